From an optimization exercise on the open Yosys and OpenROAD flow, aimed at small area, a short achievable clock period and few clock cycles per item; shortcuts taken in it are not production practice.
Where RTL was checked, it was by simulation tests only, not by an equivalence proof against the original.
The runs stand in the order in which they began. Some may have run side by side, so a run need not build on the results above it, and the first need not be the original design.
Not every run is shown, and edits may drop behaviour that the tests do not exercise.
The RTL of runs 1 to 5, 7, 8 and 18 was laid out without a check of its function.
Power is estimated from default activity; no workload was simulated.

File: flow/run.sh
#!/bin/bash
# synth_recipe.tcl (not shown) runs the flow's synth.tcl, then flattens the netlist and writes it again
# the make line also repeats each setting of config.mk as NAME=value (left out here)
make -C /OpenROAD-flow-scripts/flow DESIGN_CONFIG=/design/flow/config.mk WORK_HOME=/design/flow/orfs CLKGATE_MAP_FILE= SYNTH_SCRIPT=/design/flow/synth_recipe.tcl finish
File: flow/config.mk
export PLATFORM = sky130hd
export DESIGN_NAME = fc_layer_top
export DESIGN_NICKNAME = fc_layer_top
export VERILOG_FILES = /design/flow/design.v
export SDC_FILE = /design/flow/constraint.sdc
export NUM_CORES = 4
export LEC_CHECK = 0
export CAP_MARGIN = 20
export CORE_MARGIN = 2
export CORE_UTILIZATION = 40
export PLACE_DENSITY = 0.6
export SLEW_MARGIN = 20
File: flow/constraint.sdc
create_clock -name core_clock -period 12.0 [get_ports {clk}]
set_input_delay 2.4000 -clock core_clock [delete_from_list [all_inputs] [get_ports {clk}]]
set_output_delay 2.4000 -clock core_clock [all_outputs]
set_load 0.01 [all_outputs]
File: flow/design.v
package fc_layer_pkg;
   localparam int DATA_W = 16;
   localparam int N_INPUTS = 8;
   localparam int N_LANES = 16;
   typedef logic signed [DATA_W-1:0] data_t;
   localparam data_t DATA_MAX = data_t'(2 ** (DATA_W - 1) - 1);
   localparam data_t DATA_MIN = data_t'(-(2 ** (DATA_W - 1)));
   typedef enum logic [2:0] {
      st_load,
      st_settle,
      st_compute,
      st_output,
      st_clear
   } seq_state_t;
endpackage
`timescale 1ns/1ps
module fc_weight_rom #(
   parameter int pos = 0
) (
   input  logic [3:0]         l,
   output logic signed [7:0]  w8,
   output logic signed [15:0] w15,
   output logic [14:0]        tp,
   output logic [14:0]        tn,
   output logic               wneg
);
   localparam [1023:0] T_W8 = {
      {16'h4317, 16'h3879, 16'h4db2, 16'h5dd9, 16'h336c, 16'h3ea5, 16'h46bf, 16'h6529},
      {16'h762a, 16'h25b6, 16'h065b, 16'h0f35, 16'h2ab6, 16'h3d49, 16'h0934, 16'h28a3},
      {16'h3dee, 16'h6fe6, 16'h187a, 16'h611e, 16'h7ebe, 16'h7b5a, 16'h1a00, 16'h604f},
      {16'h7658, 16'h389d, 16'h46a8, 16'h4a61, 16'h5fb3, 16'h3b97, 16'h08d0, 16'h7ce3},
      {16'h6329, 16'h5b88, 16'h29b1, 16'h2464, 16'h7eaf, 16'h24c6, 16'h31d9, 16'h7939},
      {16'h739e, 16'h5326, 16'h6ea1, 16'h1324, 16'h516d, 16'h2c3c, 16'h02fc, 16'h69d6},
      {16'h202c, 16'h7716, 16'h70ee, 16'h7be2, 16'h107d, 16'h2a10, 16'h2ce0, 16'h7c35},
      {16'h7107, 16'h0859, 16'h5827, 16'h1945, 16'h1ea1, 16'h13be, 16'h3a95, 16'h1341}
   };
   localparam [1919:0] T_TP = {
      {16'h0000, 16'h0000, 16'h0000, 16'h0010, 16'h0000, 16'h0481, 16'h7b7f, 16'h6100, 16'h15ca, 16'h7078, 16'h8ec7, 16'h6b8f, 16'h93f7, 16'h0ea5, 16'h6725},
      {16'h0000, 16'h0000, 16'h0000, 16'h0400, 16'h0802, 16'h2461, 16'h53fe, 16'h26c2, 16'h03ad, 16'h0d2d, 16'h0122, 16'h1555, 16'h837c, 16'ha641, 16'h8b20},
      {16'h0001, 16'h0003, 16'h0001, 16'h0003, 16'h0861, 16'h2d97, 16'h7a2d, 16'h334b, 16'h45ad, 16'h635b, 16'h0861, 16'h3dcf, 16'h1a61, 16'h9013, 16'h14e9},
      {16'h0000, 16'h0000, 16'h0000, 16'h0102, 16'h0008, 16'h3130, 16'h4ec7, 16'h5316, 16'h4e07, 16'h27e5, 16'h0c22, 16'h6d72, 16'h40f0, 16'h31b0, 16'he294},
      {16'h0000, 16'h0000, 16'h0000, 16'h0002, 16'h0544, 16'h421a, 16'h38f1, 16'h3477, 16'h6368, 16'h399a, 16'h7c44, 16'h2bba, 16'h1020, 16'h440e, 16'hc3e1},
      {16'h0000, 16'h0000, 16'h0000, 16'h0240, 16'h4000, 16'h1d47, 16'h7ffd, 16'h4444, 16'h2984, 16'h3ac5, 16'h5809, 16'h251a, 16'h0e38, 16'h1459, 16'h9809},
      {16'h0000, 16'h0000, 16'h0000, 16'h2001, 16'h2805, 16'h20c1, 16'h5f3e, 16'h0fb4, 16'h0428, 16'h645b, 16'h296d, 16'h35b1, 16'h92ca, 16'h92a0, 16'h4590},
      {16'h0000, 16'h0000, 16'h0001, 16'h0681, 16'h0400, 16'h0420, 16'h7ddf, 16'h167d, 16'h543a, 16'h15ae, 16'h5555, 16'h9e25, 16'h6cd2, 16'h0504, 16'h4409}
   };
   localparam [1919:0] T_TN = {
      {16'h0000, 16'h0000, 16'h0000, 16'h0010, 16'h0000, 16'h0481, 16'h7b7f, 16'h6100, 16'h15ca, 16'h7078, 16'h8ec7, 16'h6b87, 16'h03ad, 16'h967f, 16'h98da},
      {16'h0000, 16'h0000, 16'h0000, 16'h0400, 16'h0802, 16'h2461, 16'h13fe, 16'h66c2, 16'h432d, 16'h4dad, 16'h41a0, 16'h45d7, 16'hd3e2, 16'hd29e, 16'h34df},
      {16'h0001, 16'h0003, 16'h0001, 16'h0003, 16'h0861, 16'h2d97, 16'h7a2d, 16'h334b, 16'h45ad, 16'h235b, 16'h4861, 16'h5ccb, 16'h7165, 16'h7b05, 16'heb17},
      {16'h0000, 16'h0000, 16'h0000, 16'h0102, 16'h0000, 16'h3138, 16'h4ecf, 16'h531e, 16'h4e0f, 16'h27ec, 16'h0c2b, 16'h6179, 16'h4cbb, 16'h2cdb, 16'h1d63},
      {16'h0000, 16'h0000, 16'h0000, 16'h0002, 16'h0544, 16'h421a, 16'h38f1, 16'h3477, 16'h6368, 16'h399a, 16'h7c44, 16'h03aa, 16'h2830, 16'h7810, 16'h3c1e},
      {16'h0000, 16'h0000, 16'h0000, 16'h0240, 16'h4000, 16'h1d47, 16'h7ffd, 16'h4444, 16'h2984, 16'h3a41, 16'h188d, 16'h449c, 16'h6d9e, 16'h73af, 16'h67f6},
      {16'h0000, 16'h0000, 16'h0000, 16'h2001, 16'h2805, 16'h20c1, 16'h5f3e, 16'h0fb4, 16'h0428, 16'h645b, 16'h2169, 16'h1db4, 16'hba85, 16'h28cf, 16'hba6f},
      {16'h0000, 16'h0000, 16'h0001, 16'h0681, 16'h0400, 16'h0420, 16'h7ddf, 16'h167d, 16'h543a, 16'h15ae, 16'h5555, 16'h0c05, 16'hd620, 16'hbef2, 16'hbff6}
   };
   localparam [127:0] T_WNEG = {
      {16'h4317},
      {16'hf62a},
      {16'hbdee},
      {16'hf658},
      {16'he329},
      {16'h739e},
      {16'ha02c},
      {16'hf107}
   };
   localparam [127:0] T_W15 = {
      16'h0653, 16'hee49, 16'hc5bc, 16'hbe14, 16'h9e54, 16'h541c, 16'heda5, 16'hf175
   };
   always_comb begin
      for (int b = 0; b < 8; b++)  w8[b] = T_W8[(pos*8 + b)*16 + l];
      for (int b = 0; b < 15; b++) tp[b] = T_TP[(pos*15 + b)*16 + l];
      for (int b = 0; b < 15; b++) tn[b] = T_TN[(pos*15 + b)*16 + l];
      wneg = T_WNEG[pos*16 + l];
      w15  = T_W15[pos*16 +: 16];
   end
endmodule
`timescale 1ns/1ps
module fc_mac_lane #(
   parameter int pos  = 0,
   parameter bit relu = 1'b0
) (
   input  logic [15:0] x,
   input  logic [3:0]  l,
   input  logic [15:0] s,
   output logic [15:0] s_out
);
   logic signed [7:0]  w8;
   logic signed [15:0] w15;
   logic [14:0]        tp, tn, mag;
   logic               wneg, is15, ovf, pos_sat;
   logic [15:0]        a;
   logic [7:0]         b;
   logic [3:0]         one, two, neg;
   logic [3:0][16:0]   row;
   logic [16:0]        u, v, tsum;
   logic [15:0]        sat_sum, dec, sat_ovf, res;
   logic t1, t2, t3, t4, t5, t6, t7, t8, t9, t10, t11, t12, t13, t14, t15, t16, t17, t18, t19, t20, t21, t22, t23, t24, t25, t26, t27, t28, t29, t30, t31, t32, t33, t34, t35, t36, t37, t38, t39, t40, t41, t42, t43, t44, t45, t46, t47, t48, t49, t50, t51, t52, t53, t54, t55, t56, t57, t58, t59, t60, t61, t62, t63, t64, t65, t66, t67, t68, t69, t70, t71, t72, t73, t74, t75, t76, t77, t78, t79, t80, t81, t82, t83, t84, t85, t86, t87, t88, t89, t90, t91, t92, t93, t94, t95, t96, t97, t98, t99, t100, t101, t102, t103, t104, t105, t106, t107, t108, t109, t110, t111, t112;
   fc_weight_rom #(.pos(pos)) u_rom (.l, .w8, .w15, .tp, .tn, .wneg);
   assign is15 = (l == 4'd15);
   assign a    = is15 ? w15 : x;
   assign b    = is15 ? x[7:0] : w8;
   always_comb begin
      for (int r = 0; r < 4; r++) begin
         logic bl, bm, bh;
         bl = (r == 0) ? 1'b0 : b[2*r-1];
         bm = b[2*r];
         bh = b[2*r+1];
         one[r] = bm ^ bl;
         two[r] = (bh & ~bm & ~bl) | (~bh & bm & bl);
         neg[r] = bh & ~(bm & bl);
         for (int i = 0; i < 17; i++) begin
            logic ai, am;
            ai = (i == 16) ? a[15] : a[i];
            am = (i == 0) ? 1'b0 : a[i-1];
            row[r][i] = ((one[r] & ai) | (two[r] & am)) ^ neg[r];
         end
      end
   end
   assign t1 = row[0][4] ^ row[1][2];
   assign t2 = row[0][4] & row[1][2];
   assign t3 = row[0][5] ^ row[1][3];
   assign t4 = row[0][5] & row[1][3];
   assign t5 = row[0][6] ^ row[1][4] ^ row[2][2];
   assign t6 = (row[0][6] & row[1][4]) | (row[0][6] & row[2][2]) | (row[1][4] & row[2][2]);
   assign t7 = row[3][0] ^ neg[3];
   assign t8 = row[3][0] & neg[3];
   assign t9 = row[0][7] ^ row[1][5] ^ row[2][3];
   assign t10 = (row[0][7] & row[1][5]) | (row[0][7] & row[2][3]) | (row[1][5] & row[2][3]);
   assign t11 = row[3][1] ^ s[7];
   assign t12 = row[3][1] & s[7];
   assign t13 = row[0][8] ^ row[1][6] ^ row[2][4];
   assign t14 = (row[0][8] & row[1][6]) | (row[0][8] & row[2][4]) | (row[1][6] & row[2][4]);
   assign t15 = row[3][2] ^ s[8];
   assign t16 = row[3][2] & s[8];
   assign t17 = row[0][9] ^ row[1][7] ^ row[2][5];
   assign t18 = (row[0][9] & row[1][7]) | (row[0][9] & row[2][5]) | (row[1][7] & row[2][5]);
   assign t19 = row[3][3] ^ s[9];
   assign t20 = row[3][3] & s[9];
   assign t21 = row[0][10] ^ row[1][8] ^ row[2][6];
   assign t22 = (row[0][10] & row[1][8]) | (row[0][10] & row[2][6]) | (row[1][8] & row[2][6]);
   assign t23 = row[3][4] ^ s[10];
   assign t24 = row[3][4] & s[10];
   assign t25 = row[0][11] ^ row[1][9] ^ row[2][7];
   assign t26 = (row[0][11] & row[1][9]) | (row[0][11] & row[2][7]) | (row[1][9] & row[2][7]);
   assign t27 = row[3][5] ^ s[11];
   assign t28 = row[3][5] & s[11];
   assign t29 = row[0][12] ^ row[1][10] ^ row[2][8];
   assign t30 = (row[0][12] & row[1][10]) | (row[0][12] & row[2][8]) | (row[1][10] & row[2][8]);
   assign t31 = row[3][6] ^ s[12];
   assign t32 = row[3][6] & s[12];
   assign t33 = row[0][13] ^ row[1][11] ^ row[2][9];
   assign t34 = (row[0][13] & row[1][11]) | (row[0][13] & row[2][9]) | (row[1][11] & row[2][9]);
   assign t35 = row[3][7] ^ s[13];
   assign t36 = row[3][7] & s[13];
   assign t37 = row[0][14] ^ row[1][12] ^ row[2][10];
   assign t38 = (row[0][14] & row[1][12]) | (row[0][14] & row[2][10]) | (row[1][12] & row[2][10]);
   assign t39 = row[3][8] ^ s[14];
   assign t40 = row[3][8] & s[14];
   assign t41 = row[0][15] ^ row[1][13] ^ row[2][11];
   assign t42 = (row[0][15] & row[1][13]) | (row[0][15] & row[2][11]) | (row[1][13] & row[2][11]);
   assign t43 = row[3][9] ^ s[15];
   assign t44 = row[3][9] & s[15];
   assign t45 = row[0][16] ^ row[1][14] ^ row[2][12];
   assign t46 = (row[0][16] & row[1][14]) | (row[0][16] & row[2][12]) | (row[1][14] & row[2][12]);
   assign t47 = row[3][10] ^ s[15];
   assign t48 = row[3][10] & s[15];
   assign t49 = row[0][2] ^ row[1][0];
   assign t50 = row[0][2] & row[1][0];
   assign t51 = row[0][3] ^ row[1][1];
   assign t52 = row[0][3] & row[1][1];
   assign t53 = t1 ^ row[2][0] ^ neg[2];
   assign t54 = (t1 & row[2][0]) | (t1 & neg[2]) | (row[2][0] & neg[2]);
   assign t55 = t2 ^ t3 ^ row[2][1];
   assign t56 = (t2 & t3) | (t2 & row[2][1]) | (t3 & row[2][1]);
   assign t57 = t4 ^ t5 ^ t7;
   assign t58 = (t4 & t5) | (t4 & t7) | (t5 & t7);
   assign t59 = t6 ^ t8 ^ t9;
   assign t60 = (t6 & t8) | (t6 & t9) | (t8 & t9);
   assign t61 = t10 ^ t12 ^ t13;
   assign t62 = (t10 & t12) | (t10 & t13) | (t12 & t13);
   assign t63 = t14 ^ t16 ^ t17;
   assign t64 = (t14 & t16) | (t14 & t17) | (t16 & t17);
   assign t65 = t18 ^ t20 ^ t21;
   assign t66 = (t18 & t20) | (t18 & t21) | (t20 & t21);
   assign t67 = t22 ^ t24 ^ t25;
   assign t68 = (t22 & t24) | (t22 & t25) | (t24 & t25);
   assign t69 = t26 ^ t28 ^ t29;
   assign t70 = (t26 & t28) | (t26 & t29) | (t28 & t29);
   assign t71 = t30 ^ t32 ^ t33;
   assign t72 = (t30 & t32) | (t30 & t33) | (t32 & t33);
   assign t73 = t34 ^ t36 ^ t37;
   assign t74 = (t34 & t36) | (t34 & t37) | (t36 & t37);
   assign t75 = t38 ^ t40 ^ t41;
   assign t76 = (t38 & t40) | (t38 & t41) | (t40 & t41);
   assign t77 = t42 ^ t44 ^ t45;
   assign t78 = (t42 & t44) | (t42 & t45) | (t44 & t45);
   assign t79 = row[0][0] ^ neg[0];
   assign t80 = row[0][0] & neg[0];
   assign t81 = row[0][1] ^ s[1];
   assign t82 = row[0][1] & s[1];
   assign t83 = t49 ^ neg[1] ^ s[2];
   assign t84 = (t49 & neg[1]) | (t49 & s[2]) | (neg[1] & s[2]);
   assign t85 = t50 ^ t51 ^ s[3];
   assign t86 = (t50 & t51) | (t50 & s[3]) | (t51 & s[3]);
   assign t87 = t52 ^ t53 ^ s[4];
   assign t88 = (t52 & t53) | (t52 & s[4]) | (t53 & s[4]);
   assign t89 = t54 ^ t55 ^ s[5];
   assign t90 = (t54 & t55) | (t54 & s[5]) | (t55 & s[5]);
   assign t91 = t56 ^ t57 ^ s[6];
   assign t92 = (t56 & t57) | (t56 & s[6]) | (t57 & s[6]);
   assign t93 = t58 ^ t59 ^ t11;
   assign t94 = (t58 & t59) | (t58 & t11) | (t59 & t11);
   assign t95 = t60 ^ t61 ^ t15;
   assign t96 = (t60 & t61) | (t60 & t15) | (t61 & t15);
   assign t97 = t62 ^ t63 ^ t19;
   assign t98 = (t62 & t63) | (t62 & t19) | (t63 & t19);
   assign t99 = t64 ^ t65 ^ t23;
   assign t100 = (t64 & t65) | (t64 & t23) | (t65 & t23);
   assign t101 = t66 ^ t67 ^ t27;
   assign t102 = (t66 & t67) | (t66 & t27) | (t67 & t27);
   assign t103 = t68 ^ t69 ^ t31;
   assign t104 = (t68 & t69) | (t68 & t31) | (t69 & t31);
   assign t105 = t70 ^ t71 ^ t35;
   assign t106 = (t70 & t71) | (t70 & t35) | (t71 & t35);
   assign t107 = t72 ^ t73 ^ t39;
   assign t108 = (t72 & t73) | (t72 & t39) | (t73 & t39);
   assign t109 = t74 ^ t75 ^ t43;
   assign t110 = (t74 & t75) | (t74 & t43) | (t75 & t43);
   assign t111 = t76 ^ t77 ^ t47;
   assign t112 = (t76 & t77) | (t76 & t47) | (t77 & t47);
   assign u[0] = t79;
   assign v[0] = s[0];
   assign u[1] = t80;
   assign v[1] = t81;
   assign u[2] = t82;
   assign v[2] = t83;
   assign u[3] = t84;
   assign v[3] = t85;
   assign u[4] = t86;
   assign v[4] = t87;
   assign u[5] = t88;
   assign v[5] = t89;
   assign u[6] = t90;
   assign v[6] = t91;
   assign u[7] = t92;
   assign v[7] = t93;
   assign u[8] = t94;
   assign v[8] = t95;
   assign u[9] = t96;
   assign v[9] = t97;
   assign u[10] = t98;
   assign v[10] = t99;
   assign u[11] = t100;
   assign v[11] = t101;
   assign u[12] = t102;
   assign v[12] = t103;
   assign u[13] = t104;
   assign v[13] = t105;
   assign u[14] = t106;
   assign v[14] = t107;
   assign u[15] = t108;
   assign v[15] = t109;
   assign u[16] = t110;
   assign v[16] = t111;
   assign mag     = x[15] ? ~x[14:0] : x[14:0];
   assign ovf     = x[15] ? (mag > tn) : (mag > tp);
   assign pos_sat = x[15] ^ ~wneg;
   always_comb begin
      tsum = u + v;
      if (tsum[16] == tsum[15]) sat_sum = tsum[15:0];
      else sat_sum = tsum[16] ? 16'h8000 : 16'h7fff;
      dec = s - 16'd1;
      if (pos_sat) sat_ovf = s[15] ? {~dec[15], dec[14:0]} : 16'h7fff;
      else         sat_ovf = s[15] ? 16'h8000 : {1'b1, s[14:0]};
      res = ovf ? sat_ovf : sat_sum;
      if (relu && res[15]) s_out = '0;
      else s_out = res;
   end
endmodule
`timescale 1ns/1ps
module fc_layer_top #(
   parameter int n_inputs = fc_layer_pkg::N_INPUTS,
   parameter int n_lanes  = fc_layer_pkg::N_LANES,
   parameter int data_w   = fc_layer_pkg::DATA_W,
   parameter bit relu_en  = 1'b1
) (
   input  logic                clk,
   input  logic                reset,
   input  logic                input_valid,
   output logic                input_ready,
   input  fc_layer_pkg::data_t input_data,
   output logic                output_valid,
   input  logic                output_ready,
   output fc_layer_pkg::data_t output_data
);
   logic [7:0][15:0] xs;         
   logic [7:0]       slot_par;   
   logic [7:0]       free;       
   logic [7:0]       rd15;       
   logic [7:0]       writable;
   logic [2:0]       wcnt;       
   logic             wpar;       
   logic             h_valid;    
   logic [15:0]      h_data;
   logic             wr_go;
   logic [15:0]      wr_data;
   logic [3:0]       l_inj;      
   logic             p_inj;      
   logic             fire_inj;
   logic [7:1]       bv;
   logic [7:1][3:0]  btag;
   logic [7:1]       bpar;
   logic [7:1][15:0] bs;
   logic [7:1]       wt;         
   logic [7:1]       blk;        
   logic [7:1]       fire;
   logic             out_stall;
   logic [7:0][15:0] s_new;      
   assign input_ready = ~h_valid;
   assign out_stall   = output_valid & ~output_ready;
   always_comb begin
      for (int j = 1; j < 8; j++) wt[j] = bv[j] & (bpar[j] ^ slot_par[j]);
      blk[7] = out_stall;
      for (int j = 6; j >= 1; j--) blk[j] = blk[j+1] | wt[j+1];
      for (int j = 1; j < 8; j++) fire[j] = bv[j] & ~wt[j] & ~blk[j];
      fire_inj = ~(slot_par[0] ^ p_inj) & ~(blk[1] | wt[1]);
      rd15[0] = fire_inj & (l_inj == 4'd15);
      for (int k = 1; k < 8; k++) rd15[k] = fire[k] & (btag[k] == 4'd15);
      writable = free | rd15;
      wr_data = h_valid ? h_data : input_data;
      wr_go   = (h_valid | input_valid) & writable[wcnt];
   end
   fc_mac_lane #(.pos(0)) u_mac0 (.x(xs[0]), .l(l_inj), .s(16'd0), .s_out(s_new[0]));
   for (genvar j = 1; j < 8; j++) begin : g_mac
      fc_mac_lane #(.pos(j), .relu(j == 7 && relu_en)) u_mac (
         .x(xs[j]), .l(btag[j]), .s(bs[j]), .s_out(s_new[j])
      );
   end
   always_ff @(posedge clk) begin
      if (reset) begin
         wcnt     <= '0;
         wpar     <= 1'b0;
         h_valid  <= 1'b0;
         slot_par <= '1;
         free     <= '1;
         l_inj    <= '0;
         p_inj    <= 1'b0;
         bv       <= '0;
      end else begin
         if (wr_go) begin
            slot_par[wcnt] <= wpar;
            wcnt <= wcnt + 1'b1;
            if (wcnt == 3'd7) wpar <= ~wpar;
         end
         h_valid <= h_valid ? ~writable[wcnt] : (input_valid & ~writable[wcnt]);
         for (int k = 0; k < 8; k++) begin
            if (wr_go && wcnt == 3'(k)) free[k] <= 1'b0;
            else if (rd15[k]) free[k] <= 1'b1;
         end
         if (fire_inj) begin
            l_inj <= l_inj + 1'b1;
            if (l_inj == 4'd15) p_inj <= ~p_inj;
         end
         bv[1] <= fire_inj | (bv[1] & ~fire[1]);
         for (int j = 2; j < 8; j++) bv[j] <= fire[j-1] | (bv[j] & ~fire[j]);
      end
   end
   always_ff @(posedge clk) begin
      if (~h_valid) h_data <= input_data;
      for (int k = 0; k < 8; k++) begin
         if (wr_go && wcnt == 3'(k)) xs[k] <= wr_data;
      end
      if (fire_inj) begin
         btag[1] <= l_inj;
         bpar[1] <= p_inj;
         bs[1]   <= s_new[0];
      end
      for (int j = 2; j < 8; j++) begin
         if (fire[j-1]) begin
            btag[j] <= btag[j-1];
            bpar[j] <= bpar[j-1];
            bs[j]   <= s_new[j-1];
         end
      end
   end
   logic [15:0] od;
   logic        ov;
   always_ff @(posedge clk) begin
      if (reset) ov <= 1'b0;
      else       ov <= fire[7] | (ov & ~output_ready);
      if (fire[7]) od <= s_new[7];
   end
   assign output_valid = ov;
   assign output_data  = od;
endmodule
==> results of run 1 <==
cells by family after synthesis:
logic type	after synthesis	synth area share, %
buffers and inverters	1097	8.007
and+or+nand+nor	1702	15.18
AOI/OAI and AO/OA	1795	21.53
muxes	104	2.323
xor gates and xnor gates	703	11.95
DFF	340	18.45
other	1	0.007128
adders and majority gates	784	22.55
registers in the layout (all words and copies together) (netlist names):
name      count
xs          128
bs          112
btag         28
h_data       16
od           15
free          8
slot_par      8
bpar          7
bv            7
l_inj         4
wcnt          3
h_valid       1
ov            1
p_inj         1
wpar          1
placed cells by master, fill, tap and decap left out, drive strengths merged, types with 50 or more instances in the layout:
cell / instances
edfxtp: 290
inv: 715
buf: 91
xnor2: 411
nor2b: 78
o21ai: 484
o21a: 91
nor3: 102
ha: 508
nand2: 499
fa: 274
a21oi: 466
nand2b: 114
o22ai: 86
mux2i: 52
a21o: 80
dfxtp: 50
a31oi: 70
nor2: 489
a22oi: 103
a32oi: 65
a211oi: 51
nand3: 171
xor2: 284
stage by stage:
| step | cells | hold WS (ns) | area, sq um | utilization, % |
|---|---|---|---|---|
| 2_1_floorplan | 6526 | 0.4029 | 52610 | - |
| 3_3_place_gp | 8021 | 0.4552 | 54350 | 41.50 |
| 3_5_place_dp | 8022 | 0.4575 | 54360 | 41.51 |
| 4_1_cts | 8099 | 0.4650 | 55870 | 42.66 |
| 5_1_grt | 8099 | 0.4945 | 55900 | 42.69 |
| 6_report | 8104 | 0.4658 | 55920 | 42.70 |
critical path, delay by kind of cell, from the launching register on:
family | cells | cell delay [ns]
XOR/XNOR | 1 | 0.16
flip-flops | 1 | 0.57
multiplexers | 1 | 0.60
adder cells (fa/ha/maj) | 5 | 2.10
buffers and inverters | 2 | 0.75
AND/OR/NAND/NOR | 8 | 1.79
AO/OA/AOI/OAI | 8 | 2.71
metal layers:
layer	vias to the layer above	share of wire, %
met2	1661	45
met1	22098	46
met4	0	2.4
li1	22263	-
met3	220	6.7
met5	-	0
final timing paths:
path	endpoint	slack, ns	cells after the start
worst min-delay path	bv[1]$_SDFF_PP0_	0.47	2
worst max-delay path	bs[55]$_DFFE_PP_	3.09	25
worst min register to register	bv[1]$_SDFF_PP0_	0.47	2
worst max register to register	bs[55]$_DFFE_PP_	3.09	25
cell type report:
| type | count | share of cell area (%) |
|---|---|---|
| Timing Repair Buffer | 126 | 1.844 |
| Sequential cell | 340 | 17.36 |
| Clock buffer | 48 | 1.920 |
| Antenna cell | 5 | 0.02238 |
| Tap cell | 1755 | 3.927 |
| Clock inverter | 29 | 0.7832 |
| Multi-Input combinational cell | 5089 | 69.36 |
| Inverter | 712 | 4.779 |
==> impl_metrics.csv, run 1 <==
group,metric,value,unit
grt,grtUsageTotal,22.92,%
floorplanning,die_y,366.7,microns
sta,setup_violations,0,
logic_synthesis,synthDominantCellAreaShare,16.55,%
logic_synthesis,synth_edf_count,290,
logic_synthesis,synthArstFlopShare,0,%
critical_path,startpoint,"btag[9]$_DFFE_PP_",
critical_path,crit_fanout,22,
sta,finalCritPeriodShare,74.23,%
grt,grt_max_degree,56,
routing,wire_per_inst,19.52,microns
clock_network,clockBufferDepth,3,
floorplanning,core,131000,sq um
sta,setup_slack,3.093,ns
logic_synthesis,synth_cell_types,106,
final_layout,fillers,13083,
clock_network,clock_latency,0.61,ns
logic_synthesis,syn_area,52610,sq um
logic_synthesis,synth_top_cell_by_area,"edfxtp_1",
clock_network,cts_resized,0,
sta,finalCriticalPeriod,8.907,ns
clock_network,cts_tree,"done",
final_layout,multiInputGateArea,38780,sq um
sta,finalClockSkew,0.02718,ns
final_layout,seq_area,9709,sq um
min_path,min_path_type,"reg -> reg",
clock_network,cts_setup_buffers,0,
min_path,hp-start,"bv[1]$_SDFF_PP0_",
final_layout,drive_gt1_share,4.934,%
logic_synthesis,synth.most_common_cell,"inv_1",
logic_synthesis,synth-seq-cells,340,
sta,fmax,112.3,MHz
sta,relSlewSlack,27.42,%
critical_path,crit_path_end_kind,"flip-flop",
critical_path,worstReg2RegStart,"btag[9]$_DFFE_PP_",
clock_network,h-tree-depth,2,
placed_design,port_buffers,36,
logic_synthesis,synthCells,6526,
sta,final_hold_viol_count,0,
placed_design,globalplace.congestion,0.9337,
grt,antenna_found_initial,3,
critical_path,required,12.41,ns
grt,grt_pass1_vias,43599,
routing,via_per_inst,5.706,
clock_network,cts_buffers,42,
final_layout,area_growth,6.283,%
logic_synthesis,seq_area_frac_synth,18.45,%
placed_design,hpwl,120.8,mm
logic_synthesis,syn_nets,7328,
floorplanning,start_util,40.17,%
clock_network,cts_sinks,340,
critical_path,cpMostUsedCell,"fa_1",
clock_network,clockRootBuffer,"clkbuf_16",
routing,drt_iter0_markers,4667,
grt,grt_overflow,0,
status,status,"finished clean",
floorplanning,dieArea,134400,sq um
routing,antenna_left,0,
clock_network,hold_buffers,0,
logic_synthesis,synth_area_leaders,"edfxtp_1, ha_1, fa_1",
routing,drcViolationCount,0,
critical_path,slowest_delay,0.82,ns
logic_synthesis,synth_warnings,17,
grt,grt_pass1_wl,249.7,mm
floorplanning,die_x,366.7,microns
logic_synthesis,synth_area_per_cell,8.062,sq um
grt,groute.layer.met3.usage,2.435,%
routing,drt-total-wl,158.2,mm
sta,rsz0062_at_grt,"no",
sta,tns,0,ns
job,maxCapViolCount,0,
clock_network,clk_pin_slew,0.07,ns
floorplanning,pin_count,38,
sta,slew_viol_final,0,
logic_synthesis,synth-main-ff-cell,"edfxtp_1",
floorplanning,rows,133,
sta,worst_pin_slew,1.088,ns
final_layout,nets,7113,
grt,grt-busiest-layer,"met2",
critical_path,cp-start-kind,"flip-flop",
grt,grtUsageMet2,36.22,%
routing,drtPass1Iterations,7,
logic_synthesis,netlist_top_cells_count,"inv_1, ha_1, nand2_1, nor2_1, o21ai_0",
critical_path,critPathKind,"reg -> reg",
critical_path,cpMaxStageDelayCell,"a21oi_1",
grt,grt_util_met1,33.06,%
routing,vias,46242,
placed_design,dp_slack,3.196,ns
critical_path,arrival,9.32,ns
Power of run 1 is not shown: the default activity estimate is doubtful for this run.
==> run 2, diff against run 1 <==
--- a/flow/config.mk
+++ b/flow/config.mk
@@ -6,7 +6,9 @@
 export NUM_CORES = 4
 export LEC_CHECK = 0
+export ABC_CLOCK_PERIOD_IN_PS = 5000
 export CAP_MARGIN = 20
 export CORE_MARGIN = 2
 export CORE_UTILIZATION = 40
 export PLACE_DENSITY = 0.6
+export SETUP_SLACK_MARGIN = 5
 export SLEW_MARGIN = 20
==> impl_metrics.csv, run 2 <==
group,metric,value,unit
routing,vias,47552,
final_layout,nets,7279,
routing,wire_per_inst,19.99,microns
logic_synthesis,synth_warnings,17,
final_layout,fillers,12995,
logic_synthesis,synth_edf_count,290,
floorplanning,core,131000,sq um
min_path,min_path_type,"reg -> reg",
grt,grt_overflow,0,
grt,grt_pass1_wl,254.3,mm
logic_synthesis,synth_cell_types,106,
sta,finalCritPeriodShare,57.10,%
clock_network,h-tree-depth,2,
clock_network,cts_tree,"done",
grt,grtUsageTotal,23.54,%
sta,relSlewSlack,22.24,%
final_layout,top_regs,"xs (128), bs (112), btag (28)",
clock_network,clockBufferDepth,3,
critical_path,crit_path_end_kind,"flip-flop",
logic_synthesis,netlist_top_cells_count,"inv_1, ha_1, nand2_1, nor2_1, o21ai_0",
routing,via_per_inst,5.746,
grt,antenna_found_initial,12,
logic_synthesis,synthCells,6526,
final_layout,final_common_cell,"inv_1",
sta,worst_pin_slew,1.165,ns
sta,fmax,145.9,MHz
logic_synthesis,synth_area_leaders,"edfxtp_1, ha_1, fa_1",
floorplanning,start_util,40.17,%
placed_design,port_buffers,36,
critical_path,critPathKind,"reg -> reg",
logic_synthesis,synth_top_cell_by_area,"edfxtp_1",
logic_synthesis,synth-main-ff-cell,"edfxtp_1",
sta,finalClockSkew,0.03363,ns
logic_synthesis,seq_area_frac_synth,18.45,%
critical_path,arrival,7.31,ns
logic_synthesis,syn_area,52610,sq um
status,status,"finished clean",
placed_design,hpwl,122.8,mm
routing,drtPass1Iterations,6,
logic_synthesis,synth_area_per_cell,8.062,sq um
final_layout,drive_gt1_share,10.70,%
grt,grt_pass1_vias,44099,
sta,slew_viol_final,0,
routing,drt-total-wl,165.5,mm
grt,grt_max_degree,56,
sta,tns,0,ns
critical_path,crit_fanout,16,
final_layout,final_cell_mix,"inv_1, nand2_1, nor2_1",
logic_synthesis,synth.most_common_cell,"inv_1",
sta,setup_violations,0,
routing,drt_iter0_markers,5143,
clock_network,clock_latency,0.64,ns
sta,rsz0062_at_grt,"yes",
critical_path,cp-start-kind,"flip-flop",
logic_synthesis,synth-seq-cells,340,
sta,final_hold_viol_count,0,
critical_path,required,12.46,ns
clock_network,hold_buffers,0,
final_layout,regMostFlops,"xs",
job,maxCapViolCount,0,
placed_design,globalplace.congestion,0.9544,
logic_synthesis,syn_nets,7328,
logic_synthesis,synthArstFlopShare,0,%
final_layout,largest_reg_flops,128,
sta,finalCriticalPeriod,6.852,ns
clock_network,cts_sinks,340,
floorplanning,dieArea,134400,sq um
floorplanning,pin_count,38,
floorplanning,die_y,366.7,microns
clock_network,clk_pin_slew,0.07,ns
clock_network,cts_buffers,45,
routing,drcViolationCount,0,
final_layout,area_growth,11.62,%
clock_network,clockRootBuffer,"clkbuf_16",
logic_synthesis,synthDominantCellAreaShare,16.55,%
floorplanning,rows,133,
routing,antenna_left,0,
floorplanning,die_x,366.7,microns
run 2: final cells by class:
class | count | area [sq um] | area share (%)
Inverter | 712 | 2748 | 4.679
Clock buffer | 58 | 1226 | 2.088
Timing Repair Buffer | 282 | 2344 | 3.991
Antenna cell | 8 | 20.02 | 0.03409
Sequential cell | 340 | 9717 | 16.55
Multi-Input combinational cell | 5093 | 40220 | 68.48
Tap cell | 1755 | 2196 | 3.739
Clock inverter | 25 | 244.0 | 0.4155
Timing Repair inverter | 3 | 15.01 | 0.02557
run 2: kinds of logic after synthesis:
logic type / synth area share, %
and+or+nand+nor: 15.18
xor gates and xnor gates: 11.95
other: 0.007128
buffers and inverters: 8.007
DFF: 18.45
adders and majority gates: 22.55
muxes: 2.323
AOI/OAI and AO/OA: 21.53
run 2: critical path, cell delays in order (launching register included):
cell,delay (ns)
edfxtp_1,0.53
buf_6,0.19
buf_4,0.20
ha_4,0.22
nor2b_1,0.15
mux4_2,0.55
a21oi_4,0.16
nor3_1,0.06
o21ai_1,0.18
inv_1,0.09
a221o_1,0.34
fa_2,0.59
fa_1,0.45
fa_1,0.52
ha_2,0.30
o21a_1,0.19
o21a_1,0.19
o211a_1,0.14
o21ai_2,0.14
nand2b_1,0.09
a41o_1,0.27
a31o_2,0.25
xnor3_2,0.31
nor2_4,0.23
nor2_4,0.09
a22oi_1,0.22
run 2: timing repair:
item                       4_1_cts  5_1_grt
pin swaps                        9       45
hold endpoints to repair         0        0
setup buffers                   54       96
gates cloned                     3        6
setup endpoints to repair      265      266
gates resized for setup        142      231
run 2: final timing paths:
kind	start	end	slack, ns	cells after the start
setup reg to reg	btag[20]$_DFFE_PP_	bs[97]$_DFFE_PP_	5.15	25
setup / recovery	btag[20]$_DFFE_PP_	bs[97]$_DFFE_PP_	5.15	25
hold / removal	bpar[4]$_DFFE_PP_	bpar[5]$_DFFE_PP_	0.47	0
hold reg to reg	bpar[4]$_DFFE_PP_	bpar[5]$_DFFE_PP_	0.47	0
run 2: layer usage:
| metal | track usage [%] | vias to the layer above | part of all wire, % |
|---|---|---|---|
| li1 | - | 22606 | - |
| met1 | 33.83 | 22886 | 45 |
| met2 | 36.92 | 1807 | 44 |
| met3 | 2.679 | 253 | 7.1 |
| met4 | 7.043 | 0 | 3.0 |
| met5 | 0 | - | 0 |
run 2: stage by stage:
stage                     hold WS (ns)  setup slack [ns]  utilization (%)  cells  cell area (sq um)
after floorplan                 0.4029             5.000                -   6526              52630
after global placement          0.4504             3.360            41.54   8026              54400
after detailed placement        0.4581             3.349            41.54   8026              54400
after CTS                       0.4701             5.003            43.43   8166              56880
after global routing            0.4790             4.940            44.83   8271              58710
final                           0.4708             5.148            44.84   8276              58730
Power of run 2 is not shown: default switching activity piles up to over one toggle a cycle in this logic, so the estimate is an artifact.
==> run 3, diff against run 2 <==
--- a/flow/design.v
+++ b/flow/design.v
@@ -19,5 +19,5 @@
 ) (
    input  logic [3:0]         l,
-   output logic signed [7:0]  w8,
+   output logic [11:0]        dig,
    output logic signed [15:0] w15,
    output logic [14:0]        tp,
@@ -25,13 +25,13 @@
    output logic               wneg
 );
-   localparam [1023:0] T_W8 = {
-      {16'h4317, 16'h3879, 16'h4db2, 16'h5dd9, 16'h336c, 16'h3ea5, 16'h46bf, 16'h6529},
-      {16'h762a, 16'h25b6, 16'h065b, 16'h0f35, 16'h2ab6, 16'h3d49, 16'h0934, 16'h28a3},
-      {16'h3dee, 16'h6fe6, 16'h187a, 16'h611e, 16'h7ebe, 16'h7b5a, 16'h1a00, 16'h604f},
-      {16'h7658, 16'h389d, 16'h46a8, 16'h4a61, 16'h5fb3, 16'h3b97, 16'h08d0, 16'h7ce3},
-      {16'h6329, 16'h5b88, 16'h29b1, 16'h2464, 16'h7eaf, 16'h24c6, 16'h31d9, 16'h7939},
-      {16'h739e, 16'h5326, 16'h6ea1, 16'h1324, 16'h516d, 16'h2c3c, 16'h02fc, 16'h69d6},
-      {16'h202c, 16'h7716, 16'h70ee, 16'h7be2, 16'h107d, 16'h2a10, 16'h2ce0, 16'h7c35},
-      {16'h7107, 16'h0859, 16'h5827, 16'h1945, 16'h1ea1, 16'h13be, 16'h3a95, 16'h1341}
+   localparam [1535:0] T_DIG = {
+      {16'h4307, 16'h4cb2, 16'h3148, 16'h46bf, 16'h0a24, 16'h104a, 16'h05c1, 16'h0296, 16'h75cb, 16'h6eb5, 16'h781a, 16'h6529},
+      {16'h7228, 16'h044b, 16'h22b6, 16'h0934, 16'h5010, 16'h086c, 16'h0382, 16'h0114, 16'h23ed, 16'h2583, 16'h347d, 16'h28a3},
+      {16'h358c, 16'h1860, 16'h64be, 16'h1a00, 16'h0000, 16'h6044, 16'h04a4, 16'h1a00, 16'h779c, 16'h1fa0, 16'h615a, 16'h604f},
+      {16'h7650, 16'h0488, 16'h5723, 16'h08d0, 16'h00c0, 16'h0809, 16'h4420, 16'h0010, 16'h7e35, 16'h15d2, 16'h3347, 16'h7ce3},
+      {16'h6229, 16'h0991, 16'h5e2f, 16'h31d9, 16'h0880, 16'h0514, 16'h4a60, 16'h00c0, 16'h7239, 16'h5acb, 16'h151f, 16'h7939},
+      {16'h319e, 16'h6e81, 16'h5141, 16'h02fc, 16'h0038, 16'h3d84, 16'h5111, 16'h0228, 16'h3d87, 16'h4249, 16'h2ec0, 16'h69d6},
+      {16'h0028, 16'h608e, 16'h107d, 16'h2ce0, 16'h5002, 16'h0000, 16'h380d, 16'h00c0, 16'h07f8, 16'h6b9f, 16'h06f0, 16'h7c35},
+      {16'h7106, 16'h4026, 16'h0c21, 16'h3a95, 16'h2900, 16'h4002, 16'h0414, 16'h2894, 16'h507e, 16'h07e4, 16'h292b, 16'h1341}
    };
    localparam [1919:0] T_TP = {
@@ -69,5 +69,5 @@
    };
    always_comb begin
-      for (int b = 0; b < 8; b++)  w8[b] = T_W8[(pos*8 + b)*16 + l];
+      for (int b = 0; b < 12; b++) dig[b] = T_DIG[(pos*12 + b)*16 + l];
       for (int b = 0; b < 15; b++) tp[b] = T_TP[(pos*15 + b)*16 + l];
       for (int b = 0; b < 15; b++) tn[b] = T_TN[(pos*15 + b)*16 + l];
@@ -83,13 +83,15 @@
    input  logic [15:0] x,
    input  logic [3:0]  l,
+   input  logic        is15,
+   input  logic [11:0] dig,
    input  logic [15:0] s,
    output logic [15:0] s_out
 );
-   logic signed [7:0]  w8;
+   logic [11:0]        dig_unused;
    logic signed [15:0] w15;
    logic [14:0]        tp, tn, mag;
-   logic               wneg, is15, ovf, pos_sat;
+   logic               wneg, ovf, pos_sat;
    logic [15:0]        a;
-   logic [7:0]         b;
+   logic [3:0]         xone, xtwo, xneg;
    logic [3:0]         one, two, neg;
    logic [3:0][16:0]   row;
@@ -97,17 +99,18 @@
    logic [15:0]        sat_sum, dec, sat_ovf, res;
    logic t1, t2, t3, t4, t5, t6, t7, t8, t9, t10, t11, t12, t13, t14, t15, t16, t17, t18, t19, t20, t21, t22, t23, t24, t25, t26, t27, t28, t29, t30, t31, t32, t33, t34, t35, t36, t37, t38, t39, t40, t41, t42, t43, t44, t45, t46, t47, t48, t49, t50, t51, t52, t53, t54, t55, t56, t57, t58, t59, t60, t61, t62, t63, t64, t65, t66, t67, t68, t69, t70, t71, t72, t73, t74, t75, t76, t77, t78, t79, t80, t81, t82, t83, t84, t85, t86, t87, t88, t89, t90, t91, t92, t93, t94, t95, t96, t97, t98, t99, t100, t101, t102, t103, t104, t105, t106, t107, t108, t109, t110, t111, t112;
-   fc_weight_rom #(.pos(pos)) u_rom (.l, .w8, .w15, .tp, .tn, .wneg);
-   assign is15 = (l == 4'd15);
+   fc_weight_rom #(.pos(pos)) u_rom (.l, .dig(dig_unused), .w15, .tp, .tn, .wneg);
    assign a    = is15 ? w15 : x;
-   assign b    = is15 ? x[7:0] : w8;
    always_comb begin
       for (int r = 0; r < 4; r++) begin
          logic bl, bm, bh;
-         bl = (r == 0) ? 1'b0 : b[2*r-1];
-         bm = b[2*r];
-         bh = b[2*r+1];
-         one[r] = bm ^ bl;
-         two[r] = (bh & ~bm & ~bl) | (~bh & bm & bl);
-         neg[r] = bh & ~(bm & bl);
+         bl = (r == 0) ? 1'b0 : x[2*r-1];
+         bm = x[2*r];
+         bh = x[2*r+1];
+         xone[r] = bm ^ bl;
+         xtwo[r] = (bh & ~bm & ~bl) | (~bh & bm & bl);
+         xneg[r] = bh & ~(bm & bl);
+         one[r] = is15 ? xone[r] : dig[r];
+         two[r] = is15 ? xtwo[r] : dig[4+r];
+         neg[r] = is15 ? xneg[r] : dig[8+r];
          for (int i = 0; i < 17; i++) begin
             logic ai, am;
@@ -313,4 +316,6 @@
    logic [7:1]       bpar;
    logic [7:1][15:0] bs;
+   logic [7:1][11:0] bdig;       
+   logic [7:1]       bis15;      
    logic [7:1]       wt;         
    logic [7:1]       blk;        
@@ -332,8 +337,22 @@
       wr_go   = (h_valid | input_valid) & writable[wcnt];
    end
-   fc_mac_lane #(.pos(0)) u_mac0 (.x(xs[0]), .l(l_inj), .s(16'd0), .s_out(s_new[0]));
+   logic [7:0][11:0] dig_next;   
+   logic [7:0][14:0] unused_t;
+   logic [7:0]       unused_w;
+   logic [7:0][15:0] unused_w15;
+   fc_weight_rom #(.pos(0)) u_dig0 (.l(l_inj), .dig(dig_next[0]), .w15(unused_w15[0]),
+                                    .tp(unused_t[0]), .tn(), .wneg(unused_w[0]));
+   fc_weight_rom #(.pos(1)) u_dig1 (.l(l_inj), .dig(dig_next[1]), .w15(unused_w15[1]),
+                                    .tp(unused_t[1]), .tn(), .wneg(unused_w[1]));
+   for (genvar j = 2; j < 8; j++) begin : g_dig
+      fc_weight_rom #(.pos(j)) u_dig (.l(btag[j-1]), .dig(dig_next[j]), .w15(unused_w15[j]),
+                                      .tp(unused_t[j]), .tn(), .wneg(unused_w[j]));
+   end
+   fc_mac_lane #(.pos(0)) u_mac0 (
+      .x(xs[0]), .l(l_inj), .is15(l_inj == 4'd15), .dig(dig_next[0]), .s(16'd0), .s_out(s_new[0])
+   );
    for (genvar j = 1; j < 8; j++) begin : g_mac
       fc_mac_lane #(.pos(j), .relu(j == 7 && relu_en)) u_mac (
-         .x(xs[j]), .l(btag[j]), .s(bs[j]), .s_out(s_new[j])
+         .x(xs[j]), .l(btag[j]), .is15(bis15[j]), .dig(bdig[j]), .s(bs[j]), .s_out(s_new[j])
       );
    end
@@ -374,4 +393,6 @@
       if (fire_inj) begin
          btag[1] <= l_inj;
+         bdig[1] <= dig_next[1];
+         bis15[1] <= (l_inj == 4'd15);
          bpar[1] <= p_inj;
          bs[1]   <= s_new[0];
@@ -380,4 +401,6 @@
          if (fire[j-1]) begin
             btag[j] <= btag[j-1];
+            bdig[j] <= dig_next[j];
+            bis15[j] <= bis15[j-1];
             bpar[j] <= bpar[j-1];
             bs[j]   <= s_new[j-1];
==> impl_metrics.csv, run 3 <==
group,metric,value,unit
status,status,"finished clean",
critical_path,required,12.39,ns
grt,grt_overflow,0,
clock_network,hold_buffers,0,
final_layout,area_growth,6.949,%
logic_synthesis,synth-seq-cells,428,
sta,final_hold_viol_count,0,
sta,relSlewSlack,29.54,%
grt,grtUsageTotal,22.37,%
critical_path,crit_fanout,15,
final_layout,top_regs,"xs (128), bs (112), bdig (81)",
routing,antenna_left,0,
routing,vias,45709,
sta,tns,0,ns
logic_synthesis,synth_area_per_cell,8.557,sq um
logic_synthesis,synth_top_cell_by_area,"edfxtp_1",
floorplanning,pin_count,38,
clock_network,cts_buffers,53,
placed_design,hpwl,123.3,mm
grt,grt_pass1_vias,43544,
sta,rsz0062_at_grt,"no",
final_layout,regMostFlops,"xs",
final_layout,fin_util,42.97,%
sta,fmax,150.5,MHz
critical_path,slowest_delay,0.55,ns
final_layout,largest_reg_flops,128,
final_layout,seq_area,12360,sq um
logic_synthesis,synth_area_leaders,"edfxtp_1, ha_1, fa_1",
logic_synthesis,synth-main-ff-cell,"edfxtp_1",
routing,drcViolationCount,0,
critical_path,arrival,7.04,ns
critical_path,crit_path_cell_trace,"inv_1 > ha_1 > mux2i_1 > a2bb2oi_2 > or2_1 > inv_2 > xnor2_1 > fa_1 > inv_1 > fa_1 > fa_1 > inv_1 > ha_1 > a21boi_0 > a41o_1 > a221o_1 > a221oi_2 > xnor2_2 > a21oi_4 > buf_12 > o22a_1",
routing,drt_iter0_markers,4235,
routing,wire_per_inst,19.83,microns
sta,slew_viol_final,0,
logic_synthesis,synthCells,6432,
sta,worst_pin_slew,1.056,ns
final_layout,final_common_cell,"inv_1",
floorplanning,core,137000,sq um
placed_design,port_buffers,36,
floorplanning,die_y,374.9,microns
final_layout,nets,7050,
grt,grt_pass1_wl,251.7,mm
logic_synthesis,synth_edf_count,378,
clock_network,clk_pin_slew,0.06,ns
floorplanning,die_x,374.9,microns
final_layout,multiInputGateArea,38680,sq um
logic_synthesis,seq_area_frac_synth,22.44,%
grt,grt_max_degree,64,
sta,finalCritPeriodShare,55.37,%
final_layout,final_cell_mix,"inv_1, nor2_1, xnor2_1",
logic_synthesis,synth_warnings,17,
sta,finalClockSkew,0.03014,ns
placed_design,globalplace.congestion,0.9341,
critical_path,cpMaxStageDelayCell,"fa_1",
critical_path,critPathKind,"reg -> reg",
job,maxCapViolCount,0,
clock_network,cts_tree,"done",
final_layout,fillers,13457,
critical_path,crit_path_end_kind,"flip-flop",
sta,finalCriticalPeriod,6.645,ns
sta,setup_violations,0,
floorplanning,dieArea,140600,sq um
clock_network,clock_latency,0.65,ns
clock_network,cts_sinks,428,
routing,drtPass1Iterations,6,
clock_network,clockBufferDepth,3,
grt,antenna_found_initial,7,
logic_synthesis,synth.most_common_cell,"inv_1",
min_path,hold_path_depth,2,
logic_synthesis,synthDominantCellAreaShare,20.62,%
floorplanning,rows,136,
clock_network,h-tree-depth,2,
critical_path,cp-start-kind,"flip-flop",
logic_synthesis,netlist_top_cells_count,"inv_1, nor2_1, xnor2_1, ha_1, a21oi_1",
critical_path,r2r_cells,21,
routing,via_per_inst,5.647,
floorplanning,start_util,40.18,%
logic_synthesis,syn_nets,7230,
clock_network,clockRootBuffer,"clkbuf_16",
final_layout,drive_gt1_share,6.146,%
logic_synthesis,synth_cell_types,114,
routing,drt-total-wl,160.5,mm
logic_synthesis,synthArstFlopShare,0,%
logic_synthesis,syn_area,55040,sq um
min_path,min_path_type,"reg -> reg",
## run 3: cell types whose count changed in the layout (fill, tap and decap cells not counted), sizes merged, moves of 88 or more
cell and change:
o21ai -138, nand3 -97, edfxtp +88, nor2 +107, buf -153, nand2 -136, xnor2 +104
## run 3: final timing paths
| check | from | to | slack (ns) |
|---|---|---|---|
| worst max-delay path | l_inj[0]$_SDFFE_PP0P_ | bs[2]$_DFFE_PP_ | 5.36 |
| worst min-delay path | bv[1]$_SDFF_PP0_ | bv[1]$_SDFF_PP0_ | 0.49 |
| worst max register to register | l_inj[0]$_SDFFE_PP0P_ | bs[2]$_DFFE_PP_ | 5.36 |
| worst min register to register | bv[1]$_SDFF_PP0_ | bv[1]$_SDFF_PP0_ | 0.49 |
## run 3: logic make-up (layout without fill, tap and decap cells)
group                    after synthesis  in the layout  share of synthesized area (%)
other                                  1              5                       0.006813
XOR/XNOR                             815            815                          13.24
buffers and inverters               1084            949                          7.629
adder cells (fa/ha/maj)              783            783                          21.51
flip-flops                           428            428                          22.44
AO/OA/AOI/OAI                       1657           1657                          19.77
multiplexers                          99             99                          1.989
AND/OR/NAND/NOR                     1565           1565                          13.41
## run 3: final cells by class
class	count	area share, %
Multi-Input combinational cell	4920	65.72
Sequential cell	428	20.99
Inverter	722	4.610
Tap cell	1794	3.813
Clock buffer	62	2.381
Timing Repair Buffer	127	1.847
Clock inverter	38	0.6270
Antenna cell	4	0.01700
## run 3: timing repair
action | CTS | global route
pin swaps | 0 | 4
endpoints found under the setup margin | 15 | 55
setup buffers | 0 | 10
gates resized for setup | 2 | 15
## run 3: critical path, delay by kind of cell (launching register included)
kind | cells | cell delay (ns)
adders and majority gates | 5 | 2.34
AOI/OAI and AO/OA | 7 | 1.75
buffers and inverters | 5 | 0.67
and+or+nand+nor | 1 | 0.54
DFF | 1 | 0.50
xor gates and xnor gates | 2 | 0.44
muxes | 1 | 0.14
## run 3: per-layer routing
metal | track usage [%] | up-vias | share of wire (%) | wire length, microns
li1 | - | 22002 | - | -
met1 | 32.28 | 21988 | 47 | 74830
met2 | 35.01 | 1446 | 44 | 71360
met3 | 2.687 | 267 | 6.2 | 9920
met4 | 6.444 | 6 | 2.7 | 4364
met5 | 0 | - | 0.025 | 40
## run 3: metrics by stage
step	instance area (sq um)	worst slack (ns)	hold slack [ns]	instances
5_1_grt	58860	5.001	0.5041	8091
3_5_place_dp	56840	4.767	0.4766	7980
6_report	58870	5.355	0.4867	8095
2_1_floorplan	55050	5.400	0.4206	6432
4_1_cts	58630	5.040	0.4857	8080
3_3_place_gp	56810	4.805	0.4724	7979
Power of run 3 is not shown: the default activity estimate is doubtful for this run.
==> run 4, diff against run 3 <==
==> flow/flow/run.sh (new file) <==
#!/bin/bash
set -euo pipefail
export SETUP_SLACK_MARGIN=7.5
bash standard.sh > standard_flow.log 2>&1
==> flow/standard.sh (new file) <==
#!/bin/bash
# synth_recipe.tcl (not shown) runs the flow's synth.tcl, then flattens the netlist and writes it again
# the make line also repeats each setting of config.mk as NAME=value (left out here)
make -C /OpenROAD-flow-scripts/flow DESIGN_CONFIG=/design/flow/config.mk WORK_HOME=/design/flow/orfs CLKGATE_MAP_FILE= SYNTH_SCRIPT=/design/flow/synth_recipe.tcl "${@:-finish}"
removed: flow/run.sh
==> impl_metrics.csv, run 4 <==
group,metric,value,unit
status,status,"finished clean",
routing,drt-total-wl,160.5,mm
sta,finalCriticalPeriod,6.645,ns
sta,slew_viol_final,0,
sta,final_hold_viol_count,0,
critical_path,required,12.39,ns
placed_design,globalplace.congestion,0.9341,
clock_network,cts_buffers,53,
logic_synthesis,synth_area_per_cell,8.557,sq um
logic_synthesis,synthDominantCellAreaShare,20.62,%
sta,tns,0,ns
routing,drcViolationCount,0,
final_layout,final_common_cell,"inv_1",
critical_path,crit_path_end_kind,"flip-flop",
logic_synthesis,synth_top_cell_by_area,"edfxtp_1",
grt,grt_pass1_vias,43544,
logic_synthesis,synth_area_leaders,"edfxtp_1, ha_1, fa_1",
logic_synthesis,synth.most_common_cell,"inv_1",
logic_synthesis,syn_nets,7230,
sta,setup_violations,0,
routing,drtPass1Iterations,6,
final_layout,seq_area,12360,sq um
critical_path,crit_fanout,15,
logic_synthesis,synth-main-ff-cell,"edfxtp_1",
critical_path,critPathKind,"reg -> reg",
logic_synthesis,synthCells,6432,
final_layout,fillers,13457,
clock_network,clockRootBuffer,"clkbuf_16",
grt,grt_max_degree,64,
sta,finalClockSkew,0.03014,ns
critical_path,arrival,7.04,ns
routing,antenna_left,0,
floorplanning,pin_count,38,
final_layout,final_cell_mix,"inv_1, nor2_1, xnor2_1",
routing,drt_iter0_markers,4235,
floorplanning,start_util,40.18,%
critical_path,cp-start-kind,"flip-flop",
final_layout,drive_gt1_share,6.146,%
grt,grtUsageTotal,22.37,%
floorplanning,dieArea,140600,sq um
min_path,min_path_type,"reg -> reg",
logic_synthesis,synth_cell_types,114,
final_layout,finalInstanceArea,58870,sq um
logic_synthesis,syn_area,55040,sq um
placed_design,port_buffers,36,
floorplanning,rows,136,
floorplanning,die_y,374.9,microns
sta,holdWs,0.4867,ns
final_layout,top_regs,"xs (128), bs (112), bdig (81)",
logic_synthesis,synth_edf_count,378,
logic_synthesis,netlist_top_cells_count,"inv_1, nor2_1, xnor2_1, ha_1, a21oi_1",
final_layout,nets,7050,
placed_design,placed_cell_area,56840,sq um
clock_network,cts_sinks,428,
routing,vias,45709,
routing,via_per_inst,5.647,
logic_synthesis,synth_warnings,17,
clock_network,h-tree-depth,2,
grt,grt_pass1_wl,251.7,mm
clock_network,clk_pin_slew,0.06,ns
job,maxCapViolCount,0,
logic_synthesis,synth-seq-cells,428,
sta,worst_pin_slew,1.056,ns
final_layout,largest_reg_flops,128,
critical_path,r2r_setup_slack,5.36,ns
logic_synthesis,synthArstFlopShare,0,%
sta,rsz0062_at_grt,"no",
floorplanning,core,137000,sq um
sta,finalCritPeriodShare,55.37,%
final_layout,multiInputGateArea,38680,sq um
logic_synthesis,seq_area_frac_synth,22.44,%
final_layout,area_growth,6.949,%
placed_design,dp_slack,4.767,ns
final_layout,regMostFlops,"xs",
routing,wire_per_inst,19.83,microns
clock_network,hold_buffers,0,
sta,setup_slack,5.355,ns
sta,relSlewSlack,29.54,%
grt,grt_overflow,0,
grt,antenna_found_initial,7,
clock_network,cts_tree,"done",
clock_network,clockBufferDepth,3,
placed_design,hpwl,123.3,mm
sta,fmax,150.5,MHz
floorplanning,die_x,374.9,microns
clock_network,clock_latency,0.65,ns
run 4: per-layer routing:
layer | global-route usage (%) | part of all wire [%] | vias up
met5 | 0 | 0.025 | -
met4 | 6.444 | 2.7 | 6
met3 | 2.687 | 6.2 | 267
met2 | 35.01 | 44 | 1446
met1 | 32.28 | 47 | 21988
li1 | - | - | 22002
run 4: cells by family after synthesis:
logic type	after synthesis	share of synthesized area, %
AOI/OAI and AO/OA	1657	19.77
xor gates and xnor gates	815	13.24
adders and majority gates	783	21.51
buffers and inverters	1084	7.629
DFF	428	22.44
muxes	99	1.989
other	1	0.006813
and+or+nand+nor	1565	13.41
run 4: worst paths after layout:
kind | from | end | cells after the start
worst max-delay path | l_inj[0]$_SDFFE_PP0P_ | bs[2]$_DFFE_PP_ | 21
worst min-delay path | bv[1]$_SDFF_PP0_ | bv[1]$_SDFF_PP0_ | 2
worst max register to register | l_inj[0]$_SDFFE_PP0P_ | bs[2]$_DFFE_PP_ | 21
worst min register to register | bv[1]$_SDFF_PP0_ | bv[1]$_SDFF_PP0_ | 2
run 4: area by class of cell:
| cell class | count | area share [%] |
|---|---|---|
| multi-input cells | 4920 | 65.72 |
| flip-flops and latches | 428 | 20.99 |
| inverters | 722 | 4.610 |
| well taps | 1794 | 3.813 |
| clock buffers | 62 | 2.381 |
| repair buffers | 127 | 1.847 |
| clock inverters | 38 | 0.6270 |
| diodes | 4 | 0.01700 |
run 4: stage by stage:
| stage | instances | utilization [%] |
|---|---|---|
| after CTS | 8080 | 42.80 |
| after global placement | 7979 | 41.47 |
| after detailed placement | 7980 | 41.49 |
| final | 8095 | 42.97 |
| after global routing | 8091 | 42.97 |
| after floorplan | 6432 | - |
run 4: worst max-delay path, stage by stage, from the launching register on:
cell	delay [ns]
dfxtp_2	0.50
inv_1	0.18
ha_1	0.47
mux2i_1	0.14
a2bb2oi_2	0.34
or2_1	0.54
inv_2	0.23
xnor2_1	0.21
fa_1	0.55
inv_1	0.05
fa_1	0.47
fa_1	0.52
inv_1	0.04
ha_1	0.33
a21boi_0	0.14
a41o_1	0.23
a221o_1	0.39
a221oi_2	0.35
xnor2_2	0.23
a21oi_4	0.10
buf_12	0.17
o22a_1	0.20
run 4: what timing repair did:
item	in CTS	in global routing
pin swaps	0	4
setup buffers	0	10
resized for setup	2	15
endpoints found under the setup margin	15	55
endpoints found under the hold margin	0	0
Power of run 4 is not shown: the default activity estimate is doubtful for this run.
==> run 5, diff against run 4 <==
--- a/flow/config.mk
+++ b/flow/config.mk
@@ -11,4 +11,3 @@
 export CORE_UTILIZATION = 40
 export PLACE_DENSITY = 0.6
-export SETUP_SLACK_MARGIN = 5
 export SLEW_MARGIN = 20
==> impl_metrics.csv, run 5 <==
group,metric,value,unit
critical_path,r2r-end,"bs[7]$_DFFE_PP_",
final_layout,fin_util,50.60,%
clock_network,clockBufferDepth,3,
sta,slew_viol_final,0,
routing,drcViolationCount,0,
final_layout,drive_gt1_share,22.83,%
floorplanning,die_x,374.9,microns
logic_synthesis,synth_cell_types,114,
final_layout,largest_reg_flops,128,
critical_path,r2r_setup_slack,6.15,ns
sta,finalClockSkew,0.02868,ns
floorplanning,pin_count,38,
sta,finalCriticalPeriod,5.846,ns
final_layout,nets,7561,
clock_network,clockRootBuffer,"clkbuf_16",
sta,rsz0062_at_grt,"yes",
clock_network,clk_pin_slew,0.05,ns
sta,tns,0,ns
sta,worst_pin_slew,1.079,ns
routing,via_per_inst,5.750,
placed_design,globalplace.congestion,0.9084,
logic_synthesis,synth_edf_count,378,
critical_path,critPathKind,"reg -> reg",
clock_network,h-tree-depth,2,
grt,grt_max_degree,60,
logic_synthesis,synth_top_cell_by_area,"edfxtp_1",
critical_path,crit_path_end_kind,"flip-flop",
logic_synthesis,synthArstFlopShare,0,%
logic_synthesis,synth.most_common_cell,"inv_1",
logic_synthesis,synth_area_leaders,"edfxtp_1, ha_1, fa_1",
routing,drtPass1Iterations,5,
logic_synthesis,synthDominantCellAreaShare,20.62,%
critical_path,slowest_delay,0.57,ns
clock_network,clock_latency,0.64,ns
logic_synthesis,netlist_top_cells_count,"inv_1, nor2_1, xnor2_1, ha_1, a21oi_1",
critical_path,worstReg2RegStart,"l_inj[0]$_SDFFE_PP0P_",
clock_network,cts_sinks,428,
clock_network,hold_buffers,0,
logic_synthesis,synth-main-ff-cell,"edfxtp_1",
grt,grt_pass1_wl,272.6,mm
logic_synthesis,synthCells,6432,
final_layout,top_regs,"xs (128), bs (112), bdig (81)",
clock_network,cts_tree,"done",
routing,wire_per_inst,20.73,microns
clock_network,cts_buffers,51,
grt,grt_overflow,0,
critical_path,cp-start-kind,"flip-flop",
final_layout,area_growth,25.94,%
critical_path,critPathTopFamily,"adder cells",
grt,antenna_found_initial,4,
logic_synthesis,synth_area_per_cell,8.557,sq um
min_path,min_path_type,"reg -> reg",
critical_path,crit_path_cell_trace,"clkinvlp_4 > buf_6 > ha_4 > or3_4 > a31oi_4 > buf_6 > a221oi_2 > xnor2_1 > fa_1 > inv_2 > fa_1 > fa_1 > inv_2 > ha_4 > a21boi_1 > a41o_1 > a221o_1 > a221oi_4 > xnor2_4 > o31ai_4 > buf_6 > a31o_1",
sta,final_hold_viol_count,0,
critical_path,path_buf_inv,6,
routing,drt-total-wl,178.2,mm
critical_path,crit_fanout,5,
sta,fmax,171.1,MHz
critical_path,arrival,6.22,ns
critical_path,endpoint,"bs[7]$_DFFE_PP_",
sta,finalCritPeriodShare,48.72,%
floorplanning,start_util,40.18,%
floorplanning,rows,136,
critical_path,startpoint,"l_inj[0]$_SDFFE_PP0P_",
logic_synthesis,synth-seq-cells,428,
critical_path,r2r_cells,22,
final_layout,regMostFlops,"xs",
job,maxCapViolCount,0,
floorplanning,dieArea,140600,sq um
routing,drt_iter0_markers,4470,
routing,antenna_left,0,
critical_path,cpMaxStageDelayCell,"fa_1",
critical_path,path_depth,22,
logic_synthesis,syn_nets,7230,
placed_design,hpwl,122.7,mm
routing,vias,49441,
sta,setup_violations,0,
sta,relSlewSlack,27.67,%
logic_synthesis,seq_area_frac_synth,22.44,%
floorplanning,core,137000,sq um
floorplanning,die_y,374.9,microns
logic_synthesis,synth_warnings,17,
status,status,"finished clean",
grt,grt_pass1_vias,47146,
critical_path,required,12.37,ns
final_layout,final_cell_mix,"inv_1, nor2_1, xnor2_1",
final_layout,final_common_cell,"inv_1",
placed_design,port_buffers,36,
grt,grtUsageTotal,24.28,%
logic_synthesis,syn_area,55040,sq um
## run 5: changes by cell type in the layout (fill, tap and decap cells not counted), sizes merged, moves of 2 or more
cell      change
clkinv       -10
bufbuf       +12
clkinvlp      +3
inv           -6
bufinv        -2
diode         -3
clkbuf       +21
o21ai         +3
nand3         +2
buf         +480
## run 5: what timing repair did
action	CTS	global route
setup endpoints to repair	276	289
gates resized for setup	589	256
setup buffers	414	74
cloned	37	11
pin swaps	266	177
## run 5: metal layers
layer  share of wire, %  wire length, microns  vias to the layer above  GRT usage (%)
met5                  0                     0                        -              0
met4                3.3                  5943                        0          7.190
met3                6.8                 12150                      332          2.880
met2                 46                 81450                     1921          38.95
met1                 44                 78710                    24099          34.20
li1                   -                     -                    23089              -
## run 5: cell type report
class | instances | area, sq um
repair buffers | 625 | 6487
multi-input cells | 4929 | 43690
well taps | 1794 | 2245
fillers | 12408 | 67660
clock buffers | 76 | 1525
repair inverters | 6 | 71.32
inverters | 722 | 2798
diodes | 1 | 2.502
clock inverters | 17 | 128.9
flip-flops and latches | 428 | 12370
## run 5: metrics by stage
step / cell area, sq um / cells / setup WS (ns) / hold WS (ns)
after floorplan: 57370 / 6432 / 6.248 / 0.4244
final: 69320 / 8598 / 6.154 / 0.4783
after CTS: 67220 / 8512 / 6.252 / 0.4795
after global routing: 69320 / 8598 / 5.989 / 0.5045
after detailed placement: 58340 / 7968 / 4.622 / 0.4735
after global placement: 58340 / 7968 / 4.653 / 0.4739
## run 5: worst min-delay path, cell delays in order (launching register included)
cell     delay, ns
dfxtp_1       0.32
nand2_1       0.06
a21oi_1       0.05
## run 5: worst min-delay path by stage
| stage | cells past startpoint | slack [ns] | end | start |
|---|---|---|---|---|
| 2_1_floorplan | 0 | 0.42 | btag[15]$_DFFE_PP_ | btag[11]$_DFFE_PP_ |
| 3_3_place_gp | 2 | 0.47 | bv[1]$_SDFF_PP0_ | bv[1]$_SDFF_PP0_ |
| 3_5_place_dp | 2 | 0.47 | bv[1]$_SDFF_PP0_ | bv[1]$_SDFF_PP0_ |
| 4_1_cts | 2 | 0.48 | bv[1]$_SDFF_PP0_ | bv[1]$_SDFF_PP0_ |
| 5_1_grt | 0 | 0.50 | bpar[2]$_DFFE_PP_ | bpar[1]$_DFFE_PP_ |
| 6_report | 2 | 0.48 | bv[1]$_SDFF_PP0_ | bv[1]$_SDFF_PP0_ |
## run 5: cell families after synthesis
family / Yosys count / synth area share (%)
other cells: 1 / 0.006813
fa+ha+maj: 783 / 21.51
compound gates: 1657 / 19.77
flops: 428 / 22.44
simple gates: 1565 / 13.41
mux: 99 / 1.989
buf+inv: 1084 / 7.629
xor+xnor: 815 / 13.24
Power of run 5 is not shown: the default activity estimate is doubtful for this run.
==> run 6, diff against run 5 <==
--- a/flow/design.v
+++ b/flow/design.v
@@ -312,4 +312,6 @@
    logic             p_inj;      
    logic             fire_inj;
+   logic [11:0]      dig_inj;    
+   logic             is15_inj;   
    logic [7:1]       bv;
    logic [7:1][3:0]  btag;
@@ -338,11 +340,13 @@
    end
    logic [7:0][11:0] dig_next;   
+   logic [11:0]      dig_rst;    
    logic [7:0][14:0] unused_t;
    logic [7:0]       unused_w;
    logic [7:0][15:0] unused_w15;
-   fc_weight_rom #(.pos(0)) u_dig0 (.l(l_inj), .dig(dig_next[0]), .w15(unused_w15[0]),
+   fc_weight_rom #(.pos(0)) u_dig0 (.l(l_inj + 4'd1), .dig(dig_next[0]), .w15(unused_w15[0]),
                                     .tp(unused_t[0]), .tn(), .wneg(unused_w[0]));
    fc_weight_rom #(.pos(1)) u_dig1 (.l(l_inj), .dig(dig_next[1]), .w15(unused_w15[1]),
                                     .tp(unused_t[1]), .tn(), .wneg(unused_w[1]));
+   fc_weight_rom #(.pos(0)) u_dig_rst (.l(4'd0), .dig(dig_rst), .w15(), .tp(), .tn(), .wneg());
    for (genvar j = 2; j < 8; j++) begin : g_dig
       fc_weight_rom #(.pos(j)) u_dig (.l(btag[j-1]), .dig(dig_next[j]), .w15(unused_w15[j]),
@@ -350,5 +354,5 @@
    end
    fc_mac_lane #(.pos(0)) u_mac0 (
-      .x(xs[0]), .l(l_inj), .is15(l_inj == 4'd15), .dig(dig_next[0]), .s(16'd0), .s_out(s_new[0])
+      .x(xs[0]), .l(l_inj), .is15(is15_inj), .dig(dig_inj), .s(16'd0), .s_out(s_new[0])
    );
    for (genvar j = 1; j < 8; j++) begin : g_mac
@@ -365,4 +369,6 @@
          free     <= '1;
          l_inj    <= '0;
+         dig_inj  <= dig_rst;
+         is15_inj <= 1'b0;
          p_inj    <= 1'b0;
          bv       <= '0;
@@ -380,4 +386,6 @@
          if (fire_inj) begin
             l_inj <= l_inj + 1'b1;
+            dig_inj <= dig_next[0];
+            is15_inj <= (l_inj == 4'd14);
             if (l_inj == 4'd15) p_inj <= ~p_inj;
          end
@@ -394,5 +402,5 @@
          btag[1] <= l_inj;
          bdig[1] <= dig_next[1];
-         bis15[1] <= (l_inj == 4'd15);
+         bis15[1] <= is15_inj;
          bpar[1] <= p_inj;
          bs[1]   <= s_new[0];
==> flow/run.sh (new file) <==
#!/bin/bash
# synth_recipe.tcl (not shown) runs the flow's synth.tcl, then flattens the netlist and writes it again
# the make line also repeats each setting of config.mk as NAME=value (left out here)
make -C /OpenROAD-flow-scripts/flow DESIGN_CONFIG=/design/flow/config.mk WORK_HOME=/design/flow/orfs CLKGATE_MAP_FILE= SYNTH_SCRIPT=/design/flow/synth_recipe.tcl finish
--- a/flow/config.mk
+++ b/flow/config.mk
@@ -11,3 +11,4 @@
 export CORE_UTILIZATION = 40
 export PLACE_DENSITY = 0.6
+export SETUP_SLACK_MARGIN = 5
 export SLEW_MARGIN = 20
removed: flow/flow/run.sh
removed: flow/standard.sh
==> impl_metrics.csv, run 6 <==
group,metric,value,unit
status,status,"finished clean",
final_layout,largest_reg_flops,128,
floorplanning,rows,136,
grt,grt_overflow,0,
final_layout,top_regs,"xs (128), bs (112), bdig (81)",
logic_synthesis,synth-seq-cells,441,
critical_path,cp-start-kind,"flip-flop",
logic_synthesis,seq_area_frac_synth,22.72,%
logic_synthesis,synthArstFlopShare,0,%
final_layout,multiInputGateArea,38840,sq um
final_layout,seq_area,12610,sq um
placed_design,globalplace.congestion,0.9039,
min_path,min_path_type,"reg -> reg",
logic_synthesis,synth-main-ff-cell,"edfxtp_1",
sta,slew_viol_final,0,
grt,antenna_found_initial,7,
routing,drt-total-wl,161.1,mm
placed_design,port_buffers,36,
final_layout,area_growth,6.340,%
routing,antenna_left,0,
floorplanning,start_util,40.33,%
sta,rsz0062_at_grt,"no",
clock_network,cts_buffers,52,
final_layout,final_common_cell,"inv_1",
routing,wire_per_inst,19.93,microns
sta,relSlewSlack,27.57,%
routing,drtPass1Iterations,8,
sta,finalCriticalPeriod,6.633,ns
placed_design,hpwl,123.2,mm
logic_synthesis,synth_cell_types,113,
logic_synthesis,synth_edf_count,378,
job,maxCapViolCount,0,
clock_network,clock_latency,0.67,ns
final_layout,drive_gt1_share,5.389,%
final_layout,fillers,13568,
logic_synthesis,netlist_top_cells_count,"inv_1, nor2_1, ha_1, xnor2_1, a21oi_1",
sta,finalClockSkew,0.05661,ns
floorplanning,dieArea,141800,sq um
clock_network,clk_pin_slew,0.07,ns
sta,finalCritPeriodShare,55.28,%
final_layout,final_cell_mix,"inv_1, nor2_1, ha_1",
critical_path,critPathKind,"reg -> reg",
clock_network,cts_tree,"done",
final_layout,nets,7045,
routing,via_per_inst,5.682,
sta,fmax,150.8,MHz
sta,worst_pin_slew,1.083,ns
critical_path,arrival,7.16,ns
logic_synthesis,synth_warnings,17,
sta,tns,0,ns
routing,vias,45942,
floorplanning,die_y,376.5,microns
critical_path,crit_fanout,15,
sta,setup_violations,0,
grt,grt_pass1_vias,44458,
clock_network,cts_setup_buffers,0,
logic_synthesis,syn_nets,7265,
grt,grt_pass1_wl,256.0,mm
logic_synthesis,synth_area_leaders,"edfxtp_1, ha_1, fa_1",
critical_path,crit_path_end_kind,"flip-flop",
floorplanning,die_x,376.5,microns
floorplanning,pin_count,38,
logic_synthesis,synthDominantCellAreaShare,20.45,%
grt,grt_max_degree,69,
clock_network,clockBufferDepth,3,
routing,drcViolationCount,0,
critical_path,required,12.53,ns
final_layout,regMostFlops,"xs",
logic_synthesis,synth_top_cell_by_area,"edfxtp_1",
logic_synthesis,syn_area,55510,sq um
logic_synthesis,synth.most_common_cell,"inv_1",
sta,final_hold_viol_count,0,
logic_synthesis,synthCells,6467,
clock_network,cts_sinks,441,
clock_network,clockRootBuffer,"clkbuf_16",
logic_synthesis,synth_area_per_cell,8.584,sq um
floorplanning,core,137700,sq um
grt,grtUsageTotal,22.51,%
clock_network,h-tree-depth,2,
routing,drt_iter0_markers,4173,
==> run 6: cell count changes after synthesis, moves of 13 or more <==
cell / change
mux2i_1: +23
o21a_1: +13
o21ai_1: +14
nor2_1: -20
nand3_1: +18
nor2b_1: -17
xor2_1: +24
o21bai_1: +24
dfxtp_1: +13
xnor2_1: -37
a22oi_1: +42
==> run 6: area by class of cell <==
class	instances	area share, %
repair buffers	98	1.390
diodes	1	0.004239
clock buffers	68	2.518
multi-input cells	4941	65.79
clock inverters	30	0.5998
well taps	1794	3.802
inverters	713	4.534
flip-flops and latches	441	21.36
==> run 6: kinds of logic after synthesis <==
logic type | synth area share [%]
compound gates | 20.20
xor+xnor | 12.88
fa+ha+maj | 21.33
buf+inv | 7.544
flops | 22.72
mux | 2.457
other cells | 0.006755
simple gates | 12.86
==> run 6: worst max-delay path, stage by stage (launching register included) <==
cell	delay (ns)
edfxtp_1	0.69
nand2_1	0.10
nor2_1	0.11
a21oi_1	0.05
a21oi_1	0.58
nor2_1	0.09
nor2_1	0.22
a221oi_1	0.12
xnor2_1	0.20
fa_1	0.53
inv_1	0.05
fa_1	0.47
inv_1	0.05
fa_1	0.50
inv_1	0.04
ha_1	0.33
nand2_1	0.12
or3_1	0.38
o221ai_1	0.37
a21boi_0	0.18
o21ai_1	0.83
nand4_1	0.25
a22oi_2	0.25
==> run 6: timing repair <==
| action | in CTS | in global routing |
|---|---|---|
| setup endpoints to repair | 0 | 41 |
| resized for setup | 0 | 8 |
| hold buffers | 0 | 0 |
==> run 6: final timing paths <==
kind | startpoint | to | slack, ns | depth (start not counted)
worst max-delay path | xs[49]$_DFFE_PP_ | bs[61]$_DFFE_PP_ | 5.37 | 22
worst min-delay path | bv[3]$_SDFF_PP0_ | bv[3]$_SDFF_PP0_ | 0.47 | 2
worst max register to register | xs[49]$_DFFE_PP_ | bs[61]$_DFFE_PP_ | 5.37 | 22
worst min register to register | bv[3]$_SDFF_PP0_ | bv[3]$_SDFF_PP0_ | 0.47 | 2
==> run 6: stage by stage <==
step                cell area, sq um  hold slack (ns)  cells  setup WS (ns)  utilization [%]
CTS                            58950           0.4749   8084          5.349            42.82
finish                         59030           0.4705   8086          5.367            42.88
global route                   59030           0.4876   8085          5.004            42.88
floorplan                      55510           0.4206   6467          6.077                -
detailed placement             57110           0.4670   7986          5.356            41.49
global placement               57100           0.4613   7986          5.548            41.48
==> run 6: layer usage <==
layer	vias up	GRT usage (%)	routed length (microns)
met2	1538	35.75	72590
li1	22070	-	-
met1	22082	32.06	73950
met3	248	2.785	9974
met5	-	0	23
met4	4	6.392	4574
Testbench counts for the RTL of run 6, summed over its fixed seeds: cycles 3,152, items 192.
Power of run 6 is not shown: the default activity estimate is doubtful for this run.
==> run 7, diff against run 6 <==
==> flow/design.v (replaced) <==
package fc_layer_pkg;
   localparam int DATA_W = 16;
   localparam int N_INPUTS = 8;
   localparam int N_LANES = 16;
   typedef logic signed [DATA_W-1:0] data_t;
   localparam data_t DATA_MAX = data_t'(2 ** (DATA_W - 1) - 1);
   localparam data_t DATA_MIN = data_t'(-(2 ** (DATA_W - 1)));
   typedef enum logic [2:0] {
      st_load,
      st_settle,
      st_compute,
      st_output,
      st_clear
   } seq_state_t;
endpackage
`timescale 1ns/1ps
module fc_weight_rom #(
   parameter int pos = 0
) (
   input  logic [3:0]         l,
   output logic [7:0]         w8,
   output logic signed [15:0] w15,
   output logic [14:0]        tp,
   output logic [14:0]        tn,
   output logic               wneg
);
   localparam [1023:0] T_W8 = {
      {16'h4317, 16'h3879, 16'h4db2, 16'h5dd9, 16'h336c, 16'h3ea5, 16'h46bf, 16'h6529},
      {16'h762a, 16'h25b6, 16'h065b, 16'h0f35, 16'h2ab6, 16'h3d49, 16'h0934, 16'h28a3},
      {16'h3dee, 16'h6fe6, 16'h187a, 16'h611e, 16'h7ebe, 16'h7b5a, 16'h1a00, 16'h604f},
      {16'h7658, 16'h389d, 16'h46a8, 16'h4a61, 16'h5fb3, 16'h3b97, 16'h08d0, 16'h7ce3},
      {16'h6329, 16'h5b88, 16'h29b1, 16'h2464, 16'h7eaf, 16'h24c6, 16'h31d9, 16'h7939},
      {16'h739e, 16'h5326, 16'h6ea1, 16'h1324, 16'h516d, 16'h2c3c, 16'h02fc, 16'h69d6},
      {16'h202c, 16'h7716, 16'h70ee, 16'h7be2, 16'h107d, 16'h2a10, 16'h2ce0, 16'h7c35},
      {16'h7107, 16'h0859, 16'h5827, 16'h1945, 16'h1ea1, 16'h13be, 16'h3a95, 16'h1341}
   };
   localparam [1919:0] T_TP = {
      {16'h0000, 16'h0000, 16'h0000, 16'h0010, 16'h0000, 16'h0481, 16'h7b7f, 16'h6100, 16'h15ca, 16'h7078, 16'h8ec7, 16'h6b8f, 16'h93f7, 16'h0ea5, 16'h6725},
      {16'h0000, 16'h0000, 16'h0000, 16'h0400, 16'h0802, 16'h2461, 16'h53fe, 16'h26c2, 16'h03ad, 16'h0d2d, 16'h0122, 16'h1555, 16'h837c, 16'ha641, 16'h8b20},
      {16'h0001, 16'h0003, 16'h0001, 16'h0003, 16'h0861, 16'h2d97, 16'h7a2d, 16'h334b, 16'h45ad, 16'h635b, 16'h0861, 16'h3dcf, 16'h1a61, 16'h9013, 16'h14e9},
      {16'h0000, 16'h0000, 16'h0000, 16'h0102, 16'h0008, 16'h3130, 16'h4ec7, 16'h5316, 16'h4e07, 16'h27e5, 16'h0c22, 16'h6d72, 16'h40f0, 16'h31b0, 16'he294},
      {16'h0000, 16'h0000, 16'h0000, 16'h0002, 16'h0544, 16'h421a, 16'h38f1, 16'h3477, 16'h6368, 16'h399a, 16'h7c44, 16'h2bba, 16'h1020, 16'h440e, 16'hc3e1},
      {16'h0000, 16'h0000, 16'h0000, 16'h0240, 16'h4000, 16'h1d47, 16'h7ffd, 16'h4444, 16'h2984, 16'h3ac5, 16'h5809, 16'h251a, 16'h0e38, 16'h1459, 16'h9809},
      {16'h0000, 16'h0000, 16'h0000, 16'h2001, 16'h2805, 16'h20c1, 16'h5f3e, 16'h0fb4, 16'h0428, 16'h645b, 16'h296d, 16'h35b1, 16'h92ca, 16'h92a0, 16'h4590},
      {16'h0000, 16'h0000, 16'h0001, 16'h0681, 16'h0400, 16'h0420, 16'h7ddf, 16'h167d, 16'h543a, 16'h15ae, 16'h5555, 16'h9e25, 16'h6cd2, 16'h0504, 16'h4409}
   };
   localparam [1919:0] T_TN = {
      {16'h0000, 16'h0000, 16'h0000, 16'h0010, 16'h0000, 16'h0481, 16'h7b7f, 16'h6100, 16'h15ca, 16'h7078, 16'h8ec7, 16'h6b87, 16'h03ad, 16'h967f, 16'h98da},
      {16'h0000, 16'h0000, 16'h0000, 16'h0400, 16'h0802, 16'h2461, 16'h13fe, 16'h66c2, 16'h432d, 16'h4dad, 16'h41a0, 16'h45d7, 16'hd3e2, 16'hd29e, 16'h34df},
      {16'h0001, 16'h0003, 16'h0001, 16'h0003, 16'h0861, 16'h2d97, 16'h7a2d, 16'h334b, 16'h45ad, 16'h235b, 16'h4861, 16'h5ccb, 16'h7165, 16'h7b05, 16'heb17},
      {16'h0000, 16'h0000, 16'h0000, 16'h0102, 16'h0000, 16'h3138, 16'h4ecf, 16'h531e, 16'h4e0f, 16'h27ec, 16'h0c2b, 16'h6179, 16'h4cbb, 16'h2cdb, 16'h1d63},
      {16'h0000, 16'h0000, 16'h0000, 16'h0002, 16'h0544, 16'h421a, 16'h38f1, 16'h3477, 16'h6368, 16'h399a, 16'h7c44, 16'h03aa, 16'h2830, 16'h7810, 16'h3c1e},
      {16'h0000, 16'h0000, 16'h0000, 16'h0240, 16'h4000, 16'h1d47, 16'h7ffd, 16'h4444, 16'h2984, 16'h3a41, 16'h188d, 16'h449c, 16'h6d9e, 16'h73af, 16'h67f6},
      {16'h0000, 16'h0000, 16'h0000, 16'h2001, 16'h2805, 16'h20c1, 16'h5f3e, 16'h0fb4, 16'h0428, 16'h645b, 16'h2169, 16'h1db4, 16'hba85, 16'h28cf, 16'hba6f},
      {16'h0000, 16'h0000, 16'h0001, 16'h0681, 16'h0400, 16'h0420, 16'h7ddf, 16'h167d, 16'h543a, 16'h15ae, 16'h5555, 16'h0c05, 16'hd620, 16'hbef2, 16'hbff6}
   };
   localparam [127:0] T_WNEG = {
      {16'h4317},
      {16'hf62a},
      {16'hbdee},
      {16'hf658},
      {16'he329},
      {16'h739e},
      {16'ha02c},
      {16'hf107}
   };
   localparam [127:0] T_W15 = {
      16'h0653, 16'hee49, 16'hc5bc, 16'hbe14, 16'h9e54, 16'h541c, 16'heda5, 16'hf175
   };
   always_comb begin
      for (int b = 0; b < 8; b++)  w8[b] = T_W8[(pos*8 + b)*16 + l];
      for (int b = 0; b < 15; b++) tp[b] = T_TP[(pos*15 + b)*16 + l];
      for (int b = 0; b < 15; b++) tn[b] = T_TN[(pos*15 + b)*16 + l];
      wneg = T_WNEG[pos*16 + l];
      w15  = T_W15[pos*16 +: 16];
   end
endmodule
`timescale 1ns/1ps
module fc_mac_lane #(
   parameter int pos = 0
) (
   input  logic [15:0] x,
   input  logic [3:0]  l,
   input  logic        is15,
   input  logic [7:0]  w8,
   output logic [16:0] u,
   output logic [16:0] v,
   output logic        ovf,
   output logic        pos_sat
);
   logic [7:0]         w8_unused;
   logic signed [15:0] w15;
   logic [14:0]        tp, tn, mag;
   logic               wneg;
   logic [15:0]        a;
   logic [7:0]         b;
   logic [3:0]         one, two, neg;
   logic [3:0][16:0]   row;
   logic t1, t2, t3, t4, t5, t6, t7, t8, t9, t10, t11, t12, t13, t14, t15, t16, t17, t18, t19, t20, t21, t22, t23, t24, t25, t26, t27, t28, t29, t30, t31, t32, t33, t34, t35, t36, t37, t38, t39, t40, t41, t42, t43, t44, t45, t46, t47, t48, t49, t50, t51, t52, t53, t54, t55, t56, t57, t58, t59, t60, t61, t62, t63, t64, t65, t66, t67, t68, t69, t70, t71, t72, t73, t74, t75, t76, t77, t78;
   fc_weight_rom #(.pos(pos)) u_rom (.l, .w8(w8_unused), .w15, .tp, .tn, .wneg);
   assign a = is15 ? w15 : x;
   assign b = is15 ? x[7:0] : w8;
   always_comb begin
      for (int r = 0; r < 4; r++) begin
         logic bl, bm, bh;
         bl = (r == 0) ? 1'b0 : b[2*r-1];
         bm = b[2*r];
         bh = b[2*r+1];
         one[r] = bm ^ bl;
         two[r] = (bh & ~bm & ~bl) | (~bh & bm & bl);
         neg[r] = bh & ~(bm & bl);
         for (int i = 0; i < 17; i++) begin
            logic ai, am;
            ai = (i == 16) ? a[15] : a[i];
            am = (i == 0) ? 1'b0 : a[i-1];
            row[r][i] = ((one[r] & ai) | (two[r] & am)) ^ neg[r];
         end
      end
   end
   assign t1 = row[0][6] ^ row[1][4];
   assign t2 = row[0][6] & row[1][4];
   assign t3 = row[0][7] ^ row[1][5];
   assign t4 = row[0][7] & row[1][5];
   assign t5 = row[0][8] ^ row[1][6];
   assign t6 = row[0][8] & row[1][6];
   assign t7 = row[0][9] ^ row[1][7];
   assign t8 = row[0][9] & row[1][7];
   assign t9 = row[0][10] ^ row[1][8];
   assign t10 = row[0][10] & row[1][8];
   assign t11 = row[0][11] ^ row[1][9];
   assign t12 = row[0][11] & row[1][9];
   assign t13 = row[0][12] ^ row[1][10];
   assign t14 = row[0][12] & row[1][10];
   assign t15 = row[0][13] ^ row[1][11];
   assign t16 = row[0][13] & row[1][11];
   assign t17 = row[0][14] ^ row[1][12];
   assign t18 = row[0][14] & row[1][12];
   assign t19 = row[0][15] ^ row[1][13];
   assign t20 = row[0][15] & row[1][13];
   assign t21 = row[0][16] ^ row[1][14];
   assign t22 = row[0][16] & row[1][14];
   assign t23 = row[0][4] ^ row[1][2];
   assign t24 = row[0][4] & row[1][2];
   assign t25 = row[0][5] ^ row[1][3];
   assign t26 = row[0][5] & row[1][3];
   assign t27 = t1 ^ row[2][2] ^ row[3][0];
   assign t28 = (t1 & row[2][2]) | (t1 & row[3][0]) | (row[2][2] & row[3][0]);
   assign t29 = t2 ^ t3 ^ row[2][3];
   assign t30 = (t2 & t3) | (t2 & row[2][3]) | (t3 & row[2][3]);
   assign t31 = t4 ^ t5 ^ row[2][4];
   assign t32 = (t4 & t5) | (t4 & row[2][4]) | (t5 & row[2][4]);
   assign t33 = t6 ^ t7 ^ row[2][5];
   assign t34 = (t6 & t7) | (t6 & row[2][5]) | (t7 & row[2][5]);
   assign t35 = t8 ^ t9 ^ row[2][6];
   assign t36 = (t8 & t9) | (t8 & row[2][6]) | (t9 & row[2][6]);
   assign t37 = t10 ^ t11 ^ row[2][7];
   assign t38 = (t10 & t11) | (t10 & row[2][7]) | (t11 & row[2][7]);
   assign t39 = t12 ^ t13 ^ row[2][8];
   assign t40 = (t12 & t13) | (t12 & row[2][8]) | (t13 & row[2][8]);
   assign t41 = t14 ^ t15 ^ row[2][9];
   assign t42 = (t14 & t15) | (t14 & row[2][9]) | (t15 & row[2][9]);
   assign t43 = t16 ^ t17 ^ row[2][10];
   assign t44 = (t16 & t17) | (t16 & row[2][10]) | (t17 & row[2][10]);
   assign t45 = t18 ^ t19 ^ row[2][11];
   assign t46 = (t18 & t19) | (t18 & row[2][11]) | (t19 & row[2][11]);
   assign t47 = t20 ^ t21 ^ row[2][12];
   assign t48 = (t20 & t21) | (t20 & row[2][12]) | (t21 & row[2][12]);
   assign t49 = row[0][2] ^ row[1][0];
   assign t50 = row[0][2] & row[1][0];
   assign t51 = row[0][3] ^ row[1][1];
   assign t52 = row[0][3] & row[1][1];
   assign t53 = t23 ^ row[2][0] ^ neg[2];
   assign t54 = (t23 & row[2][0]) | (t23 & neg[2]) | (row[2][0] & neg[2]);
   assign t55 = t24 ^ t25 ^ row[2][1];
   assign t56 = (t24 & t25) | (t24 & row[2][1]) | (t25 & row[2][1]);
   assign t57 = t26 ^ t27 ^ neg[3];
   assign t58 = (t26 & t27) | (t26 & neg[3]) | (t27 & neg[3]);
   assign t59 = t28 ^ t29 ^ row[3][1];
   assign t60 = (t28 & t29) | (t28 & row[3][1]) | (t29 & row[3][1]);
   assign t61 = t30 ^ t31 ^ row[3][2];
   assign t62 = (t30 & t31) | (t30 & row[3][2]) | (t31 & row[3][2]);
   assign t63 = t32 ^ t33 ^ row[3][3];
   assign t64 = (t32 & t33) | (t32 & row[3][3]) | (t33 & row[3][3]);
   assign t65 = t34 ^ t35 ^ row[3][4];
   assign t66 = (t34 & t35) | (t34 & row[3][4]) | (t35 & row[3][4]);
   assign t67 = t36 ^ t37 ^ row[3][5];
   assign t68 = (t36 & t37) | (t36 & row[3][5]) | (t37 & row[3][5]);
   assign t69 = t38 ^ t39 ^ row[3][6];
   assign t70 = (t38 & t39) | (t38 & row[3][6]) | (t39 & row[3][6]);
   assign t71 = t40 ^ t41 ^ row[3][7];
   assign t72 = (t40 & t41) | (t40 & row[3][7]) | (t41 & row[3][7]);
   assign t73 = t42 ^ t43 ^ row[3][8];
   assign t74 = (t42 & t43) | (t42 & row[3][8]) | (t43 & row[3][8]);
   assign t75 = t44 ^ t45 ^ row[3][9];
   assign t76 = (t44 & t45) | (t44 & row[3][9]) | (t45 & row[3][9]);
   assign t77 = t46 ^ t47 ^ row[3][10];
   assign t78 = (t46 & t47) | (t46 & row[3][10]) | (t47 & row[3][10]);
   assign u[0] = row[0][0];
   assign v[0] = neg[0];
   assign u[1] = row[0][1];
   assign v[1] = 1'b0;
   assign u[2] = t49;
   assign v[2] = neg[1];
   assign u[3] = t50;
   assign v[3] = t51;
   assign u[4] = t52;
   assign v[4] = t53;
   assign u[5] = t54;
   assign v[5] = t55;
   assign u[6] = t56;
   assign v[6] = t57;
   assign u[7] = t58;
   assign v[7] = t59;
   assign u[8] = t60;
   assign v[8] = t61;
   assign u[9] = t62;
   assign v[9] = t63;
   assign u[10] = t64;
   assign v[10] = t65;
   assign u[11] = t66;
   assign v[11] = t67;
   assign u[12] = t68;
   assign v[12] = t69;
   assign u[13] = t70;
   assign v[13] = t71;
   assign u[14] = t72;
   assign v[14] = t73;
   assign u[15] = t74;
   assign v[15] = t75;
   assign u[16] = t76;
   assign v[16] = t77;
   assign mag     = x[15] ? ~x[14:0] : x[14:0];
   assign ovf     = x[15] ? (mag > tn) : (mag > tp);
   assign pos_sat = x[15] ^ ~wneg;
endmodule
`timescale 1ns/1ps
module fc_output_stage #(
   parameter bit relu = 1'b0
) (
   input  logic [15:0] s,
   input  logic [16:0] u,
   input  logic [16:0] v,
   input  logic        ovf,
   input  logic        pos_sat,
   output logic [15:0] s_out
);
   logic [16:0] s17, c, d, tsum;
   logic [15:0] sat_sum, dec, sat_ovf, res;
   always_comb begin
      s17 = {s[15], s};
      d = s17 ^ u ^ v;
      c = {(s17[15:0] & u[15:0]) | (s17[15:0] & v[15:0]) | (u[15:0] & v[15:0]), 1'b0};
      tsum = c + d;
      if (tsum[16] == tsum[15]) sat_sum = tsum[15:0];
      else sat_sum = tsum[16] ? 16'h8000 : 16'h7fff;
      dec = s - 16'd1;
      if (pos_sat) sat_ovf = s[15] ? {~dec[15], dec[14:0]} : 16'h7fff;
      else         sat_ovf = s[15] ? 16'h8000 : {1'b1, s[14:0]};
      res = ovf ? sat_ovf : sat_sum;
      if (relu && res[15]) s_out = '0;
      else s_out = res;
   end
endmodule
`timescale 1ns/1ps
module fc_layer_top #(
   parameter int n_inputs = fc_layer_pkg::N_INPUTS,
   parameter int n_lanes  = fc_layer_pkg::N_LANES,
   parameter int data_w   = fc_layer_pkg::DATA_W,
   parameter bit relu_en  = 1'b1
) (
   input  logic                clk,
   input  logic                reset,
   input  logic                input_valid,
   output logic                input_ready,
   input  fc_layer_pkg::data_t input_data,
   output logic                output_valid,
   input  logic                output_ready,
   output fc_layer_pkg::data_t output_data
);
   logic [7:0][15:0] xs;         
   logic [7:0]       slot_par;   
   logic [7:0]       free;       
   logic [7:0]       rd15;       
   logic [7:0]       writable;
   logic [2:0]       wcnt;       
   logic             wpar;       
   logic             h_valid;    
   logic [15:0]      h_data;
   logic             wr_go;
   logic [15:0]      wr_data;
   logic [3:0]       l_inj;      
   logic             p_inj;      
   logic [7:0]       w8_inj;     
   logic             is15_inj;   
   logic             fire_inj;
   logic [7:0]       bv;
   logic [7:0][3:0]  btag;
   logic [7:0]       bpar;
   logic [7:0]       bis15;
   logic [7:0][7:0]  bw8;        
   logic [7:0][16:0] bu, bvv;    
   logic [7:0]       bovf, bpsat;
   logic [7:0][15:0] bs;         
   logic [7:0]       wt;         
   logic [7:0]       blk;        
   logic [7:0]       fire;
   logic [7:0][16:0] pu, pv;     
   logic [7:0]       povf, ppsat;
   logic [7:0][7:0]  w8_next;    
   logic [7:0][15:0] s_new;      
   logic             kv;         
   logic [15:0]      kd;
   logic             ov;
   logic [15:0]      od;
   logic             o_free;
   assign input_ready = ~h_valid;
   always_comb begin
      for (int j = 0; j < 7; j++) wt[j] = bv[j] & (bpar[j] ^ slot_par[j+1]);
      wt[7] = 1'b0;
      blk[7] = kv;
      for (int j = 6; j >= 0; j--) blk[j] = blk[j+1] | wt[j+1];
      for (int j = 0; j < 8; j++) fire[j] = bv[j] & ~wt[j] & ~blk[j];
      fire_inj = ~(slot_par[0] ^ p_inj) & ~(blk[0] | wt[0]);
      rd15[0] = fire_inj & (l_inj == 4'd15);
      for (int k = 1; k < 8; k++) rd15[k] = fire[k-1] & (btag[k-1] == 4'd15);
      writable = free | rd15;
      wr_data = h_valid ? h_data : input_data;
      wr_go   = (h_valid | input_valid) & writable[wcnt];
   end
   logic [7:0]       w8_rst;
   fc_weight_rom #(.pos(0)) u_w0 (.l(l_inj + 4'd1), .w8(w8_next[0]), .w15(), .tp(), .tn(), .wneg());
   fc_weight_rom #(.pos(0)) u_wr (.l(4'd0), .w8(w8_rst), .w15(), .tp(), .tn(), .wneg());
   fc_weight_rom #(.pos(1)) u_w1 (.l(l_inj), .w8(w8_next[1]), .w15(), .tp(), .tn(), .wneg());
   for (genvar j = 2; j < 8; j++) begin : g_w
      fc_weight_rom #(.pos(j)) u_w (.l(btag[j-2]), .w8(w8_next[j]), .w15(), .tp(), .tn(), .wneg());
   end
   fc_mac_lane #(.pos(0)) u_mul0 (
      .x(xs[0]), .l(l_inj), .is15(is15_inj), .w8(w8_inj),
      .u(pu[0]), .v(pv[0]), .ovf(povf[0]), .pos_sat(ppsat[0])
   );
   for (genvar j = 1; j < 8; j++) begin : g_mul
      fc_mac_lane #(.pos(j)) u_mul (
         .x(xs[j]), .l(btag[j-1]), .is15(bis15[j-1]), .w8(bw8[j-1]),
         .u(pu[j]), .v(pv[j]), .ovf(povf[j]), .pos_sat(ppsat[j])
      );
   end
   for (genvar j = 0; j < 8; j++) begin : g_acc
      fc_output_stage #(.relu(j == 7 && relu_en)) u_acc (
         .s(j == 0 ? 16'd0 : bs[j]), .u(bu[j]), .v(bvv[j]), .ovf(bovf[j]), .pos_sat(bpsat[j]),
         .s_out(s_new[j])
      );
   end
   assign o_free = ~ov | output_ready;
   always_ff @(posedge clk) begin
      if (reset) begin
         wcnt     <= '0;
         wpar     <= 1'b0;
         h_valid  <= 1'b0;
         slot_par <= '1;
         free     <= '1;
         l_inj    <= '0;
         p_inj    <= 1'b0;
         w8_inj   <= w8_rst;
         is15_inj <= 1'b0;
         bv       <= '0;
         ov       <= 1'b0;
         kv       <= 1'b0;
      end else begin
         if (wr_go) begin
            slot_par[wcnt] <= wpar;
            wcnt <= wcnt + 1'b1;
            if (wcnt == 3'd7) wpar <= ~wpar;
         end
         h_valid <= h_valid ? ~writable[wcnt] : (input_valid & ~writable[wcnt]);
         for (int k = 0; k < 8; k++) begin
            if (wr_go && wcnt == 3'(k)) free[k] <= 1'b0;
            else if (rd15[k]) free[k] <= 1'b1;
         end
         if (fire_inj) begin
            l_inj    <= l_inj + 1'b1;
            w8_inj   <= w8_next[0];
            is15_inj <= (l_inj == 4'd14);
            if (l_inj == 4'd15) p_inj <= ~p_inj;
         end
         bv[0] <= fire_inj | (bv[0] & ~fire[0]);
         for (int j = 1; j < 8; j++) bv[j] <= fire[j-1] | (bv[j] & ~fire[j]);
         if (o_free) begin
            ov <= kv | fire[7];
            kv <= 1'b0;
         end else begin
            kv <= kv | fire[7];
         end
      end
   end
   always_ff @(posedge clk) begin
      if (~h_valid) h_data <= input_data;
      for (int k = 0; k < 8; k++) begin
         if (wr_go && wcnt == 3'(k)) xs[k] <= wr_data;
      end
      if (fire_inj) begin
         btag[0]  <= l_inj;
         bpar[0]  <= p_inj;
         bis15[0] <= is15_inj;
         bw8[0]   <= w8_next[1];
         bu[0]    <= pu[0];
         bvv[0]   <= pv[0];
         bovf[0]  <= povf[0];
         bpsat[0] <= ppsat[0];
      end
      for (int j = 1; j < 8; j++) begin
         if (fire[j-1]) begin
            btag[j]  <= btag[j-1];
            bpar[j]  <= bpar[j-1];
            bis15[j] <= bis15[j-1];
            bw8[j]   <= (j < 7) ? w8_next[(j+1) % 8] : 8'd0;
            bu[j]    <= pu[j];
            bvv[j]   <= pv[j];
            bovf[j]  <= povf[j];
            bpsat[j] <= ppsat[j];
            bs[j]    <= s_new[j-1];
         end
      end
      if (o_free) begin
         if (kv | fire[7]) od <= kv ? kd : s_new[7];
      end else if (fire[7] & ~kv) begin
         kd <= s_new[7];
      end
   end
   assign output_valid = ov;
   assign output_data  = od;
endmodule
==> impl_metrics.csv, run 7 <==
group,metric,value,unit
status,status,"finished clean",
routing,drtPass1Iterations,6,
critical_path,endpoint,"bvv[101]$_DFFE_PP_",
power_and_ir_drop,p_leak,26.50,nW
sta,tns,0,ns
logic_synthesis,synth_edf_count,648,
power_and_ir_drop,power_density,178.0,nW/um^2
floorplanning,start_util,40.17,%
sta,slew_viol_final,0,
placed_design,hpwl,124.1,mm
sta,setup_slack,6.857,ns
clock_network,cts_sinks,709,
grt,antenna_found_initial,10,
floorplanning,pin_count,38,
logic_synthesis,synth_warnings,19,
final_layout,regMostFlops,"bu",
final_layout,fin_util,43.16,%
sta,relSlewSlack,25.11,%
critical_path,startpoint,"g_mul[5].u_mul.is15$_DFFE_PP_",
logic_synthesis,synthDominantCellAreaShare,30.65,%
job,maxCapViolCount,0,
floorplanning,dieArea,161900,sq um
logic_synthesis,synth_area_leaders,"edfxtp_1, ha_1, fa_1",
final_layout,area_growth,7.447,%
final_layout,finalNonFillerCells,8674,
clock_network,clockRootBuffer,"clkbuf_16",
logic_synthesis,netlist_top_cells_count,"edfxtp_1, inv_1, ha_1, nand2_1, nor2_1",
min_path,min_path_type,"reg -> reg",
placed_design,port_buffers,36,
grt,grt_pass1_wl,263.3,mm
final_layout,finalInstanceArea,68210,sq um
sta,final_hold_viol_count,0,
sta,worst_pin_slew,1.116,ns
power_and_ir_drop,ir_drop,0.2641,mV
critical_path,cp-start-kind,"flip-flop",
sta,fmax,194.5,MHz
grt,grt_max_degree,68,
placed_design,numPlacedInstances,8516,
grt,grtUsageTotal,20.29,%
sta,setup_violations,0,
clock_network,clock_latency,0.70,ns
final_layout,final_cell_mix,"edfxtp_1, inv_1, ha_1",
placed_design,dp_slack,6.849,ns
logic_synthesis,synth-seq-cells,709,
routing,drt_iter0_markers,4538,
critical_path,r2r_cells,17,
power_and_ir_drop,p_total,12.14,mW
logic_synthesis,synth_area_per_cell,9.400,sq um
floorplanning,core,158000,sq um
clock_network,h-tree-depth,3,
critical_path,r2r-end,"bvv[101]$_DFFE_PP_",
logic_synthesis,synth_top_cell_by_area,"edfxtp_1",
sta,finalCritPeriodShare,42.85,%
routing,drcViolationCount,0,
sta,finalClockSkew,0.02904,ns
critical_path,arrival,5.56,ns
clock_network,cts_buffers,83,
critical_path,crit_fanout,48,
grt,grt_overflow,0,
floorplanning,die_y,402.4,microns
critical_path,required,12.42,ns
sta,holdWs,0.4788,ns
critical_path,r2r_setup_slack,6.86,ns
routing,via_per_inst,5.611,
clock_network,clk_pin_slew,0.06,ns
logic_synthesis,synth.most_common_cell,"edfxtp_1",
critical_path,critPathKind,"reg -> reg",
logic_synthesis,syn_nets,7553,
clock_network,cts_setup_buffers,0,
floorplanning,die_x,402.4,microns
sta,finalCriticalPeriod,5.143,ns
clock_network,cts_resized,0,
final_layout,largest_reg_flops,136,
final_layout,top_regs,"bu (136), bvv (128), xs (128)",
sta,rsz0062_at_grt,"no",
routing,drt-total-wl,167.6,mm
logic_synthesis,synth_cell_types,91,
routing,wire_per_inst,19.32,microns
min_path,hp-start,"bpar[2]$_DFFE_PP_",
logic_synthesis,syn_area,63480,sq um
final_layout,drive_gt1_share,5.214,%
routing,antenna_left,0,
critical_path,worstReg2RegStart,"g_mul[5].u_mul.is15$_DFFE_PP_",
clock_network,hold_buffers,0,
clock_network,cts_tree,"done",
placed_design,globalplace.congestion,0.8817,
logic_synthesis,synthCells,6753,
grt,grt_pass1_vias,46143,
routing,vias,48671,
floorplanning,rows,146,
logic_synthesis,synth-main-ff-cell,"edfxtp_1",
final_layout,nets,7330,
logic_synthesis,seq_area_frac_synth,32.58,%
final_layout,final_common_cell,"edfxtp_1",
placed_design,placed_cell_area,65420,sq um
clock_network,clockBufferDepth,3,
critical_path,crit_path_end_kind,"flip-flop",
logic_synthesis,synthArstFlopShare,0,%
==> run 7: cell types whose count changed after synthesis, sizes merged, moves of 55 or more <==
cell	change
xnor2	-55
edfxtp	+270
nand2	+117
a21oi	-58
inv	-159
clkbuf	+102
nor2	-124
o21ai	+107
==> run 7: cell type report <==
cell class	instances	area, sq um
clock inverter	49	499.2
clock buffer	103	2235
timing repair buffer	113	953.4
inverter	566	2125
fill	15106	89810
antenna	5	12.51
tap	2072	2592
sequential	709	20680
multi-input combinational	5057	39110
==> run 7: layer usage <==
metal | vias to the layer above | global-route usage, % | share of wire (%)
li1 | 23543 | - | -
met1 | 23622 | 29.02 | 46
met2 | 1281 | 32.40 | 46
met3 | 219 | 2.202 | 5.0
met4 | 6 | 5.850 | 2.3
met5 | - | 0 | 0.022
==> run 7: cells by family (layout without fill, tap and decap cells) <==
group	Yosys count	count (layout)	synth area share, %
other	1	6	0.005908
adder cells (fa/ha/maj)	803	803	19.05
buffers and inverters	987	831	5.866
flip-flops	709	709	32.58
XOR/XNOR	731	731	10.09
AND/OR/NAND/NOR	1617	1617	12.03
AO/OA/AOI/OAI	1733	1733	17.44
multiplexers	172	172	2.951
==> run 7: power by group <==
part           switching (mW)  leakage (nW)  total (mW)  internal [mW]
clock network            1.05          1.33        2.56           1.52
logic                    3.44          18.8        5.87           2.42
registers               0.322          6.36        3.71           3.39
total                    4.81          26.5        12.1           7.33
==> run 7: worst max-delay path: stages (launching register included) <==
cell and delay [ns]:
edfxtp_1 0.32, buf_4 0.39, mux2i_1 0.90, inv_1 0.23
or3_1 0.40, o21ai_1 0.53, a22oi_1 0.16, nor2_1 0.18
xor2_1 0.09, ha_1 0.28, inv_1 0.05, fa_1 0.40
xor2_1 0.21, xnor2_1 0.16, xnor2_1 0.16, xnor2_1 0.15
xnor2_1 0.15, xnor2_1 0.09
==> run 7: how the worst min path moves through the flow <==
| stage | slack [ns] | endpoint | cells after the start |
|---|---|---|---|
| 5_1_grt | 0.50 | bpar[3]$_DFFE_PP_ | 0 |
| 6_report | 0.48 | bpar[3]$_DFFE_PP_ | 0 |
| 3_3_place_gp | 0.46 | bpar[2]$_DFFE_PP_ | 0 |
| 2_1_floorplan | 0.41 | g_mul[1].u_mul.is15$_DFFE_PP_ | 0 |
| 3_5_place_dp | 0.47 | bpar[3]$_DFFE_PP_ | 0 |
| 4_1_cts | 0.48 | bv[0]$_SDFF_PP0_ | 2 |
==> run 8, diff against run 7 <==
==> flow/flow/run.sh (new file) <==
#!/bin/bash
set -euo pipefail
export SETUP_SLACK_MARGIN=8
bash standard.sh > standard_flow.log 2>&1
==> flow/standard.sh (new file) <==
#!/bin/bash
# synth_recipe.tcl (not shown) runs the flow's synth.tcl, then flattens the netlist and writes it again
# the make line also repeats each setting of config.mk as NAME=value (left out here)
make -C /OpenROAD-flow-scripts/flow DESIGN_CONFIG=/design/flow/config.mk WORK_HOME=/design/flow/orfs CLKGATE_MAP_FILE= SYNTH_SCRIPT=/design/flow/synth_recipe.tcl "${@:-finish}"
--- a/flow/config.mk
+++ b/flow/config.mk
@@ -6,9 +6,8 @@
 export NUM_CORES = 4
 export LEC_CHECK = 0
-export ABC_CLOCK_PERIOD_IN_PS = 5000
+export ABC_CLOCK_PERIOD_IN_PS = 4000
 export CAP_MARGIN = 20
 export CORE_MARGIN = 2
 export CORE_UTILIZATION = 40
 export PLACE_DENSITY = 0.6
-export SETUP_SLACK_MARGIN = 5
 export SLEW_MARGIN = 20
removed: flow/run.sh
==> impl_metrics.csv, run 8 <==
group,metric,value,unit
floorplanning,die_x,402.4,microns
routing,vias,49676,
critical_path,cp-start-kind,"flip-flop",
floorplanning,start_util,40.17,%
final_layout,nets,7504,
floorplanning,pin_count,38,
routing,drt-total-wl,171.0,mm
routing,wl_met1,77.54,mm
sta,setup_violations,0,
routing,top_layer_used,"met5",
critical_path,critPathTopFamily,"compound AO/OA/AOI/OAI gates",
logic_synthesis,syn_area,63480,sq um
critical_path,slowest_delay,0.53,ns
routing,route.met2.wl,79.79,mm
clock_network,cts_sinks,709,
power_and_ir_drop,p_leak,27.60,nW
critical_path,arrival,4.32,ns
sta,tns,0,ns
clock_network,clockBufferDepth,3,
final_layout,area_growth,11.51,%
final_layout,largest_reg_flops,136,
floorplanning,dieArea,161900,sq um
floorplanning,die_y,402.4,microns
clock_network,clock_latency,0.71,ns
logic_synthesis,synth_cell_types,91,
placed_design,numPlacedInstances,8513,
critical_path,crit_path_end_kind,"flip-flop",
grt,grtUsageTotal,20.51,%
final_layout,finalInstanceArea,70790,sq um
final_layout,seq_area,20680,sq um
grt,grt_overflow,0,
clock_network,clockRootBuffer,"clkbuf_16",
placed_design,placed_cell_area,65460,sq um
min_path,min_path_type,"reg -> reg",
logic_synthesis,synth_edf_count,648,
clock_network,cts_tree,"done",
status,status,"finished clean",
placed_design,port_buffers,36,
final_layout,multiInputGateArea,39930,sq um
final_layout,drive_gt1_share,9.593,%
routing,wire_per_inst,19.32,microns
sta,worst_pin_slew,1.039,ns
sta,finalClockSkew,0.05796,ns
routing,drcViolationCount,0,
logic_synthesis,seq_area_frac_synth,32.58,%
logic_synthesis,synth_area_per_cell,9.400,sq um
critical_path,crit_fanout,4,
final_layout,finalNonFillerCells,8849,
critical_path,path_buf_inv,1,
logic_synthesis,synth_top_cell_by_area,"edfxtp_1",
logic_synthesis,synth_warnings,19,
critical_path,crit_path_cell_trace,"fa_1 > ha_1 > a2111oi_4 > a21boi_4 > nor3_4 > o311a_1 > or4_4 > buf_4 > a31oi_4 > o21ai_0 > a22o_1",
placed_design,globalplace.congestion,0.8888,
critical_path,cpMaxStageDelayCell,"or4_4",
floorplanning,core,158000,sq um
sta,slew_viol_final,0,
clock_network,h-tree-depth,3,
logic_synthesis,synth-main-ff-cell,"edfxtp_1",
logic_synthesis,synthCells,6753,
logic_synthesis,netlist_top_cells_count,"edfxtp_1, inv_1, ha_1, nand2_1, nor2_1",
final_layout,regMostFlops,"bu",
critical_path,required,12.41,ns
logic_synthesis,synthDominantCellAreaShare,30.65,%
final_layout,fillers,14932,
job,maxCapViolCount,0,
final_layout,final_cell_mix,"edfxtp_1, inv_1, ha_1",
sta,holdWs,0.4823,ns
final_layout,top_regs,"bu (136), bvv (128), xs (128)",
placed_design,hpwl,123.7,mm
sta,fmax,256.1,MHz
sta,finalCritPeriodShare,32.53,%
sta,relSlewSlack,30.75,%
routing,drtPass1Iterations,6,
logic_synthesis,syn_nets,7553,
final_layout,final_common_cell,"edfxtp_1",
power_and_ir_drop,ir_drop,0.2543,mV
grt,grt_max_degree,68,
critical_path,critPathKind,"reg -> reg",
routing,drt_iter0_markers,4290,
clock_network,clk_pin_slew,0.06,ns
power_and_ir_drop,power_density,175.3,nW/um^2
logic_synthesis,synth-seq-cells,709,
routing,via_per_inst,5.614,
sta,rsz0062_at_grt,"yes",
grt,grt_pass1_vias,47112,
clock_network,cts_buffers,85,
grt,grt_pass1_wl,267.4,mm
logic_synthesis,synth_area_leaders,"edfxtp_1, ha_1, fa_1",
sta,finalCriticalPeriod,3.904,ns
floorplanning,rows,146,
routing,wl_met3,9.185,mm
grt,antenna_found_initial,8,
sta,final_hold_viol_count,0,
logic_synthesis,synth.most_common_cell,"edfxtp_1",
routing,antenna_left,0,
logic_synthesis,synthArstFlopShare,0,%
==> run 8: what timing repair did <==
action | CTS | global route
gates resized for setup | 135 | 102
pin swaps | 12 | 24
endpoints found under the setup margin | 425 | 283
hold endpoints to repair | 0 | 0
hold buffers | 0 | 0
setup buffers | 40 | 122
cloned | 6 | 7
==> run 8: worst reg2reg max path, stage by stage, from the launching register on <==
cell and delay (ns):
edfxtp_1 0.47, fa_1 0.46, ha_1 0.37, a2111oi_4 0.36
a21boi_4 0.26, nor3_4 0.07, o311a_1 0.40, or4_4 0.53
buf_4 0.16, a31oi_4 0.16, o21ai_0 0.16, a22o_1 0.23
==> run 8: through the flow <==
| stage | power [mW] | worst slack [ns] | util, % |
|---|---|---|---|
| global placement | 9.477 | 6.937 | 41.42 |
| finish | 12.41 | 8.096 | 44.80 |
| detailed placement | 9.556 | 6.965 | 41.43 |
| floorplan | 7.945 | 8.014 | - |
| global route | 13.48 | 7.908 | 44.80 |
| CTS | 12.40 | 7.956 | 43.80 |
==> run 8: per-layer routing <==
metal  vias to the layer above  GRT usage (%)
met5                         -              0
met4                         4          6.002
met3                       245          2.512
met2                      1472          33.18
met1                     24076          28.73
li1                      23879              -
==> run 8: cells by family after synthesis <==
| group | after synthesis | share of synthesized area, % |
|---|---|---|
| AND/OR/NAND/NOR | 1617 | 12.03 |
| AO/OA/AOI/OAI | 1733 | 17.44 |
| flip-flops | 709 | 32.58 |
| XOR/XNOR | 731 | 10.09 |
| buffers and inverters | 987 | 5.866 |
| adder cells (fa/ha/maj) | 803 | 19.05 |
| multiplexers | 172 | 2.951 |
| other | 1 | 0.005908 |
==> run 8: cell type report <==
class	count	area share [%]
Clock buffer	103	3.187
Antenna cell	1	0.003535
Timing Repair Buffer	284	3.664
Clock inverter	56	0.8025
Tap cell	2072	3.662
Sequential cell	709	29.22
Inverter	566	3.049
Multi-Input combinational cell	5058	56.41
==> run 8: where the power goes <==
part           internal (mW)  switching, mW
logic                   2.57           3.54
clock network           1.51           1.10
registers               3.39          0.298
==> run 8: final timing paths <==
path | from | end | slack, ns | depth (start not counted)
setup / recovery | bs[39]$_DFFE_PP_ | bs[62]$_DFFE_PP_ | 8.10 | 11
hold / removal | bv[0]$_SDFF_PP0_ | bv[0]$_SDFF_PP0_ | 0.48 | 2
setup reg to reg | bs[39]$_DFFE_PP_ | bs[62]$_DFFE_PP_ | 8.10 | 11
hold reg to reg | bv[0]$_SDFF_PP0_ | bv[0]$_SDFF_PP0_ | 0.48 | 2
==> run 9, diff against run 8 <==
--- a/flow/design.v
+++ b/flow/design.v
@@ -85,12 +85,11 @@
    input  logic [7:0]  w8,
    output logic [16:0] u,
-   output logic [16:0] v,
-   output logic        ovf,
-   output logic        pos_sat
+   output logic [16:0] v
 );
    logic [7:0]         w8_unused;
    logic signed [15:0] w15;
    logic [14:0]        tp, tn, mag;
-   logic               wneg;
+   logic               wneg, ovf, pos_sat;
+   logic [16:0]        tu, tv;
    logic [15:0]        a;
    logic [7:0]         b;
@@ -196,41 +195,43 @@
    assign t77 = t46 ^ t47 ^ row[3][10];
    assign t78 = (t46 & t47) | (t46 & row[3][10]) | (t47 & row[3][10]);
-   assign u[0] = row[0][0];
-   assign v[0] = neg[0];
-   assign u[1] = row[0][1];
-   assign v[1] = 1'b0;
-   assign u[2] = t49;
-   assign v[2] = neg[1];
-   assign u[3] = t50;
-   assign v[3] = t51;
-   assign u[4] = t52;
-   assign v[4] = t53;
-   assign u[5] = t54;
-   assign v[5] = t55;
-   assign u[6] = t56;
-   assign v[6] = t57;
-   assign u[7] = t58;
-   assign v[7] = t59;
-   assign u[8] = t60;
-   assign v[8] = t61;
-   assign u[9] = t62;
-   assign v[9] = t63;
-   assign u[10] = t64;
-   assign v[10] = t65;
-   assign u[11] = t66;
-   assign v[11] = t67;
-   assign u[12] = t68;
-   assign v[12] = t69;
-   assign u[13] = t70;
-   assign v[13] = t71;
-   assign u[14] = t72;
-   assign v[14] = t73;
-   assign u[15] = t74;
-   assign v[15] = t75;
-   assign u[16] = t76;
-   assign v[16] = t77;
+   assign tu[0] = row[0][0];
+   assign tv[0] = neg[0];
+   assign tu[1] = row[0][1];
+   assign tv[1] = 1'b0;
+   assign tu[2] = t49;
+   assign tv[2] = neg[1];
+   assign tu[3] = t50;
+   assign tv[3] = t51;
+   assign tu[4] = t52;
+   assign tv[4] = t53;
+   assign tu[5] = t54;
+   assign tv[5] = t55;
+   assign tu[6] = t56;
+   assign tv[6] = t57;
+   assign tu[7] = t58;
+   assign tv[7] = t59;
+   assign tu[8] = t60;
+   assign tv[8] = t61;
+   assign tu[9] = t62;
+   assign tv[9] = t63;
+   assign tu[10] = t64;
+   assign tv[10] = t65;
+   assign tu[11] = t66;
+   assign tv[11] = t67;
+   assign tu[12] = t68;
+   assign tv[12] = t69;
+   assign tu[13] = t70;
+   assign tv[13] = t71;
+   assign tu[14] = t72;
+   assign tv[14] = t73;
+   assign tu[15] = t74;
+   assign tv[15] = t75;
+   assign tu[16] = t76;
+   assign tv[16] = t77;
    assign mag     = x[15] ? ~x[14:0] : x[14:0];
    assign ovf     = x[15] ? (mag > tn) : (mag > tp);
    assign pos_sat = x[15] ^ ~wneg;
+   assign u = ovf ? (pos_sat ? 17'h07fff : 17'h18000) : tu;
+   assign v = ovf ? 17'h00000 : tv;
 endmodule
 `timescale 1ns/1ps
@@ -241,10 +242,8 @@
    input  logic [16:0] u,
    input  logic [16:0] v,
-   input  logic        ovf,
-   input  logic        pos_sat,
    output logic [15:0] s_out
 );
    logic [16:0] s17, c, d, tsum;
-   logic [15:0] sat_sum, dec, sat_ovf, res;
+   logic [15:0] res;
    always_comb begin
       s17 = {s[15], s};
@@ -252,10 +251,6 @@
       c = {(s17[15:0] & u[15:0]) | (s17[15:0] & v[15:0]) | (u[15:0] & v[15:0]), 1'b0};
       tsum = c + d;
-      if (tsum[16] == tsum[15]) sat_sum = tsum[15:0];
-      else sat_sum = tsum[16] ? 16'h8000 : 16'h7fff;
-      dec = s - 16'd1;
-      if (pos_sat) sat_ovf = s[15] ? {~dec[15], dec[14:0]} : 16'h7fff;
-      else         sat_ovf = s[15] ? 16'h8000 : {1'b1, s[14:0]};
-      res = ovf ? sat_ovf : sat_sum;
+      if (tsum[16] == tsum[15]) res = tsum[15:0];
+      else res = tsum[16] ? 16'h8000 : 16'h7fff;
       if (relu && res[15]) s_out = '0;
       else s_out = res;
@@ -300,5 +295,4 @@
    logic [7:0][7:0]  bw8;        
    logic [7:0][16:0] bu, bvv;    
-   logic [7:0]       bovf, bpsat;
    logic [7:0][15:0] bs;         
    logic [7:0]       wt;         
@@ -306,5 +300,4 @@
    logic [7:0]       fire;
    logic [7:0][16:0] pu, pv;     
-   logic [7:0]       povf, ppsat;
    logic [7:0][7:0]  w8_next;    
    logic [7:0][15:0] s_new;      
@@ -337,15 +330,15 @@
    fc_mac_lane #(.pos(0)) u_mul0 (
       .x(xs[0]), .l(l_inj), .is15(is15_inj), .w8(w8_inj),
-      .u(pu[0]), .v(pv[0]), .ovf(povf[0]), .pos_sat(ppsat[0])
+      .u(pu[0]), .v(pv[0])
    );
    for (genvar j = 1; j < 8; j++) begin : g_mul
       fc_mac_lane #(.pos(j)) u_mul (
          .x(xs[j]), .l(btag[j-1]), .is15(bis15[j-1]), .w8(bw8[j-1]),
-         .u(pu[j]), .v(pv[j]), .ovf(povf[j]), .pos_sat(ppsat[j])
+         .u(pu[j]), .v(pv[j])
       );
    end
    for (genvar j = 0; j < 8; j++) begin : g_acc
       fc_output_stage #(.relu(j == 7 && relu_en)) u_acc (
-         .s(j == 0 ? 16'd0 : bs[j]), .u(bu[j]), .v(bvv[j]), .ovf(bovf[j]), .pos_sat(bpsat[j]),
+         .s(j == 0 ? 16'd0 : bs[j]), .u(bu[j]), .v(bvv[j]),
          .s_out(s_new[j])
       );
@@ -405,6 +398,4 @@
          bu[0]    <= pu[0];
          bvv[0]   <= pv[0];
-         bovf[0]  <= povf[0];
-         bpsat[0] <= ppsat[0];
       end
       for (int j = 1; j < 8; j++) begin
@@ -416,6 +407,4 @@
             bu[j]    <= pu[j];
             bvv[j]   <= pv[j];
-            bovf[j]  <= povf[j];
-            bpsat[j] <= ppsat[j];
             bs[j]    <= s_new[j-1];
          end
==> impl_metrics.csv, run 9 <==
group,metric,value,unit
status,status,"finished clean",
logic_synthesis,synth_top_cell_by_area,"edfxtp_1",
logic_synthesis,synth_area_per_cell,9.572,sq um
clock_network,cts_sinks,693,
logic_synthesis,synthCells,6359,
logic_synthesis,synth.most_common_cell,"edfxtp_1",
min_path,hold_path_depth,0,
final_layout,fillers,14296,
floorplanning,start_util,40.16,%
critical_path,cp-start-kind,"flip-flop",
sta,relSlewSlack,30.73,%
sta,finalCritPeriodShare,32.51,%
sta,setup_violations,0,
final_layout,drive_gt1_share,11.42,%
logic_synthesis,synthArstFlopShare,0,%
logic_synthesis,synth_cell_types,92,
grt,grt_max_degree,65,
routing,drcViolationCount,0,
grt,grtUsageTotal,20.19,%
routing,wire_per_inst,19.16,microns
clock_network,hold_buffers,0,
sta,slew_viol_final,0,
routing,via_per_inst,5.479,
floorplanning,pin_count,38,
routing,antenna_left,0,
sta,tns,0,ns
logic_synthesis,syn_area,60870,sq um
clock_network,h-tree-depth,3,
logic_synthesis,synth-main-ff-cell,"edfxtp_1",
placed_design,hpwl,115.0,mm
critical_path,r2r_cells,17,
logic_synthesis,synth_warnings,19,
clock_network,cts_tree,"done",
critical_path,required,12.41,ns
placed_design,globalplace.congestion,0.9134,
final_layout,top_regs,"bu (136), bvv (128), xs (128)",
clock_network,clockBufferDepth,3,
grt,grt_pass1_wl,251.9,mm
critical_path,critPathKind,"reg -> reg",
power_and_ir_drop,p_leak,27.45,nW
logic_synthesis,seq_area_frac_synth,33.19,%
routing,drtPass1Iterations,6,
sta,finalClockSkew,0.03805,ns
sta,rsz0062_at_grt,"yes",
floorplanning,rows,143,
grt,antenna_found_initial,6,
logic_synthesis,synth-seq-cells,693,
clock_network,clock_latency,0.70,ns
critical_path,crit_path_end_kind,"flip-flop",
final_layout,largest_reg_flops,136,
final_layout,regMostFlops,"bu",
final_layout,final_cell_mix,"edfxtp_1, inv_1, ha_1",
sta,fmax,256.3,MHz
sta,finalCriticalPeriod,3.901,ns
placed_design,port_buffers,36,
floorplanning,die_x,394.1,microns
critical_path,crit_fanout,17,
critical_path,arrival,4.31,ns
logic_synthesis,synthDominantCellAreaShare,31.18,%
job,maxCapViolCount,0,
clock_network,clockRootBuffer,"clkbuf_16",
logic_synthesis,syn_nets,7154,
routing,vias,46405,
final_layout,area_growth,13.05,%
grt,grt_overflow,0,
power_and_ir_drop,ir_drop,0.2422,mV
sta,worst_pin_slew,1.039,ns
floorplanning,die_y,394.1,microns
min_path,min_path_type,"reg -> reg",
power_and_ir_drop,power_density,179.2,nW/um^2
floorplanning,core,151500,sq um
clock_network,clk_pin_slew,0.06,ns
final_layout,nets,7163,
floorplanning,dieArea,155300,sq um
logic_synthesis,synth_area_leaders,"edfxtp_1, ha_1, fa_1",
final_layout,final_common_cell,"edfxtp_1",
sta,holdWs,0.4847,ns
sta,final_hold_viol_count,0,
grt,grt_pass1_vias,44059,
logic_synthesis,netlist_top_cells_count,"edfxtp_1, inv_1, ha_1, nor2_1, o21ai_0",
routing,drt-total-wl,162.3,mm
logic_synthesis,synth_edf_count,632,
routing,drt_iter0_markers,3942,
clock_network,cts_buffers,82,
-- run 9: cell count changes in the layout (fill, tap and decap cells not counted), sizes merged, moves of 34 or more --
cell	previous run	this run
nor2b	120	156
nor3	137	86
mux2	61	96
inv	549	597
xnor2	422	341
o21ai	455	421
nand2	478	370
a31oi	95	60
-- run 9: critical path, cell delays in order, from the launching register on --
cell and delay (ns):
edfxtp_1 0.39, buf_4 0.17, inv_6 0.09, ha_2 0.20
inv_1 0.06, nand2_1 0.10, a21oi_2 0.08, a31oi_2 0.18
ha_1 0.27, nor2b_1 0.14, o21a_1 0.16, o21a_1 0.16
o211ai_1 0.18, a21oi_1 0.08, or4b_2 0.63, a41o_4 0.25
buf_12 0.16, mux2_2 0.28
-- run 9: power breakdown --
group | internal, mW | leakage (nW) | switching (mW) | total, mW
clock | 1.59 | 1.38 | 1.09 | 2.68
combinational | 2.66 | 19.8 | 3.66 | 6.31
sequential | 3.08 | 6.23 | 0.264 | 3.34
total | 7.32 | 27.5 | 5.01 | 12.3
-- run 9: final timing paths --
check	startpoint	endpoint	slack (ns)
max	g_mul[4].u_mul.l[0]$_DFFE_PP_	bu[83]$_DFFE_PP_	8.10
min	bpar[1]$_DFFE_PP_	bpar[2]$_DFFE_PP_	0.48
max reg2reg	g_mul[4].u_mul.l[0]$_DFFE_PP_	bu[83]$_DFFE_PP_	8.10
min reg2reg	bpar[1]$_DFFE_PP_	bpar[2]$_DFFE_PP_	0.48
-- run 9: final cells by class --
type / instances / area, sq um / area share (%)
Tap cell: 2030 / 2540 / 3.691
Clock inverter: 56 / 694.4 / 1.009
Sequential cell: 693 / 20210 / 29.38
Clock buffer: 97 / 2171 / 3.155
Antenna cell: 2 / 5.005 / 0.007274
Inverter: 599 / 2286 / 3.322
Timing Repair Buffer: 313 / 3003 / 4.364
Multi-Input combinational cell: 4679 / 37900 / 55.08
-- run 9: through the flow --
stage	instances	utilization, %	area [sq um]	total power, mW	setup slack [ns]
6_report	8469	45.40	68810	12.33	8.099
5_1_grt	8467	45.40	68800	13.37	7.866
4_1_cts	8304	44.07	66790	12.21	7.811
3_5_place_dp	8106	41.51	62900	9.286	6.792
3_3_place_gp	8106	41.51	62900	9.271	6.789
2_1_floorplan	6359	-	60960	7.680	8.003
-- run 9: cell families after synthesis --
logic type | Yosys count | share of synthesized area (%)
buffers and inverters | 991 | 6.183
other | 1 | 0.006161
adders and majority gates | 781 | 19.48
AOI/OAI and AO/OA | 1601 | 16.81
and+or+nand+nor | 1442 | 11.38
DFF | 693 | 33.19
xor gates and xnor gates | 628 | 9.037
muxes | 222 | 3.910
-- run 9: what timing repair did --
action / in CTS / in global routing
cloned: 12 / 11
pin swaps: 9 / 46
setup buffers: 33 / 152
setup endpoints to repair: 424 / 414
resized for setup: 140 / 135
-- run 9: layer usage --
layer	up-vias	global-route usage, %	wire length, microns
li1	22377	-	-
met1	22415	28.61	73630
met2	1372	32.39	74930
met3	241	2.282	9372
met4	0	6.000	4327
met5	-	0	0
Testbench counts for the RTL of run 9, summed over its fixed seeds: cycles 3,160, items 192.
==> run 10, diff against run 9 <==
==> flow/flow/run.sh (replaced) <==
#!/bin/bash
set -euo pipefail
export SETUP_SLACK_MARGIN=8.6
bash standard.sh > standard_flow.log 2>&1
==> impl_metrics.csv, run 10 <==
group,metric,value,unit
status,status,"finished clean",
critical_path,cpMostUsedCell,"inv_2",
power_and_ir_drop,power.share.clock,19.2,%
logic_synthesis,synth_fa_ha_area_share,19.48,%
power_and_ir_drop,ir_drop,0.2642,mV
logic_synthesis,post_synth_mux_area_share,3.910,%
floorplanning,rows,143,
clock_network,clockRootBuffer,"clkbuf_16",
floorplanning,core,151500,sq um
logic_synthesis,synth_top_cell_by_area,"edfxtp_1",
floorplanning,pin_count,38,
sta,final_hold_viol_count,0,
critical_path,slowest_delay,0.54,ns
power_and_ir_drop,p_total,13.95,mW
sta,worst_pin_slew,0.9678,ns
logic_synthesis,synth_area_leaders,"edfxtp_1, ha_1, fa_1",
final_layout,regMostFlops,"bu",
clock_network,clock_latency,0.71,ns
job,maxCapViolCount,0,
logic_synthesis,synthCells,6359,
logic_synthesis,synthArstFlopShare,0,%
critical_path,arrival,4.39,ns
logic_synthesis,synthSimpleGateAreaFrac,11.38,%
sta,finalClockSkew,0.06939,ns
critical_path,critPathTopFamily,"adder cells",
clock_network,cts_sinks,693,
logic_synthesis,synth_compound_area_share,16.81,%
critical_path,crit_path_end_kind,"flip-flop",
clock_network,cts_buffers,83,
floorplanning,dieArea,155300,sq um
placed_design,globalplace.congestion,0.8812,
critical_path,cpMaxStageDelayCell,"fa_1",
sta,rsz0062_at_grt,"yes",
floorplanning,die_x,394.1,microns
final_layout,largest_reg_flops,136,
logic_synthesis,synth_cell_types,92,
logic_synthesis,synth_warnings,19,
critical_path,crit_fanout,5,
grt,grt_pass1_wl,272.0,mm
logic_synthesis,syn_area,60870,sq um
grt,antenna_found_initial,8,
routing,wire_per_inst,20.03,microns
power_and_ir_drop,power_switching,5.629,mW
logic_synthesis,synthDominantCellAreaShare,31.18,%
final_layout,nets,7573,
final_layout,drive_gt1_share,28.93,%
logic_synthesis,synth_edf_count,632,
logic_synthesis,synth_comb_area_leader,"adder cells",
routing,antenna_left,0,
clock_network,h-tree-depth,3,
clock_network,clk_pin_slew,0.06,ns
placed_design,port_buffers,36,
final_layout,area_growth,26.70,%
grt,grt_max_degree,65,
clock_network,cts_tree,"done",
sta,fmax,260.4,MHz
final_layout,final_cell_mix,"edfxtp_1, buf_4, nor2_1",
final_layout,final_common_cell,"edfxtp_1",
logic_synthesis,syn_nets,7154,
grt,grt_overflow,0,
final_layout,top_regs,"bu (136), bvv (128), xs (128)",
sta,relSlewSlack,35.16,%
power_and_ir_drop,seq_power_share,23.9,%
power_and_ir_drop,p_int,8.322,mW
logic_synthesis,synth.most_common_cell,"edfxtp_1",
logic_synthesis,synthXorXnorAreaFrac,9.037,%
critical_path,crit_path_cell_trace,"buf_6 > buf_16 > mux2i_4 > or3_4 > o21ai_4 > o21a_4 > buf_4 > buf_6 > a221oi_4 > xnor2_1 > ha_2 > inv_2 > fa_1 > inv_2 > fa_2 > inv_2 > nor2_2",
logic_synthesis,seq_area_frac_synth,33.19,%
power_and_ir_drop,power_density,180.9,nW/um^2
clock_network,clockBufferDepth,3,
placed_design,numPlacedInstances,8094,
routing,drt_iter0_markers,4105,
sta,finalCritPeriodShare,32.00,%
power_and_ir_drop,combPwrFrac,56.8,%
critical_path,critPathKind,"reg -> reg",
sta,slew_viol_final,0,
logic_synthesis,netlist_top_cells_count,"edfxtp_1, inv_1, ha_1, nor2_1, o21ai_0",
power_and_ir_drop,p_leak,30.30,nW
sta,setup_violations,0,
logic_synthesis,synth_area_per_cell,9.572,sq um
routing,via_per_inst,5.534,
clock_network,hold_buffers,0,
sta,finalCriticalPeriod,3.840,ns
grt,grt_pass1_vias,48290,
sta,tns,0,ns
grt,grtUsageTotal,21.81,%
logic_synthesis,synth-main-ff-cell,"edfxtp_1",
routing,vias,49148,
floorplanning,start_util,40.16,%
placed_design,hpwl,113.5,mm
critical_path,path_buf_inv,7,
final_layout,finalNonFillerCells,8881,
power_and_ir_drop,swShare,40.35,%
critical_path,cp-start-kind,"flip-flop",
critical_path,required,12.55,ns
routing,drcViolationCount,0,
logic_synthesis,synth-seq-cells,693,
floorplanning,die_y,394.1,microns
routing,drt-total-wl,177.9,mm
min_path,min_path_type,"reg -> reg",
routing,drtPass1Iterations,6,
run 10: logic make-up (layout without fill, tap and decap cells):
logic type | after synthesis | in the layout
buf+inv | 991 | 1461
simple gates | 1442 | 1451
compound gates | 1601 | 1606
fa+ha+maj | 781 | 781
other cells | 1 | 7
xor+xnor | 628 | 628
mux | 222 | 224
flops | 693 | 693
run 10: per-layer routing:
layer  GRT usage, %  wire length [microns]  part of all wire (%)
met5              0                     31                 0.017
met4          7.499                   6194                   3.5
met3          2.765                  10860                   6.1
met2          36.02                  84600                    48
met1          29.43                  76240                    43
run 10: path summary, 6_finish.rpt:
path / end / slack, ns / cells past startpoint / startpoint
min: bpar[1]$_DFFE_PP_ / 0.47 / 0 / bpar[0]$_DFFE_PP_
max: bvv[80]$_SDFFCE_PP0P_ / 8.16 / 17 / g_mul[4].u_mul.is15$_DFFE_PP_
max reg2reg: bvv[80]$_SDFFCE_PP0P_ / 8.16 / 17 / g_mul[4].u_mul.is15$_DFFE_PP_
min reg2reg: bpar[1]$_DFFE_PP_ / 0.47 / 0 / bpar[0]$_DFFE_PP_
run 10: timing repair:
action                                 in CTS  in global routing
endpoints found under the hold margin       0                  0
resized for setup                         853                595
setup buffers                             398                178
cloned                                     42                 11
pin swaps                                 311                372
setup endpoints to repair                 611                511
run 10: area by class of cell:
type,instances,area (sq um)
diodes,6,15.01
clock buffers,104,2271
clock inverters,48,618.1
fillers,13381,74430
inverters,599,2336
multi-input cells,4691,41890
flip-flops and latches,693,20220
well taps,2030,2540
repair buffers,710,7231
run 10: worst register-to-register path, stage by stage, from the launching register on:
cell,delay [ns]
edfxtp_1,0.45
buf_6,0.17
buf_16,0.12
mux2i_4,0.27
or3_4,0.20
o21ai_4,0.07
o21a_4,0.23
buf_4,0.14
buf_6,0.11
a221oi_4,0.18
xnor2_1,0.13
ha_2,0.34
inv_2,0.04
fa_1,0.54
inv_2,0.04
fa_2,0.53
inv_2,0.03
nor2_2,0.10
run 10: stage by stage:
step,utilization [%],worst slack (ns),cell area [sq um],hold slack [ns]
2_1_floorplan,-,8.266,62060,0.4064
3_3_place_gp,41.89,7.098,63480,0.4462
3_5_place_dp,41.89,7.076,63480,0.4511
4_1_cts,48.44,8.260,73400,0.4670
5_1_grt,50.88,7.988,77100,0.4745
6_report,50.89,8.160,77120,0.4693
run 10: power groups by stage:
stage               Combinational (mW)  Sequential [mW]  Clock, mW
floorplan                         4.56             3.21          0
global placement                  5.85             3.39          0
detailed placement                5.86             3.40          0
CTS                               7.14             3.33       2.74
global route                      8.82             3.36       2.82
finish                            7.93             3.34       2.68
==> run 11, diff against run 10 <==
==> flow/flow/run.sh (replaced) <==
#!/bin/bash
set -euo pipefail
export SETUP_SLACK_MARGIN=8
bash standard.sh > standard_flow.log 2>&1
--- a/flow/config.mk
+++ b/flow/config.mk
@@ -9,5 +9,5 @@
 export CAP_MARGIN = 20
 export CORE_MARGIN = 2
-export CORE_UTILIZATION = 40
-export PLACE_DENSITY = 0.6
+export CORE_UTILIZATION = 65
+export PLACE_DENSITY = 0.8
 export SLEW_MARGIN = 20
==> impl_metrics.csv, run 11 <==
group,metric,value,unit
placed_design,hpwl,108.5,mm
logic_synthesis,synth_edf_count,632,
min_path,min_path_type,"reg -> reg",
logic_synthesis,synth-seq-cells,693,
critical_path,required,12.41,ns
sta,finalCritPeriodShare,33.29,%
critical_path,path_buf_inv,3,
power_and_ir_drop,seq_power_share,27.4,%
placed_design,dp_slack,6.797,ns
power_and_ir_drop,power.share.clock,21.2,%
logic_synthesis,synthCells,6359,
final_layout,fillers,6756,
critical_path,arrival,4.40,ns
floorplanning,die_y,310.0,microns
sta,rsz0062_at_grt,"yes",
critical_path,crit_path_cell_trace,"buf_12 > nand2b_2 > and2_4 > inv_1 > ha_4 > o21a_4 > a221oi_2 > xnor2_1 > ha_1 > inv_1 > fa_1 > xor2_1 > xnor2_1 > xnor2_1 > xnor2_1 > xnor2_1 > xnor2_1 > nor2_1",
final_layout,seq_area,20210,sq um
clock_network,clock_latency,0.68,ns
logic_synthesis,synth_area_per_cell,9.572,sq um
min_path,hold_path_depth,2,
routing,drtPass1Iterations,6,
job,maxCapViolCount,0,
critical_path,critPathTopFamily,"XOR/XNOR gates",
logic_synthesis,synth-main-ff-cell,"edfxtp_1",
sta,setup_slack,8.005,ns
floorplanning,core,93050,sq um
critical_path,worstReg2RegStart,"g_mul[4].u_mul.is15$_DFFE_PP_",
logic_synthesis,synthDominantCellAreaShare,31.18,%
final_layout,regMostFlops,"bu",
sta,worst_pin_slew,1.055,ns
logic_synthesis,synth_area_leaders,"edfxtp_1, ha_1, fa_1",
grt,grt_max_degree,65,
routing,vias,47582,
power_and_ir_drop,power_switching,4.983,mW
grt,grt_overflow,0,
clock_network,cts_tree,"done",
clock_network,h-tree-depth,3,
critical_path,r2r_cells,18,
floorplanning,pin_count,38,
clock_network,hold_buffers,0,
logic_synthesis,synthArstFlopShare,0,%
final_layout,multiInputGateArea,37900,sq um
grt,grtUsageTotal,32.06,%
sta,finalCriticalPeriod,3.995,ns
final_layout,top_regs,"bu (136), bvv (128), xs (128)",
power_and_ir_drop,p_total,12.23,mW
power_and_ir_drop,ir_drop,0.3065,mV
routing,wire_per_inst,20.51,microns
grt,grt_pass1_wl,244.1,mm
routing,drt_iter0_markers,5384,
logic_synthesis,synth_warnings,19,
clock_network,clockBufferDepth,3,
sta,holdWs,0.4905,ns
grt,grt_pass1_vias,44720,
power_and_ir_drop,power_density,181.7,nW/um^2
final_layout,fin_util,72.38,%
logic_synthesis,synth_top_cell_by_area,"edfxtp_1",
sta,final_hold_viol_count,0,
clock_network,clk_pin_slew,0.06,ns
routing,via_per_inst,6.226,
logic_synthesis,synth.most_common_cell,"edfxtp_1",
sta,fmax,250.3,MHz
critical_path,cpMaxStageDelayCell,"edfxtp_1",
sta,setup_violations,0,
routing,drt-total-wl,156.7,mm
floorplanning,die_x,310.0,microns
grt,antenna_found_initial,7,
final_layout,final_common_cell,"edfxtp_1",
final_layout,drive_gt1_share,10.72,%
final_layout,area_growth,10.65,%
clock_network,clockRootBuffer,"clkbuf_16",
routing,antenna_left,0,
logic_synthesis,synth_cell_types,92,
placed_design,globalplace.congestion,0.9349,
final_layout,finalInstanceArea,67350,sq um
critical_path,r2r_setup_slack,8.01,ns
min_path,hp-start,"bv[2]$_SDFF_PP0_",
floorplanning,dieArea,96100,sq um
logic_synthesis,netlist_top_cells_count,"edfxtp_1, inv_1, ha_1, nor2_1, o21ai_0",
clock_network,cts_sinks,693,
critical_path,crit_path_end_kind,"flip-flop",
final_layout,largest_reg_flops,136,
final_layout,nets,7109,
critical_path,crit_fanout,27,
floorplanning,start_util,65.41,%
min_path,holdPathEnd,"bv[2]$_SDFF_PP0_",
sta,slew_viol_final,0,
final_layout,finalNonFillerCells,7642,
power_and_ir_drop,p_leak,27.16,nW
logic_synthesis,syn_nets,7154,
placed_design,numPlacedInstances,7322,
power_and_ir_drop,combPwrFrac,51.4,%
status,status,"finished clean",
placed_design,placed_cell_area,61870,sq um
routing,drcViolationCount,0,
sta,tns,0,ns
sta,finalClockSkew,0.03859,ns
power_and_ir_drop,p_int,7.252,mW
critical_path,cp-start-kind,"flip-flop",
critical_path,r2r-end,"bvv[84]$_SDFFCE_PP0P_",
sta,relSlewSlack,29.64,%
clock_network,cts_buffers,80,
critical_path,slowest_delay,0.44,ns
power_and_ir_drop,swShare,40.73,%
placed_design,port_buffers,36,
floorplanning,rows,112,
logic_synthesis,syn_area,60870,sq um
critical_path,critPathKind,"reg -> reg",
logic_synthesis,seq_area_frac_synth,33.19,%
critical_path,path_depth,18,
final_layout,final_cell_mix,"edfxtp_1, inv_1, ha_1",
critical_path,cpMostUsedCell,"xnor2_1",
[run 11: changes by cell type in the layout (fill, tap and decap cells not counted), sizes merged, moves of 3 or more]
| cell | previous run | this run |
|---|---|---|
| buf | 670 | 208 |
| clkdlybuf4s50 | 17 | 34 |
| bufbuf | 15 | 5 |
| clkbuf | 111 | 105 |
| clkinv | 31 | 37 |
| diode | 6 | 10 |
| bufinv | 10 | 13 |
[run 11: final cells by class]
type / instances / share of cell area, %
clock buffers: 91 / 3.127
well taps: 1254 / 2.330
multi-input cells: 4678 / 56.27
diodes: 10 / 0.03716
inverters: 599 / 3.389
repair buffers: 262 / 3.855
flip-flops and latches: 693 / 30.01
clock inverters: 55 / 0.9753
[run 11: routing by layer]
| metal | vias up | share of wire (%) | track usage, % |
|---|---|---|---|
| met4 | 8 | 3.3 | 11.62 |
| met5 | - | 0.034 | 0 |
| li1 | 22280 | - | - |
| met2 | 1919 | 47 | 51.07 |
| met1 | 23071 | 42 | 45.17 |
| met3 | 304 | 7.5 | 4.134 |
[run 11: what timing repair did]
item                                    CTS  global route
endpoints found under the setup margin  295           354
gates resized for setup                 120           136
pin swaps                                 8            50
gates cloned                              8            13
setup buffers                            30           111
[run 11: tightest hold or removal path: stages, from the launching register on]
cell and delay [ns]:
dfxtp_1 0.33, nand2_1 0.06, a21oi_1 0.05
[run 11: worst max path at each step]
stage | start | endpoint | slack (ns)
final | g_mul[4].u_mul.is15$_DFFE_PP_ | bvv[84]$_SDFFCE_PP0P_ | 8.01
after global routing | g_mul[4].u_mul.is15$_DFFE_PP_ | bvv[84]$_SDFFCE_PP0P_ | 7.78
after CTS | g_mul[4].u_mul.is15$_DFFE_PP_ | bvv[84]$_SDFFCE_PP0P_ | 7.84
after detailed placement | g_mul[4].u_mul.is15$_DFFE_PP_ | bvv[84]$_SDFFCE_PP0P_ | 6.80
after global placement | g_mul[3].u_mul.is15$_DFFE_PP_ | bvv[67]$_SDFFCE_PP0P_ | 6.90
after floorplan | g_mul[2].u_mul.is15$_DFFE_PP_ | bvv[50]$_SDFFCE_PP0P_ | 8.00
[run 11: logic make-up (layout without fill, tap and decap cells)]
| kind of cell | Yosys count | count (layout) | share of synthesized area (%) |
|---|---|---|---|
| AO/OA/AOI/OAI | 1601 | 1602 | 16.81 |
| XOR/XNOR | 628 | 628 | 9.037 |
| adder cells (fa/ha/maj) | 781 | 781 | 19.48 |
| buffers and inverters | 991 | 1007 | 6.183 |
| flip-flops | 693 | 693 | 33.19 |
| multiplexers | 222 | 223 | 3.910 |
| other | 1 | 11 | 0.006161 |
| AND/OR/NAND/NOR | 1442 | 1443 | 11.38 |
[run 11: power by group through the flow]
stage	Sequential (mW)	Combinational, mW	Clock [mW]
6_report	3.35	6.29	2.59
5_1_grt	3.37	7.11	2.70
4_1_cts	3.35	6.06	2.62
3_5_place_dp	3.40	5.89	0
3_3_place_gp	3.39	5.74	0
2_1_floorplan	3.21	4.47	0
==> run 12, diff against run 11 <==
--- a/flow/config.mk
+++ b/flow/config.mk
@@ -9,5 +9,5 @@
 export CAP_MARGIN = 20
 export CORE_MARGIN = 2
-export CORE_UTILIZATION = 65
-export PLACE_DENSITY = 0.8
+export CORE_UTILIZATION = 55
+export PLACE_DENSITY = 0.7
 export SLEW_MARGIN = 20
==> impl_metrics.csv, run 12 <==
group,metric,value,unit
routing,vias,46515,
sta,holdWs,0.4849,ns
logic_synthesis,synth_area_per_cell,9.572,sq um
final_layout,regMostFlops,"bu",
sta,worst_pin_slew,1.082,ns
placed_design,hpwl,109.9,mm
status,status,"finished clean",
logic_synthesis,synth_top_cell_by_area,"edfxtp_1",
final_layout,fin_util,61.16,%
final_layout,area_growth,10.74,%
routing,via_per_inst,5.907,
routing,drt-total-wl,155.7,mm
final_layout,final_common_cell,"edfxtp_1",
logic_synthesis,synth-main-ff-cell,"edfxtp_1",
final_layout,seq_area,20220,sq um
sta,slew_viol_final,0,
routing,top_layer_used,"met4",
logic_synthesis,synth_area_leaders,"edfxtp_1, ha_1, fa_1",
sta,final_hold_viol_count,0,
logic_synthesis,synth.most_common_cell,"edfxtp_1",
sta,relSlewSlack,27.61,%
critical_path,critPathKind,"reg -> out",
logic_synthesis,synth-seq-cells,693,
logic_synthesis,synthDominantCellAreaShare,31.18,%
grt,grt_overflow,0,
critical_path,required,9.60,ns
floorplanning,die_y,336.7,microns
critical_path,startpoint,"od[0]$_DFFE_PP_",
final_layout,drive_gt1_share,10.41,%
sta,setup_violations,0,
final_layout,largest_reg_flops,136,
critical_path,cp-start-kind,"flip-flop",
power_and_ir_drop,p_leak,27.08,nW
grt,grtUsageTotal,27.02,%
power_and_ir_drop,ir_drop,0.3630,mV
clock_network,cts_sinks,693,
routing,drt_iter0_markers,4851,
floorplanning,start_util,55.23,%
routing,wire_per_inst,19.77,microns
logic_synthesis,synth_warnings,19,
grt,grt_pass1_vias,43875,
logic_synthesis,syn_nets,7154,
routing,route.met2.wl,71.23,mm
routing,drtPass1Iterations,6,
clock_network,h-tree-depth,3,
grt,grt_pass1_wl,243.2,mm
power_and_ir_drop,power_density,178.4,nW/um^2
logic_synthesis,synth_cell_types,92,
clock_network,clockBufferDepth,3,
critical_path,cpMaxStageDelayCell,"clkdlybuf4s50_1",
grt,antenna_found_initial,7,
floorplanning,dieArea,113300,sq um
floorplanning,rows,122,
final_layout,fillers,9263,
critical_path,critPathTopFamily,"buffers and inverters",
critical_path,crit_path_cell_trace,"clkdlybuf4s50_1",
floorplanning,die_x,336.7,microns
clock_network,clock_latency,0.67,ns
final_layout,nets,7109,
placed_design,globalplace.congestion,0.9104,
routing,drcViolationCount,0,
routing,wl_met1,68.63,mm
sta,rsz0062_at_grt,"yes",
sta,finalClockSkew,0.02249,ns
clock_network,clk_pin_slew,0.06,ns
grt,grt_max_degree,65,
critical_path,arrival,1.54,ns
clock_network,cts_buffers,80,
sta,finalCriticalPeriod,3.935,ns
routing,wl_met3,10.52,mm
placed_design,port_buffers,36,
sta,fmax,254.1,MHz
sta,finalCritPeriodShare,32.79,%
logic_synthesis,synth_edf_count,632,
final_layout,multiInputGateArea,37840,sq um
power_and_ir_drop,p_total,12.02,mW
floorplanning,core,110200,sq um
final_layout,finalInstanceArea,67400,sq um
clock_network,clockRootBuffer,"clkbuf_16",
floorplanning,pin_count,38,
placed_design,placed_cell_area,62180,sq um
critical_path,crit_path_end_kind,"output port",
job,maxCapViolCount,0,
logic_synthesis,netlist_top_cells_count,"edfxtp_1, inv_1, ha_1, nor2_1, o21ai_0",
logic_synthesis,synthArstFlopShare,0,%
critical_path,slowest_delay,0.53,ns
critical_path,crit_fanout,1,
routing,antenna_left,0,
sta,tns,0,ns
final_layout,final_cell_mix,"edfxtp_1, inv_1, ha_1",
final_layout,top_regs,"bu (136), bvv (128), xs (128)",
critical_path,worstReg2RegStart,"g_mul[3].u_mul.is15$_DFFE_PP_",
logic_synthesis,syn_area,60870,sq um
min_path,hp-start,"bpar[5]$_DFFE_PP_",
critical_path,path_buf_inv,1,
logic_synthesis,synthCells,6359,
clock_network,cts_tree,"done",
logic_synthesis,seq_area_frac_synth,33.19,%
min_path,min_path_type,"reg -> reg",
[run 12: cell counts after synthesis]
Identical to the previous run, type by type.
[run 12: repair_timing]
item / 4_1_cts / 5_1_grt
cloned: 8 / 9
gates resized for setup: 104 / 135
pin swaps: 5 / 41
hold buffers: 0 / 0
setup buffers: 41 / 104
setup endpoints to repair: 295 / 347
endpoints found under the hold margin: 0 / 0
[run 12: logic make-up after synthesis]
kind of cell	share of synthesized area, %
XOR/XNOR	9.037
AO/OA/AOI/OAI	16.81
buffers and inverters	6.183
multiplexers	3.910
adder cells (fa/ha/maj)	19.48
flip-flops	33.19
other	0.006161
AND/OR/NAND/NOR	11.38
[run 12: cell type report]
type,instances,area share (%)
Multi-Input combinational cell,4677,56.13
Sequential cell,693,29.99
Timing Repair Buffer,263,3.785
Inverter,599,3.382
Clock buffer,89,3.020
Tap cell,1488,2.762
Clock inverter,58,0.8929
Antenna cell,8,0.02970
[run 12: where the power goes]
part / switching (mW) / leakage [nW] / internal (mW)
Combinational: 3.59 / 19.6 / 2.59
Sequential: 0.278 / 6.23 / 3.08
Clock: 1.05 / 1.27 / 1.43
Total: 4.92 / 27.1 / 7.11
[run 12: through the flow]
step                cells  worst slack (ns)
floorplan            6359             8.003
global placement     7557             6.808
detailed placement   7558             6.756
CTS                  7754             7.752
global route         7867             7.830
finish               7875             8.065
[run 12: path summary, 6_finish.rpt]
kind	end	slack, ns	cells past startpoint
max	output_data[0]	8.06	1
min	bpar[6]$_DFFE_PP_	0.48	0
max reg2reg	bvv[67]$_SDFFCE_PP0P_	8.07	19
min reg2reg	bpar[6]$_DFFE_PP_	0.48	0
[run 12: metal layers]
metal / up-vias / track usage [%]
met5: - / 0
met4: 0 / 9.109
met3: 286 / 3.485
met2: 1554 / 43.11
met1: 22395 / 38.08
li1: 22280 / -
==> run 13, diff against run 12 <==
--- a/flow/config.mk
+++ b/flow/config.mk
@@ -6,5 +6,5 @@
 export NUM_CORES = 4
 export LEC_CHECK = 0
-export ABC_CLOCK_PERIOD_IN_PS = 4000
+export ABC_CLOCK_PERIOD_IN_PS = 8000
 export CAP_MARGIN = 20
 export CORE_MARGIN = 2
==> impl_metrics.csv, run 13 <==
group,metric,value,unit
sta,finalClockSkew,0.02249,ns
sta,setup_violations,0,
sta,relSlewSlack,27.61,%
clock_network,cts_sinks,693,
sta,rsz0062_at_grt,"yes",
routing,antenna_left,0,
sta,finalCriticalPeriod,3.935,ns
clock_network,clockBufferDepth,3,
min_path,hp-start,"bpar[5]$_DFFE_PP_",
power_and_ir_drop,combPwrFrac,51.4,%
logic_synthesis,netlist_top_cells_count,"edfxtp_1, inv_1, ha_1, nor2_1, o21ai_0",
final_layout,largest_reg_flops,136,
floorplanning,pin_count,38,
sta,final_hold_viol_count,0,
routing,drt-total-wl,155.7,mm
logic_synthesis,syn_nets,7154,
power_and_ir_drop,power_density,178.4,nW/um^2
grt,grt_pass1_wl,243.2,mm
final_layout,regMostFlops,"bu",
final_layout,drive_gt1_share,10.41,%
status,status,"finished clean",
grt,grt_pass1_vias,43875,
clock_network,clock_latency,0.67,ns
floorplanning,dieArea,113300,sq um
final_layout,top_regs,"bu (136), bvv (128), xs (128)",
routing,wire_per_inst,19.77,microns
final_layout,seq_area,20220,sq um
final_layout,finalInstanceArea,67400,sq um
final_layout,final_common_cell,"edfxtp_1",
power_and_ir_drop,swShare,40.88,%
min_path,hold_path_depth,0,
logic_synthesis,synth.most_common_cell,"edfxtp_1",
power_and_ir_drop,p_int,7.107,mW
placed_design,hpwl,109.9,mm
grt,grt_overflow,0,
logic_synthesis,synth-main-ff-cell,"edfxtp_1",
logic_synthesis,synthArstFlopShare,0,%
placed_design,globalplace.congestion,0.9104,
critical_path,cp-start-kind,"flip-flop",
critical_path,r2r_setup_slack,8.07,ns
clock_network,hold_buffers,0,
job,maxCapViolCount,0,
floorplanning,die_y,336.7,microns
final_layout,nets,7109,
routing,drt_iter0_markers,4851,
routing,drtPass1Iterations,6,
logic_synthesis,synth_top_cell_by_area,"edfxtp_1",
min_path,min_path_type,"reg -> reg",
logic_synthesis,synth_edf_count,632,
power_and_ir_drop,power_switching,4.915,mW
final_layout,multiInputGateArea,37840,sq um
floorplanning,rows,122,
placed_design,placed_cell_area,62180,sq um
clock_network,cts_tree,"done",
grt,grt_max_degree,65,
logic_synthesis,synth-seq-cells,693,
floorplanning,die_x,336.7,microns
critical_path,r2r_cells,19,
critical_path,worstReg2RegStart,"g_mul[3].u_mul.is15$_DFFE_PP_",
logic_synthesis,synth_warnings,19,
final_layout,area_growth,10.74,%
logic_synthesis,synthCells,6359,
critical_path,crit_path_cell_trace,"clkdlybuf4s50_1",
critical_path,path_buf_inv,1,
logic_synthesis,synth_area_leaders,"edfxtp_1, ha_1, fa_1",
floorplanning,start_util,55.23,%
critical_path,required,9.60,ns
critical_path,crit_path_end_kind,"output port",
critical_path,cpMaxStageDelayCell,"clkdlybuf4s50_1",
power_and_ir_drop,seq_power_share,27.9,%
routing,vias,46515,
sta,worst_pin_slew,1.082,ns
routing,via_per_inst,5.907,
logic_synthesis,syn_area,60870,sq um
logic_synthesis,synth_area_per_cell,9.572,sq um
critical_path,crit_fanout,1,
clock_network,h-tree-depth,3,
sta,finalCritPeriodShare,32.79,%
final_layout,final_cell_mix,"edfxtp_1, inv_1, ha_1",
grt,antenna_found_initial,7,
clock_network,clk_pin_slew,0.06,ns
logic_synthesis,seq_area_frac_synth,33.19,%
sta,slew_viol_final,0,
power_and_ir_drop,p_leak,27.08,nW
clock_network,clockRootBuffer,"clkbuf_16",
routing,drcViolationCount,0,
placed_design,dp_slack,6.756,ns
critical_path,slowest_delay,0.53,ns
critical_path,arrival,1.54,ns
sta,setup_slack,8.065,ns
critical_path,r2r-end,"bvv[67]$_SDFFCE_PP0P_",
power_and_ir_drop,p_total,12.02,mW
grt,grtUsageTotal,27.02,%
final_layout,fin_util,61.16,%
logic_synthesis,synthDominantCellAreaShare,31.18,%
critical_path,critPathKind,"reg -> out",
power_and_ir_drop,ir_drop,0.3630,mV
placed_design,port_buffers,36,
final_layout,fillers,9263,
clock_network,cts_buffers,80,
floorplanning,core,110200,sq um
power_and_ir_drop,power.share.clock,20.6,%
min_path,holdPathEnd,"bpar[6]$_DFFE_PP_",
sta,fmax,254.1,MHz
logic_synthesis,synth_cell_types,92,
critical_path,critPathTopFamily,"buffers and inverters",
sta,tns,0,ns
==> run 13: cell counts after synthesis <==
Identical to the previous run, type by type.
==> run 13: cell families (layout without fill, tap and decap cells) <==
| logic type | after synthesis | count (layout) | synth area share, % |
|---|---|---|---|
| buffers and inverters | 991 | 1009 | 6.183 |
| AOI/OAI and AO/OA | 1601 | 1602 | 16.81 |
| xor gates and xnor gates | 628 | 628 | 9.037 |
| and+or+nand+nor | 1442 | 1443 | 11.38 |
| DFF | 693 | 693 | 33.19 |
| muxes | 222 | 222 | 3.910 |
| adders and majority gates | 781 | 781 | 19.48 |
| other | 1 | 9 | 0.006161 |
==> run 13: final cells by class <==
class	instances	area share [%]
antenna	8	0.02970
clock buffer	89	3.020
clock inverter	58	0.8929
inverter	599	3.382
multi-input combinational	4677	56.13
sequential	693	29.99
tap	1488	2.762
timing repair buffer	263	3.785
==> run 13: power groups by stage <==
stage          sequential [mW]  combinational, mW  clock, mW
2_1_floorplan             3.21               4.47          0
3_3_place_gp              3.40               5.80          0
3_5_place_dp              3.41               5.88          0
4_1_cts                   3.35               6.08       2.53
5_1_grt                   3.38               7.05       2.62
6_report                  3.36               6.18       2.48
==> run 13: per-layer routing <==
layer | global-route usage [%] | part of all wire (%) | vias to the layer above
met5 | 0 | 0 | -
met4 | 9.109 | 3.4 | 0
met3 | 3.485 | 6.8 | 286
met2 | 43.11 | 46 | 1554
met1 | 38.08 | 44 | 22395
li1 | - | - | 22280
==> run 13: worst max path at each step <==
stage	start	depth (start not counted)	to
after floorplan	g_mul[2].u_mul.is15$_DFFE_PP_	17	bvv[50]$_SDFFCE_PP0P_
after global placement	g_mul[3].u_mul.is15$_DFFE_PP_	19	bvv[67]$_SDFFCE_PP0P_
after detailed placement	g_mul[3].u_mul.is15$_DFFE_PP_	19	bvv[67]$_SDFFCE_PP0P_
after CTS	g_mul[3].u_mul.is15$_DFFE_PP_	20	bvv[67]$_SDFFCE_PP0P_
after global routing	g_mul[3].u_mul.is15$_DFFE_PP_	19	bvv[67]$_SDFFCE_PP0P_
final	od[0]$_DFFE_PP_	1	output_data[0]
==> run 13: metrics by stage <==
stage / hold WS (ns) / cells
2_1_floorplan: 0.4064 / 6359
3_3_place_gp: 0.4509 / 7557
3_5_place_dp: 0.4574 / 7558
4_1_cts: 0.4759 / 7754
5_1_grt: 0.5002 / 7867
6_report: 0.4849 / 7875
==> run 13: what timing repair did <==
item,CTS,global route
setup buffers,41,104
resized for setup,104,135
endpoints found under the setup margin,295,347
pin swaps,5,41
gates cloned,8,9
==> run 14, diff against run 13 <==
--- a/flow/config.mk
+++ b/flow/config.mk
@@ -6,8 +6,8 @@
 export NUM_CORES = 4
 export LEC_CHECK = 0
-export ABC_CLOCK_PERIOD_IN_PS = 8000
 export CAP_MARGIN = 20
 export CORE_MARGIN = 2
 export CORE_UTILIZATION = 55
+export CTS_BUF_LIST = sky130_fd_sc_hd__clkbuf_8
 export PLACE_DENSITY = 0.7
 export SLEW_MARGIN = 20
==> impl_metrics.csv, run 14 <==
group,metric,value,unit
power_and_ir_drop,p_leak,27.27,nW
final_layout,area_growth,10.80,%
floorplanning,die_x,336.7,microns
logic_synthesis,synthCells,6359,
clock_network,clockBufferDepth,3,
grt,grt_util_met1,37.95,%
logic_synthesis,synthArstFlopShare,0,%
routing,drt_iter0_markers,4837,
placed_design,port_buffers,36,
grt,grt-busiest-layer,"met2",
placed_design,globalplace.congestion,0.9104,
routing,wire_per_inst,19.71,microns
critical_path,cpMostUsedCell,"xnor2_1",
grt,grt_max_degree,65,
logic_synthesis,synth-main-ff-cell,"edfxtp_1",
grt,antenna_found_initial,8,
placed_design,placed_cell_area,62180,sq um
logic_synthesis,synth_area_leaders,"edfxtp_1, ha_1, fa_1",
floorplanning,rows,122,
critical_path,startpoint,"g_mul[3].u_mul.is15$_DFFE_PP_",
final_layout,finalInstanceArea,67440,sq um
floorplanning,start_util,55.23,%
sta,fmax,255.2,MHz
floorplanning,die_y,336.7,microns
routing,antenna_left,0,
sta,relSlewSlack,26.29,%
logic_synthesis,synth_edf_count,632,
grt,grt_pass1_wl,243.6,mm
floorplanning,core,110200,sq um
final_layout,drive_gt1_share,11.31,%
logic_synthesis,synth_cell_types,92,
critical_path,r2r_cells,19,
critical_path,r2r_setup_slack,8.08,ns
sta,rsz0062_at_grt,"yes",
clock_network,cts_sinks,693,
sta,slew_viol_final,0,
clock_network,h-tree-depth,3,
min_path,hold_path_depth,0,
grt,grtUsageTotal,27.04,%
placed_design,dp_slack,6.756,ns
routing,vias,46864,
sta,finalClockSkew,0.06063,ns
critical_path,r2r-end,"bvv[67]$_SDFFCE_PP0P_",
placed_design,hpwl,109.9,mm
sta,tns,0,ns
critical_path,arrival,4.47,ns
final_layout,regMostFlops,"bu",
power_and_ir_drop,ir_drop,0.3568,mV
logic_synthesis,synth.most_common_cell,"edfxtp_1",
critical_path,critPathKind,"reg -> reg",
routing,drt-total-wl,156.9,mm
final_layout,nets,7160,
critical_path,worstReg2RegStart,"g_mul[3].u_mul.is15$_DFFE_PP_",
job,maxCapViolCount,0,
routing,drcViolationCount,0,
logic_synthesis,seq_area_frac_synth,33.19,%
floorplanning,pin_count,38,
sta,setup_violations,0,
clock_network,clock_latency,0.82,ns
logic_synthesis,synthDominantCellAreaShare,31.18,%
sta,setup_slack,8.081,ns
status,status,"finished clean",
final_layout,top_regs,"bu (136), bvv (128), xs (128)",
clock_network,hold_buffers,0,
logic_synthesis,synth_warnings,19,
sta,worst_pin_slew,1.102,ns
grt,grtUsageMet2,42.97,%
min_path,min_path_type,"reg -> reg",
sta,finalCriticalPeriod,3.919,ns
final_layout,final_common_cell,"edfxtp_1",
logic_synthesis,syn_nets,7154,
sta,final_hold_viol_count,0,
critical_path,slowest_delay,0.43,ns
clock_network,clockRootBuffer,"clkbuf_8",
grt,groute.layer.met3.usage,3.917,%
logic_synthesis,synth_area_per_cell,9.572,sq um
routing,drtPass1Iterations,6,
floorplanning,dieArea,113300,sq um
clock_network,cts_tree,"done",
routing,via_per_inst,5.887,
critical_path,crit_path_cell_trace,"buf_12 > nand2b_2 > and2_4 > inv_4 > ha_4 > nor2_1 > nor2_2 > a221oi_2 > xnor2_1 > ha_1 > inv_1 > fa_1 > xor2_1 > xnor2_1 > xnor2_1 > xnor2_1 > xnor2_1 > xnor2_1 > and2_1",
logic_synthesis,netlist_top_cells_count,"edfxtp_1, inv_1, ha_1, nor2_1, o21ai_0",
clock_network,cts_buffers,119,
critical_path,cp-start-kind,"flip-flop",
final_layout,largest_reg_flops,136,
critical_path,endpoint,"bvv[67]$_SDFFCE_PP0P_",
critical_path,required,12.55,ns
logic_synthesis,synth-seq-cells,693,
logic_synthesis,syn_area,60870,sq um
logic_synthesis,synth_top_cell_by_area,"edfxtp_1",
power_and_ir_drop,p_total,11.89,mW
sta,finalCritPeriodShare,32.66,%
power_and_ir_drop,power_density,176.3,nW/um^2
grt,grt_pass1_vias,44188,
critical_path,crit_fanout,24,
critical_path,crit_path_end_kind,"flip-flop",
critical_path,cpMaxStageDelayCell,"edfxtp_1",
clock_network,clk_pin_slew,0.06,ns
final_layout,final_cell_mix,"edfxtp_1, inv_1, ha_1",
grt,grt_overflow,0,
==> run 14: cell counts after synthesis <==
Identical to the previous run, type by type.
==> run 14: cell families after synthesis <==
| kind of cell | synth area share [%] |
|---|---|
| compound gates | 16.81 |
| xor+xnor | 9.037 |
| fa+ha+maj | 19.48 |
| buf+inv | 6.183 |
| flops | 33.19 |
| mux | 3.910 |
| other cells | 0.006161 |
| simple gates | 11.38 |
==> run 14: metal layers <==
layer / wire length [microns] / vias to the layer above
met1: 69300 / 22519
met3: 10510 / 321
met4: 5482 / 0
li1: - / 22396
met5: 0 / -
met2: 71590 / 1628
==> run 14: power by group <==
group          total [mW]  internal, mW  switching, mW
Sequential           3.36          3.08          0.276
Combinational        6.19          2.59           3.59
Clock                2.34          1.28           1.07
Total                11.9          6.95           4.93
==> run 14: layout make-up <==
| class | count | area [sq um] |
|---|---|---|
| Fill cell | 9307 | 42770 |
| Clock inverter | 98 | 825.8 |
| Inverter | 599 | 2283 |
| Clock buffer | 128 | 1762 |
| Sequential cell | 693 | 20220 |
| Antenna cell | 2 | 5.005 |
| Timing Repair Buffer | 275 | 2631 |
| Tap cell | 1488 | 1862 |
| Multi-Input combinational cell | 4677 | 37860 |
==> run 14: worst min path at each step <==
stage	from	end	slack, ns
after CTS	bpar[4]$_DFFE_PP_	bpar[5]$_DFFE_PP_	0.47
after detailed placement	w8_inj[3]$_SDFFE_PP1P_	w8_inj[3]$_SDFFE_PP1P_	0.46
after global routing	bpar[4]$_DFFE_PP_	bpar[5]$_DFFE_PP_	0.47
final	bpar[4]$_DFFE_PP_	bpar[5]$_DFFE_PP_	0.48
after global placement	w8_inj[4]$_SDFFE_PP1P_	w8_inj[4]$_SDFFE_PP1P_	0.45
after floorplan	l_inj[3]$_SDFFE_PP0P_	g_mul[1].u_mul.l[3]$_DFFE_PP_	0.41
==> run 14: metrics by stage <==
step | utilization, % | std cells | hold WS (ns)
6_report | 61.19 | 7960 | 0.4772
5_1_grt | 61.19 | 7959 | 0.4693
4_1_cts | 59.61 | 7830 | 0.4656
3_5_place_dp | 56.42 | 7558 | 0.4574
3_3_place_gp | 56.41 | 7557 | 0.4509
2_1_floorplan | - | 6359 | 0.4064
==> run 14: worst max-delay path: cells and delay by family (launching register included) <==
family	cells	cell delay, ns
XOR/XNOR	7	1.03
buffers and inverters	3	0.34
adder cells (fa/ha/maj)	3	0.83
AND/OR/NAND/NOR	5	0.81
AO/OA/AOI/OAI	1	0.20
flip-flops	1	0.43
==> run 14: timing repair <==
item,4_1_cts,5_1_grt
gates resized for setup,126,133
cloned,7,10
endpoints found under the setup margin,310,398
pin swaps,5,40
setup buffers,39,118
==> run 15, diff against run 14 <==
--- a/flow/config.mk
+++ b/flow/config.mk
@@ -6,8 +6,8 @@
 export NUM_CORES = 4
 export LEC_CHECK = 0
+export ABC_AREA = 1
 export CAP_MARGIN = 20
 export CORE_MARGIN = 2
 export CORE_UTILIZATION = 55
-export CTS_BUF_LIST = sky130_fd_sc_hd__clkbuf_8
 export PLACE_DENSITY = 0.7
 export SLEW_MARGIN = 20
==> impl_metrics.csv, run 15 <==
group,metric,value,unit
sta,final_hold_viol_count,0,
critical_path,critPathKind,"in -> reg",
logic_synthesis,syn_area,58030,sq um
clock_network,h-tree-depth,3,
power_and_ir_drop,ir_drop,0.3953,mV
min_path,min_path_type,"reg -> reg",
logic_synthesis,synth-main-ff-cell,"edfxtp_1",
critical_path,crit_fanout,17,
logic_synthesis,seq_area_frac_synth,34.81,%
sta,finalClockSkew,0.02551,ns
logic_synthesis,synth.most_common_cell,"nand2_1",
sta,fmax,253.6,MHz
sta,holdWs,0.4552,ns
placed_design,port_buffers,36,
routing,drt-total-wl,145.2,mm
clock_network,clockRootBuffer,"clkbuf_16",
grt,antenna_found_initial,6,
sta,slew_viol_final,0,
final_layout,largest_reg_flops,136,
logic_synthesis,synth_area_leaders,"edfxtp_1, ha_1, fa_1",
logic_synthesis,netlist_top_cells_count,"nand2_1, inv_1, edfxtp_1, ha_1, xor2_1",
status,status,"finished clean",
sta,finalCritPeriodShare,32.86,%
job,maxCapViolCount,0,
sta,tns,0,ns
logic_synthesis,synth_warnings,19,
critical_path,crit_path_end_kind,"flip-flop",
power_and_ir_drop,p_leak,27.59,nW
sta,setup_violations,0,
routing,wire_per_inst,18.21,microns
grt,grt_max_degree,66,
clock_network,cts_sinks,693,
floorplanning,core,105000,sq um
grt,grt_overflow,0,
clock_network,clockBufferDepth,3,
grt,grt_pass1_wl,231.2,mm
grt,grt_pass1_vias,43920,
sta,relSlewSlack,28.83,%
critical_path,cp-start-kind,"input port",
final_layout,final_common_cell,"nand2_1",
placed_design,globalplace.congestion,0.9008,
power_and_ir_drop,power_density,263.1,nW/um^2
critical_path,required,12.32,ns
clock_network,clk_pin_slew,0.06,ns
routing,drcViolationCount,0,
floorplanning,dieArea,108100,sq um
routing,drtPass1Iterations,6,
routing,via_per_inst,5.642,
floorplanning,die_y,328.8,microns
clock_network,clock_latency,0.65,ns
logic_synthesis,synthCells,6504,
logic_synthesis,synth_cell_types,62,
final_layout,nets,7308,
sta,finalCriticalPeriod,3.944,ns
sta,worst_pin_slew,1.060,ns
sta,setup_slack,8.056,ns
logic_synthesis,syn_nets,7299,
final_layout,top_regs,"bu (136), bvv (128), xs (128)",
clock_network,cts_buffers,82,
floorplanning,die_x,328.8,microns
logic_synthesis,synthDominantCellAreaShare,32.71,%
logic_synthesis,synth_top_cell_by_area,"edfxtp_1",
floorplanning,rows,119,
clock_network,cts_tree,"done",
final_layout,area_growth,9.317,%
routing,drt_iter0_markers,4026,
grt,grtUsageTotal,26.65,%
placed_design,hpwl,106.5,mm
final_layout,regMostFlops,"bu",
logic_synthesis,synthArstFlopShare,0,%
logic_synthesis,synth_area_per_cell,8.922,sq um
routing,vias,44993,
final_layout,final_cell_mix,"nand2_1, inv_1, edfxtp_1",
logic_synthesis,synth-seq-cells,693,
routing,antenna_left,0,
placed_design,dp_slack,6.774,ns
sta,rsz0062_at_grt,"yes",
critical_path,arrival,4.26,ns
floorplanning,start_util,55.28,%
final_layout,drive_gt1_share,6.943,%
floorplanning,pin_count,38,
power_and_ir_drop,p_total,16.69,mW
logic_synthesis,synth_edf_count,632,
run 15: power breakdown:
part / leakage, nW / internal, mW / switching (mW) / total, mW
clock: 1.36 / 1.53 / 1.03 / 2.57
sequential: 6.26 / 3.53 / 0.290 / 3.82
combinational: 20.0 / 3.81 / 6.49 / 10.3
total: 27.6 / 8.88 / 7.81 / 16.7
run 15: metrics by stage:
| step | util, % | std cells | area [sq um] |
|---|---|---|---|
| global placement | 56.48 | 7710 | 59290 |
| global route | 60.43 | 7973 | 63430 |
| detailed placement | 56.49 | 7710 | 59290 |
| CTS | 59.63 | 7904 | 62590 |
| floorplan | - | 6504 | 58070 |
| finish | 60.43 | 7975 | 63430 |
run 15: final cells by class:
class / count / area, sq um
clock inverter: 47 / 481.7
fill: 8959 / 41530
timing repair inverter: 7 / 42.54
timing repair buffer: 173 / 1539
clock buffer: 106 / 2300
multi-input combinational: 4581 / 33370
tap: 1391 / 1740
antenna: 2 / 5.005
sequential: 693 / 20210
inverter: 975 / 3742
run 15: timing repair:
item	in CTS	in global routing
setup buffers	38	61
cloned	3	8
resized for setup	65	87
pin swaps	1	11
hold buffers	0	0
endpoints found under the setup margin	373	310
run 15: logic make-up after synthesis:
logic type / count (synthesis) / synth area share, %
flip-flops: 693 / 34.81
adder cells (fa/ha/maj): 775 / 20.33
multiplexers: 3 / 0.05175
AO/OA/AOI/OAI: 1402 / 14.15
AND/OR/NAND/NOR: 1721 / 12.13
other: 1 / 0.006462
buffers and inverters: 1232 / 8.306
XOR/XNOR: 677 / 10.22
run 15: path summary, 6_finish.rpt:
kind,startpoint,endpoint,slack [ns],cells after the start
setup / recovery,input_valid,xs[32]$_DFFE_PP_,8.06,7
hold / removal,bpar[3]$_DFFE_PP_,bpar[4]$_DFFE_PP_,0.46,0
setup reg to reg,g_mul[2].u_mul.is15$_DFFE_PP_,bu[42]$_DFFE_PP_,8.11,15
hold reg to reg,bpar[3]$_DFFE_PP_,bpar[4]$_DFFE_PP_,0.46,0
run 15: layer usage:
layer | part of all wire, % | GRT usage [%] | vias up
li1 | - | - | 21886
met2 | 47 | 44.45 | 1472
met1 | 43 | 35.97 | 21316
met4 | 3.7 | 9.400 | 4
met3 | 6.1 | 3.051 | 315
met5 | 0.015 | 0 | -
run 15: worst max-delay path: stages:
cell	delay (ns)
clkdlybuf4s50_1	0.53
nor2_1	0.08
clkinv_2	0.19
nand2_2	0.19
buf_4	0.26
nor2_1	0.28
buf_4	0.31
==> run 16, diff against run 15 <==
==> flow/flow/run.sh (replaced) <==
#!/bin/bash
set -euo pipefail
export SETUP_SLACK_MARGIN=8.6
bash standard.sh > standard_flow.log 2>&1
==> impl_metrics.csv, run 16 <==
group,metric,value,unit
status,status,"finished clean",
clock_network,cts_tree,"done",
clock_network,clockRootBuffer,"clkbuf_16",
job,maxCapViolCount,0,
final_layout,nets,7617,
critical_path,critPathTopFamily,"flip-flops",
logic_synthesis,synth_edf_count,632,
logic_synthesis,synth-seq-cells,693,
logic_synthesis,synth_cell_types,62,
routing,wire_per_inst,19.31,microns
routing,drtPass1Iterations,7,
sta,finalCritPeriodShare,30.68,%
logic_synthesis,synth.most_common_cell,"nand2_1",
floorplanning,pin_count,38,
clock_network,clock_latency,0.67,ns
routing,antenna_left,0,
sta,tns,0,ns
sta,worst_pin_slew,1.082,ns
logic_synthesis,netlist_top_cells_count,"nand2_1, inv_1, edfxtp_1, ha_1, xor2_1",
final_layout,area_growth,19.70,%
placed_design,dp_slack,7.194,ns
min_path,min_path_type,"reg -> reg",
min_path,hp-start,"bv[1]$_SDFF_PP0_",
final_layout,final_cell_mix,"nand2_1, inv_1, edfxtp_1",
routing,vias,47699,
placed_design,port_buffers,36,
logic_synthesis,synth_top_cell_by_area,"edfxtp_1",
floorplanning,dieArea,108100,sq um
critical_path,arrival,1.28,ns
floorplanning,die_y,328.8,microns
sta,finalCriticalPeriod,3.682,ns
grt,grt_pass1_wl,241.1,mm
routing,drcViolationCount,0,
critical_path,path_buf_inv,2,
sta,fmax,271.6,MHz
critical_path,startpoint,"h_valid$_SDFF_PP0_",
logic_synthesis,synth_area_per_cell,8.922,sq um
grt,grtUsageTotal,27.93,%
final_layout,drive_gt1_share,21.34,%
floorplanning,die_x,328.8,microns
sta,relSlewSlack,27.68,%
floorplanning,rows,119,
grt,grt_pass1_vias,45143,
placed_design,globalplace.congestion,0.9146,
final_layout,final_common_cell,"nand2_1",
grt,grt_max_degree,66,
sta,finalClockSkew,0.03297,ns
critical_path,required,9.60,ns
floorplanning,start_util,55.28,%
floorplanning,core,105000,sq um
logic_synthesis,syn_area,58030,sq um
clock_network,cts_sinks,693,
critical_path,crit_path_cell_trace,"clkinv_8 > buf_6",
logic_synthesis,synth_warnings,19,
logic_synthesis,seq_area_frac_synth,34.81,%
grt,grt_overflow,0,
critical_path,critPathKind,"reg -> out",
sta,rsz0062_at_grt,"yes",
logic_synthesis,synthCells,6504,
final_layout,top_regs,"bu (136), bvv (128), xs (128)",
sta,setup_slack,8.318,ns
logic_synthesis,syn_nets,7299,
clock_network,clk_pin_slew,0.06,ns
sta,setup_violations,0,
grt,antenna_found_initial,3,
routing,via_per_inst,5.759,
critical_path,cp-start-kind,"flip-flop",
critical_path,worstReg2RegStart,"g_mul[5].u_mul.is15$_DFFE_PP_",
logic_synthesis,synthArstFlopShare,0,%
final_layout,largest_reg_flops,136,
placed_design,hpwl,107.4,mm
logic_synthesis,synthDominantCellAreaShare,32.71,%
critical_path,crit_path_end_kind,"output port",
critical_path,slowest_delay,0.45,ns
logic_synthesis,synth_area_leaders,"edfxtp_1, ha_1, fa_1",
final_layout,regMostFlops,"bu",
sta,slew_viol_final,0,
logic_synthesis,synth-main-ff-cell,"edfxtp_1",
routing,drt_iter0_markers,4691,
clock_network,clockBufferDepth,3,
clock_network,h-tree-depth,3,
final_layout,fillers,8117,
critical_path,cpMaxStageDelayCell,"dfxtp_4",
clock_network,cts_buffers,80,
sta,final_hold_viol_count,0,
routing,drt-total-wl,159.9,mm
critical_path,crit_fanout,2,
-- run 16: repair_timing --
action | CTS | global route
hold buffers | 0 | 0
resized for setup | 409 | 697
setup endpoints to repair | 529 | 554
setup buffers | 178 | 212
gates cloned | 20 | 21
pin swaps | 60 | 328
-- run 16: metrics by stage --
step | hold slack [ns] | instances | area [sq um] | utilization [%]
global route | 0.4810 | 8279 | 69450 | 66.17
CTS | 0.4634 | 8046 | 65350 | 62.25
finish | 0.4680 | 8282 | 69460 | 66.17
global placement | 0.4551 | 7699 | 59930 | 57.09
floorplan | 0.4064 | 6504 | 59160 | -
detailed placement | 0.4534 | 7700 | 59950 | 57.11
-- run 16: cells by family after synthesis --
logic type / after synthesis / synth area share, %
AOI/OAI and AO/OA: 1402 / 14.15
xor gates and xnor gates: 677 / 10.22
adders and majority gates: 775 / 20.33
buffers and inverters: 1232 / 8.306
DFF: 693 / 34.81
muxes: 3 / 0.05175
other: 1 / 0.006462
and+or+nand+nor: 1721 / 12.13
-- run 16: cell type report --
cell class / instances / area (sq um) / area share, %
Timing Repair Buffer: 462 / 4385 / 6.314
Tap cell: 1391 / 1740 / 2.506
Clock inverter: 55 / 565.5 / 0.8142
Timing Repair inverter: 19 / 127.6 / 0.1837
Multi-Input combinational cell: 4591 / 36340 / 52.32
Antenna cell: 3 / 7.507 / 0.01081
Inverter: 975 / 3935 / 5.665
Clock buffer: 93 / 2136 / 3.075
Sequential cell: 693 / 20220 / 29.11
-- run 16: path summary, 6_finish.rpt --
kind                      endpoint  slack [ns]  depth (start not counted)
max                    input_ready        8.32                          2
min               bv[1]$_SDFF_PP0_        0.47                          2
max reg2reg  bvv[98]$_SDFFCE_PP0P_        8.41                         18
min reg2reg       bv[1]$_SDFF_PP0_        0.47                          2
-- run 16: worst min-delay path, cell delays in order, from the launching register on --
cell and delay (ns):
dfxtp_1 0.31, nand2_1 0.06, a21oi_1 0.05
-- run 16: routing by layer --
metal	wire (microns)	part of all wire (%)	GRT usage [%]
met2	75990	48	46.13
met3	11400	7.1	3.256
met1	65430	41	37.56
met4	7096	4.4	11.06
met5	0	0	0
Power of run 16 is not shown: the default activity estimate is doubtful for this run.
==> run 17, diff against run 16 <==
==> flow/flow/run.sh (replaced) <==
#!/bin/bash
set -euo pipefail
export SETUP_SLACK_MARGIN=8.3
bash standard.sh > standard_flow.log 2>&1
==> impl_metrics.csv, run 17 <==
group,metric,value,unit
final_layout,fillers,8894,
grt,grtUsageMet2,44.44,%
grt,grtUsageTotal,27.18,%
logic_synthesis,synthCells,6504,
critical_path,path_buf_inv,3,
grt,grt_util_met1,37.20,%
status,status,"finished clean",
critical_path,critPathTopFamily,"flip-flops",
floorplanning,die_x,328.8,microns
logic_synthesis,synth_edf_count,632,
sta,final_hold_viol_count,0,
logic_synthesis,synth-main-ff-cell,"edfxtp_1",
routing,via_per_inst,5.690,
final_layout,seq_area,20210,sq um
critical_path,crit_path_cell_trace,"buf_12 > clkinv_8 > buf_6",
final_layout,largest_reg_flops,136,
grt,antenna_found_initial,3,
grt,grt_pass1_vias,44076,
job,maxCapViolCount,0,
clock_network,cts_buffers,80,
placed_design,hpwl,106.5,mm
critical_path,critPathKind,"reg -> out",
power_and_ir_drop,seq_power_share,22.4,%
sta,worst_pin_slew,1.194,ns
critical_path,slowest_delay,0.34,ns
logic_synthesis,syn_area,58030,sq um
grt,groute.layer.met3.usage,3.540,%
logic_synthesis,syn_nets,7299,
power_and_ir_drop,power_density,263.7,nW/um^2
logic_synthesis,synth_area_per_cell,8.922,sq um
final_layout,multiInputGateArea,33970,sq um
logic_synthesis,synthArstFlopShare,0,%
floorplanning,dieArea,108100,sq um
sta,setup_violations,0,
logic_synthesis,synth-seq-cells,693,
critical_path,cp-start-kind,"flip-flop",
floorplanning,die_y,328.8,microns
sta,rsz0062_at_grt,"yes",
routing,antenna_left,0,
final_layout,nets,7375,
sta,fmax,271.3,MHz
final_layout,area_growth,11.30,%
clock_network,h-tree-depth,3,
logic_synthesis,synth_warnings,19,
grt,grt_pass1_wl,235.1,mm
final_layout,final_cell_mix,"nand2_1, inv_1, edfxtp_1",
critical_path,required,9.60,ns
final_layout,drive_gt1_share,9.511,%
sta,finalCritPeriodShare,30.71,%
routing,drt-total-wl,149.9,mm
floorplanning,core,105000,sq um
clock_network,clockBufferDepth,3,
min_path,hp-start,"bv[1]$_SDFF_PP0_",
floorplanning,pin_count,38,
clock_network,clock_latency,0.66,ns
logic_synthesis,synth_area_leaders,"edfxtp_1, ha_1, fa_1",
logic_synthesis,synthDominantCellAreaShare,32.71,%
critical_path,startpoint,"h_valid$_SDFF_PP0_",
placed_design,port_buffers,36,
power_and_ir_drop,p_leak,27.97,nW
power_and_ir_drop,swShare,47.34,%
critical_path,crit_path_end_kind,"output port",
critical_path,crit_fanout,2,
power_and_ir_drop,power.share.clock,14.5,%
final_layout,finalNonFillerCells,8039,
sta,relSlewSlack,20.19,%
routing,drt_iter0_markers,4579,
placed_design,numPlacedInstances,7705,
routing,drtPass1Iterations,6,
final_layout,regMostFlops,"bu",
routing,drcViolationCount,0,
critical_path,arrival,1.29,ns
power_and_ir_drop,ir_drop,0.3572,mV
clock_network,cts_tree,"done",
sta,finalCriticalPeriod,3.685,ns
power_and_ir_drop,power_switching,8.062,mW
power_and_ir_drop,combPwrFrac,63.1,%
sta,slew_viol_final,0,
grt,grt-busiest-layer,"met2",
sta,finalClockSkew,0.03226,ns
routing,wire_per_inst,18.64,microns
critical_path,worstReg2RegStart,"g_mul[7].u_mul.is15$_DFFE_PP_",
logic_synthesis,netlist_top_cells_count,"nand2_1, inv_1, edfxtp_1, ha_1, xor2_1",
min_path,min_path_type,"reg -> reg",
clock_network,cts_sinks,693,
final_layout,final_common_cell,"nand2_1",
logic_synthesis,synth_cell_types,62,
logic_synthesis,synth.most_common_cell,"nand2_1",
critical_path,cpMaxStageDelayCell,"dfxtp_2",
sta,tns,0,ns
floorplanning,rows,119,
routing,vias,45739,
clock_network,clockRootBuffer,"clkbuf_16",
final_layout,top_regs,"bu (136), bvv (128), xs (128)",
power_and_ir_drop,p_int,8.966,mW
logic_synthesis,synth_top_cell_by_area,"edfxtp_1",
grt,grt_overflow,0,
placed_design,globalplace.congestion,0.9288,
clock_network,hold_buffers,0,
floorplanning,start_util,55.28,%
logic_synthesis,seq_area_frac_synth,34.81,%
grt,grt_max_degree,66,
clock_network,clk_pin_slew,0.06,ns
[run 17: cell type report]
| cell class | instances | share of cell area (%) |
|---|---|---|
| multi-input combinational | 4583 | 52.60 |
| sequential | 693 | 31.30 |
| inverter | 975 | 5.884 |
| clock buffer | 100 | 3.396 |
| timing repair buffer | 236 | 3.332 |
| tap | 1391 | 2.695 |
| clock inverter | 47 | 0.6742 |
| timing repair inverter | 11 | 0.1124 |
| antenna | 3 | 0.01162 |
[run 17: worst paths after layout]
check                           end  slack [ns]  cells past startpoint
setup / recovery        input_ready        8.31                      3
hold / removal     bv[1]$_SDFF_PP0_        0.47                      2
setup reg to reg  bu[132]$_DFFE_PP_        8.34                     17
hold reg to reg    bv[1]$_SDFF_PP0_        0.47                      2
[run 17: through the flow]
stage | hold slack, ns | power, mW | instance area [sq um] | utilization, % | setup slack, ns
floorplan | 0.4064 | 11.29 | 58210 | - | 8.228
global placement | 0.4525 | 13.78 | 59340 | 56.53 | 7.196
detailed placement | 0.4601 | 13.96 | 59340 | 56.53 | 7.096
CTS | 0.4698 | 16.71 | 62890 | 59.91 | 8.146
global route | 0.4825 | 18.72 | 64580 | 61.52 | 8.219
finish | 0.4657 | 17.03 | 64580 | 61.53 | 8.315
[run 17: power by group through the flow]
| stage | logic (mW) | registers, mW | clock network [mW] |
|---|---|---|---|
| after global placement | 9.90 | 3.88 | 0 |
| after detailed placement | 10.1 | 3.89 | 0 |
| final | 10.7 | 3.81 | 2.48 |
| after floorplan | 7.58 | 3.71 | 0 |
| after CTS | 10.4 | 3.81 | 2.52 |
| after global routing | 12.3 | 3.84 | 2.61 |
[run 17: cell families after synthesis]
group	share of synthesized area, %
buf+inv	8.306
mux	0.05175
fa+ha+maj	20.33
flops	34.81
xor+xnor	10.22
other cells	0.006462
simple gates	12.13
compound gates	14.15
[run 17: timing repair]
action	in CTS	in global routing
gates cloned	8	10
setup buffers	67	99
gates resized for setup	158	235
pin swaps	9	47
endpoints found under the setup margin	431	418
[run 17: tightest hold or removal path: cells and delay by family, from the launching register on]
| kind | cells | cell delay (ns) |
|---|---|---|
| flip-flops | 1 | 0.31 |
| AND/OR/NAND/NOR | 1 | 0.06 |
| AO/OA/AOI/OAI | 1 | 0.05 |
[run 17: per-layer routing]
metal,up-vias,share of wire (%)
met4,0,3.6
li1,22031,-
met1,21668,43
met2,1710,47
met3,330,6.6
met5,-,0
==> run 18, diff against run 17 <==
--- a/flow/design.v
+++ b/flow/design.v
@@ -283,4 +283,7 @@
    logic [15:0]      h_data;
    logic             wr_go;
+   logic             in_rdy;     
+   logic [7:0]       wr_sel;     
+   logic [7:0]       wr_en;
    logic [15:0]      wr_data;
    logic [3:0]       l_inj;      
@@ -307,5 +310,5 @@
    logic [15:0]      od;
    logic             o_free;
-   assign input_ready = ~h_valid;
+   assign input_ready = in_rdy;
    always_comb begin
       for (int j = 0; j < 7; j++) wt[j] = bv[j] & (bpar[j] ^ slot_par[j+1]);
@@ -320,4 +323,6 @@
       wr_data = h_valid ? h_data : input_data;
       wr_go   = (h_valid | input_valid) & writable[wcnt];
+      for (int k = 0; k < 8; k++) wr_sel[k] = writable[k] & (wcnt == 3'(k));
+      wr_en = wr_sel & {8{h_valid | input_valid}};
    end
    logic [7:0]       w8_rst;
@@ -350,4 +355,5 @@
          wpar     <= 1'b0;
          h_valid  <= 1'b0;
+         in_rdy   <= 1'b1;
          slot_par <= '1;
          free     <= '1;
@@ -366,6 +372,7 @@
          end
          h_valid <= h_valid ? ~writable[wcnt] : (input_valid & ~writable[wcnt]);
+         in_rdy  <= h_valid ? writable[wcnt] : ~(input_valid & ~writable[wcnt]);
          for (int k = 0; k < 8; k++) begin
-            if (wr_go && wcnt == 3'(k)) free[k] <= 1'b0;
+            if (wr_en[k]) free[k] <= 1'b0;
             else if (rd15[k]) free[k] <= 1'b1;
          end
@@ -387,7 +394,7 @@
    end
    always_ff @(posedge clk) begin
-      if (~h_valid) h_data <= input_data;
+      if (in_rdy) h_data <= input_data;
       for (int k = 0; k < 8; k++) begin
-         if (wr_go && wcnt == 3'(k)) xs[k] <= wr_data;
+         if (wr_en[k]) xs[k] <= wr_data;
       end
       if (fire_inj) begin
==> impl_metrics.csv, run 18 <==
group,metric,value,unit
final_layout,fillers,8750,
logic_synthesis,synthXorXnorAreaFrac,10.79,%
floorplanning,rows,118,
clock_network,cts_buffers,80,
critical_path,crit_path_end_kind,"flip-flop",
final_layout,drive_gt1_share,9.505,%
logic_synthesis,synth_comb_area_leader,"adder cells",
job,maxCapViolCount,0,
final_layout,largest_reg_flops,136,
final_layout,nets,7270,
logic_synthesis,syn_nets,7188,
critical_path,arrival,4.06,ns
grt,groute.layer.met3.usage,3.100,%
logic_synthesis,synthSimpleGateAreaFrac,11.87,%
logic_synthesis,syn_area,57850,sq um
logic_synthesis,synthCells,6395,
critical_path,cp-start-kind,"flip-flop",
logic_synthesis,seq_area_frac_synth,35.23,%
grt,grtUsageTotal,27.01,%
placed_design,hpwl,106.5,mm
logic_synthesis,netlist_top_cells_count,"nand2_1, inv_1, edfxtp_1, xor2_1, ha_1",
logic_synthesis,synth-main-ff-cell,"edfxtp_1",
clock_network,clockBufferDepth,3,
sta,slew_viol_final,0,
final_layout,final_cell_mix,"nand2_1, inv_1, edfxtp_1",
sta,finalCritPeriodShare,30.58,%
sta,tns,0,ns
final_layout,finalNonFillerCells,7925,
sta,fmax,272.5,MHz
logic_synthesis,synth_area_per_cell,9.047,sq um
clock_network,clk_pin_slew,0.06,ns
logic_synthesis,synth_top_cell_by_area,"edfxtp_1",
routing,drt_iter0_markers,4269,
floorplanning,dieArea,107800,sq um
final_layout,top_regs,"bu (136), bvv (128), xs (128)",
logic_synthesis,synth_compound_area_share,13.49,%
clock_network,hold_buffers,0,
routing,drcViolationCount,0,
final_layout,final_common_cell,"nand2_1",
sta,holdWs,0.4657,ns
routing,antenna_left,0,
final_layout,regMostFlops,"bu",
placed_design,globalplace.congestion,0.9291,
logic_synthesis,synth_cell_types,73,
clock_network,cts_sinks,694,
grt,grt-busiest-layer,"met2",
critical_path,crit_fanout,17,
logic_synthesis,post_synth_mux_area_share,0.3979,%
sta,relSlewSlack,38.65,%
routing,drtPass1Iterations,7,
sta,finalClockSkew,0.02375,ns
clock_network,clock_latency,0.66,ns
grt,grtUsageMet2,44.32,%
routing,via_per_inst,5.698,
status,status,"finished clean",
final_layout,area_growth,11.22,%
critical_path,required,12.39,ns
min_path,min_path_type,"reg -> reg",
sta,setup_violations,0,
grt,grt_pass1_vias,43235,
sta,final_hold_viol_count,0,
floorplanning,start_util,55.66,%
routing,wire_per_inst,18.66,microns
routing,vias,45156,
sta,worst_pin_slew,0.9202,ns
logic_synthesis,synthDominantCellAreaShare,33.63,%
grt,grt_pass1_wl,232.6,mm
clock_network,clockRootBuffer,"clkbuf_16",
floorplanning,die_y,328.3,microns
floorplanning,die_x,328.3,microns
placed_design,numPlacedInstances,7602,
logic_synthesis,synth_area_leaders,"edfxtp_1, ha_1, fa_1",
grt,grt_util_met1,37.92,%
routing,drt-total-wl,147.9,mm
grt,grt_max_degree,66,
grt,antenna_found_initial,6,
logic_synthesis,synth_fa_ha_area_share,20.35,%
sta,rsz0062_at_grt,"yes",
logic_synthesis,synth_warnings,19,
critical_path,critPathKind,"reg -> reg",
logic_synthesis,synth.most_common_cell,"nand2_1",
grt,grt_overflow,0,
placed_design,port_buffers,36,
sta,finalCriticalPeriod,3.670,ns
floorplanning,pin_count,38,
clock_network,cts_tree,"done",
clock_network,h-tree-depth,3,
floorplanning,core,103900,sq um
logic_synthesis,synth-seq-cells,694,
logic_synthesis,synthArstFlopShare,0,%
logic_synthesis,synth_edf_count,648,
==> run 18: changes by cell type in the layout (fill, tap and decap cells not counted), moves of 11 or more <==
cell / before / now
mux2_2: 0 / 16
nand2_1: 935 / 916
edfxtp_1: 632 / 648
inv_1: 890 / 853
dfxtp_1: 54 / 40
o21a_1: 62 / 34
nor2_1: 423 / 434
xnor2_1: 190 / 214
nand3_1: 159 / 131
o22ai_1: 352 / 383
o21ai_0: 425 / 399
o211ai_1: 43 / 11
==> run 18: logic make-up (layout without fill, tap and decap cells) <==
family                   after synthesis  after routing
AO/OA/AOI/OAI                       1342           1342
multiplexers                          21             21
adder cells (fa/ha/maj)              773            773
flip-flops                           694            694
other                                  1              2
buffers and inverters               1174           1320
AND/OR/NAND/NOR                     1679           1682
XOR/XNOR                             711            711
==> run 18: through the flow <==
| stage | utilization (%) | cell area, sq um | setup WS (ns) |
|---|---|---|---|
| final | 61.91 | 64350 | 8.330 |
| after global routing | 61.91 | 64340 | 8.249 |
| after CTS | 60.45 | 62830 | 8.246 |
| after detailed placement | 57.01 | 59260 | 7.191 |
| after global placement | 57.00 | 59250 | 7.241 |
| after floorplan | - | 58000 | 8.208 |
==> run 18: layout make-up <==
| type | instances | area (sq um) | share of cell area, % |
|---|---|---|---|
| Clock inverter | 47 | 596.8 | 0.9275 |
| Antenna cell | 1 | 2.502 | 0.003889 |
| Multi-Input combinational cell | 4530 | 33770 | 52.48 |
| Inverter | 933 | 3665 | 5.695 |
| Sequential cell | 694 | 20390 | 31.69 |
| Clock buffer | 102 | 2127 | 3.306 |
| Timing Repair Buffer | 230 | 2011 | 3.125 |
| Timing Repair inverter | 8 | 57.56 | 0.08945 |
| Tap cell | 1380 | 1727 | 2.683 |
==> run 18: timing repair <==
| action | in CTS | in global routing |
|---|---|---|
| gates cloned | 2 | 11 |
| resized for setup | 156 | 194 |
| pin swaps | 4 | 19 |
| setup buffers | 59 | 101 |
| setup endpoints to repair | 391 | 402 |
==> run 18: per-layer routing <==
metal / share of wire (%) / routed length, microns / vias to the layer above
met1: 43 / 64110 / 21525
met4: 2.9 / 4223 / 2
met2: 47 / 69800 / 1650
li1: - / - / 21724
met5: 0.0074 / 11 / -
met3: 6.6 / 9747 / 255
==> run 18: worst paths after layout <==
path	startpoint	end	slack, ns	depth (start not counted)
max	xs[113]$_DFFE_PP_	bvv[135]$_SDFFCE_PP0P_	8.33	16
min	bv[1]$_SDFF_PP0_	bv[1]$_SDFF_PP0_	0.47	2
max reg2reg	xs[113]$_DFFE_PP_	bvv[135]$_SDFFCE_PP0P_	8.33	16
min reg2reg	bv[1]$_SDFF_PP0_	bv[1]$_SDFF_PP0_	0.47	2
==> run 18: worst max-delay path: stages (launching register included) <==
cell and delay (ns):
edfxtp_1 0.53, inv_1 0.12, nand2_1 0.09, o21ai_4 0.13
inv_6 0.14, ha_4 0.31, clkinvlp_4 0.12, buf_4 0.15
o22ai_1 0.18, xnor2_1 0.14, ha_1 0.27, fa_1 0.41
xor2_1 0.18, xnor2_1 0.23, xor2_1 0.19, xnor2_1 0.16
nor2_1 0.08
Power of run 18 is not shown: the default activity estimate is doubtful for this run.
==> run 19, diff against run 18 <==
--- a/flow/design.v
+++ b/flow/design.v
@@ -283,7 +283,4 @@
    logic [15:0]      h_data;
    logic             wr_go;
-   logic             in_rdy;     
-   logic [7:0]       wr_sel;     
-   logic [7:0]       wr_en;
    logic [15:0]      wr_data;
    logic [3:0]       l_inj;      
@@ -310,5 +307,5 @@
    logic [15:0]      od;
    logic             o_free;
-   assign input_ready = in_rdy;
+   assign input_ready = ~h_valid;
    always_comb begin
       for (int j = 0; j < 7; j++) wt[j] = bv[j] & (bpar[j] ^ slot_par[j+1]);
@@ -323,6 +320,4 @@
       wr_data = h_valid ? h_data : input_data;
       wr_go   = (h_valid | input_valid) & writable[wcnt];
-      for (int k = 0; k < 8; k++) wr_sel[k] = writable[k] & (wcnt == 3'(k));
-      wr_en = wr_sel & {8{h_valid | input_valid}};
    end
    logic [7:0]       w8_rst;
@@ -355,5 +350,4 @@
          wpar     <= 1'b0;
          h_valid  <= 1'b0;
-         in_rdy   <= 1'b1;
          slot_par <= '1;
          free     <= '1;
@@ -372,7 +366,6 @@
          end
          h_valid <= h_valid ? ~writable[wcnt] : (input_valid & ~writable[wcnt]);
-         in_rdy  <= h_valid ? writable[wcnt] : ~(input_valid & ~writable[wcnt]);
          for (int k = 0; k < 8; k++) begin
-            if (wr_en[k]) free[k] <= 1'b0;
+            if (wr_go && wcnt == 3'(k)) free[k] <= 1'b0;
             else if (rd15[k]) free[k] <= 1'b1;
          end
@@ -394,7 +387,7 @@
    end
    always_ff @(posedge clk) begin
-      if (in_rdy) h_data <= input_data;
+      if (~h_valid) h_data <= input_data;
       for (int k = 0; k < 8; k++) begin
-         if (wr_en[k]) xs[k] <= wr_data;
+         if (wr_go && wcnt == 3'(k)) xs[k] <= wr_data;
       end
       if (fire_inj) begin
--- a/flow/config.mk
+++ b/flow/config.mk
@@ -10,4 +10,6 @@
 export CORE_MARGIN = 2
 export CORE_UTILIZATION = 55
+export CTS_CLUSTER_DIAMETER = 100
+export CTS_CLUSTER_SIZE = 30
 export PLACE_DENSITY = 0.7
 export SLEW_MARGIN = 20
==> impl_metrics.csv, run 19 <==
group,metric,value,unit
status,status,"finished clean",
sta,finalCritPeriodShare,30.70,%
critical_path,slowest_delay,0.36,ns
logic_synthesis,synth_compound_area_share,14.15,%
floorplanning,die_y,328.8,microns
logic_synthesis,synthSimpleGateAreaFrac,12.13,%
critical_path,crit_path_cell_trace,"buf_12 > clkinv_8 > buf_6",
clock_network,clk_pin_slew,0.11,ns
grt,antenna_found_initial,6,
final_layout,largest_reg_flops,136,
clock_network,clockRootBuffer,"clkbuf_16",
logic_synthesis,synth_comb_area_leader,"adder cells",
final_layout,finalNonFillerCells,7977,
sta,holdWs,0.4734,ns
power_and_ir_drop,p_total,16.07,mW
sta,setup_violations,0,
floorplanning,die_x,328.8,microns
routing,drtPass1Iterations,6,
sta,tns,0,ns
routing,via_per_inst,5.697,
final_layout,area_growth,9.349,%
critical_path,required,9.60,ns
floorplanning,pin_count,38,
logic_synthesis,synthCells,6504,
placed_design,globalplace.congestion,0.9288,
clock_network,cts_buffers,36,
final_layout,top_regs,"bu (136), bvv (128), xs (128)",
final_layout,final_cell_mix,"nand2_1, inv_1, edfxtp_1",
floorplanning,start_util,55.28,%
grt,grt_max_degree,66,
job,maxCapViolCount,0,
sta,worst_pin_slew,1.179,ns
sta,final_hold_viol_count,0,
grt,grt_pass1_wl,232.6,mm
routing,drt_iter0_markers,4400,
critical_path,crit_fanout,2,
floorplanning,dieArea,108100,sq um
logic_synthesis,synth-main-ff-cell,"edfxtp_1",
clock_network,cts_tree,"done",
final_layout,regMostFlops,"bu",
floorplanning,core,105000,sq um
power_and_ir_drop,combPwrFrac,66.9,%
logic_synthesis,netlist_top_cells_count,"nand2_1, inv_1, edfxtp_1, ha_1, xor2_1",
grt,grt_pass1_vias,43422,
clock_network,h-tree-depth,2,
sta,slew_viol_final,0,
clock_network,clock_latency,0.63,ns
critical_path,cpMaxStageDelayCell,"dfxtp_2",
routing,wire_per_inst,18.60,microns
logic_synthesis,synth-seq-cells,693,
sta,finalCriticalPeriod,3.683,ns
critical_path,crit_path_end_kind,"output port",
min_path,min_path_type,"reg -> reg",
clock_network,cts_sinks,693,
power_and_ir_drop,seq_power_share,23.6,%
critical_path,path_buf_inv,3,
power_and_ir_drop,ir_drop,0.3448,mV
clock_network,clockBufferDepth,3,
logic_synthesis,synthArstFlopShare,0,%
final_layout,drive_gt1_share,9.294,%
sta,fmax,271.5,MHz
floorplanning,rows,119,
logic_synthesis,synth_edf_count,632,
placed_design,numPlacedInstances,7705,
sta,relSlewSlack,21.20,%
power_and_ir_drop,p_leak,27.38,nW
critical_path,critPathTopFamily,"flip-flops",
logic_synthesis,synth_cell_types,62,
placed_design,hpwl,106.5,mm
logic_synthesis,syn_nets,7299,
critical_path,cp-start-kind,"flip-flop",
routing,drcViolationCount,0,
logic_synthesis,syn_area,58030,sq um
sta,finalClockSkew,0.04563,ns
logic_synthesis,synth.most_common_cell,"nand2_1",
power_and_ir_drop,swShare,49.20,%
logic_synthesis,synthDominantCellAreaShare,32.71,%
placed_design,port_buffers,36,
logic_synthesis,seq_area_frac_synth,34.81,%
power_and_ir_drop,power_switching,7.905,mW
power_and_ir_drop,p_int,8.163,mW
routing,drt-total-wl,148.4,mm
final_layout,nets,7355,
final_layout,final_common_cell,"nand2_1",
logic_synthesis,synth_top_cell_by_area,"edfxtp_1",
routing,vias,45444,
grt,grt_overflow,0,
sta,rsz0062_at_grt,"yes",
logic_synthesis,synth_fa_ha_area_share,20.33,%
power_and_ir_drop,power_density,253.2,nW/um^2
logic_synthesis,synth_area_per_cell,8.922,sq um
logic_synthesis,synthXorXnorAreaFrac,10.22,%
logic_synthesis,synth_area_leaders,"edfxtp_1, ha_1, fa_1",
routing,antenna_left,0,
critical_path,critPathKind,"reg -> out",
power_and_ir_drop,power.share.clock,9.4,%
logic_synthesis,post_synth_mux_area_share,0.05175,%
logic_synthesis,synth_warnings,19,
grt,grtUsageTotal,26.81,%
critical_path,arrival,1.28,ns
run 19: cell count changes in the layout (fill, tap and decap cells not counted), moves of 16 or more:
cell / delta
o21a_1: +28
inv_1: +32
clkbuf_1: -18
mux2_2: -16
o22ai_1: -28
o21ai_0: +23
nand3_1: +27
clkbuf_16: -43
edfxtp_1: -16
o211ai_1: +32
xnor2_1: -24
buf_4: +16
nand2_1: +18
run 19: kinds of logic after synthesis:
| group | after synthesis |
|---|---|
| xor gates and xnor gates | 677 |
| other | 1 |
| AOI/OAI and AO/OA | 1402 |
| muxes | 3 |
| adders and majority gates | 775 |
| buffers and inverters | 1232 |
| and+or+nand+nor | 1721 |
| DFF | 693 |
run 19: what timing repair did:
item                                    4_1_cts  5_1_grt
pin swaps                                    10       58
cloned                                        8       11
hold buffers                                  0        0
endpoints found under the setup margin      437      428
gates resized for setup                     159      245
setup buffers                                73      116
run 19: metal layers:
metal,track usage [%],vias up,routed length (microns)
li1,-,21939,-
met1,37.11,21558,63930
met2,44.51,1646,69900
met3,2.798,297,9462
met4,8.011,4,5049
met5,0,-,18
run 19: power groups by stage:
| stage | sequential (mW) | combinational (mW) | clock (mW) |
|---|---|---|---|
| 2_1_floorplan | 3.71 | 7.58 | 0 |
| 3_3_place_gp | 3.88 | 9.90 | 0 |
| 3_5_place_dp | 3.89 | 10.1 | 0 |
| 4_1_cts | 3.81 | 10.4 | 1.55 |
| 5_1_grt | 3.83 | 12.3 | 1.62 |
| 6_report | 3.80 | 10.8 | 1.51 |
run 19: worst min-delay path: stages (launching register included):
cell and delay, ns:
dfxtp_1 0.33, nand2_1 0.06, a21oi_1 0.05
run 19: through the flow:
stage                     cell area (sq um)  util (%)  setup WS (ns)
after CTS                             61640     58.72          8.137
after global routing                  63450     60.45          8.249
after detailed placement              59340     56.53          7.096
after floorplan                       58210         -          8.228
final                                 63450     60.45          8.317
after global placement                59340     56.53          7.196
run 19: worst paths after layout:
check                           slack (ns)                     startpoint  cells past startpoint                      to
worst max register to register        8.34  g_mul[7].u_mul.is15$_DFFE_PP_                     17  bvv[126]$_SDFFCE_PP0P_
worst min-delay path                  0.47               bv[1]$_SDFF_PP0_                      2        bv[1]$_SDFF_PP0_
worst max-delay path                  8.32             h_valid$_SDFF_PP0_                      3             input_ready
worst min register to register        0.47               bv[1]$_SDFF_PP0_                      2        bv[1]$_SDFF_PP0_
run 19: layout make-up:
type	count	area (sq um)
Sequential cell	693	20210
Fill cell	9053	41520
Clock inverter	23	292.8
Timing Repair Buffer	259	2369
Clock buffer	40	958.4
Inverter	975	3817
Antenna cell	1	2.502
Multi-Input combinational cell	4584	33990
Tap cell	1391	1740
Timing Repair inverter	11	72.57
Testbench counts for the RTL of run 19, summed over its fixed seeds: cycles 3,160, items 192.

==> port drivers added, routing unchanged <==
No port has a modelled driver above. Below, the same layouts with a new extraction and two added sets of constraints.
Step 1: set_driving_cell puts a clkbuf_16 on clk and a buf_2 on each other input, an assumption about the parent block.
Step 2 adds t to the input delays and takes it off the output delays; t is the mean of the earliest and latest rising clock arrival at the registers after step 1. Input paths then give back, and output paths get back, about the clock's delay inside the block.
Slacks: ideal / step 1 / step 2; pairs: ideal / step 1.
run	t, ns	slack for setup (ns)	worst slew at a driven data input, ns
run 1	0.678	3.093 / 3.093 / 3.093	0.04
run 2	0.702	5.148 / 5.148 / 4.824	0.06
run 3	0.710	5.355 / 5.355 / 4.759	0.05
run 4	0.710	5.355 / 5.355 / 4.759	0.05
run 5	0.714	6.154 / 6.154 / 6.154	0.05
run 6	0.718	5.367 / 5.367 / 5.355	0.14
run 7	0.760	6.857 / 6.857 / 6.718	0.12
run 8	0.769	8.096 / 8.018 / 7.510	0.13
run 9	0.750	8.099 / 8.097 / 7.705	0.04
run 10	0.752	8.160 / 8.160 / 7.998	0.05
run 11	0.736	8.005 / 7.980 / 7.472	0.12
run 12	0.727	8.065 / 7.997 / 7.412	0.04
run 13	0.727	8.065 / 7.997 / 7.412	0.04
run 14	0.861	8.081 / 8.017 / 7.449	0.04
run 15	0.716	8.056 / 8.000 / 7.390	0.07
run 16	0.724	8.318 / 8.245 / 7.882	0.03
run 17	0.720	8.315 / 8.242 / 7.774	0.03
run 18	0.715	8.330 / 8.285 / 7.666	0.17
run 19	0.684	8.317 / 8.243 / 7.800	0.03
After both steps every run listed still meets setup and hold. The setup slack of run 15, which loses most, moves by -0.056 ns with the drivers and by -0.666 ns with both steps.
